From an optimization exercise on the open Yosys and OpenROAD flow, aimed at small area; shortcuts taken in it are not production practice. Where RTL was checked, it was by simulation tests only, not by an equivalence proof against the original. Runs are listed by start time; runs that overlapped did not see each other's results, and the first one shown may already differ from the original design. Some runs may be left out. An edit can pass the tests and still lose a function that they never use. Only the layout flow was run in run 11; the RTL was not checked for function there. Power figures rest on the tool's default switching activity, not on a simulated workload. The clock port is modelled as an ideal driver; clocking choices that lean on that would not hold on a real chip.

[design/flow/constraint.sdc]
create_clock -name core_clock -period 10.0 [get_ports {clk}]
set_input_delay 2.0000 -clock core_clock [delete_from_list [all_inputs] [get_ports {clk}]]
set_output_delay 2.0000 -clock core_clock [all_outputs]
set_load 0.01 [all_outputs]
[design/flow/config.mk]
export PLATFORM = sky130hd
export DESIGN_NAME = video_frame_top
export DESIGN_NICKNAME = video_frame_top
export VERILOG_FILES = /design/flow/design.v
export SDC_FILE = /design/flow/constraint.sdc
export NUM_CORES = 4
export LEC_CHECK = 0
export CAP_MARGIN = 20
export CORE_MARGIN = 2
export CORE_UTILIZATION = 40
export SLEW_MARGIN = 20
[design/flow/design.v]
localparam integer H_ACTIVE = 16;
localparam integer H_TOTAL  = 24;
localparam integer V_ACTIVE = 8;
localparam integer V_TOTAL  = 10;
localparam integer HSYNC_START = 18;
localparam integer HSYNC_END   = 21;
localparam integer VSYNC_LINE  = 9;
localparam integer HCOUNT_BITS = 5;
localparam integer VCOUNT_BITS = 4;
localparam integer PIXEL_BITS      = 8;
localparam integer PIXELS_PER_WORD = 4;
localparam integer WORD_BITS       = 36;
localparam integer PARITY_BITS     = WORD_BITS - PIXEL_BITS * PIXELS_PER_WORD;
localparam integer WORDS_PER_LINE  = 4;
localparam integer FRAME_WORDS     = 32;
localparam integer ADDR_BITS       = 5;
localparam integer PHASE_BITS   = 2;
localparam [1:0]   READ_PHASE   = 2'd0;
localparam [1:0]   WRITE_PHASE  = 2'd2;
localparam integer READ_LATENCY = 2;
`timescale 1ns/1ps
`default_nettype none
module raster_timing
(
   input wire        clk,
   input wire        rst_n,
   output reg  [4:0] raster_hcount,
   output reg  [3:0] raster_vcount,
   output reg        raster_hsync,
   output reg        raster_vsync,
   output reg        raster_blank
);
localparam integer H_ACTIVE = 16;
localparam integer H_TOTAL  = 24;
localparam integer V_ACTIVE = 8;
localparam integer V_TOTAL  = 10;
localparam integer HSYNC_START = 18;
localparam integer HSYNC_END   = 21;
localparam integer VSYNC_LINE  = 9;
localparam integer HCOUNT_BITS = 5;
localparam integer VCOUNT_BITS = 4;
localparam integer PIXEL_BITS      = 8;
localparam integer PIXELS_PER_WORD = 4;
localparam integer WORD_BITS       = 36;
localparam integer PARITY_BITS     = WORD_BITS - PIXEL_BITS * PIXELS_PER_WORD;
localparam integer WORDS_PER_LINE  = 4;
localparam integer FRAME_WORDS     = 32;
localparam integer ADDR_BITS       = 5;
localparam integer PHASE_BITS   = 2;
localparam [1:0]   READ_PHASE   = 2'd0;
localparam [1:0]   WRITE_PHASE  = 2'd2;
localparam integer READ_LATENCY = 2;
   reg [HCOUNT_BITS-1:0] h_next;
   reg [VCOUNT_BITS-1:0] v_next;
   always @(*)
   begin
      h_next = raster_hcount + 1'b1;
      v_next = raster_vcount;
      if (raster_hcount == H_TOTAL - 1)
      begin
         h_next = {HCOUNT_BITS{1'b0}};
         if (raster_vcount == V_TOTAL - 1)
            v_next = {VCOUNT_BITS{1'b0}};
         else
            v_next = raster_vcount + 1'b1;
      end
   end
   always @(posedge clk or negedge rst_n)
   begin
      if (!rst_n)
      begin
         raster_hcount <= {HCOUNT_BITS{1'b0}};
         raster_vcount <= {VCOUNT_BITS{1'b0}};
         raster_hsync  <= 1'b0;
         raster_vsync  <= 1'b0;
         raster_blank  <= 1'b0;
      end
      else
      begin
         raster_hcount <= h_next;
         raster_vcount <= v_next;
         raster_hsync  <= (h_next >= HSYNC_START) && (h_next < HSYNC_END);
         raster_vsync  <= (v_next == VSYNC_LINE);
         raster_blank  <= (h_next >= H_ACTIVE) || (v_next >= V_ACTIVE);
      end
   end
endmodule
`default_nettype wire
`timescale 1ns/1ps
`default_nettype none
module pixel_packer
(
   input wire         clk,
   input wire         rst_n,
   input wire         pix_req,
   input wire  [7:0]  pix_data,
   input wire         pix_start,
   output reg         pix_ack,
   output reg  [4:0]  wr_addr,
   output reg  [35:0] wr_data,
   output wire        wr_valid,
   input wire         wr_taken
);
localparam integer H_ACTIVE = 16;
localparam integer H_TOTAL  = 24;
localparam integer V_ACTIVE = 8;
localparam integer V_TOTAL  = 10;
localparam integer HSYNC_START = 18;
localparam integer HSYNC_END   = 21;
localparam integer VSYNC_LINE  = 9;
localparam integer HCOUNT_BITS = 5;
localparam integer VCOUNT_BITS = 4;
localparam integer PIXEL_BITS      = 8;
localparam integer PIXELS_PER_WORD = 4;
localparam integer WORD_BITS       = 36;
localparam integer PARITY_BITS     = WORD_BITS - PIXEL_BITS * PIXELS_PER_WORD;
localparam integer WORDS_PER_LINE  = 4;
localparam integer FRAME_WORDS     = 32;
localparam integer ADDR_BITS       = 5;
localparam integer PHASE_BITS   = 2;
localparam [1:0]   READ_PHASE   = 2'd0;
localparam [1:0]   WRITE_PHASE  = 2'd2;
localparam integer READ_LATENCY = 2;
   localparam integer FILL_BITS = 2;
   reg  [PIXEL_BITS*(PIXELS_PER_WORD-1)-1:0] part_q;
   reg  [FILL_BITS-1:0]                      fill_q;
   wire [FILL_BITS-1:0]                      fill_eff;
   reg  [ADDR_BITS-1:0]                      next_addr_q;
   wire [ADDR_BITS-1:0]                      addr_eff;
   reg                                       valid_q;
   wire                                      last_pix;
   wire                                      stall;
   wire                                      accept;
   assign fill_eff = pix_start ? {FILL_BITS{1'b0}} : fill_q;
   assign addr_eff = pix_start ? {ADDR_BITS{1'b0}} : next_addr_q;
   assign last_pix = (fill_eff == PIXELS_PER_WORD - 1);
   assign stall    = last_pix && valid_q && !wr_taken;
   assign accept   = pix_req && !pix_ack && !stall;
   assign wr_valid = valid_q;
   always @(posedge clk or negedge rst_n)
   begin
      if (!rst_n)
         pix_ack <= 1'b0;
      else if (accept)
         pix_ack <= 1'b1;
      else if (!pix_req)
         pix_ack <= 1'b0;
   end
   always @(posedge clk or negedge rst_n)
   begin
      if (!rst_n)
      begin
         fill_q      <= {FILL_BITS{1'b0}};
         next_addr_q <= {ADDR_BITS{1'b0}};
         valid_q     <= 1'b0;
      end
      else
      begin
         if (wr_taken)
            valid_q <= 1'b0;
         if (accept)
         begin
            if (last_pix)
            begin
               fill_q  <= {FILL_BITS{1'b0}};
               valid_q <= 1'b1;
               if (addr_eff == FRAME_WORDS - 1)
                  next_addr_q <= {ADDR_BITS{1'b0}};
               else
                  next_addr_q <= addr_eff + 1'b1;
            end
            else
            begin
               fill_q      <= fill_eff + 1'b1;
               next_addr_q <= addr_eff;
            end
         end
      end
   end
   always @(posedge clk)
   begin
      if (accept)
      begin
         part_q <= {pix_data, part_q[PIXEL_BITS*(PIXELS_PER_WORD-1)-1:PIXEL_BITS]};
         if (last_pix)
         begin
            wr_addr <= addr_eff;
            wr_data <= {{PARITY_BITS{1'b0}}, pix_data, part_q};
         end
      end
   end
endmodule
`default_nettype wire
`timescale 1ns/1ps
`default_nettype none
module frame_store
(
   input wire         clk,
   input wire         rst_n,
   input wire  [4:0]  raster_hcount,
   input wire  [4:0]  wr_addr,
   input wire  [35:0] wr_data,
   input wire         wr_valid,
   output wire        wr_taken,
   input wire  [4:0]  rd_addr,
   output reg  [35:0] rd_data
);
localparam integer H_ACTIVE = 16;
localparam integer H_TOTAL  = 24;
localparam integer V_ACTIVE = 8;
localparam integer V_TOTAL  = 10;
localparam integer HSYNC_START = 18;
localparam integer HSYNC_END   = 21;
localparam integer VSYNC_LINE  = 9;
localparam integer HCOUNT_BITS = 5;
localparam integer VCOUNT_BITS = 4;
localparam integer PIXEL_BITS      = 8;
localparam integer PIXELS_PER_WORD = 4;
localparam integer WORD_BITS       = 36;
localparam integer PARITY_BITS     = WORD_BITS - PIXEL_BITS * PIXELS_PER_WORD;
localparam integer WORDS_PER_LINE  = 4;
localparam integer FRAME_WORDS     = 32;
localparam integer ADDR_BITS       = 5;
localparam integer PHASE_BITS   = 2;
localparam [1:0]   READ_PHASE   = 2'd0;
localparam [1:0]   WRITE_PHASE  = 2'd2;
localparam integer READ_LATENCY = 2;
   reg  [WORD_BITS-1:0]  mem [0:FRAME_WORDS-1];
   wire [PHASE_BITS-1:0] phase;
   wire                  rd_slot;
   wire                  wr_slot;
   wire [ADDR_BITS-1:0]  mem_addr;
   reg  [ADDR_BITS-1:0]  rd_addr_q;
   reg                   rd_issue_q;
   assign phase   = raster_hcount[PHASE_BITS-1:0];
   assign rd_slot = (phase == READ_PHASE);
   assign wr_slot = (phase == WRITE_PHASE);
   assign mem_addr = wr_slot ? wr_addr : rd_addr;
   assign wr_taken = wr_slot && wr_valid;
   always @(posedge clk or negedge rst_n)
   begin
      if (!rst_n)
         rd_issue_q <= 1'b0;
      else
         rd_issue_q <= rd_slot;
   end
   always @(posedge clk)
   begin
      if (wr_taken)
         mem[mem_addr] <= wr_data;
      if (rd_slot)
         rd_addr_q <= mem_addr;
      if (rd_issue_q)
         rd_data <= mem[rd_addr_q];
   end
endmodule
`default_nettype wire
`timescale 1ns/1ps
`default_nettype none
module scan_reader
(
   input wire         clk,
   input wire         rst_n,
   input wire  [4:0]  raster_hcount,
   input wire  [3:0]  raster_vcount,
   input wire         raster_hsync,
   input wire         raster_vsync,
   input wire         raster_blank,
   output wire [4:0]  rd_addr,
   input wire  [35:0] rd_data,
   output reg  [7:0]  pix_out,
   output reg         hsync_out,
   output reg         vsync_out,
   output reg         blank_out
);
localparam integer H_ACTIVE = 16;
localparam integer H_TOTAL  = 24;
localparam integer V_ACTIVE = 8;
localparam integer V_TOTAL  = 10;
localparam integer HSYNC_START = 18;
localparam integer HSYNC_END   = 21;
localparam integer VSYNC_LINE  = 9;
localparam integer HCOUNT_BITS = 5;
localparam integer VCOUNT_BITS = 4;
localparam integer PIXEL_BITS      = 8;
localparam integer PIXELS_PER_WORD = 4;
localparam integer WORD_BITS       = 36;
localparam integer PARITY_BITS     = WORD_BITS - PIXEL_BITS * PIXELS_PER_WORD;
localparam integer WORDS_PER_LINE  = 4;
localparam integer FRAME_WORDS     = 32;
localparam integer ADDR_BITS       = 5;
localparam integer PHASE_BITS   = 2;
localparam [1:0]   READ_PHASE   = 2'd0;
localparam [1:0]   WRITE_PHASE  = 2'd2;
localparam integer READ_LATENCY = 2;
   localparam integer GROUP_BITS = HCOUNT_BITS - PHASE_BITS;
   localparam integer GROUPS     = H_TOTAL / PIXELS_PER_WORD;
   localparam [1:0]   LOAD_PHASE = READ_PHASE + READ_LATENCY + 1;
   wire [GROUP_BITS-1:0] group;
   wire [PHASE_BITS-1:0] phase;
   reg  [ADDR_BITS-1:0]  line_sel;
   reg  [ADDR_BITS-1:0]  word_sel;
   reg  [WORD_BITS-1:0]  shift_q;
   assign group = raster_hcount[HCOUNT_BITS-1:PHASE_BITS];
   assign phase = raster_hcount[PHASE_BITS-1:0];
   always @(*)
   begin
      if (group == GROUPS - 1)
      begin
         word_sel = {ADDR_BITS{1'b0}};
         if (raster_vcount >= V_ACTIVE - 1)
            line_sel = {ADDR_BITS{1'b0}};
         else
            line_sel = raster_vcount + 1'b1;
      end
      else
      begin
         word_sel = group + 1'b1;
         line_sel = raster_vcount;
      end
   end
   assign rd_addr = line_sel * WORDS_PER_LINE + word_sel;
   always @(posedge clk)
   begin
      if (phase == LOAD_PHASE)
         shift_q <= rd_data;
      else
         shift_q <= shift_q >> PIXEL_BITS;
   end
   always @(posedge clk or negedge rst_n)
   begin
      if (!rst_n)
      begin
         pix_out   <= 8'd0;
         hsync_out <= 1'b0;
         vsync_out <= 1'b0;
         blank_out <= 1'b1;
      end
      else
      begin
         pix_out   <= shift_q[PIXEL_BITS-1:0];
         hsync_out <= raster_hsync;
         vsync_out <= raster_vsync;
         blank_out <= raster_blank;
      end
   end
endmodule
`default_nettype wire
`timescale 1ns/1ps
`default_nettype none
module video_frame_top
(
   input wire         clk,
   input wire         rst_n,
   input wire         pix_req,
   input wire  [7:0]  pix_data,
   input wire         pix_start,
   output wire        pix_ack,
   output wire [7:0]  pix_out,
   output wire        hsync_out,
   output wire        vsync_out,
   output wire        blank_out
);
localparam integer H_ACTIVE = 16;
localparam integer H_TOTAL  = 24;
localparam integer V_ACTIVE = 8;
localparam integer V_TOTAL  = 10;
localparam integer HSYNC_START = 18;
localparam integer HSYNC_END   = 21;
localparam integer VSYNC_LINE  = 9;
localparam integer HCOUNT_BITS = 5;
localparam integer VCOUNT_BITS = 4;
localparam integer PIXEL_BITS      = 8;
localparam integer PIXELS_PER_WORD = 4;
localparam integer WORD_BITS       = 36;
localparam integer PARITY_BITS     = WORD_BITS - PIXEL_BITS * PIXELS_PER_WORD;
localparam integer WORDS_PER_LINE  = 4;
localparam integer FRAME_WORDS     = 32;
localparam integer ADDR_BITS       = 5;
localparam integer PHASE_BITS   = 2;
localparam [1:0]   READ_PHASE   = 2'd0;
localparam [1:0]   WRITE_PHASE  = 2'd2;
localparam integer READ_LATENCY = 2;
   wire [ADDR_BITS-1:0]   rd_addr;
   wire [WORD_BITS-1:0]   rd_data;
   wire [HCOUNT_BITS-1:0] raster_hcount;
   wire [VCOUNT_BITS-1:0] raster_vcount;
   wire                   raster_hsync;
   wire                   raster_vsync;
   wire                   raster_blank;
   wire [ADDR_BITS-1:0]   wr_addr;
   wire [WORD_BITS-1:0]   wr_data;
   wire                   wr_valid;
   wire                   wr_taken;
   raster_timing raster_timing_inst (
      .clk           (clk),
      .rst_n         (rst_n),
      .raster_hcount (raster_hcount),
      .raster_vcount (raster_vcount),
      .raster_hsync  (raster_hsync),
      .raster_vsync  (raster_vsync),
      .raster_blank  (raster_blank)
   );
   pixel_packer pixel_packer_inst (
      .clk       (clk),
      .rst_n     (rst_n),
      .pix_req   (pix_req),
      .pix_data  (pix_data),
      .pix_start (pix_start),
      .pix_ack   (pix_ack),
      .wr_addr   (wr_addr),
      .wr_data   (wr_data),
      .wr_valid  (wr_valid),
      .wr_taken  (wr_taken)
   );
   frame_store frame_store_inst (
      .clk           (clk),
      .rst_n         (rst_n),
      .raster_hcount (raster_hcount),
      .wr_addr       (wr_addr),
      .wr_data       (wr_data),
      .wr_valid      (wr_valid),
      .wr_taken      (wr_taken),
      .rd_addr       (rd_addr),
      .rd_data       (rd_data)
   );
   scan_reader scan_reader_inst (
      .clk           (clk),
      .rst_n         (rst_n),
      .raster_hcount (raster_hcount),
      .raster_vcount (raster_vcount),
      .raster_hsync  (raster_hsync),
      .raster_vsync  (raster_vsync),
      .raster_blank  (raster_blank),
      .rd_addr       (rd_addr),
      .rd_data       (rd_data),
      .pix_out       (pix_out),
      .hsync_out     (hsync_out),
      .vsync_out     (vsync_out),
      .blank_out     (blank_out)
   );
endmodule
`default_nettype wire
[design/flow/run.sh]
#!/bin/bash
# synth_recipe.tcl (not shown) runs the flow's synth.tcl, then flattens the netlist and writes it again
# the make line also repeats each setting of config.mk as NAME=value (left out here)
make -C /OpenROAD-flow-scripts/flow DESIGN_CONFIG=/design/flow/config.mk WORK_HOME=/design/flow/orfs CLKGATE_MAP_FILE= SYNTH_SCRIPT=/design/flow/synth_recipe.tcl finish
==> impl_metrics.env, run 1 <==
export IMPL_status="complete, no violations"
export IMPL_netlist_area_sq_um=45400
export IMPL_area_delta_synth_final_pct=13.4
export IMPL_crit_chain="clkdlybuf4s50_1 -> nor2b_1 -> ha_1 -> nand3b_1 -> and3b_2 -> nand2_1 -> inv_2"
export IMPL_clock_sinks=1187
export IMPL_slowest_stage="and3b_2"
export IMPL_fillerInstances=9358
export IMPL_worst_path_buf_inv=2
export IMPL_synthesis_nets=2569
export IMPL_cts_hold_buf=0
export IMPL_drt_iter0_drc=2479
export IMPL_clk_pin_slew_ps=60
export IMPL_layout_cells_non_filler=4215
export IMPL_crit_arrival_ps=4990
export IMPL_cts_root_buf="clkbuf_16"
export IMPL_seq_area_sq_um=35200
export IMPL_track_usage_pct=19.3
export IMPL_ant_nets=0
export IMPL_use_met3_pct=3.35
export IMPL_grt_overflow_total=0
export IMPL_wl_per_cell_um=26.9
export IMPL_critPathMaxFanout=39
export IMPL_ctsHtreeMaxLevel=3
export IMPL_num_vias=23376
export IMPL_yosysSeqAreaShare_pct=77.4
export IMPL_layout_commonest_cell="edfxtp_1"
export IMPL_cp_end_kind="flip-flop"
export IMPL_drt_wl_total_um=113000
export IMPL_port_buffers=23
export IMPL_finalCriticalPeriod_ps=4680
export IMPL_met2_usage_pct=31.1
export IMPL_fin_skew_ps=28.4
export IMPL_drc=0
export IMPL_dp_hpwl_um=55900
export IMPL_first_pass_iters=5
export IMPL_worstSkewPairLatency_ps=700
export IMPL_slew_headroom_pct=27.1
export IMPL_critical_path_class="in2reg"
export IMPL_cpPeakStageDelay_ps=710
export IMPL_setup_tns_ps=0
export IMPL_cts_buffers=119
export IMPL_hp_class="reg2reg"
export IMPL_hold_violations=0
export IMPL_cts_max_path_buffers=3
export IMPL_core_rowCount=123
export IMPL_die_w_um=341
export IMPL_syn_area_per_cell_sq_um=17.8
export IMPL_cts_tree="done"
export IMPL_ys_warn_count=4
export IMPL_use_met1_pct=26.9
export IMPL_crit_family="buffers and inverters"
export IMPL_setup_viol=0
export IMPL_num_antenna_cells=0
export IMPL_fp_dieArea_sq_um=116000
export IMPL_crit_required_ps=10310
export IMPL_ys_ff_latch=1187
export IMPL_netlist_instances=2547
export IMPL_dp_cells=3985
export IMPL_startpoint_type="input port"
export IMPL_layout_nets=2634
export IMPL_antenna_found_initial=0
export IMPL_ios=24
export IMPL_grt_max_degree=135
export IMPL_tightest_slew_ps=1090
export IMPL_cts_resized=0
export IMPL_grt_setup_unrepaired="no"
export IMPL_multi_input_area_sq_um=9650
export IMPL_min_period_over_period_pct=46.8
export IMPL_drive_gt1_share_pct=11.9
export IMPL_grt_pass1_vias=23569
export IMPL_gr_max_usage_layer="met2"
export IMPL_routed_via_density=5.55
export IMPL_yosysUniqueCellTypes=50
export IMPL_drv_slew=0
export IMPL_dieHeight_um=341
export IMPL_post_cts_buffers=0
export IMPL_start_util_pct=40.4
export IMPL_routabilityCongestion=0.773
export IMPL_cap_violations=0
export IMPL_grt_pass1_wl_um=163000
export IMPL_layout_common_cells="edfxtp_1, mux2i_1, clkbuf_16"
export IMPL_max_freq_mhz=214
export IMPL_core_area_sq_um=112000
## through the flow
stage / hold slack, ps / util [%] / setup slack (ps) / instance area, sq um
after floorplan: 316 / - / 5700 / 45400
after global placement: 318 / 42.1 / 4770 / 47400
after detailed placement: 320 / 42.1 / 4620 / 47400
after CTS: 327 / 45.7 / 5370 / 51400
final: 324 / 45.8 / 5320 / 51500
after global routing: 326 / 45.8 / 5150 / 51500
## synth_stat cells (all sizes together)
master	n	area (sq um)
and2	10	62.6
nand3	103	515
mux2i	513	5130
inv	9	33.8
edfxtp	1122	33700
nor2b	12	75.1
a211oi	1	7.51
nor3	37	185
a21oi	104	521
nand4b	1	23.8
dfrtp	32	801
a22oi	96	721
xnor2	1	8.76
fa	1	20.0
a31oi	32	200
nor3b	1	12.5
or2	2	12.5
o31ai	1	7.51
o41ai	1	8.76
a21o	1	7.51
o32ai	1	8.76
dfstp	1	26.3
nand3b	3	22.5
or3b	1	8.76
o221a	1	11.3
o21a	2	15.0
nor4b	2	17.5
nand2b	3	18.8
clkbuf	44	173
o21ai	11	55.1
and3b	2	17.5
or3	1	6.26
xor2	3	26.3
and3	2	12.5
ha	9	113
a22o	67	587
nand2	114	428
nand4	2	12.5
dfxtp	32	641
buf	96	674
nor2	40	150
a31o	1	8.76
mux2	29	327
## final timing paths
check,endpoint,cells after the start,slack [ps],startpoint
hold / removal,scan_reader_inst.pix_out[7],0,320,scan_reader_inst.shift_q[7]
setup reg to reg,frame_store_inst.mem[31][21],5,6590,raster_timing_inst.raster_hcount[0]
setup / recovery,pixel_packer_inst.wr_data[31],7,5320,pix_start
max in group asynchronous,scan_reader_inst.pix_out[6],2,8160,rst_n
hold reg to reg,scan_reader_inst.pix_out[7],0,320,scan_reader_inst.shift_q[7]
min in group asynchronous,pixel_packer_inst.next_addr_q[4],2,1400,rst_n
## flip-flops by register name, indices dropped and copies added, names as in the netlist, 2 cells and up
register	count
pixel_packer_inst.wr_data	32
frame_store_inst.rd_addr_q	5
frame_store_inst.rd_data	32
frame_store_inst.mem	1024
pixel_packer_inst.fill_q	2
scan_reader_inst.pix_out	8
pixel_packer_inst.part_q	24
scan_reader_inst.shift_q	32
pixel_packer_inst.wr_addr	5
pixel_packer_inst.next_addr_q	5
raster_timing_inst.raster_vcount	4
raster_timing_inst.raster_hcount	5
## routing by layer
layer  wire length [um]  vias up
li1                   -    10179
met1              48500    12213
met2              53700      827
met3               7760      157
met4               3230        0
met5                  0        -
## layout make-up
| type | count | area share (%) |
|---|---|---|
| Clock inverter | 59 | 1.33 |
| Timing Repair Buffer | 84 | 1.47 |
| Tap cell | 1500 | 3.64 |
| Inverter | 9 | 0.0656 |
| Multi-Input combinational cell | 1211 | 18.7 |
| Clock buffer | 165 | 6.49 |
| Sequential cell | 1187 | 68.3 |
## kinds of logic (layout without fill, tap and decap cells)
| kind of cell | Yosys count | in the layout | synth area share (%) |
|---|---|---|---|
| and+or+nand+nor | 336 | 336 | 3.48 |
| AOI/OAI and AO/OA | 319 | 319 | 4.75 |
| buffers and inverters | 149 | 317 | 1.94 |
| adders and majority gates | 10 | 10 | 0.292 |
| muxes | 542 | 542 | 12.0 |
| xor gates and xnor gates | 4 | 4 | 0.0772 |
| DFF | 1187 | 1187 | 77.4 |
Power of run 1 is not shown: the default activity estimate is doubtful for this run.
==> run 2: changes to the inputs <==
==> design/flow/design.v (replaced) <==
localparam integer H_ACTIVE = 16;
localparam integer H_TOTAL  = 24;
localparam integer V_ACTIVE = 8;
localparam integer V_TOTAL  = 10;
localparam integer HSYNC_START = 18;
localparam integer HSYNC_END   = 21;
localparam integer VSYNC_LINE  = 9;
localparam integer HCOUNT_BITS = 5;
localparam integer VCOUNT_BITS = 4;
localparam integer PIXEL_BITS      = 8;
localparam integer PIXELS_PER_WORD = 4;
localparam integer WORD_BITS       = 36;
localparam integer PARITY_BITS     = WORD_BITS - PIXEL_BITS * PIXELS_PER_WORD;
localparam integer WORDS_PER_LINE  = 4;
localparam integer FRAME_WORDS     = 32;
localparam integer ADDR_BITS       = 5;
localparam integer PHASE_BITS   = 2;
localparam [1:0]   READ_PHASE   = 2'd0;
localparam [1:0]   WRITE_PHASE  = 2'd2;
localparam integer READ_LATENCY = 2;
`timescale 1ns/1ps
`default_nettype none
module raster_timing
(
   input wire        clk,
   input wire        rst_n,
   output reg  [4:0] raster_hcount,
   output reg  [3:0] raster_vcount,
   output wire       raster_hsync,
   output wire       raster_vsync,
   output wire       raster_blank
);
localparam integer H_ACTIVE = 16;
localparam integer H_TOTAL  = 24;
localparam integer V_ACTIVE = 8;
localparam integer V_TOTAL  = 10;
localparam integer HSYNC_START = 18;
localparam integer HSYNC_END   = 21;
localparam integer VSYNC_LINE  = 9;
localparam integer HCOUNT_BITS = 5;
localparam integer VCOUNT_BITS = 4;
localparam integer PIXEL_BITS      = 8;
localparam integer PIXELS_PER_WORD = 4;
localparam integer WORD_BITS       = 36;
localparam integer PARITY_BITS     = WORD_BITS - PIXEL_BITS * PIXELS_PER_WORD;
localparam integer WORDS_PER_LINE  = 4;
localparam integer FRAME_WORDS     = 32;
localparam integer ADDR_BITS       = 5;
localparam integer PHASE_BITS   = 2;
localparam [1:0]   READ_PHASE   = 2'd0;
localparam [1:0]   WRITE_PHASE  = 2'd2;
localparam integer READ_LATENCY = 2;
   wire h_last = (raster_hcount == H_TOTAL - 1);
   wire v_last = raster_vcount[3] & raster_vcount[0];
   always @(posedge clk or negedge rst_n)
   begin
      if (!rst_n)
      begin
         raster_hcount <= H_TOTAL - 1;
         raster_vcount <= 4'd15;
      end
      else if (h_last)
      begin
         raster_hcount <= {HCOUNT_BITS{1'b0}};
         raster_vcount <= v_last ? {VCOUNT_BITS{1'b0}} : raster_vcount + 1'b1;
      end
      else
         raster_hcount <= raster_hcount + 1'b1;
   end
   assign raster_hsync = (raster_hcount >= HSYNC_START) && (raster_hcount < HSYNC_END);
   assign raster_vsync = raster_vcount[3] & ~raster_vcount[1] & raster_vcount[0];
   assign raster_blank = raster_hcount[4] | raster_vcount[3];
endmodule
`default_nettype wire
`timescale 1ns/1ps
`default_nettype none
module pixel_packer
(
   input wire         clk,
   input wire         rst_n,
   input wire         pix_req,
   input wire  [7:0]  pix_data,
   input wire         pix_start,
   output reg         pix_ack,
   output reg  [4:0]  wr_addr,
   output reg  [31:0] wr_data
);
localparam integer H_ACTIVE = 16;
localparam integer H_TOTAL  = 24;
localparam integer V_ACTIVE = 8;
localparam integer V_TOTAL  = 10;
localparam integer HSYNC_START = 18;
localparam integer HSYNC_END   = 21;
localparam integer VSYNC_LINE  = 9;
localparam integer HCOUNT_BITS = 5;
localparam integer VCOUNT_BITS = 4;
localparam integer PIXEL_BITS      = 8;
localparam integer PIXELS_PER_WORD = 4;
localparam integer WORD_BITS       = 36;
localparam integer PARITY_BITS     = WORD_BITS - PIXEL_BITS * PIXELS_PER_WORD;
localparam integer WORDS_PER_LINE  = 4;
localparam integer FRAME_WORDS     = 32;
localparam integer ADDR_BITS       = 5;
localparam integer PHASE_BITS   = 2;
localparam [1:0]   READ_PHASE   = 2'd0;
localparam [1:0]   WRITE_PHASE  = 2'd2;
localparam integer READ_LATENCY = 2;
   reg  [23:0] part_q;
   reg  [1:0]  fill_q;
   reg         restart_q;
   wire [1:0]  fill_eff;
   wire [4:0]  addr_eff;
   wire        accept;
   wire        last_pix;
   assign accept   = pix_req & ~pix_ack;
   assign fill_eff = pix_start ? 2'd0 : fill_q;
   assign last_pix = (fill_eff == 2'd3);
   assign addr_eff = (pix_start | restart_q) ? 5'd0 : wr_addr + 1'b1;
   always @(posedge clk or negedge rst_n)
   begin
      if (!rst_n)
      begin
         pix_ack   <= 1'b0;
         fill_q    <= 2'd0;
         restart_q <= 1'b1;
      end
      else
      begin
         pix_ack <= pix_req;
         if (accept)
         begin
            fill_q    <= fill_eff + 1'b1;
            restart_q <= ~last_pix & (restart_q | pix_start);
         end
      end
   end
   always @(posedge clk)
   begin
      if (accept)
      begin
         part_q <= {pix_data, part_q[23:8]};
         if (last_pix)
         begin
            wr_addr <= addr_eff;
            wr_data <= {pix_data, part_q};
         end
      end
   end
endmodule
`default_nettype wire
`timescale 1ns/1ps
`default_nettype none
module frame_store
(
   input wire         clk,
   input wire  [4:0]  raster_hcount,
   input wire  [3:0]  raster_vcount,
   input wire  [4:0]  wr_addr,
   input wire  [31:0] wr_data,
   output wire [63:0] tap_data
);
   wire [3:0] phase_nx = {raster_hcount[3] ^ raster_vcount[0], raster_hcount[2:0]} + 1'b1;
   wire [7:0] wr_byte  = wr_data[8*phase_nx[1:0] +: 8];
   wire       grp_lo   = (phase_nx[2] == wr_addr[0]);
   wire       ins_0    = grp_lo & (phase_nx[3] == wr_addr[1]);
   wire       ins_8    = grp_lo & (phase_nx[3] != wr_addr[1]);
   genvar l;
   generate
      for (l = 0; l < 8; l = l + 1)
      begin : line
         reg  [127:0] ring_q;
         wire         sel = (wr_addr[4:2] == l);
         always @(posedge clk)
         begin
            ring_q[127:72] <= {ring_q[7:0], ring_q[127:80]};
            ring_q[71:64]  <= (sel & ins_8) ? wr_byte : ring_q[79:72];
            ring_q[63:8]   <= ring_q[71:16];
            ring_q[7:0]    <= (sel & ins_0) ? wr_byte : ring_q[15:8];
         end
         if (l % 2 == 0)
            assign tap_data[8*l +: 8] = ring_q[7:0];
         else
            assign tap_data[8*l +: 8] = ring_q[71:64];
      end
   endgenerate
endmodule
`default_nettype wire
`timescale 1ns/1ps
`default_nettype none
module scan_reader
(
   input wire  [3:0]  raster_vcount,
   input wire  [63:0] tap_data,
   output wire [7:0]  pix_out
);
   assign pix_out = tap_data[8*raster_vcount[2:0] +: 8];
endmodule
`default_nettype wire
`timescale 1ns/1ps
`default_nettype none
module video_frame_top
(
   input wire         clk,
   input wire         rst_n,
   input wire         pix_req,
   input wire  [7:0]  pix_data,
   input wire         pix_start,
   output wire        pix_ack,
   output wire [7:0]  pix_out,
   output wire        hsync_out,
   output wire        vsync_out,
   output wire        blank_out
);
   wire [4:0]  raster_hcount;
   wire [3:0]  raster_vcount;
   wire [4:0]  wr_addr;
   wire [31:0] wr_data;
   wire [63:0] tap_data;
   raster_timing raster_timing_inst (
      .clk           (clk),
      .rst_n         (rst_n),
      .raster_hcount (raster_hcount),
      .raster_vcount (raster_vcount),
      .raster_hsync  (hsync_out),
      .raster_vsync  (vsync_out),
      .raster_blank  (blank_out)
   );
   pixel_packer pixel_packer_inst (
      .clk       (clk),
      .rst_n     (rst_n),
      .pix_req   (pix_req),
      .pix_data  (pix_data),
      .pix_start (pix_start),
      .pix_ack   (pix_ack),
      .wr_addr   (wr_addr),
      .wr_data   (wr_data)
   );
   frame_store frame_store_inst (
      .clk           (clk),
      .raster_hcount (raster_hcount),
      .raster_vcount (raster_vcount),
      .wr_addr       (wr_addr),
      .wr_data       (wr_data),
      .tap_data      (tap_data)
   );
   scan_reader scan_reader_inst (
      .raster_vcount (raster_vcount),
      .tap_data      (tap_data),
      .pix_out       (pix_out)
   );
endmodule
`default_nettype wire
==> run 2 against run 1 <==
Net effect: still clean on timing, DRC and antenna; core utilization up 1.6 points; via count shrank 58%; maximum frequency fell by 7.6%; critical path depth shrank 4; worst setup slack worse by 390 ps; design area fell by 42%; die area is 43% lower; largest cell class unchanged.
==> impl_metrics.env, run 2 <==
export IMPL_core_rowCount=92
export IMPL_layout_common_cells="dfxtp_1, mux2_2, clkbuf_16"
export IMPL_synth_area_top_cells="dfxtp_1, edfxtp_1, mux2_2"
export IMPL_seq_area_sq_um=22700
export IMPL_wl_per_cell_um=15.4
export IMPL_num_vias=9749
export IMPL_max_freq_mhz=198
export IMPL_reg2reg_depth=4
export IMPL_crit_required_ps=8000
export IMPL_fin_skew_ps=21.3
export IMPL_fp_dieArea_sq_um=65900
export IMPL_top_regs="frame_store_inst.line.ring_q x1024, pixel_packer_inst.wr_data x32, pixel_packer_inst.part_q x24"
export IMPL_power_density_nw_per_um2=273
export IMPL_layout_nets=1481
export IMPL_setup_viol=0
export IMPL_rrSetupSlack_ps=6570
export IMPL_fillerInstances=5339
export IMPL_setup_ws_ps=4940
export IMPL_area_delta_synth_final_pct=17.2
export IMPL_synthesis_nets=1384
export IMPL_cpPeakStageDelay_ps=1020
export IMPL_synthArstFlopShare_pct=1.18
export IMPL_ys_warn_count=3
export IMPL_grt_max_degree=39
export IMPL_status="complete, no violations"
export IMPL_cts_resized=0
export IMPL_critPathMaxFanout=21
export IMPL_ys_ff_latch=1098
export IMPL_post_cts_buffers=0
export IMPL_clock_sinks=1098
export IMPL_start_util_pct=40.5
export IMPL_worstReg2RegStart="raster_timing_inst.raster_vcount[0]"
export IMPL_cts_max_path_buffers=3
export IMPL_cts_root_buf="clkbuf_16"
export IMPL_worstSkewPairLatency_ps=630
export IMPL_dpl_worst_slack_ps=5530
export IMPL_num_antenna_cells=0
export IMPL_drt_iter0_drc=430
export IMPL_yosysUniqueCellTypes=38
export IMPL_min_period_over_period_pct=50.6
export IMPL_startpoint="raster_timing_inst.raster_vcount[0]"
export IMPL_ant_nets=0
export IMPL_use_met3_pct=3.05
export IMPL_cts_tree="done"
export IMPL_yosys_area_top_type_share_pct=80.3
export IMPL_drive_gt1_share_pct=22.6
export IMPL_synth_common_cells="dfxtp_1, mux2_2, edfxtp_1"
export IMPL_drc=0
export IMPL_r2r_end="frame_store_inst.line[7].ring_q[3]"
export IMPL_holdCritStartpoint="frame_store_inst.line[3].ring_q[59]"
export IMPL_crit_family="flip-flops"
export IMPL_grt_pass1_vias=9948
export IMPL_cap_violations=0
export IMPL_ir_drop_v=0.000143
export IMPL_setup_tns_ps=0
export IMPL_min_to="frame_store_inst.line[3].ring_q[51]"
export IMPL_tightest_slew_ps=838
export IMPL_ctsHtreeMaxLevel=3
export IMPL_drv_slew=0
export IMPL_ios=24
export IMPL_min_path_cells=0
export IMPL_synth_edff_count=61
export IMPL_startpoint_type="flip-flop"
export IMPL_dieHeight_um=257
export IMPL_critical_path_class="reg2out"
export IMPL_largest_reg_flops=1024
export IMPL_track_usage_pct=11.5
export IMPL_met2_usage_pct=16.1
export IMPL_crit_chain="mux4_2 -> mux2_2 -> clkdlybuf4s50_1"
export IMPL_cts_buffers=93
export IMPL_layout_commonest_cell="dfxtp_1"
export IMPL_slew_headroom_pct=44.2
export IMPL_gr_max_usage_layer="met1"
export IMPL_multi_input_area_sq_um=2770
export IMPL_yosysMostFrequentCell="dfxtp_1"
export IMPL_clk_pin_slew_ps=70
export IMPL_slowest_stage="dfstp_2"
export IMPL_routabilityCongestion=0.702
export IMPL_use_met1_pct=16.9
export IMPL_cts_hold_buf=0
export IMPL_netlist_instances=1367
export IMPL_cp_end_kind="output port"
export IMPL_grt_pass1_wl_um=57300
export IMPL_antenna_found_initial=2
export IMPL_largest_register="frame_store_inst.line.ring_q"
export IMPL_crit_arrival_ps=3060
export IMPL_finalCriticalPeriod_ps=5060
export IMPL_drt_wl_total_um=36600
export IMPL_hp_class="reg2reg"
export IMPL_yosysSeqAreaShare_pct=88.8
export IMPL_synth_ff_type="dfxtp_1"
export IMPL_port_buffers=23
export IMPL_die_w_um=257
export IMPL_grt_setup_unrepaired="no"
export IMPL_worst_path_buf_inv=1
export IMPL_core_area_sq_um=63100
export IMPL_netlist_area_sq_um=25500
export IMPL_syn_area_per_cell_sq_um=18.7
export IMPL_leakage_nw=11.9
export IMPL_dp_hpwl_um=20900
export IMPL_routed_via_density=4.09
export IMPL_synth_top_cell_by_area="dfxtp_1"
export IMPL_hold_violations=0
export IMPL_first_pass_iters=4
export IMPL_grt_overflow_total=0
-- run 2: layout make-up --
class / count / share of cell area, %
Multi-Input combinational cell: 245 / 9.25
Clock buffer: 132 / 9.26
Sequential cell: 1098 / 75.8
Inverter: 1 / 0.0126
Clock inverter: 37 / 1.33
Tap cell: 846 / 3.54
Timing Repair Buffer: 25 / 0.820
-- run 2: per-layer routing --
layer	wire length, um	vias to the layer above
met4	1090	0
li1	-	4724
met2	15000	166
met5	0	-
met3	1990	99
met1	18500	4760
-- run 2: cells by family (layout without fill, tap and decap cells) --
kind of cell / Yosys count / after routing / share of synthesized area, %
flops: 1098 / 1098 / 88.8
mux: 162 / 162 / 8.20
simple gates: 55 / 55 / 1.46
buf+inv: 24 / 195 / 0.377
compound gates: 16 / 16 / 0.564
xor+xnor: 7 / 7 / 0.358
fa+ha+maj: 5 / 5 / 0.245
-- run 2: report_power, final --
group / switching, mW / leakage, nW / internal, mW / total (mW)
clock network: 1.50 / 1.58 / 2.12 / 3.62
registers: 0.0216 / 9.07 / 4.49 / 4.51
logic: 0.0204 / 1.24 / 0.0196 / 0.0400
total: 1.55 / 11.9 / 6.62 / 8.17
-- run 2: how the worst max path moves through the flow --
stage | depth (start not counted) | to
6_report | 3 | pix_out[5]
5_1_grt | 3 | pix_out[2]
2_1_floorplan | 3 | pixel_packer_inst.wr_addr[0]
3_5_place_dp | 3 | pix_out[2]
4_1_cts | 3 | pix_out[2]
3_3_place_gp | 3 | pix_out[3]
-- run 2: metrics by stage --
| step | hold WS (ps) | instance area, sq um | total power [mW] | util (%) | instances |
|---|---|---|---|---|---|
| finish | 307 | 29900 | 8.17 | 47.4 | 2384 |
| global route | 324 | 29900 | 8.45 | 47.4 | 2384 |
| CTS | 311 | 29900 | 8.26 | 47.4 | 2384 |
| detailed placement | 312 | 26700 | 4.65 | 42.4 | 2215 |
| global placement | 310 | 26700 | 4.64 | 42.4 | 2215 |
| floorplan | 310 | 25500 | 4.62 | - | 1367 |
==> run 3: changes to the inputs <==
--- a/design/flow/config.mk
+++ b/design/flow/config.mk
@@ -9,3 +9,6 @@
 export CORE_MARGIN = 2
 export CORE_UTILIZATION = 40
+export CTS_BUF_LIST = sky130_fd_sc_hd__clkbuf_8
+export CTS_CLUSTER_DIAMETER = 60
+export CTS_CLUSTER_SIZE = 18
 export SLEW_MARGIN = 20
==> run 3 against run 2 <==
Net effect: still clean on timing, DRC and antenna; clock skew is 3.8 ps higher; worst hold slack better by 11 ps; synthesized cell count unchanged; non-clock buffer count did not move; sequential power barely moved; routed wire length is 3.3% lower; via count shrank 3.4%; total power fell by 21%; global-route usage down 0.41 points; design area is 6.9% lower; critical endpoint is now pix_out[2]; largest cell class unchanged.
==> impl_metrics.env, run 3 <==
export IMPL_status="complete, no violations"
export IMPL_yosysSeqAreaShare_pct=88.8
export IMPL_netlist_instances=1367
export IMPL_cts_max_path_buffers=3
export IMPL_hp_class="reg2reg"
export IMPL_routabilityCongestion=0.702
export IMPL_first_pass_iters=4
export IMPL_largest_register="frame_store_inst.line.ring_q"
export IMPL_drv_slew=0
export IMPL_fin_skew_ps=25.2
export IMPL_crit_required_ps=8000
export IMPL_dp_hpwl_um=20900
export IMPL_cp_end_kind="output port"
export IMPL_hold_violations=0
export IMPL_synth_compound_area_share_pct=0.564
export IMPL_ios=24
export IMPL_num_vias=9416
export IMPL_ctsHtreeMaxLevel=3
export IMPL_ir_drop_v=0.000125
export IMPL_yosysUniqueCellTypes=38
export IMPL_synth_simple_area_share_pct=1.46
export IMPL_synth_top_cell_by_area="dfxtp_1"
export IMPL_synth_common_cells="dfxtp_1, mux2_2, edfxtp_1"
export IMPL_netlist_area_sq_um=25500
export IMPL_track_usage_pct=11.1
export IMPL_drt_wl_total_um=35400
export IMPL_synthesis_nets=1384
export IMPL_layout_nets=1459
export IMPL_yosysMostFrequentCell="dfxtp_1"
export IMPL_grt_pass1_vias=9502
export IMPL_ys_warn_count=3
export IMPL_ant_nets=0
export IMPL_layout_commonest_cell="dfxtp_1"
export IMPL_min_period_over_period_pct=51.0
export IMPL_start_util_pct=40.5
export IMPL_max_freq_mhz=196
export IMPL_grt_overflow_total=0
export IMPL_leakage_nw=10.9
export IMPL_synthArstFlopShare_pct=1.18
export IMPL_syn_area_per_cell_sq_um=18.7
export IMPL_critical_path_class="reg2out"
export IMPL_tightest_slew_ps=848
export IMPL_power_density_nw_per_um2=232
export IMPL_drc=0
export IMPL_setup_tns_ps=0
export IMPL_num_antenna_cells=0
export IMPL_core_rowCount=92
export IMPL_layout_cells_non_filler=2301
export IMPL_die_w_um=257
export IMPL_cts_buffers=71
export IMPL_cap_violations=0
export IMPL_setup_viol=0
export IMPL_layout_common_cells="dfxtp_1, mux2_2, clkbuf_8"
export IMPL_power_switching_mw=1.25
export IMPL_combinationalPowerShare_pct=0.6
export IMPL_p_sw_share_pct=19.3
export IMPL_post_cts_buffers=0
export IMPL_fp_dieArea_sq_um=65900
export IMPL_dieHeight_um=257
export IMPL_dp_cells=2215
export IMPL_reg2reg_depth=4
export IMPL_top_regs="frame_store_inst.line.ring_q x1024, pixel_packer_inst.wr_data x32, pixel_packer_inst.part_q x24"
export IMPL_synth_edff_count=61
export IMPL_finalCriticalPeriod_ps=5100
export IMPL_crit_arrival_ps=3100
export IMPL_power_internal_mw=5.21
export IMPL_min_path_cells=0
export IMPL_cts_hold_buf=0
export IMPL_synth_ff_type="dfxtp_1"
export IMPL_cts_root_buf="clkbuf_8"
export IMPL_grt_max_degree=39
export IMPL_core_area_sq_um=63100
export IMPL_drive_gt1_share_pct=18.6
export IMPL_port_buffers=23
export IMPL_yosys_area_top_type_share_pct=80.3
export IMPL_ys_ff_latch=1098
export IMPL_grt_pass1_wl_um=55000
export IMPL_synth_xor_area_share_pct=0.358
export IMPL_fillerInstances=5541
export IMPL_routed_via_density=4.09
export IMPL_synth_area_top_cells="dfxtp_1, edfxtp_1, mux2_2"
export IMPL_clock_sinks=1098
export IMPL_largest_reg_flops=1024
export IMPL_slew_headroom_pct=43.5
export IMPL_synthMuxAreaShare_pct=8.20
export IMPL_critPathMaxFanout=21
export IMPL_clk_pin_slew_ps=100
export IMPL_drt_iter0_drc=400
export IMPL_startpoint_type="flip-flop"
export IMPL_power_frac_seq_pct=69.8
export IMPL_synthAdderAreaFrac_pct=0.245
export IMPL_antenna_found_initial=2
export IMPL_wl_per_cell_um=15.4
export IMPL_cts_resized=0
export IMPL_area_delta_synth_final_pct=9.12
export IMPL_p_clk_share_pct=29.6
export IMPL_cts_tree="done"
export IMPL_grt_setup_unrepaired="no"
export IMPL_synth_comb_area_leader="multiplexers"
export IMPL_worstSkewPairLatency_ps=660
[run 3: cell count changes in the layout (fill, tap and decap cells not counted), moves of 6 or more]
cell	previous run	this run
bufinv_16	7	1
inv_1	1	8
clkbuf_8	21	74
clkbuf_1	13	0
clkinv_2	21	0
clkbuf_16	97	0
[run 3: per-stage QoR]
stage	power [mW]	area [sq um]	setup WS [ps]	utilization, %	hold WS (ps)
after CTS	6.54	27900	4760	44.2	319
final	6.45	27900	4900	44.2	318
after global routing	6.72	27900	4710	44.2	311
after global placement	4.64	26700	5570	42.4	310
after detailed placement	4.65	26700	5530	42.4	312
after floorplan	4.62	25500	5630	-	310
[run 3: kinds of logic after synthesis]
family	after synthesis
AOI/OAI and AO/OA	16
DFF	1098
xor gates and xnor gates	7
adders and majority gates	5
buffers and inverters	24
muxes	162
and+or+nand+nor	55
[run 3: area by class of cell]
class,instances,area [sq um],area share [%]
Clock inverter,12,96.3,0.346
Multi-Input combinational cell,245,2770,9.93
Inverter,1,3.75,0.0135
Sequential cell,1098,22700,81.4
Timing Repair Buffer,25,245,0.880
Clock buffer,74,1020,3.66
Tap cell,846,1060,3.80
[run 3: worst paths after layout]
| kind | start | endpoint | slack, ps |
|---|---|---|---|
| setup / recovery | raster_timing_inst.raster_vcount[0] | pix_out[2] | 4900 |
| hold / removal | frame_store_inst.line[7].ring_q[26] | frame_store_inst.line[7].ring_q[18] | 320 |
| setup reg to reg | raster_timing_inst.raster_vcount[0] | frame_store_inst.line[5].ring_q[5] | 6620 |
| hold reg to reg | frame_store_inst.line[7].ring_q[26] | frame_store_inst.line[7].ring_q[18] | 320 |
| max in group asynchronous | rst_n | raster_timing_inst.raster_hcount[3] | 7870 |
| min in group asynchronous | rst_n | pixel_packer_inst.pix_ack | 1730 |
[run 3: power by group through the flow]
stage / combinational [mW] / sequential (mW) / clock [mW]
2_1_floorplan: 0.0239 / 4.60 / 0
3_3_place_gp: 0.0396 / 4.60 / 0
3_5_place_dp: 0.0409 / 4.61 / 0
4_1_cts: 0.0411 / 4.51 / 2.00
5_1_grt: 0.0439 / 4.51 / 2.16
6_report: 0.0401 / 4.50 / 1.91
[run 3: per-layer routing]
layer / up-vias / global-route usage [%] / routed length, um
met2: 131 / 15.3 / 14400
met3: 66 / 3.31 / 1800
met1: 4622 / 16.4 / 18400
met5: - / 0 / 0
li1: 4597 / - / -
met4: 0 / 3.83 / 828
[run 3: worst max-delay path: stages, from the launching register on]
cell and delay (ps):
dfstp_2 1030, mux4_2 620, mux2_2 310, clkdlybuf4s50_1 500
==> run 4: changes to the inputs <==
--- a/design/flow/config.mk
+++ b/design/flow/config.mk
@@ -9,6 +9,6 @@
 export CORE_MARGIN = 2
 export CORE_UTILIZATION = 40
-export CTS_BUF_LIST = sky130_fd_sc_hd__clkbuf_8
-export CTS_CLUSTER_DIAMETER = 60
-export CTS_CLUSTER_SIZE = 18
+export CTS_BUF_LIST = sky130_fd_sc_hd__clkbuf_4
+export CTS_CLUSTER_DIAMETER = 40
+export CTS_CLUSTER_SIZE = 10
 export SLEW_MARGIN = 20
==> run 4 against run 3 <==
Net effect: still clean; via count grew 3.9%; maximum frequency shrank 3.9%; first-iteration DRC count shrank 8.8%; sequential share of layout area shrank 0.80 points; total power grew 3.6%; non-clock buffer count is the same; flip-flop and latch count is the same; synthesized cell count is the same; count of clock-buffer cells in the layout grew 77; largest cell class unchanged; largest power group unchanged.
==> impl_metrics.env, run 4 <==
export IMPL_drt_iter0_drc=365
export IMPL_top_regs="frame_store_inst.line.ring_q x1024, pixel_packer_inst.wr_data x32, pixel_packer_inst.part_q x24"
export IMPL_yosysMostFrequentCell="dfxtp_1"
export IMPL_startpoint_type="flip-flop"
export IMPL_ios=24
export IMPL_start_util_pct=40.5
export IMPL_dp_cells=2215
export IMPL_setup_viol=0
export IMPL_ys_warn_count=3
export IMPL_post_cts_buffers=0
export IMPL_drv_slew=0
export IMPL_rrSetupSlack_ps=6540
export IMPL_num_vias=9781
export IMPL_fin_skew_ps=37.7
export IMPL_netlist_instances=1367
export IMPL_cts_root_buf="clkbuf_4"
export IMPL_largest_reg_flops=1024
export IMPL_layout_commonest_cell="dfxtp_1"
export IMPL_ctsHtreeMaxLevel=4
export IMPL_drt_wl_total_um=36000
export IMPL_core_area_sq_um=63100
export IMPL_wl_per_cell_um=15.1
export IMPL_routabilityCongestion=0.702
export IMPL_status="complete, no violations"
export IMPL_ir_drop_v=0.000122
export IMPL_crit_required_ps=8000
export IMPL_leakage_nw=11.1
export IMPL_routed_via_density=4.10
export IMPL_layout_common_cells="dfxtp_1, clkbuf_4, mux2_2"
export IMPL_power_density_nw_per_um2=238
export IMPL_p_sw_share_pct=19.5
export IMPL_dp_hpwl_um=20900
export IMPL_cap_violations=0
export IMPL_syn_area_per_cell_sq_um=18.7
export IMPL_hold_ws_ps=304
export IMPL_combinationalPowerShare_pct=0.6
export IMPL_cts_tree="done"
export IMPL_grt_pass1_vias=10114
export IMPL_yosysSeqAreaShare_pct=88.8
export IMPL_hp_class="reg2reg"
export IMPL_synth_top_cell_by_area="dfxtp_1"
export IMPL_port_buffers=23
export IMPL_power_internal_mw=5.38
export IMPL_cp_end_kind="output port"
export IMPL_area_delta_synth_final_pct=10.2
export IMPL_fp_dieArea_sq_um=65900
export IMPL_dieHeight_um=257
export IMPL_p_clk_share_pct=32.0
export IMPL_max_freq_mhz=188
export IMPL_drive_gt1_share_pct=23.2
export IMPL_worstSkewPairLatency_ps=860
export IMPL_power_switching_mw=1.30
export IMPL_tightest_slew_ps=844
export IMPL_design_area_sq_um=28100
export IMPL_slew_headroom_pct=43.7
export IMPL_cts_hold_buf=0
export IMPL_cts_max_path_buffers=3
export IMPL_setup_tns_ps=0
export IMPL_first_pass_iters=4
export IMPL_critical_path_class="reg2out"
export IMPL_antenna_found_initial=3
export IMPL_die_w_um=257
export IMPL_cts_buffers=130
export IMPL_ys_ff_latch=1098
export IMPL_yosysUniqueCellTypes=38
export IMPL_hold_violations=0
export IMPL_largest_register="frame_store_inst.line.ring_q"
export IMPL_power_frac_seq_pct=67.4
export IMPL_yosys_area_top_type_share_pct=80.3
export IMPL_clock_sinks=1098
export IMPL_cts_resized=0
export IMPL_grt_pass1_wl_um=56600
export IMPL_min_period_over_period_pct=53.1
export IMPL_netlist_area_sq_um=25500
export IMPL_grt_max_degree=39
export IMPL_clk_pin_slew_ps=120
export IMPL_synth_ff_type="dfxtp_1"
export IMPL_core_rowCount=92
export IMPL_layout_nets=1518
export IMPL_synth_area_top_cells="dfxtp_1, edfxtp_1, mux2_2"
export IMPL_grt_setup_unrepaired="no"
export IMPL_synthArstFlopShare_pct=1.18
export IMPL_crit_arrival_ps=3310
export IMPL_ant_nets=0
export IMPL_synthesis_nets=1384
export IMPL_grt_overflow_total=0
export IMPL_drc=0
export IMPL_synth_edff_count=61
export IMPL_postPlaceCellArea_sq_um=26700
export IMPL_track_usage_pct=11.4
export IMPL_finalCriticalPeriod_ps=5310
export IMPL_layout_cells_non_filler=2384
export IMPL_critPathMaxFanout=21
export IMPL_synth_common_cells="dfxtp_1, mux2_2, edfxtp_1"
-- run 4: logic make-up after synthesis --
family / share of synthesized area, %
xor gates and xnor gates: 0.358
adders and majority gates: 0.245
buffers and inverters: 0.377
muxes: 8.20
AOI/OAI and AO/OA: 0.564
and+or+nand+nor: 1.46
DFF: 88.8
-- run 4: final timing paths --
path / from / end / cells past startpoint
max reg2reg: raster_timing_inst.raster_vcount[0] / frame_store_inst.line[7].ring_q[1] / 4
max in group asynchronous: rst_n / raster_timing_inst.raster_vcount[3] / 1
max: raster_timing_inst.raster_vcount[0] / pix_out[2] / 3
min: frame_store_inst.line[6].ring_q[58] / frame_store_inst.line[6].ring_q[50] / 0
min reg2reg: frame_store_inst.line[6].ring_q[58] / frame_store_inst.line[6].ring_q[50] / 0
min in group asynchronous: rst_n / pixel_packer_inst.fill_q[1] / 1
-- run 4: power groups by stage --
stage                     sequential (mW)  combinational (mW)  clock [mW]
final                                4.50              0.0400        2.14
after global routing                 4.51              0.0439        2.43
after CTS                            4.51              0.0411        2.25
after detailed placement             4.61              0.0409           0
after global placement               4.60              0.0396           0
after floorplan                      4.60              0.0239           0
-- run 4: area by class of cell --
class | count | area, sq um
Sequential cell | 1098 | 22700
Timing Repair Buffer | 25 | 245
Fill cell | 5572 | 34900
Antenna cell | 1 | 2.50
Clock inverter | 17 | 255
Tap cell | 846 | 1060
Inverter | 1 | 3.75
Clock buffer | 151 | 1130
Multi-Input combinational cell | 245 | 2770
-- run 4: per-stage QoR --
step           power [mW]  utilization, %  setup slack [ps]
3_3_place_gp         4.64            42.4              5570
2_1_floorplan        4.62               -              5630
3_5_place_dp         4.65            42.4              5530
5_1_grt              6.99            44.6              4470
4_1_cts              6.79            44.6              4530
6_report             6.69            44.6              4690
-- run 4: routing by layer --
metal  vias up  GRT usage (%)  part of all wire [%]
met5         -              0                     0
met4         0           4.44                   2.1
met3        71           4.01                   6.6
met2       193           15.6                    41
met1      4720           16.3                    50
li1       4797              -                     -
-- run 4: worst max-delay path, cell delays in order, from the launching register on --
cell,delay [ps]
dfstp_2,1040
mux4_2,620
mux2_2,310
clkdlybuf4s50_1,500
==> run 5: changes to the inputs <==
--- a/design/flow/config.mk
+++ b/design/flow/config.mk
@@ -8,7 +8,7 @@
 export CAP_MARGIN = 20
 export CORE_MARGIN = 2
-export CORE_UTILIZATION = 40
-export CTS_BUF_LIST = sky130_fd_sc_hd__clkbuf_4
-export CTS_CLUSTER_DIAMETER = 40
-export CTS_CLUSTER_SIZE = 10
+export CORE_UTILIZATION = 60
+export CTS_BUF_LIST = sky130_fd_sc_hd__clkbuf_16
+export CTS_CLUSTER_DIAMETER = 80
+export CTS_CLUSTER_SIZE = 34
 export SLEW_MARGIN = 20
==> run 5 against run 4 <==
Net effect: still clean; sequential share of layout area up 2.0 points; routed wire length down 5.4%; total power fell by 2.7%; critical path type unchanged; critical endpoint is now pix_out[3]; largest cell class unchanged.
==> impl_metrics.env, run 5 <==
export IMPL_status="complete, no violations"
export IMPL_dp_cells=1908
export IMPL_cp_end_kind="output port"
export IMPL_dieHeight_um=210
export IMPL_cts_buffers=39
export IMPL_crit_required_ps=8000
export IMPL_ys_ff_latch=1098
export IMPL_yosysSeqAreaShare_pct=88.8
export IMPL_tightest_slew_ps=798
export IMPL_synth_ff_type="dfxtp_1"
export IMPL_grt_setup_unrepaired="no"
export IMPL_num_vias=9197
export IMPL_cap_violations=0
export IMPL_routabilityCongestion=0.690
export IMPL_slowest_stage="dfstp_2"
export IMPL_layout_commonest_cell="dfxtp_1"
export IMPL_finalCriticalPeriod_ps=5040
export IMPL_critical_path_class="reg2out"
export IMPL_crit_chain="mux4_2 -> mux2_2 -> clkdlybuf4s50_1"
export IMPL_crit_family="flip-flops"
export IMPL_min_period_over_period_pct=50.4
export IMPL_cts_tree="done"
export IMPL_cts_root_buf="clkbuf_16"
export IMPL_core_rowCount=75
export IMPL_synth_xor_area_share_pct=0.358
export IMPL_synthAdderAreaFrac_pct=0.245
export IMPL_cts_hold_buf=0
export IMPL_max_freq_mhz=198
export IMPL_power_density_nw_per_um2=237
export IMPL_startpoint_type="flip-flop"
export IMPL_drt_iter0_drc=531
export IMPL_worstSkewPairLatency_ps=590
export IMPL_grt_pass1_vias=8917
export IMPL_dpl_worst_slack_ps=5560
export IMPL_antenna_found_initial=0
export IMPL_synth_compound_area_share_pct=0.564
export IMPL_ctsHtreeMaxLevel=2
export IMPL_crit_arrival_ps=3040
export IMPL_port_buffers=23
export IMPL_fp_dieArea_sq_um=44200
export IMPL_setup_tns_ps=0
export IMPL_top_regs="frame_store_inst.line.ring_q x1024, pixel_packer_inst.wr_data x32, pixel_packer_inst.part_q x24"
export IMPL_yosysUniqueCellTypes=38
export IMPL_postPlaceCellArea_sq_um=26400
export IMPL_leakage_nw=10.9
export IMPL_drive_gt1_share_pct=16.8
export IMPL_yosysMostFrequentCell="dfxtp_1"
export IMPL_synthArstFlopShare_pct=1.18
export IMPL_routed_via_density=4.71
export IMPL_synthesis_nets=1384
export IMPL_netlist_area_sq_um=25500
export IMPL_netlist_instances=1367
export IMPL_hold_ws_ps=315
export IMPL_drv_slew=0
export IMPL_fin_skew_ps=18.7
export IMPL_design_area_sq_um=27500
export IMPL_largest_register="frame_store_inst.line.ring_q"
export IMPL_setup_viol=0
export IMPL_wl_per_cell_um=17.4
export IMPL_setup_ws_ps=4960
export IMPL_ir_drop_v=0.000169
export IMPL_first_pass_iters=4
export IMPL_clock_sinks=1098
export IMPL_cpPeakStageDelay_ps=1030
export IMPL_track_usage_pct=15.8
export IMPL_grt_overflow_total=0
export IMPL_synth_simple_area_share_pct=1.46
export IMPL_rrSetupSlack_ps=6610
export IMPL_drc=0
export IMPL_yosys_area_top_type_share_pct=80.3
export IMPL_synth_edff_count=61
export IMPL_fin_util_pct=65.5
export IMPL_critPathMaxFanout=21
export IMPL_hp_class="reg2reg"
export IMPL_drt_wl_total_um=34100
export IMPL_post_cts_buffers=0
export IMPL_syn_area_per_cell_sq_um=18.7
export IMPL_totalPowerFinal_mw=6.51
export IMPL_synthMuxAreaShare_pct=8.20
export IMPL_dp_hpwl_um=20100
export IMPL_start_util_pct=60.9
export IMPL_synth_common_cells="dfxtp_1, mux2_2, edfxtp_1"
export IMPL_synth_top_cell_by_area="dfxtp_1"
export IMPL_worst_path_buf_inv=1
export IMPL_layout_cells_non_filler=1954
export IMPL_die_w_um=210
export IMPL_cts_resized=0
export IMPL_grt_pass1_wl_um=51600
export IMPL_synth_comb_area_leader="multiplexers"
export IMPL_synth_area_top_cells="dfxtp_1, edfxtp_1, mux2_2"
export IMPL_layout_nets=1427
export IMPL_slew_headroom_pct=46.8
export IMPL_largest_reg_flops=1024
export IMPL_area_delta_synth_final_pct=7.59
export IMPL_hold_violations=0
export IMPL_fillerInstances=2921
export IMPL_clk_pin_slew_ps=110
export IMPL_ys_warn_count=3
export IMPL_core_area_sq_um=41900
export IMPL_grt_max_degree=35
export IMPL_cts_max_path_buffers=3
export IMPL_ios=24
export IMPL_ant_nets=0
export IMPL_num_antenna_cells=0
export IMPL_layout_common_cells="dfxtp_1, mux2_2, edfxtp_1"
run 5: cells by family (layout without fill, tap and decap cells):
family	after synthesis	count (layout)
AOI/OAI and AO/OA	16	16
xor gates and xnor gates	7	7
adders and majority gates	5	5
buffers and inverters	24	72
DFF	1098	1098
muxes	162	162
and+or+nand+nor	55	55
run 5: metal layers:
metal	track usage (%)	wire length, um	vias to the layer above
li1	-	-	4532
met1	23.6	17600	4512
met2	23.6	14400	97
met3	2.49	1150	56
met4	5.89	932	0
met5	0	0	-
run 5: final timing paths:
kind / cells after the start / to / start
worst max-delay path: 3 / pix_out[3] / raster_timing_inst.raster_vcount[0]
worst min-delay path: 0 / frame_store_inst.line[6].ring_q[111] / frame_store_inst.line[6].ring_q[119]
worst max register to register: 4 / frame_store_inst.line[7].ring_q[71] / raster_timing_inst.raster_vcount[0]
worst min register to register: 0 / frame_store_inst.line[6].ring_q[111] / frame_store_inst.line[6].ring_q[119]
max in group asynchronous: 1 / raster_timing_inst.raster_hcount[3] / rst_n
min in group asynchronous: 1 / pixel_packer_inst.fill_q[1] / rst_n
run 5: where the power goes:
| part | switching, mW | leakage [nW] | total (mW) | internal, mW |
|---|---|---|---|---|
| Combinational | 0.0199 | 1.24 | 0.0394 | 0.0195 |
| Sequential | 0.0211 | 9.07 | 4.51 | 4.48 |
| Clock | 1.20 | 0.541 | 1.96 | 0.762 |
run 5: final cells by class:
cell class	instances	area, sq um	area share, %
multi-input combinational	245	2770	10.1
timing repair buffer	25	245	0.893
sequential	1098	22700	82.5
clock inverter	5	82.6	0.301
clock buffer	41	1030	3.74
inverter	1	3.75	0.0137
tap	539	674	2.46
==> run 6: changes to the inputs <==
--- a/design/flow/config.mk
+++ b/design/flow/config.mk
@@ -9,6 +9,6 @@
 export CORE_MARGIN = 2
 export CORE_UTILIZATION = 60
-export CTS_BUF_LIST = sky130_fd_sc_hd__clkbuf_16
-export CTS_CLUSTER_DIAMETER = 80
-export CTS_CLUSTER_SIZE = 34
+export CTS_BUF_LIST = sky130_fd_sc_hd__clkbuf_8
+export CTS_CLUSTER_DIAMETER = 60
+export CTS_CLUSTER_SIZE = 22
 export SLEW_MARGIN = 20
==> run 6 against run 5 <==
Net effect: non-clock buffer count unchanged; flip-flop and latch count unchanged; sequential share of layout area rose by 0.82 points; still clean on timing, DRC and antenna; critical path type unchanged; design area shrank 0.98%; routed wire length grew 0.33%; maximum frequency fell by 1.9%; largest cell class unchanged; synthesized cell count unchanged; critical endpoint unchanged.
==> impl_metrics.env, run 6 <==
export IMPL_critPathMaxFanout=21
export IMPL_num_vias=9212
export IMPL_synth_area_top_cells="dfxtp_1, edfxtp_1, mux2_2"
export IMPL_critical_path_class="reg2out"
export IMPL_grt_pass1_wl_um=51800
export IMPL_grt_overflow_total=0
export IMPL_num_antenna_cells=0
export IMPL_dieHeight_um=210
export IMPL_cts_max_path_buffers=3
export IMPL_crit_chain="mux4_2 -> mux2_2 -> clkdlybuf4s50_1"
export IMPL_largest_register="frame_store_inst.line.ring_q"
export IMPL_slew_headroom_pct=45.5
export IMPL_yosys_area_top_type_share_pct=80.3
export IMPL_die_w_um=210
export IMPL_min_period_over_period_pct=51.4
export IMPL_clk_pin_slew_ps=120
export IMPL_cts_hold_buf=0
export IMPL_cp_end_kind="output port"
export IMPL_synth_edff_count=61
export IMPL_setup_tns_ps=0
export IMPL_layout_nets=1444
export IMPL_ant_nets=0
export IMPL_synthArstFlopShare_pct=1.18
export IMPL_yosysMostFrequentCell="dfxtp_1"
export IMPL_core_area_sq_um=41900
export IMPL_drive_gt1_share_pct=17.6
export IMPL_grt_max_degree=33
export IMPL_crit_required_ps=8000
export IMPL_wl_per_cell_um=17.3
export IMPL_top_regs="frame_store_inst.line.ring_q x1024, pixel_packer_inst.wr_data x32, pixel_packer_inst.part_q x24"
export IMPL_crit_family="flip-flops"
export IMPL_yosysUniqueCellTypes=38
export IMPL_dp_cells=1908
export IMPL_synth_top_cell_by_area="dfxtp_1"
export IMPL_syn_area_per_cell_sq_um=18.7
export IMPL_setup_viol=0
export IMPL_grt_setup_unrepaired="no"
export IMPL_first_pass_iters=4
export IMPL_slowest_stage="dfstp_2"
export IMPL_cap_violations=0
export IMPL_worstReg2RegStart="raster_timing_inst.raster_vcount[0]"
export IMPL_totalPowerFinal_mw=6.24
export IMPL_core_rowCount=75
export IMPL_synthesis_nets=1384
export IMPL_largest_reg_flops=1024
export IMPL_hp_class="reg2reg"
export IMPL_drt_wl_total_um=34200
export IMPL_worstSkewPairLatency_ps=680
export IMPL_netlist_instances=1367
export IMPL_finalCriticalPeriod_ps=5140
export IMPL_crit_arrival_ps=3140
export IMPL_min_path_cells=0
export IMPL_drv_slew=0
export IMPL_cts_root_buf="clkbuf_8"
export IMPL_hold_violations=0
export IMPL_layout_cells_non_filler=1973
export IMPL_ios=24
export IMPL_power_density_nw_per_um2=229
export IMPL_drt_iter0_drc=473
export IMPL_startpoint_type="flip-flop"
export IMPL_grt_pass1_vias=9065
export IMPL_rrSetupSlack_ps=6590
export IMPL_synth_common_cells="dfxtp_1, mux2_2, edfxtp_1"
export IMPL_layout_common_cells="dfxtp_1, mux2_2, edfxtp_1"
export IMPL_netlist_area_sq_um=25500
export IMPL_post_cts_buffers=0
export IMPL_ctsHtreeMaxLevel=2
export IMPL_area_delta_synth_final_pct=6.54
export IMPL_min_to="frame_store_inst.line[7].ring_q[107]"
export IMPL_ys_warn_count=3
export IMPL_reg2reg_depth=4
export IMPL_leakage_nw=10.8
export IMPL_fp_dieArea_sq_um=44200
export IMPL_clock_sinks=1098
export IMPL_fin_skew_ps=25.3
export IMPL_cts_tree="done"
export IMPL_synth_ff_type="dfxtp_1"
export IMPL_drc=0
export IMPL_fillerInstances=2973
export IMPL_start_util_pct=60.9
export IMPL_yosysSeqAreaShare_pct=88.8
export IMPL_routabilityCongestion=0.690
export IMPL_routed_via_density=4.67
export IMPL_dp_hpwl_um=20100
export IMPL_cts_buffers=56
export IMPL_cts_resized=0
export IMPL_r2r_end="frame_store_inst.line[7].ring_q[71]"
export IMPL_ir_drop_v=0.000163
export IMPL_cpPeakStageDelay_ps=1030
export IMPL_holdCritStartpoint="frame_store_inst.line[7].ring_q[115]"
export IMPL_status="complete, no violations"
export IMPL_antenna_found_initial=0
export IMPL_tightest_slew_ps=817
export IMPL_ys_ff_latch=1098
export IMPL_max_freq_mhz=194
export IMPL_track_usage_pct=15.9
export IMPL_port_buffers=23
export IMPL_worst_path_buf_inv=1
export IMPL_layout_commonest_cell="dfxtp_1"
run 6: cell counts after synthesis:
No cell type changed its count.
run 6: how the worst max path moves through the flow:
stage	end	from	cells past startpoint	slack (ps)
5_1_grt	pix_out[3]	raster_timing_inst.raster_vcount[0]	3	4710
3_5_place_dp	pix_out[4]	raster_timing_inst.raster_vcount[0]	3	5560
6_report	pix_out[3]	raster_timing_inst.raster_vcount[0]	3	4860
4_1_cts	pix_out[3]	raster_timing_inst.raster_vcount[0]	3	4760
2_1_floorplan	pixel_packer_inst.wr_addr[0]	pix_req	3	5630
3_3_place_gp	pix_out[5]	raster_timing_inst.raster_vcount[0]	3	5560
run 6: per-stage QoR:
step	hold WS [ps]	worst slack (ps)	cell area (sq um)	utilization [%]
after global routing	320	4710	27200	64.8
after global placement	310	5560	26400	62.8
after floorplan	310	5630	25500	-
final	318	4860	27200	64.8
after detailed placement	312	5560	26400	62.8
after CTS	317	4760	27200	64.8
run 6: report_power, final:
part           switching, mW  total, mW  leakage (nW)  internal [mW]
clock                   1.16       1.69         0.452          0.532
sequential            0.0208       4.51          9.07           4.48
combinational         0.0200     0.0395          1.24         0.0196
total                   1.20       6.24          10.8           5.04
run 6: final cells by class:
| cell class | count | area [sq um] | area share (%) |
|---|---|---|---|
| clock buffers | 58 | 798 | 2.94 |
| clock inverters | 7 | 41.3 | 0.152 |
| well taps | 539 | 674 | 2.48 |
| repair buffers | 25 | 245 | 0.902 |
| inverters | 1 | 3.75 | 0.0138 |
| multi-input cells | 245 | 2770 | 10.2 |
| flip-flops and latches | 1098 | 22700 | 83.4 |
run 6: layer usage:
layer / wire length [um] / share of wire, % / vias up / GRT usage, %
met1: 17600 / 51 / 4491 / 23.4
met3: 1120 / 3.3 / 57 / 2.80
met2: 14600 / 43 / 104 / 23.7
met5: 0 / 0 / - / 0
li1: - / - / 4560 / -
met4: 885 / 2.6 / 0 / 6.14
run 6: cell families (layout without fill, tap and decap cells):
kind of cell	after synthesis	after routing	synth area share [%]
buffers and inverters	24	91	0.377
AND/OR/NAND/NOR	55	55	1.46
multiplexers	162	162	8.20
AO/OA/AOI/OAI	16	16	0.564
XOR/XNOR	7	7	0.358
flip-flops	1098	1098	88.8
adder cells (fa/ha/maj)	5	5	0.245
==> run 7: changes to the inputs <==
--- a/design/flow/design.v
+++ b/design/flow/design.v
@@ -171,15 +171,26 @@
          reg  [127:0] ring_q;
          wire         sel = (wr_addr[4:2] == l);
-         always @(posedge clk)
-         begin
-            ring_q[127:72] <= {ring_q[7:0], ring_q[127:80]};
-            ring_q[71:64]  <= (sel & ins_8) ? wr_byte : ring_q[79:72];
-            ring_q[63:8]   <= ring_q[71:16];
-            ring_q[7:0]    <= (sel & ins_0) ? wr_byte : ring_q[15:8];
-         end
          if (l % 2 == 0)
+         begin : even
+            always @(posedge clk)
+            begin
+               ring_q[127:72] <= {ring_q[7:0], ring_q[127:80]};
+               ring_q[71:64]  <= (sel & ins_8) ? wr_byte : ~ring_q[79:72];
+               ring_q[63:8]   <= ring_q[71:16];
+               ring_q[7:0]    <= (sel & ins_0) ? ~wr_byte : ~ring_q[15:8];
+            end
             assign tap_data[8*l +: 8] = ring_q[7:0];
+         end
          else
+         begin : odd
+            always @(posedge clk)
+            begin
+               ring_q[127:72] <= {ring_q[7:0], ring_q[127:80]};
+               ring_q[71:64]  <= (sel & ins_8) ? ~wr_byte : ~ring_q[79:72];
+               ring_q[63:8]   <= ring_q[71:16];
+               ring_q[7:0]    <= (sel & ins_0) ? wr_byte : ~ring_q[15:8];
+            end
             assign tap_data[8*l +: 8] = ring_q[71:64];
+         end
       end
    endgenerate
@@ -194,5 +205,5 @@
    output wire [7:0]  pix_out
 );
-   assign pix_out = tap_data[8*raster_vcount[2:0] +: 8];
+   assign pix_out = ~tap_data[8*raster_vcount[2:0] +: 8];
 endmodule
 `default_nettype wire
--- a/design/flow/config.mk
+++ b/design/flow/config.mk
@@ -8,7 +8,7 @@
 export CAP_MARGIN = 20
 export CORE_MARGIN = 2
-export CORE_UTILIZATION = 60
+export CORE_UTILIZATION = 40
 export CTS_BUF_LIST = sky130_fd_sc_hd__clkbuf_8
 export CTS_CLUSTER_DIAMETER = 60
-export CTS_CLUSTER_SIZE = 22
+export CTS_CLUSTER_SIZE = 18
 export SLEW_MARGIN = 20
==> run 7 against run 6 <==
Net effect: sequential share of layout area is 1.8 points lower; global-route usage down 4.3 points; clock power grew about 10%; worst setup slack worse by 130 ps; routed wire length grew 10%; maximum frequency fell by 2.6%; count of clock-buffer cells in the layout rose by 13; flip-flop and latch count did not move; highest routed layer is now met5.
==> impl_metrics.env, run 7 <==
export IMPL_status="complete, no violations"
export IMPL_first_pass_iters=4
export IMPL_track_usage_pct=11.6
export IMPL_setup_tns_ps=0
export IMPL_grt_overflow_total=0
export IMPL_critical_path_class="reg2out"
export IMPL_leakage_nw=10.9
export IMPL_synth_ff_type="dfxtp_1"
export IMPL_die_w_um=257
export IMPL_cts_hold_buf=0
export IMPL_cp_end_kind="output port"
export IMPL_largest_register="frame_store_inst.line.ring_q"
export IMPL_ir_drop_v=0.000137
export IMPL_tightest_slew_ps=1200
export IMPL_core_area_sq_um=63100
export IMPL_synth_edff_count=61
export IMPL_area_delta_synth_final_pct=8.93
export IMPL_crit_arrival_ps=3280
export IMPL_layout_common_cells="dfxtp_1, mux2i_1, clkbuf_8"
export IMPL_critPathMaxFanout=21
export IMPL_min_period_over_period_pct=52.8
export IMPL_ys_ff_latch=1098
export IMPL_cts_tree="done"
export IMPL_startpoint_type="flip-flop"
export IMPL_slew_headroom_pct=19.7
export IMPL_cap_violations=0
export IMPL_hp_class="reg2reg"
export IMPL_fp_dieArea_sq_um=65800
export IMPL_syn_area_per_cell_sq_um=18.3
export IMPL_yosysUniqueCellTypes=47
export IMPL_dp_hpwl_um=22100
export IMPL_top_regs="frame_store_inst.line.ring_q x1024, pixel_packer_inst.wr_data x32, pixel_packer_inst.part_q x24"
export IMPL_drive_gt1_share_pct=8.93
export IMPL_clock_sinks=1098
export IMPL_max_freq_mhz=190
export IMPL_crit_required_ps=8000
export IMPL_synth_common_cells="dfxtp_1, mux2i_1, edfxtp_1"
export IMPL_wl_per_cell_um=16.1
export IMPL_largest_reg_flops=1024
export IMPL_hold_ws_ps=322
export IMPL_clk_pin_slew_ps=120
export IMPL_dieHeight_um=257
export IMPL_grt_setup_unrepaired="no"
export IMPL_num_vias=9636
export IMPL_routed_via_density=4.13
export IMPL_core_rowCount=92
export IMPL_cts_max_path_buffers=3
export IMPL_grt_pass1_vias=9703
export IMPL_synthesis_nets=1413
export IMPL_grt_max_degree=39
export IMPL_yosysMostFrequentCell="dfxtp_1"
export IMPL_antenna_found_initial=3
export IMPL_worstSkewPairLatency_ps=660
export IMPL_finalCriticalPeriod_ps=5280
export IMPL_totalPowerFinal_mw=6.40
export IMPL_cts_resized=0
export IMPL_netlist_instances=1396
export IMPL_post_cts_buffers=0
export IMPL_power_density_nw_per_um2=230
export IMPL_drt_iter0_drc=464
export IMPL_yosys_area_top_type_share_pct=80.4
export IMPL_drv_slew=0
export IMPL_drc=0
export IMPL_netlist_area_sq_um=25500
export IMPL_synth_top_cell_by_area="dfxtp_1"
export IMPL_ant_nets=0
export IMPL_fin_skew_ps=25.4
export IMPL_synth_area_top_cells="dfxtp_1, edfxtp_1, mux2i_1"
export IMPL_ys_warn_count=3
export IMPL_cts_root_buf="clkbuf_8"
export IMPL_grt_pass1_wl_um=56900
export IMPL_drt_wl_total_um=37600
export IMPL_layout_nets=1493
export IMPL_ios=24
export IMPL_fillerInstances=5620
export IMPL_port_buffers=23
export IMPL_synthArstFlopShare_pct=1.18
export IMPL_ctsHtreeMaxLevel=3
export IMPL_layout_commonest_cell="dfxtp_1"
export IMPL_yosysSeqAreaShare_pct=88.9
export IMPL_cts_buffers=70
export IMPL_start_util_pct=40.4
export IMPL_setup_viol=0
export IMPL_routabilityCongestion=0.701
export IMPL_hold_violations=0
[run 7: cell types whose count changed in the layout (fill, tap and decap cells not counted), sizes merged, moves of 2 or more]
cell / before / now
mux2i: 1 / 145
inv: 7 / 14
clkbuf: 58 / 71
mux4: 24 / 16
and4bb: 2 / 0
mux2: 137 / 9
nand2: 11 / 19
o21a: 0 / 8
o21ai: 6 / 13
[run 7: path summary, 6_finish.rpt]
kind	from	endpoint	slack, ps	depth (start not counted)
setup / recovery	raster_timing_inst.raster_vcount[0]	pix_out[3]	4720	3
hold / removal	frame_store_inst.line[1].ring_q[21]	frame_store_inst.line[1].ring_q[13]	320	0
setup reg to reg	raster_timing_inst.raster_vcount[0]	frame_store_inst.line[6].ring_q[1]	6420	4
hold reg to reg	frame_store_inst.line[1].ring_q[21]	frame_store_inst.line[1].ring_q[13]	320	0
max in group asynchronous	rst_n	pixel_packer_inst.fill_q[1]	7690	1
min in group asynchronous	rst_n	raster_timing_inst.raster_hcount[3]	1810	1
[run 7: area by class of cell]
type,instances,area (sq um),area share [%]
Antenna cell,1,2.50,0.00901
Inverter,1,3.75,0.0135
Tap cell,846,1060,3.81
Timing Repair Buffer,26,260,0.937
Clock inverter,14,56.3,0.203
Multi-Input combinational cell,279,2760,9.93
Sequential cell,1098,22700,81.6
Clock buffer,71,977,3.52
[run 7: where the power goes]
group | total (mW) | internal, mW | switching, mW
combinational | 0.0398 | 0.0170 | 0.0228
sequential | 4.50 | 4.48 | 0.0211
clock | 1.86 | 0.651 | 1.21
[run 7: metrics by stage]
| step | area, sq um | worst slack, ps | cells | util, % |
|---|---|---|---|---|
| finish | 27800 | 4720 | 2336 | 44.0 |
| global route | 27800 | 4510 | 2336 | 44.0 |
| CTS | 27800 | 4570 | 2335 | 44.0 |
| detailed placement | 26700 | 5340 | 2250 | 42.4 |
| global placement | 26700 | 5330 | 2249 | 42.4 |
| floorplan | 25500 | 5630 | 1396 | - |
[run 7: critical path, cell delays in order (launching register included)]
cell	delay, ps
dfstp_2	1080
mux4_2	590
mux2i_1	310
clkdlybuf4s50_1	610
[run 7: routing by layer]
metal / part of all wire, % / wire, um / global-route usage, % / up-vias
met2: 41 / 15600 / 16.7 / 146
li1: - / - / - / 4711
met1: 51 / 19200 / 16.7 / 4703
met5: 0.058 / 22 / 0 / -
met3: 4.4 / 1650 / 3.20 / 72
met4: 2.9 / 1110 / 4.15 / 4
[run 7: cell families after synthesis]
group | synth area share, %
compound gates | 1.02
xor+xnor | 0.446
fa+ha+maj | 0.245
buf+inv | 0.348
flops | 88.9
mux | 7.50
simple gates | 1.57
==> run 8: changes to the inputs <==
--- a/design/flow/design.v
+++ b/design/flow/design.v
@@ -171,26 +171,15 @@
          reg  [127:0] ring_q;
          wire         sel = (wr_addr[4:2] == l);
+         always @(posedge clk)
+         begin
+            ring_q[127:72] <= {ring_q[7:0], ring_q[127:80]};
+            ring_q[71:64]  <= (sel & ins_8) ? wr_byte : ring_q[79:72];
+            ring_q[63:8]   <= ring_q[71:16];
+            ring_q[7:0]    <= (sel & ins_0) ? wr_byte : ring_q[15:8];
+         end
          if (l % 2 == 0)
-         begin : even
-            always @(posedge clk)
-            begin
-               ring_q[127:72] <= {ring_q[7:0], ring_q[127:80]};
-               ring_q[71:64]  <= (sel & ins_8) ? wr_byte : ~ring_q[79:72];
-               ring_q[63:8]   <= ring_q[71:16];
-               ring_q[7:0]    <= (sel & ins_0) ? ~wr_byte : ~ring_q[15:8];
-            end
             assign tap_data[8*l +: 8] = ring_q[7:0];
-         end
          else
-         begin : odd
-            always @(posedge clk)
-            begin
-               ring_q[127:72] <= {ring_q[7:0], ring_q[127:80]};
-               ring_q[71:64]  <= (sel & ins_8) ? ~wr_byte : ~ring_q[79:72];
-               ring_q[63:8]   <= ring_q[71:16];
-               ring_q[7:0]    <= (sel & ins_0) ? wr_byte : ~ring_q[15:8];
-            end
             assign tap_data[8*l +: 8] = ring_q[71:64];
-         end
       end
    endgenerate
@@ -205,5 +194,5 @@
    output wire [7:0]  pix_out
 );
-   assign pix_out = ~tap_data[8*raster_vcount[2:0] +: 8];
+   assign pix_out = tap_data[8*raster_vcount[2:0] +: 8];
 endmodule
 `default_nettype wire
--- a/design/flow/config.mk
+++ b/design/flow/config.mk
@@ -8,7 +8,8 @@
 export CAP_MARGIN = 20
 export CORE_MARGIN = 2
-export CORE_UTILIZATION = 40
+export CORE_UTILIZATION = 75
 export CTS_BUF_LIST = sky130_fd_sc_hd__clkbuf_8
-export CTS_CLUSTER_DIAMETER = 60
-export CTS_CLUSTER_SIZE = 18
+export CTS_CLUSTER_DIAMETER = 50
+export CTS_CLUSTER_SIZE = 20
+export PLACE_DENSITY = 0.85
 export SLEW_MARGIN = 20
==> run 8 against run 7 <==
Net effect: synthesized cell count decreased by 2.1%; worst setup slack improved by 100 ps; routed wire length increased by 0.95%; non-clock buffer count decreased by 1; critical path depth unchanged; maximum frequency increased by 2.0%; die area decreased by 46%; count of clock-buffer cells in the layout decreased by 10; core utilization increased by 37 points; worst hold slack got worse by 9.1 ps; global-route usage increased by 10 points; design area decreased by 2.2%.
==> impl_metrics.env, run 8 <==
export IMPL_status="complete, no violations"
export IMPL_slew_headroom_pct=38.5
export IMPL_cpPeakStageDelay_ps=1060
export IMPL_synth_top_cell_by_area="dfxtp_1"
export IMPL_cts_hold_buf=0
export IMPL_holdCritStartpoint="frame_store_inst.line[5].ring_q[99]"
export IMPL_cts_tree="done"
export IMPL_synth_common_cells="dfxtp_1, mux2_2, edfxtp_1"
export IMPL_dp_hpwl_um=22800
export IMPL_cts_root_buf="clkbuf_8"
export IMPL_yosysUniqueCellTypes=38
export IMPL_port_buffers=23
export IMPL_synth_edff_count=61
export IMPL_startpoint_type="flip-flop"
export IMPL_drc=0
export IMPL_largest_register="frame_store_inst.line.ring_q"
export IMPL_drt_wl_total_um=38000
export IMPL_startpoint="raster_timing_inst.raster_vcount[0]"
export IMPL_hold_violations=0
export IMPL_clk_pin_slew_ps=110
export IMPL_grt_overflow_total=0
export IMPL_finalCriticalPeriod_ps=5170
export IMPL_grt_pass1_vias=10060
export IMPL_worstReg2RegStart="raster_timing_inst.raster_hcount[0]"
export IMPL_critPathMaxFanout=21
export IMPL_synth_comb_area_leader="multiplexers"
export IMPL_fin_skew_ps=33.8
export IMPL_crit_arrival_ps=3170
export IMPL_synth_simple_area_share_pct=1.46
export IMPL_netlist_area_sq_um=25500
export IMPL_synthArstFlopShare_pct=1.18
export IMPL_min_period_over_period_pct=51.7
export IMPL_leakage_nw=10.8
export IMPL_cts_resized=0
export IMPL_crit_chain="mux4_2 -> mux2_2 -> clkdlybuf4s50_1"
export IMPL_dieHeight_um=188
export IMPL_area_delta_synth_final_pct=6.46
export IMPL_synthMuxAreaShare_pct=8.20
export IMPL_clock_sinks=1098
export IMPL_critical_path_class="reg2out"
export IMPL_ys_ff_latch=1098
export IMPL_synth_compound_area_share_pct=0.564
export IMPL_layout_common_cells="dfxtp_1, mux2_2, clkbuf_8, edfxtp_1, mux4_2"
export IMPL_totalPowerFinal_mw=6.32
export IMPL_power_density_nw_per_um2=233
export IMPL_cts_max_path_buffers=3
export IMPL_worst_path_buf_inv=1
export IMPL_synth_area_top_cells="dfxtp_1, edfxtp_1, mux2_2"
export IMPL_layout_nets=1449
export IMPL_ant_nets=0
export IMPL_cp_end_kind="output port"
export IMPL_synthesis_nets=1384
export IMPL_fp_dieArea_sq_um=35500
export IMPL_drive_gt1_share_pct=17.8
export IMPL_track_usage_pct=22.1
export IMPL_crit_required_ps=8000
export IMPL_routabilityCongestion=0.733
export IMPL_core_rowCount=67
export IMPL_post_cts_buffers=0
export IMPL_tightest_slew_ps=922
export IMPL_num_vias=9428
export IMPL_grt_max_degree=39
export IMPL_antenna_found_initial=1
export IMPL_crit_family="flip-flops"
export IMPL_cts_buffers=61
export IMPL_grt_setup_unrepaired="no"
export IMPL_drv_slew=0
export IMPL_synthAdderAreaFrac_pct=0.245
export IMPL_worstSkewPairLatency_ps=670
export IMPL_start_util_pct=76.1
export IMPL_yosysMostFrequentCell="dfxtp_1"
export IMPL_ir_drop_v=0.000186
export IMPL_grt_pass1_wl_um=57500
export IMPL_top_regs="frame_store_inst.line.ring_q x1024, pixel_packer_inst.wr_data x32, pixel_packer_inst.part_q x24"
export IMPL_synth_xor_area_share_pct=0.358
export IMPL_setup_viol=0
export IMPL_fillerInstances=1560
export IMPL_ios=24
export IMPL_die_w_um=188
export IMPL_core_area_sq_um=33500
export IMPL_yosysSeqAreaShare_pct=88.8
export IMPL_ctsHtreeMaxLevel=2
export IMPL_yosys_area_top_type_share_pct=80.3
export IMPL_max_freq_mhz=193
export IMPL_netlist_instances=1367
export IMPL_slowest_stage="dfstp_2"
export IMPL_largest_reg_flops=1024
export IMPL_cap_violations=0
export IMPL_routed_via_density=4.99
export IMPL_layout_commonest_cell="dfxtp_1"
export IMPL_ys_warn_count=3
export IMPL_first_pass_iters=7
export IMPL_num_antenna_cells=0
export IMPL_drt_iter0_drc=437
export IMPL_hp_class="reg2reg"
export IMPL_setup_tns_ps=0
export IMPL_syn_area_per_cell_sq_um=18.7
export IMPL_synth_ff_type="dfxtp_1"
export IMPL_wl_per_cell_um=20.1
-- run 8: area by class of cell --
class | instances | area, sq um | area share [%]
sequential | 1098 | 22700 | 83.4
inverter | 1 | 3.75 | 0.0138
multi-input combinational | 245 | 2770 | 10.2
clock buffer | 61 | 840 | 3.09
timing repair buffer | 25 | 245 | 0.902
clock inverter | 11 | 93.8 | 0.345
tap | 448 | 561 | 2.06
-- run 8: cell families after synthesis --
kind of cell,Yosys count
adders and majority gates,5
AOI/OAI and AO/OA,16
buffers and inverters,24
muxes,162
and+or+nand+nor,55
DFF,1098
xor gates and xnor gates,7
-- run 8: power by group --
part	switching [mW]	total (mW)	internal, mW
Sequential	0.0243	4.51	4.48
Combinational	0.0212	0.0411	0.0199
Clock	1.18	1.78	0.598
Total	1.22	6.32	5.10
-- run 8: metrics by stage --
step	cell area, sq um	util [%]	hold WS, ps	setup slack (ps)	cells
after floorplan	25500	-	310	5630	1367
after global placement	26200	78.3	310	5570	1817
after detailed placement	26200	78.3	312	5530	1817
after CTS	27200	81.0	309	4750	1889
after global routing	27200	81.0	307	4720	1889
final	27200	81.0	313	4830	1889
-- run 8: worst paths after layout --
path / endpoint / slack (ps) / cells after the start
max in group asynchronous: pixel_packer_inst.fill_q[0] / 7830 / 1
setup / recovery: pix_out[3] / 4830 / 3
min in group asynchronous: pixel_packer_inst.pix_ack / 1730 / 1
hold / removal: frame_store_inst.line[5].ring_q[91] / 310 / 0
hold reg to reg: frame_store_inst.line[5].ring_q[91] / 310 / 0
setup reg to reg: frame_store_inst.line[0].ring_q[66] / 6600 / 5
-- run 8: metal layers --
layer,vias to the layer above,GRT usage [%],share of wire [%]
met2,180,36.8,48
met1,4588,29.8,46
li1,4578,-,-
met5,-,0,0.034
met3,80,4.17,3.7
met4,2,7.09,2.6
==> run 9: changes to the inputs <==
--- a/design/flow/design.v
+++ b/design/flow/design.v
@@ -171,15 +171,26 @@
          reg  [127:0] ring_q;
          wire         sel = (wr_addr[4:2] == l);
-         always @(posedge clk)
-         begin
-            ring_q[127:72] <= {ring_q[7:0], ring_q[127:80]};
-            ring_q[71:64]  <= (sel & ins_8) ? wr_byte : ring_q[79:72];
-            ring_q[63:8]   <= ring_q[71:16];
-            ring_q[7:0]    <= (sel & ins_0) ? wr_byte : ring_q[15:8];
-         end
          if (l % 2 == 0)
+         begin : even
+            always @(posedge clk)
+            begin
+               ring_q[127:72] <= {ring_q[7:0], ring_q[127:80]};
+               ring_q[71:64]  <= (sel & ins_8) ? wr_byte : ~ring_q[79:72];
+               ring_q[63:8]   <= ring_q[71:16];
+               ring_q[7:0]    <= (sel & ins_0) ? ~wr_byte : ~ring_q[15:8];
+            end
             assign tap_data[8*l +: 8] = ring_q[7:0];
+         end
          else
+         begin : odd
+            always @(posedge clk)
+            begin
+               ring_q[127:72] <= {ring_q[7:0], ring_q[127:80]};
+               ring_q[71:64]  <= (sel & ins_8) ? ~wr_byte : ~ring_q[79:72];
+               ring_q[63:8]   <= ring_q[71:16];
+               ring_q[7:0]    <= (sel & ins_0) ? wr_byte : ~ring_q[15:8];
+            end
             assign tap_data[8*l +: 8] = ring_q[71:64];
+         end
       end
    endgenerate
@@ -194,5 +205,5 @@
    output wire [7:0]  pix_out
 );
-   assign pix_out = tap_data[8*raster_vcount[2:0] +: 8];
+   assign pix_out = ~tap_data[8*raster_vcount[2:0] +: 8];
 endmodule
 `default_nettype wire
==> design/flow/flow/run.sh (new file) <==
#!/bin/bash
# Layout flow: the standard ORFS flow (standard synthesis unchanged), with
#  - the smallest buffer on the ports,
#  - power recovery after global routing, which downsizes cells with slack to spare.
# The clock tree settings come from config.mk. Each step's full output is in orfs/logs/;
# the make output goes to flow_make.log here.
set -euo pipefail
export BUFFER_PORTS_ARGS="-buffer_cell sky130_fd_sc_hd__buf_1"
export RECOVER_POWER=100
bash standard.sh synth > flow_synth.log 2>&1
bash standard.sh finish > flow_make.log 2>&1
==> design/flow/standard.sh (new file) <==
#!/bin/bash
# synth_recipe.tcl (not shown) runs the flow's synth.tcl, then flattens the netlist and writes it again
# the make line also repeats each setting of config.mk as NAME=value (left out here)
make -C /OpenROAD-flow-scripts/flow DESIGN_CONFIG=/design/flow/config.mk WORK_HOME=/design/flow/orfs CLKGATE_MAP_FILE= SYNTH_SCRIPT=/design/flow/synth_recipe.tcl "${@:-finish}"
--- a/design/flow/config.mk
+++ b/design/flow/config.mk
@@ -8,8 +8,7 @@
 export CAP_MARGIN = 20
 export CORE_MARGIN = 2
-export CORE_UTILIZATION = 75
+export CORE_UTILIZATION = 40
 export CTS_BUF_LIST = sky130_fd_sc_hd__clkbuf_8
-export CTS_CLUSTER_DIAMETER = 50
-export CTS_CLUSTER_SIZE = 20
-export PLACE_DENSITY = 0.85
+export CTS_CLUSTER_DIAMETER = 60
+export CTS_CLUSTER_SIZE = 18
 export SLEW_MARGIN = 20
removed: design/flow/run.sh
==> run 9 against run 8 <==
Net effect: the layout now fails its checks (max-capacitance violations, max-slew violations); worst hold slack about the same; flip-flop and latch count stayed put; critical path type unchanged; sequential power about the same; largest power group unchanged; total power up 2.0%.
==> impl_metrics.env, run 9 <==
export IMPL_status="failed layout checks"
export IMPL_so_faults="max-capacitance violations, max-slew violations"
export IMPL_antenna_found_initial=2
export IMPL_crit_family="flip-flops"
export IMPL_ir_drop_v=0.000125
export IMPL_grt_max_degree=39
export IMPL_worst_path_buf_inv=1
export IMPL_leakage_nw=10.9
export IMPL_cts_resized=0
export IMPL_layout_commonest_cell="dfxtp_1"
export IMPL_worstSkewPairLatency_ps=680
export IMPL_cts_max_path_buffers=3
export IMPL_ctsHtreeMaxLevel=3
export IMPL_setup_viol=0
export IMPL_dieHeight_um=257
export IMPL_synth_area_top_cells="dfxtp_1, edfxtp_1, mux2i_1"
export IMPL_synth_ff_type="dfxtp_1"
export IMPL_layout_common_cells="dfxtp_1, mux2i_1, clkbuf_8"
export IMPL_crit_chain="mux4_2 -> mux2i_1 -> buf_1"
export IMPL_cts_hold_buf=0
export IMPL_layout_cells_non_filler=2343
export IMPL_cap_violations=11
export IMPL_crit_required_ps=8000
export IMPL_tightest_slew_ps=2630
export IMPL_critPathMaxFanout=21
export IMPL_yosysMostFrequentCell="dfxtp_1"
export IMPL_largest_register="frame_store_inst.line.ring_q"
export IMPL_top_regs="frame_store_inst.line.ring_q x1024, pixel_packer_inst.wr_data x32, pixel_packer_inst.part_q x24"
export IMPL_clk_pin_slew_ps=110
export IMPL_first_pass_iters=4
export IMPL_num_vias=9604
export IMPL_die_w_um=257
export IMPL_slowest_stage="dfstp_1"
export IMPL_synth_edff_count=61
export IMPL_ios=24
export IMPL_cts_buffers=71
export IMPL_area_delta_synth_final_pct=8.15
export IMPL_port_buffers=23
export IMPL_power_density_nw_per_um2=234
export IMPL_routabilityCongestion=0.709
export IMPL_hold_ws_ps=314
export IMPL_routed_via_density=4.10
export IMPL_drv_slew=144
export IMPL_cpPeakStageDelay_ps=1520
export IMPL_drt_iter0_drc=521
export IMPL_grt_pass1_vias=9742
export IMPL_setup_tns_ps=0
export IMPL_startpoint_type="flip-flop"
export IMPL_drive_gt1_share_pct=7.48
export IMPL_wl_per_cell_um=16.2
export IMPL_drc=0
export IMPL_post_cts_buffers=0
export IMPL_design_area_sq_um=27600
export IMPL_fin_skew_ps=33.6
export IMPL_core_rowCount=92
export IMPL_critical_path_class="reg2out"
export IMPL_ys_warn_count=3
export IMPL_dp_cells=2251
export IMPL_grt_setup_unrepaired="no"
export IMPL_largest_reg_flops=1024
export IMPL_yosys_area_top_type_share_pct=80.4
export IMPL_hp_class="reg2reg"
export IMPL_postPlaceCellArea_sq_um=26600
export IMPL_finalCriticalPeriod_ps=5340
export IMPL_netlist_instances=1396
export IMPL_clock_sinks=1098
export IMPL_synth_common_cells="dfxtp_1, mux2i_1, edfxtp_1"
export IMPL_grt_overflow_total=0
export IMPL_ant_nets=0
export IMPL_netlist_area_sq_um=25500
export IMPL_crit_arrival_ps=3340
export IMPL_cts_tree="done"
export IMPL_num_antenna_cells=0
export IMPL_synthArstFlopShare_pct=1.18
export IMPL_slew_headroom_pct=-77.2
export IMPL_cp_end_kind="output port"
export IMPL_yosysUniqueCellTypes=47
export IMPL_start_util_pct=40.4
export IMPL_yosysSeqAreaShare_pct=88.9
export IMPL_min_period_over_period_pct=53.4
export IMPL_drt_wl_total_um=38000
export IMPL_cts_root_buf="clkbuf_8"
export IMPL_hold_violations=0
export IMPL_max_freq_mhz=187
export IMPL_core_area_sq_um=63100
export IMPL_track_usage_pct=11.8
export IMPL_syn_area_per_cell_sq_um=18.3
export IMPL_grt_pass1_wl_um=57600
export IMPL_dp_hpwl_um=22500
export IMPL_synth_top_cell_by_area="dfxtp_1"
export IMPL_synthesis_nets=1413
export IMPL_layout_nets=1495
export IMPL_ys_ff_latch=1098
export IMPL_fp_dieArea_sq_um=65800
-- run 9: changes by cell type after synthesis, moves of 3 or more --
cell | before | now
mux2i_1 | 1 | 145
mux2_2 | 134 | 9
mux2_1 | 3 | 0
o21a_1 | 0 | 8
o21ai_1 | 0 | 8
clkbuf_1 | 18 | 8
buf_1 | 0 | 3
mux4_2 | 24 | 16
nand2_1 | 11 | 18
-- run 9: cell families after synthesis --
kind of cell | Yosys count | synth area share, %
flip-flops | 1098 | 88.9
multiplexers | 170 | 7.50
AND/OR/NAND/NOR | 64 | 1.57
AO/OA/AOI/OAI | 32 | 1.02
buffers and inverters | 19 | 0.348
XOR/XNOR | 8 | 0.446
adder cells (fa/ha/maj) | 5 | 0.245
-- run 9: area by class of cell --
type | count | area [sq um]
inverter | 1 | 3.75
fill | 5578 | 35500
timing repair buffer | 27 | 101
sequential | 1098 | 22700
multi-input combinational | 279 | 2640
tap | 846 | 1060
clock inverter | 18 | 92.6
clock buffer | 74 | 1020
-- run 9: worst paths after layout --
| kind | start | end | slack, ps | depth (start not counted) |
|---|---|---|---|---|
| setup reg to reg | raster_timing_inst.raster_vcount[0] | frame_store_inst.line[7].ring_q[64] | 4880 | 4 |
| setup / recovery | raster_timing_inst.raster_vcount[0] | pix_out[3] | 4660 | 3 |
| max in group asynchronous | rst_n | pixel_packer_inst.pix_ack | 7990 | 1 |
| hold reg to reg | frame_store_inst.line[6].ring_q[56] | frame_store_inst.line[6].ring_q[48] | 310 | 0 |
| hold / removal | frame_store_inst.line[6].ring_q[56] | frame_store_inst.line[6].ring_q[48] | 310 | 0 |
| min in group asynchronous | rst_n | raster_timing_inst.raster_hcount[3] | 1430 | 1 |
-- run 9: per-stage QoR --
step / utilization [%] / power [mW] / setup slack, ps
after floorplan: - / 4.62 / 5630
after global placement: 42.2 / 4.64 / 5850
after detailed placement: 42.2 / 4.64 / 5820
after CTS: 43.9 / 6.54 / 5010
after global routing: 43.7 / 6.72 / 4400
final: 43.7 / 6.45 / 4660
-- run 9: metal layers --
metal	global-route usage, %	wire, um
met5	0	24
met1	16.4	18700
met3	3.26	1970
met2	17.6	16400
met4	4.04	875
-- run 9: worst register-to-register path: stages (launching register included) --
cell and delay [ps]:
dfstp_1 1520, xor3_1 690, and2_0 340, o21ai_0 2050, mux2i_1 290
-- run 9: power breakdown --
| group | internal, mW | total [mW] | switching, mW | leakage, nW |
|---|---|---|---|---|
| Combinational | 0.0129 | 0.0345 | 0.0216 | 1.08 |
| Sequential | 4.48 | 4.51 | 0.0223 | 9.18 |
| Clock | 0.683 | 1.91 | 1.23 | 0.617 |
==> run 10: changes to the inputs <==
==> design/flow/flow/run.sh (replaced) <==
#!/bin/bash
# Layout flow: the standard ORFS flow (standard synthesis unchanged), with
#  - the smallest buffer on the ports,
#  - a power-recovery pass (downsizing cells with slack) before the placement-stage repair.
# The floorplan and clock tree settings come from config.mk. Each step's full output is
# in orfs/logs/; the make output of each call goes to its own log here.
set -euo pipefail
HERE=$(pwd)
export BUFFER_PORTS_ARGS="-buffer_cell sky130_fd_sc_hd__buf_1"
export PRE_RESIZE_TCL=$HERE/flow/pre_resize.tcl
bash standard.sh synth > flow_synth.log 2>&1
bash standard.sh finish > flow_make.log 2>&1
==> design/flow/flow/pre_resize.tcl (new file) <==
# Before the placement-stage repair: downsize cells that have slack to spare.
# repair_design right after this fixes any slew or capacitance the smaller cells leave.
set_dont_use $::env(DONT_USE_CELLS)
estimate_parasitics -placement
repair_timing -recover_power 100 -verbose
--- a/design/flow/config.mk
+++ b/design/flow/config.mk
@@ -8,7 +8,8 @@
 export CAP_MARGIN = 20
 export CORE_MARGIN = 2
-export CORE_UTILIZATION = 40
+export CORE_UTILIZATION = 75
 export CTS_BUF_LIST = sky130_fd_sc_hd__clkbuf_8
-export CTS_CLUSTER_DIAMETER = 60
-export CTS_CLUSTER_SIZE = 18
+export CTS_CLUSTER_DIAMETER = 50
+export CTS_CLUSTER_SIZE = 20
+export PLACE_DENSITY = 0.85
 export SLEW_MARGIN = 20
==> run 10 against run 9 <==
Net effect: the run now finishes clean; sequential power is essentially flat; clock skew shrank 14 ps; cell count shrank 17%; count of clock-buffer cells in the layout shrank 10; total power shrank 1.5%; largest cell class unchanged.
==> impl_metrics.env, run 10 <==
export IMPL_status="complete, no violations"
export IMPL_ant_nets=0
export IMPL_p_clk_share_pct=28.4
export IMPL_area_delta_synth_final_pct=6.65
export IMPL_grt_overflow_total=0
export IMPL_routabilityCongestion=0.733
export IMPL_first_pass_iters=5
export IMPL_ios=24
export IMPL_hold_ws_ps=327
export IMPL_crit_arrival_ps=2670
export IMPL_drc=0
export IMPL_drive_gt1_share_pct=9.16
export IMPL_power_frac_seq_pct=71.0
export IMPL_postPlaceCellArea_sq_um=26200
export IMPL_layout_commonest_cell="dfxtp_1"
export IMPL_worstSkewPairLatency_ps=690
export IMPL_cts_resized=0
export IMPL_cts_hold_buf=0
export IMPL_min_period_over_period_pct=46.7
export IMPL_power_switching_mw=1.25
export IMPL_hp_class="reg2reg"
export IMPL_port_buffers=23
export IMPL_cp_end_kind="output port"
export IMPL_routed_via_density=5.09
export IMPL_startpoint_type="flip-flop"
export IMPL_largest_reg_flops=1024
export IMPL_cts_max_path_buffers=3
export IMPL_cts_buffers=61
export IMPL_power_density_nw_per_um2=234
export IMPL_cpPeakStageDelay_ps=1110
export IMPL_tightest_slew_ps=1110
export IMPL_ys_warn_count=3
export IMPL_largest_register="frame_store_inst.line.ring_q"
export IMPL_synth_edff_count=61
export IMPL_power_internal_mw=5.11
export IMPL_layout_nets=1499
export IMPL_ys_ff_latch=1098
export IMPL_drv_slew=0
export IMPL_cap_violations=0
export IMPL_fp_dieArea_sq_um=35500
export IMPL_r2r_end="frame_store_inst.line[7].ring_q[3]"
export IMPL_grt_max_degree=30
export IMPL_layout_common_cells="dfxtp_1, mux2i_1, clkbuf_8"
export IMPL_num_antenna_cells=0
export IMPL_slew_headroom_pct=25.7
export IMPL_ctsHtreeMaxLevel=2
export IMPL_rrSetupSlack_ps=6120
export IMPL_start_util_pct=76.1
export IMPL_critPathMaxFanout=29
export IMPL_layout_cells_non_filler=1944
export IMPL_fin_skew_ps=19.9
export IMPL_grt_pass1_wl_um=62200
export IMPL_dp_hpwl_um=25000
export IMPL_ir_drop_v=0.000176
export IMPL_p_sw_share_pct=19.6
export IMPL_synth_common_cells="dfxtp_1, mux2i_1, edfxtp_1"
export IMPL_synth_top_cell_by_area="dfxtp_1"
export IMPL_wl_per_cell_um=21.2
export IMPL_num_vias=9900
export IMPL_synthArstFlopShare_pct=1.18
export IMPL_design_area_sq_um=27200
export IMPL_totalPowerFinal_mw=6.35
export IMPL_leakage_nw=10.9
export IMPL_die_w_um=188
export IMPL_antenna_found_initial=0
export IMPL_worstReg2RegStart="raster_timing_inst.raster_hcount[0]"
export IMPL_yosysMostFrequentCell="dfxtp_1"
export IMPL_finalCriticalPeriod_ps=4670
export IMPL_cts_root_buf="clkbuf_8"
export IMPL_crit_chain="inv_1 -> ha_1 -> o311a_1 -> buf_1"
export IMPL_critical_path_class="reg2out"
export IMPL_drt_wl_total_um=41200
export IMPL_clock_sinks=1098
export IMPL_combinationalPowerShare_pct=0.6
export IMPL_dp_cells=1867
export IMPL_reg2reg_depth=5
export IMPL_post_cts_buffers=0
export IMPL_drt_iter0_drc=649
export IMPL_hold_violations=0
export IMPL_top_regs="frame_store_inst.line.ring_q x1024, pixel_packer_inst.wr_data x32, pixel_packer_inst.part_q x24"
export IMPL_yosysSeqAreaShare_pct=88.9
export IMPL_core_area_sq_um=33500
export IMPL_clk_pin_slew_ps=120
export IMPL_min_to="frame_store_inst.line[4].ring_q[103]"
export IMPL_crit_required_ps=8000
export IMPL_holdCritStartpoint="frame_store_inst.line[4].ring_q[111]"
export IMPL_track_usage_pct=24.0
export IMPL_dieHeight_um=188
export IMPL_cts_tree="done"
export IMPL_synth_ff_type="dfxtp_1"
export IMPL_setup_viol=0
export IMPL_min_path_cells=0
export IMPL_slowest_stage="dfstp_1"
export IMPL_grt_setup_unrepaired="no"
export IMPL_grt_pass1_vias=10581
export IMPL_netlist_instances=1396
export IMPL_synth_area_top_cells="dfxtp_1, edfxtp_1, mux2i_1"
export IMPL_synthesis_nets=1413
export IMPL_setup_tns_ps=0
export IMPL_yosysUniqueCellTypes=47
export IMPL_max_freq_mhz=214
export IMPL_netlist_area_sq_um=25500
export IMPL_syn_area_per_cell_sq_um=18.3
export IMPL_yosys_area_top_type_share_pct=80.4
export IMPL_core_rowCount=67
run 10: cell count changes in the layout (fill, tap and decap cells not counted), sizes merged:
cell,previous run,this run
bufinv,0,1
buf,21,37
clkbuf,80,68
clkinv,0,1
inv,17,10
run 10: worst max path at each step:
stage / from / to / slack [ps] / depth (start not counted)
3_5_place_dp: raster_timing_inst.raster_vcount[0] / pix_out[6] / 6060 / 4
5_1_grt: raster_timing_inst.raster_hcount[0] / hsync_out / 5150 / 4
3_3_place_gp: raster_timing_inst.raster_vcount[0] / pix_out[1] / 5890 / 3
6_report: raster_timing_inst.raster_hcount[0] / hsync_out / 5330 / 4
4_1_cts: raster_timing_inst.raster_vcount[0] / pix_out[2] / 5290 / 4
2_1_floorplan: pix_req / pixel_packer_inst.wr_addr[0] / 5630 / 3
run 10: worst max-delay path, delay by kind of cell (launching register included):
kind                       cells  cell delay, ps
AOI/OAI and AO/OA              1             310
adders and majority gates      1             260
DFF                            1            1110
buffers and inverters          2             310
run 10: cell type report:
class                      count  area (sq um)
sequential                  1098         22700
tap                          448           561
clock buffer                  64           881
clock inverter                13          86.3
multi-input combinational    279          2690
inverter                       1          3.75
timing repair buffer          41           309
fill                        1620          6330
run 10: power groups by stage:
stage | clock network [mW] | logic, mW | registers [mW]
2_1_floorplan | 0 | 0.0221 | 4.60
3_3_place_gp | 0 | 0.0319 | 4.60
3_5_place_dp | 0 | 0.0358 | 4.61
4_1_cts | 1.84 | 0.0367 | 4.51
5_1_grt | 1.98 | 0.0394 | 4.52
6_report | 1.81 | 0.0362 | 4.51
run 10: cells by family (layout without fill, tap and decap cells):
logic type	after synthesis	count (layout)	synth area share [%]
fa+ha+maj	5	5	0.245
xor+xnor	8	8	0.446
buf+inv	19	119	0.348
simple gates	64	64	1.57
flops	1098	1098	88.9
compound gates	32	32	1.02
mux	170	170	7.50
run 10: per-layer routing:
layer	share of wire, %	vias up	track usage (%)
li1	-	4712	-
met1	45	4884	32.7
met2	49	229	40.2
met3	3.5	75	3.59
met4	2.6	0	8.05
met5	0	-	0
run 10: through the flow:
| stage | setup WS [ps] | util (%) |
|---|---|---|
| 3_5_place_dp | 6060 | 78.2 |
| 3_3_place_gp | 5890 | 77.8 |
| 4_1_cts | 5290 | 81.1 |
| 6_report | 5330 | 81.1 |
| 5_1_grt | 5150 | 81.1 |
| 2_1_floorplan | 5630 | - |
==> run 11: changes to the inputs <==
--- a/design/flow/design.v
+++ b/design/flow/design.v
@@ -160,5 +160,5 @@
    output wire [63:0] tap_data
 );
-   wire [3:0] phase_nx = {raster_hcount[3] ^ raster_vcount[0], raster_hcount[2:0]} + 1'b1;
+   wire [3:0] phase_nx = {raster_hcount[3] ^ raster_vcount[0], raster_hcount[2:0]};
    wire [7:0] wr_byte  = wr_data[8*phase_nx[1:0] +: 8];
    wire       grp_lo   = (phase_nx[2] == wr_addr[0]);
@@ -176,9 +176,9 @@
             begin
                ring_q[127:72] <= {ring_q[7:0], ring_q[127:80]};
-               ring_q[71:64]  <= (sel & ins_8) ? wr_byte : ~ring_q[79:72];
+               ring_q[71:64]  <= (sel & ins_8) ? ~wr_byte : ~ring_q[79:72];
                ring_q[63:8]   <= ring_q[71:16];
-               ring_q[7:0]    <= (sel & ins_0) ? ~wr_byte : ~ring_q[15:8];
+               ring_q[7:0]    <= (sel & ins_0) ? wr_byte : ~ring_q[15:8];
             end
-            assign tap_data[8*l +: 8] = ring_q[7:0];
+            assign tap_data[8*l +: 8] = ring_q[15:8];
          end
          else
@@ -187,9 +187,9 @@
             begin
                ring_q[127:72] <= {ring_q[7:0], ring_q[127:80]};
-               ring_q[71:64]  <= (sel & ins_8) ? ~wr_byte : ~ring_q[79:72];
+               ring_q[71:64]  <= (sel & ins_8) ? wr_byte : ~ring_q[79:72];
                ring_q[63:8]   <= ring_q[71:16];
-               ring_q[7:0]    <= (sel & ins_0) ? wr_byte : ~ring_q[15:8];
+               ring_q[7:0]    <= (sel & ins_0) ? ~wr_byte : ~ring_q[15:8];
             end
-            assign tap_data[8*l +: 8] = ring_q[71:64];
+            assign tap_data[8*l +: 8] = ring_q[79:72];
          end
       end
==> design/flow/flow/run.sh (replaced) <==
#!/bin/bash
# Layout flow: the standard ORFS flow (standard synthesis unchanged), with
#  - the smallest buffer (buf_1) on the ports,
#  - clock tree synthesis without dummy loads (same clustering settings as config.mk).
# Each step's full output is in orfs/logs/; the make output of each call goes to its
# own log here.
set -euo pipefail
export BUFFER_PORTS_ARGS="-buffer_cell sky130_fd_sc_hd__buf_1"
export CTS_ARGS="-sink_clustering_enable -repair_clock_nets -sink_clustering_size 20 -sink_clustering_max_diameter 50 -buf_list sky130_fd_sc_hd__clkbuf_8 -dont_use_dummy_load"
bash standard.sh synth > flow_synth.log 2>&1
bash standard.sh finish > flow_make.log 2>&1
removed: design/flow/flow/pre_resize.tcl
==> run 11 against run 10 <==
Net effect: clock power shrank 6%; die area grew 0.37%; clock skew grew 34 ps; sequential share of layout area grew 0.45 points; first-iteration DRC count shrank 9.9%; worst setup slack lost 270 ps; register-to-register slack gained 550 ps; sequential power is essentially flat; cell count shrank 1.9%; critical path depth shrank 1; flip-flop and latch count is the same; routed wire length shrank 2.9%; largest power group unchanged.
==> impl_metrics.env, run 11 <==
export IMPL_status="complete, no violations"
export IMPL_yosysMostFrequentCell="dfxtp_1"
export IMPL_dp_hpwl_um=25100
export IMPL_synth_edff_count=61
export IMPL_clk_pin_slew_ps=110
export IMPL_max_freq_mhz=203
export IMPL_min_to="frame_store_inst.line[2].ring_q[54]"
export IMPL_worstReg2RegStart="raster_timing_inst.raster_vcount[0]"
export IMPL_top_regs="frame_store_inst.line.ring_q x1024, pixel_packer_inst.wr_data x32, pixel_packer_inst.part_q x24"
export IMPL_fin_util_pct=80.5
export IMPL_grt_pass1_vias=10152
export IMPL_dpl_worst_slack_ps=5780
export IMPL_crit_required_ps=8000
export IMPL_dieHeight_um=189
export IMPL_finalCriticalPeriod_ps=4940
export IMPL_cap_violations=0
export IMPL_crit_arrival_ps=2940
export IMPL_ant_nets=0
export IMPL_power_internal_mw=5.05
export IMPL_grt_overflow_total=0
export IMPL_synth_common_cells="dfxtp_1, mux2i_1, edfxtp_1"
export IMPL_p_sw_share_pct=19.4
export IMPL_yosys_area_top_type_share_pct=80.1
export IMPL_leakage_nw=10.6
export IMPL_synthArstFlopShare_pct=1.18
export IMPL_min_period_over_period_pct=49.4
export IMPL_wl_per_cell_um=21.0
export IMPL_core_area_sq_um=33600
export IMPL_layout_cells_non_filler=1907
export IMPL_grt_max_degree=39
export IMPL_ctsHtreeMaxLevel=2
export IMPL_slew_headroom_pct=24.0
export IMPL_antenna_found_initial=1
export IMPL_reg2reg_depth=4
export IMPL_worstSkewPairLatency_ps=700
export IMPL_netlist_instances=1381
export IMPL_grt_pass1_wl_um=59500
export IMPL_die_w_um=189
export IMPL_layout_common_cells="dfxtp_1, mux2i_1, clkbuf_8, edfxtp_1, buf_1"
export IMPL_cts_resized=0
export IMPL_drt_wl_total_um=40000
export IMPL_ys_ff_latch=1098
export IMPL_first_pass_iters=5
export IMPL_num_vias=9608
export IMPL_yosysUniqueCellTypes=38
export IMPL_routed_via_density=5.04
export IMPL_netlist_area_sq_um=25600
export IMPL_largest_reg_flops=1024
export IMPL_synth_area_top_cells="dfxtp_1, edfxtp_1, mux2i_1"
export IMPL_startpoint_type="flip-flop"
export IMPL_start_util_pct=76.2
export IMPL_tightest_slew_ps=1110
export IMPL_holdCritStartpoint="frame_store_inst.line[2].ring_q[62]"
export IMPL_post_cts_buffers=0
export IMPL_hp_class="reg2reg"
export IMPL_cts_root_buf="clkbuf_8"
export IMPL_drv_slew=0
export IMPL_power_switching_mw=1.21
export IMPL_power_frac_seq_pct=72.0
export IMPL_hold_violations=0
export IMPL_core_rowCount=67
export IMPL_track_usage_pct=23.2
export IMPL_grt_setup_unrepaired="no"
export IMPL_drc=0
export IMPL_port_buffers=23
export IMPL_ios=24
export IMPL_cts_hold_buf=0
export IMPL_yosysSeqAreaShare_pct=88.5
export IMPL_cts_buffers=61
export IMPL_power_density_nw_per_um2=231
export IMPL_dp_cells=1846
export IMPL_largest_register="frame_store_inst.line.ring_q"
export IMPL_drt_iter0_drc=585
export IMPL_cts_max_path_buffers=3
export IMPL_cp_end_kind="output port"
export IMPL_setup_ws_ps=5060
export IMPL_cts_tree="done"
export IMPL_combinationalPowerShare_pct=0.6
export IMPL_drive_gt1_share_pct=9.05
export IMPL_clock_sinks=1098
export IMPL_setup_tns_ps=0
export IMPL_synth_top_cell_by_area="dfxtp_1"
export IMPL_num_antenna_cells=0
export IMPL_ir_drop_v=0.000176
export IMPL_synthesis_nets=1398
export IMPL_layout_commonest_cell="dfxtp_1"
export IMPL_critPathMaxFanout=22
export IMPL_r2r_end="frame_store_inst.line[6].ring_q[0]"
export IMPL_fin_skew_ps=53.7
export IMPL_min_path_cells=0
export IMPL_synth_ff_type="dfxtp_1"
export IMPL_p_clk_share_pct=27.3
export IMPL_ys_warn_count=3
export IMPL_fp_dieArea_sq_um=35600
export IMPL_layout_nets=1478
export IMPL_routabilityCongestion=0.759
export IMPL_area_delta_synth_final_pct=5.68
export IMPL_syn_area_per_cell_sq_um=18.5
export IMPL_setup_viol=0
export IMPL_rrSetupSlack_ps=6670
export IMPL_critical_path_class="reg2out"
-- run 11: cell count changes after synthesis, moves of 3 or more --
cell      change
a21oi_4       -5
mux2i_1      +15
nand3_1       -3
nor3_4        -4
o21ai_1       -8
buf_6         +6
o21ai_2       -3
o21a_1        -8
nor4_4       +12
nand2_1      -10
nand2b_1      +3
or4_1         +4
-- run 11: logic make-up after synthesis --
kind of cell    count (synthesis)  share of synthesized area [%]
xor+xnor                        9                          0.430
buf+inv                        23                          0.625
compound gates                  6                          0.132
fa+ha+maj                       5                          0.244
mux                           186                           8.10
flops                        1098                           88.5
simple gates                   54                           1.93
-- run 11: how the worst max path moves through the flow --
stage                                        start                           end  slack [ps]  cells after the start
6_report       raster_timing_inst.raster_vcount[0]                    pix_out[3]        5060                      3
5_1_grt        raster_timing_inst.raster_vcount[0]                    pix_out[3]        4910                      3
4_1_cts        raster_timing_inst.raster_vcount[0]                    pix_out[3]        5000                      3
3_5_place_dp   raster_timing_inst.raster_vcount[0]                    pix_out[3]        5780                      3
3_3_place_gp   raster_timing_inst.raster_vcount[0]                    pix_out[3]        5810                      3
2_1_floorplan                              pix_req  pixel_packer_inst.wr_addr[0]        5630                      3
-- run 11: per-stage QoR --
step / cell area (sq um) / hold slack (ps) / total power [mW]
2_1_floorplan: 25600 / 310 / 4.62
3_3_place_gp: 26200 / 310 / 4.64
3_5_place_dp: 26200 / 312 / 4.65
4_1_cts: 27100 / 285 / 6.29
5_1_grt: 27100 / 299 / 6.44
6_report: 27100 / 295 / 6.26
-- run 11: cell type report --
cell class              count  area, sq um
flip-flops and latches   1098        22700
fillers                  1671         6560
clock buffers              61          840
inverters                   3         11.3
multi-input cells         260         2790
repair buffers             37          191
well taps                 448          561
-- run 11: worst max-delay path: stages (launching register included) --
cell and delay [ps]:
dfstp_2 1070, mux4_2 580, mux2i_1 400, buf_1 200
-- run 11: metal layers --
| layer | vias up | GRT usage [%] | wire (um) |
|---|---|---|---|
| li1 | 4640 | - | - |
| met1 | 4665 | 32.0 | 18300 |
| met2 | 224 | 37.1 | 18400 |
| met3 | 77 | 5.10 | 2200 |
| met4 | 2 | 7.78 | 1160 |
| met5 | - | 0 | 7 |
-- run 11: power by group through the flow --
stage	Sequential [mW]	Combinational (mW)	Clock, mW
floorplan	4.60	0.0233	0
global placement	4.60	0.0344	0
finish	4.51	0.0385	1.71
global route	4.52	0.0409	1.88
CTS	4.51	0.0390	1.74
detailed placement	4.61	0.0386	0
==> run 12: changes to the inputs <==
--- a/design/flow/design.v
+++ b/design/flow/design.v
@@ -160,5 +160,5 @@
    output wire [63:0] tap_data
 );
-   wire [3:0] phase_nx = {raster_hcount[3] ^ raster_vcount[0], raster_hcount[2:0]};
+   wire [3:0] phase_nx = {raster_hcount[3] ^ raster_vcount[0], raster_hcount[2:0]} + 1'b1;
    wire [7:0] wr_byte  = wr_data[8*phase_nx[1:0] +: 8];
    wire       grp_lo   = (phase_nx[2] == wr_addr[0]);
@@ -176,9 +176,9 @@
             begin
                ring_q[127:72] <= {ring_q[7:0], ring_q[127:80]};
-               ring_q[71:64]  <= (sel & ins_8) ? ~wr_byte : ~ring_q[79:72];
+               ring_q[71:64]  <= (sel & ins_8) ? wr_byte : ~ring_q[79:72];
                ring_q[63:8]   <= ring_q[71:16];
-               ring_q[7:0]    <= (sel & ins_0) ? wr_byte : ~ring_q[15:8];
+               ring_q[7:0]    <= (sel & ins_0) ? ~wr_byte : ~ring_q[15:8];
             end
-            assign tap_data[8*l +: 8] = ring_q[15:8];
+            assign tap_data[8*l +: 8] = ring_q[7:0];
          end
          else
@@ -187,9 +187,9 @@
             begin
                ring_q[127:72] <= {ring_q[7:0], ring_q[127:80]};
-               ring_q[71:64]  <= (sel & ins_8) ? wr_byte : ~ring_q[79:72];
+               ring_q[71:64]  <= (sel & ins_8) ? ~wr_byte : ~ring_q[79:72];
                ring_q[63:8]   <= ring_q[71:16];
-               ring_q[7:0]    <= (sel & ins_0) ? ~wr_byte : ~ring_q[15:8];
+               ring_q[7:0]    <= (sel & ins_0) ? wr_byte : ~ring_q[15:8];
             end
-            assign tap_data[8*l +: 8] = ring_q[79:72];
+            assign tap_data[8*l +: 8] = ring_q[71:64];
          end
       end
==> run 12 against run 11 <==
Net effect: register-to-register slack lost 150 ps; worst setup slack gained 130 ps; first-iteration DRC count shrank 7.7%; sequential share of layout area grew 0.40 points; critical path depth is the same; largest power group unchanged.
==> impl_metrics.env, run 12 <==
export IMPL_status="complete, no violations"
export IMPL_hold_ws_ps=305
export IMPL_startpoint_type="flip-flop"
export IMPL_netlist_instances=1396
export IMPL_drc=0
export IMPL_combinationalPowerShare_pct=0.6
export IMPL_start_util_pct=76.1
export IMPL_synth_area_top_cells="dfxtp_1, edfxtp_1, mux2i_1"
export IMPL_ios=24
export IMPL_hp_class="reg2reg"
export IMPL_die_w_um=188
export IMPL_met2_usage_pct=36.9
export IMPL_drt_wl_total_um=38700
export IMPL_clock_sinks=1098
export IMPL_use_met1_pct=31.6
export IMPL_crit_chain="mux4_2 -> mux2i_1 -> buf_1"
export IMPL_grt_pass1_wl_um=58700
export IMPL_dp_hpwl_um=23100
export IMPL_ys_ff_latch=1098
export IMPL_cts_tree="done"
export IMPL_synthesis_nets=1413
export IMPL_layout_nets=1483
export IMPL_grt_pass1_vias=10170
export IMPL_yosysSeqAreaShare_pct=88.9
export IMPL_critical_path_class="reg2out"
export IMPL_antenna_found_initial=0
export IMPL_layout_commonest_cell="dfxtp_1"
export IMPL_ir_drop_v=0.000146
export IMPL_cts_max_path_buffers=3
export IMPL_p_clk_share_pct=27.3
export IMPL_ant_nets=0
export IMPL_layout_common_cells="dfxtp_1, mux2i_1, clkbuf_8, edfxtp_1, buf_1"
export IMPL_design_area_sq_um=26900
export IMPL_core_rowCount=67
export IMPL_tightest_slew_ps=1220
export IMPL_crit_required_ps=8000
export IMPL_routabilityCongestion=0.733
export IMPL_leakage_nw=10.7
export IMPL_port_buffers=23
export IMPL_area_delta_synth_final_pct=5.56
export IMPL_drv_slew=0
export IMPL_largest_reg_flops=1024
export IMPL_core_area_sq_um=33500
export IMPL_cpPeakStageDelay_ps=1090
export IMPL_power_internal_mw=5.05
export IMPL_post_cts_buffers=0
export IMPL_synth_ff_type="dfxtp_1"
export IMPL_top_regs="frame_store_inst.line.ring_q x1024, pixel_packer_inst.wr_data x32, pixel_packer_inst.part_q x24"
export IMPL_synth_top_cell_by_area="dfxtp_1"
export IMPL_largest_register="frame_store_inst.line.ring_q"
export IMPL_clk_pin_slew_ps=110
export IMPL_use_met3_pct=3.48
export IMPL_hold_violations=0
export IMPL_cts_hold_buf=0
export IMPL_setup_viol=0
export IMPL_power_switching_mw=1.20
export IMPL_track_usage_pct=22.5
export IMPL_synth_edff_count=61
export IMPL_crit_arrival_ps=2810
export IMPL_slowest_stage="dfstp_2"
export IMPL_slew_headroom_pct=18.8
export IMPL_cp_end_kind="output port"
export IMPL_fin_util_pct=80.3
export IMPL_syn_area_per_cell_sq_um=18.3
export IMPL_min_period_over_period_pct=48.1
export IMPL_routed_via_density=5.02
export IMPL_dieHeight_um=188
export IMPL_yosysMostFrequentCell="dfxtp_1"
export IMPL_max_freq_mhz=208
export IMPL_first_pass_iters=4
export IMPL_netlist_area_sq_um=25500
export IMPL_drt_iter0_drc=540
export IMPL_grt_overflow_total=0
export IMPL_worstSkewPairLatency_ps=650
export IMPL_yosys_area_top_type_share_pct=80.4
export IMPL_ctsHtreeMaxLevel=2
export IMPL_p_sw_share_pct=19.3
export IMPL_drive_gt1_share_pct=8.13
export IMPL_num_antenna_cells=0
export IMPL_finalCriticalPeriod_ps=4810
export IMPL_postPlaceCellArea_sq_um=26100
export IMPL_critPathMaxFanout=21
export IMPL_cts_root_buf="clkbuf_8"
export IMPL_grt_max_degree=39
export IMPL_power_density_nw_per_um2=232
export IMPL_grt_setup_unrepaired="no"
export IMPL_synthArstFlopShare_pct=1.18
export IMPL_fin_skew_ps=28.8
export IMPL_num_vias=9604
export IMPL_ys_warn_count=3
export IMPL_cts_buffers=61
export IMPL_worst_path_buf_inv=1
export IMPL_wl_per_cell_um=20.2
export IMPL_totalPowerFinal_mw=6.25
export IMPL_synth_common_cells="dfxtp_1, mux2i_1, edfxtp_1"
export IMPL_setup_tns_ps=0
export IMPL_fp_dieArea_sq_um=35500
export IMPL_yosysUniqueCellTypes=47
export IMPL_crit_family="flip-flops"
export IMPL_cap_violations=0
export IMPL_cts_resized=0
export IMPL_power_frac_seq_pct=72.1
export IMPL_gr_max_usage_layer="met2"
run 12: changes by cell type in the layout (fill, tap and decap cells not counted), sizes merged, moves of 5 or more:
cell / before / now
nand3: 4 / 9
nor3: 5 / 10
buf: 37 / 25
nor4: 12 / 0
a21oi: 2 / 8
nand2: 8 / 19
mux2i: 160 / 145
o21ai: 3 / 13
o21a: 0 / 8
run 12: worst paths after layout:
path	start	end	slack, ps	depth (start not counted)
worst max-delay path	raster_timing_inst.raster_vcount[0]	pix_out[1]	5190	3
worst min-delay path	frame_store_inst.line[6].ring_q[124]	frame_store_inst.line[6].ring_q[116]	300	0
worst max register to register	raster_timing_inst.raster_vcount[0]	frame_store_inst.line[3].ring_q[65]	6520	4
worst min register to register	frame_store_inst.line[6].ring_q[124]	frame_store_inst.line[6].ring_q[116]	300	0
max in group asynchronous	rst_n	raster_timing_inst.raster_hcount[3]	8130	1
min in group asynchronous	rst_n	pixel_packer_inst.pix_ack	1380	1
run 12: worst reg2reg max path: stages, from the launching register on:
cell and delay (ps):
dfstp_2 1090, xor3_1 620, and2_1 390, o21ai_2 1040
mux2i_1 280
run 12: cell families after synthesis:
kind of cell,share of synthesized area (%)
flip-flops,88.9
buffers and inverters,0.348
XOR/XNOR,0.446
multiplexers,7.50
AND/OR/NAND/NOR,1.57
adder cells (fa/ha/maj),0.245
AO/OA/AOI/OAI,1.02
run 12: power by group through the flow:
stage | Combinational (mW) | Clock, mW | Sequential (mW)
global placement | 0.0319 | 0 | 4.60
finish | 0.0357 | 1.71 | 4.51
detailed placement | 0.0355 | 0 | 4.61
floorplan | 0.0221 | 0 | 4.60
CTS | 0.0365 | 1.74 | 4.51
global route | 0.0388 | 1.88 | 4.52
run 12: per-layer routing:
layer	vias to the layer above	share of wire [%]	wire (um)
met2	160	47	18300
met1	4697	47	18100
li1	4683	-	-
met3	64	3.3	1280
met5	-	0	0
met4	0	2.6	995
run 12: final cells by class:
cell class                 count  area [sq um]
tap                          448           561
timing repair buffer          25           101
multi-input combinational    279          2750
sequential                  1098         22700
inverter                       1          3.75
fill                        1693          6610
clock buffer                  61           840
run 12: stage by stage:
stage | worst slack (ps) | std cells
2_1_floorplan | 5630 | 1396
3_3_place_gp | 5890 | 1851
3_5_place_dp | 5830 | 1851
4_1_cts | 5110 | 1912
5_1_grt | 5060 | 1912
6_report | 5190 | 1912
==> run 13: changes to the inputs <==
--- a/design/flow/flow/run.sh
+++ b/design/flow/flow/run.sh
@@ -7,5 +7,5 @@
 set -euo pipefail
 export BUFFER_PORTS_ARGS="-buffer_cell sky130_fd_sc_hd__buf_1"
-export CTS_ARGS="-sink_clustering_enable -repair_clock_nets -sink_clustering_size 20 -sink_clustering_max_diameter 50 -buf_list sky130_fd_sc_hd__clkbuf_8 -dont_use_dummy_load"
+export CTS_ARGS="-sink_clustering_enable -repair_clock_nets -sink_clustering_size 36 -sink_clustering_max_diameter 60 -buf_list sky130_fd_sc_hd__clkbuf_16 -dont_use_dummy_load"
 bash standard.sh synth > flow_synth.log 2>&1
 bash standard.sh finish > flow_make.log 2>&1
==> run 13 against run 12 <==
Net effect: still clean on timing, DRC and antenna; count of clock-buffer cells in the layout down 22; sequential share of layout area is 0.42 points lower; clock skew increased by 24 ps; worst hold slack gained 3.9 ps; flip-flop and latch count unchanged; via count up 0.71%; core utilization is 0.41 points higher; clock power increased by 9.9%; cell count fell by 1.2%; critical path type unchanged; largest power group unchanged.
==> impl_metrics.env, run 13 <==
export IMPL_ctsHtreeMaxLevel=2
export IMPL_ys_ff_latch=1098
export IMPL_wl_per_cell_um=21.6
export IMPL_hp_class="reg2reg"
export IMPL_ys_warn_count=3
export IMPL_startpoint_type="flip-flop"
export IMPL_tightest_slew_ps=1160
export IMPL_cts_resized=0
export IMPL_layout_commonest_cell="dfxtp_1"
export IMPL_cts_max_path_buffers=3
export IMPL_synthArstFlopShare_pct=1.18
export IMPL_post_cts_buffers=0
export IMPL_synth_area_top_cells="dfxtp_1, edfxtp_1, mux2i_1"
export IMPL_routabilityCongestion=0.733
export IMPL_critical_path_class="reg2out"
export IMPL_finalCriticalPeriod_ps=4750
export IMPL_reg2reg_depth=5
export IMPL_num_antenna_cells=0
export IMPL_dp_hpwl_um=23100
export IMPL_grt_max_degree=39
export IMPL_top_regs="frame_store_inst.line.ring_q x1024, pixel_packer_inst.wr_data x32, pixel_packer_inst.part_q x24"
export IMPL_layout_common_cells="dfxtp_1, mux2i_1, edfxtp_1"
export IMPL_met2_usage_pct=39.6
export IMPL_design_area_sq_um=27100
export IMPL_antenna_found_initial=0
export IMPL_power_density_nw_per_um2=237
export IMPL_netlist_area_sq_um=25500
export IMPL_die_w_um=188
export IMPL_ant_nets=0
export IMPL_port_buffers=23
export IMPL_grt_pass1_wl_um=61900
export IMPL_power_frac_seq_pct=70.2
export IMPL_grt_overflow_total=0
export IMPL_p_sw_share_pct=18.9
export IMPL_cap_violations=0
export IMPL_fp_dieArea_sq_um=35500
export IMPL_yosysUniqueCellTypes=47
export IMPL_cts_buffers=39
export IMPL_min_path_cells=0
export IMPL_drt_iter0_drc=590
export IMPL_setup_viol=0
export IMPL_crit_arrival_ps=2750
export IMPL_slew_headroom_pct=22.7
export IMPL_drt_wl_total_um=40800
export IMPL_start_util_pct=76.1
export IMPL_fin_skew_ps=52.5
export IMPL_postPlaceCellArea_sq_um=26100
export IMPL_critPathMaxFanout=21
export IMPL_worstSkewPairLatency_ps=580
export IMPL_synthesis_nets=1413
export IMPL_power_internal_mw=5.21
export IMPL_fin_util_pct=80.7
export IMPL_grt_setup_unrepaired="no"
export IMPL_yosysSeqAreaShare_pct=88.9
export IMPL_hold_violations=0
export IMPL_drc=0
export IMPL_use_met1_pct=33.4
export IMPL_track_usage_pct=23.8
export IMPL_crit_required_ps=8000
export IMPL_synth_common_cells="dfxtp_1, mux2i_1, edfxtp_1"
export IMPL_largest_register="frame_store_inst.line.ring_q"
export IMPL_use_met3_pct=3.32
export IMPL_ir_drop_v=0.000188
export IMPL_drv_slew=0
export IMPL_clock_sinks=1098
export IMPL_num_vias=9672
export IMPL_yosys_area_top_type_share_pct=80.4
export IMPL_synth_edff_count=61
export IMPL_ios=24
export IMPL_max_freq_mhz=211
export IMPL_status="complete, no violations"
export IMPL_p_clk_share_pct=29.2
export IMPL_gr_max_usage_layer="met2"
export IMPL_setup_tns_ps=0
export IMPL_layout_nets=1461
export IMPL_cts_root_buf="clkbuf_16"
export IMPL_yosysMostFrequentCell="dfxtp_1"
export IMPL_synth_ff_type="dfxtp_1"
export IMPL_largest_reg_flops=1024
export IMPL_synth_top_cell_by_area="dfxtp_1"
export IMPL_drive_gt1_share_pct=6.73
export IMPL_syn_area_per_cell_sq_um=18.3
export IMPL_grt_pass1_vias=10311
export IMPL_min_period_over_period_pct=47.5
export IMPL_clk_pin_slew_ps=120
export IMPL_dieHeight_um=188
export IMPL_core_area_sq_um=33500
export IMPL_power_switching_mw=1.22
export IMPL_first_pass_iters=5
export IMPL_cp_end_kind="output port"
export IMPL_netlist_instances=1396
export IMPL_cts_hold_buf=0
export IMPL_leakage_nw=10.8
export IMPL_combinationalPowerShare_pct=0.6
export IMPL_cts_tree="done"
export IMPL_core_rowCount=67
export IMPL_area_delta_synth_final_pct=6.10
export IMPL_routed_via_density=5.12
## run 13: worst max-delay path, stage by stage (launching register included)
cell     delay [ps]
dfstp_2        1080
mux4_2          600
mux2i_1         270
buf_1           230
## run 13: cells by family (layout without fill, tap and decap cells)
| family | count (synthesis) | in the layout | synth area share [%] |
|---|---|---|---|
| AND/OR/NAND/NOR | 64 | 64 | 1.57 |
| XOR/XNOR | 8 | 8 | 0.446 |
| multiplexers | 170 | 170 | 7.50 |
| buffers and inverters | 19 | 65 | 0.348 |
| AO/OA/AOI/OAI | 32 | 32 | 1.02 |
| adder cells (fa/ha/maj) | 5 | 5 | 0.245 |
| flip-flops | 1098 | 1098 | 88.9 |
## run 13: final timing paths
path                                                      start                              endpoint  slack, ps
setup reg to reg            raster_timing_inst.raster_hcount[0]    frame_store_inst.line[2].ring_q[7]       6500
min in group asynchronous                                 rst_n   raster_timing_inst.raster_hcount[3]       1480
max in group asynchronous                                 rst_n             pixel_packer_inst.pix_ack       8000
hold reg to reg            frame_store_inst.line[6].ring_q[114]  frame_store_inst.line[6].ring_q[106]        310
hold / removal             frame_store_inst.line[6].ring_q[114]  frame_store_inst.line[6].ring_q[106]        310
setup / recovery            raster_timing_inst.raster_vcount[0]                            pix_out[1]       5250
## run 13: area by class of cell
type / count / area [sq um]
Sequential cell: 1098 / 22700
Tap cell: 448 / 561
Inverter: 1 / 3.75
Clock buffer: 39 / 976
Timing Repair Buffer: 25 / 101
Fill cell: 1666 / 6470
Multi-Input combinational cell: 279 / 2750
## run 13: metal layers
layer / share of wire (%) / vias up / wire length, um
met2: 48 / 178 / 19500
met4: 2.6 / 0 / 1050
met1: 46 / 4782 / 18900
met5: 0 / - / 0
met3: 3.2 / 71 / 1320
li1: - / 4641 / -
## run 13: through the flow
| step | power, mW | std cells | hold slack, ps | setup slack, ps |
|---|---|---|---|---|
| floorplan | 4.62 | 1396 | 310 | 5630 |
| global placement | 4.64 | 1851 | 310 | 5890 |
| detailed placement | 4.64 | 1851 | 312 | 5830 |
| CTS | 6.45 | 1890 | 311 | 5210 |
| global route | 6.60 | 1890 | 313 | 5120 |
| finish | 6.43 | 1890 | 309 | 5250 |
## run 13: power by group through the flow
stage	logic (mW)	registers, mW	clock network (mW)
after floorplan	0.0221	4.60	0
after global placement	0.0319	4.60	0
after detailed placement	0.0355	4.61	0
after CTS	0.0360	4.51	1.90
after global routing	0.0385	4.52	2.04
final	0.0354	4.51	1.88
==> run 14: changes to the inputs <==
--- a/design/flow/flow/run.sh
+++ b/design/flow/flow/run.sh
@@ -7,5 +7,5 @@
 set -euo pipefail
 export BUFFER_PORTS_ARGS="-buffer_cell sky130_fd_sc_hd__buf_1"
-export CTS_ARGS="-sink_clustering_enable -repair_clock_nets -sink_clustering_size 36 -sink_clustering_max_diameter 60 -buf_list sky130_fd_sc_hd__clkbuf_16 -dont_use_dummy_load"
+export CTS_ARGS="-sink_clustering_enable -repair_clock_nets -sink_clustering_size 22 -sink_clustering_max_diameter 45 -buf_list sky130_fd_sc_hd__clkbuf_8 -dont_use_dummy_load"
 bash standard.sh synth > flow_synth.log 2>&1
 bash standard.sh finish > flow_make.log 2>&1
==> run 14 against run 13 <==
Net effect: via count fell by 0.29%; synthesized area did not move; maximum frequency fell by 2.5%; clock skew rose by 12 ps; count of clock-buffer cells in the layout rose by 20; worst setup slack got worse by 120 ps; critical endpoint unchanged.
==> impl_metrics.env, run 14 <==
export IMPL_status="complete, no violations"
export IMPL_hp_class="reg2reg"
export IMPL_power_density_nw_per_um2=231
export IMPL_layout_common_cells="dfxtp_1, mux2i_1, edfxtp_1"
export IMPL_critPathMaxFanout=21
export IMPL_antenna_found_initial=0
export IMPL_layout_nets=1481
export IMPL_netlist_area_sq_um=25500
export IMPL_max_freq_mhz=205
export IMPL_top_regs="frame_store_inst.line.ring_q x1024, pixel_packer_inst.wr_data x32, pixel_packer_inst.part_q x24"
export IMPL_cts_resized=0
export IMPL_cts_max_path_buffers=3
export IMPL_worst_path_buf_inv=1
export IMPL_num_vias=9644
export IMPL_tightest_slew_ps=1150
export IMPL_core_rowCount=67
export IMPL_setup_tns_ps=0
export IMPL_critical_path_class="reg2out"
export IMPL_grt_max_degree=39
export IMPL_ctsHtreeMaxLevel=2
export IMPL_start_util_pct=76.1
export IMPL_track_usage_pct=22.9
export IMPL_largest_register="frame_store_inst.line.ring_q"
export IMPL_routabilityCongestion=0.733
export IMPL_hold_violations=0
export IMPL_startpoint_type="flip-flop"
export IMPL_fin_util_pct=80.2
export IMPL_syn_area_per_cell_sq_um=18.3
export IMPL_ir_drop_v=0.000160
export IMPL_slew_headroom_pct=23.4
export IMPL_cpPeakStageDelay_ps=1100
export IMPL_synth_ff_type="dfxtp_1"
export IMPL_fin_skew_ps=64.5
export IMPL_holdCritStartpoint="frame_store_inst.line[3].ring_q[108]"
export IMPL_drc=0
export IMPL_synthArstFlopShare_pct=1.18
export IMPL_cap_violations=0
export IMPL_finalCriticalPeriod_ps=4870
export IMPL_fillerInstances=1705
export IMPL_worstReg2RegStart="raster_timing_inst.raster_vcount[0]"
export IMPL_crit_required_ps=8000
export IMPL_first_pass_iters=4
export IMPL_startpoint="raster_timing_inst.raster_vcount[0]"
export IMPL_synthesis_nets=1413
export IMPL_largest_reg_flops=1024
export IMPL_grt_setup_unrepaired="no"
export IMPL_dp_hpwl_um=23100
export IMPL_ys_ff_latch=1098
export IMPL_ys_warn_count=3
export IMPL_worstSkewPairLatency_ps=690
export IMPL_cts_root_buf="clkbuf_8"
export IMPL_post_cts_buffers=0
export IMPL_crit_arrival_ps=2870
export IMPL_port_buffers=23
export IMPL_synth_common_cells="dfxtp_1, mux2i_1, edfxtp_1"
export IMPL_drive_gt1_share_pct=8.00
export IMPL_cp_end_kind="output port"
export IMPL_yosysSeqAreaShare_pct=88.9
export IMPL_clock_sinks=1098
export IMPL_synth_area_top_cells="dfxtp_1, edfxtp_1, mux2i_1"
export IMPL_cts_hold_buf=0
export IMPL_yosysMostFrequentCell="dfxtp_1"
export IMPL_netlist_instances=1396
export IMPL_num_antenna_cells=0
export IMPL_drv_slew=0
export IMPL_cts_buffers=59
export IMPL_min_period_over_period_pct=48.7
export IMPL_area_delta_synth_final_pct=5.45
export IMPL_fp_dieArea_sq_um=35500
export IMPL_hold_ws_ps=294
export IMPL_wl_per_cell_um=20.4
export IMPL_crit_chain="mux4_2 -> mux2i_1 -> buf_1"
export IMPL_grt_overflow_total=0
export IMPL_synth_top_cell_by_area="dfxtp_1"
export IMPL_cts_tree="done"
export IMPL_ant_nets=0
export IMPL_dieHeight_um=188
export IMPL_yosys_area_top_type_share_pct=80.4
export IMPL_yosysUniqueCellTypes=47
export IMPL_grt_pass1_vias=10244
export IMPL_core_area_sq_um=33500
export IMPL_drt_iter0_drc=644
export IMPL_synth_edff_count=61
export IMPL_routed_via_density=5.05
export IMPL_ios=24
export IMPL_grt_pass1_wl_um=59400
export IMPL_setup_viol=0
export IMPL_drt_wl_total_um=38900
export IMPL_crit_family="flip-flops"
export IMPL_die_w_um=188
export IMPL_clk_pin_slew_ps=120
export IMPL_layout_commonest_cell="dfxtp_1"
export IMPL_slowest_stage="dfstp_2"
export IMPL_leakage_nw=10.7
==> run 14: cell counts after synthesis <==
No cell type changed its count.
==> run 14: cell type report <==
class                      count  area (sq um)  share of cell area [%]
multi-input combinational    279          2750                    10.2
inverter                       1          3.75                  0.0140
sequential                  1098         22700                    84.3
clock buffer                  59           812                    3.02
timing repair buffer          25           101                   0.377
tap                          448           561                    2.08
==> run 14: stage by stage <==
| stage | power (mW) | cells | area (sq um) | setup WS, ps |
|---|---|---|---|---|
| finish | 6.22 | 1910 | 26900 | 5130 |
| global route | 6.42 | 1910 | 26900 | 5010 |
| CTS | 6.27 | 1910 | 26900 | 5080 |
| detailed placement | 4.64 | 1851 | 26100 | 5830 |
| global placement | 4.64 | 1851 | 26100 | 5890 |
| floorplan | 4.62 | 1396 | 25500 | 5630 |
==> run 14: cells by family (layout without fill, tap and decap cells) <==
family                   after synthesis  count (layout)  share of synthesized area, %
XOR/XNOR                               8               8                         0.446
adder cells (fa/ha/maj)                5               5                         0.245
AO/OA/AOI/OAI                         32              32                          1.02
multiplexers                         170             170                          7.50
flip-flops                          1098            1098                          88.9
AND/OR/NAND/NOR                       64              64                          1.57
buffers and inverters                 19              85                         0.348
==> run 14: metal layers <==
| metal | wire, um | part of all wire (%) | global-route usage, % |
|---|---|---|---|
| met2 | 18100 | 47 | 36.8 |
| met5 | 0 | 0 | 0 |
| met4 | 1040 | 2.7 | 8.83 |
| met1 | 17800 | 46 | 32.1 |
| met3 | 1980 | 5.1 | 3.41 |
==> run 14: final timing paths <==
path	to	slack, ps	cells after the start
min reg2reg	frame_store_inst.line[3].ring_q[100]	290	0
min	frame_store_inst.line[3].ring_q[100]	290	0
max reg2reg	frame_store_inst.line[3].ring_q[69]	6530	4
max in group asynchronous	pixel_packer_inst.fill_q[1]	8130	1
min in group asynchronous	raster_timing_inst.raster_hcount[3]	1370	1
max	pix_out[1]	5130	3
==> run 14: power by group <==
part / leakage (nW) / switching, mW / internal (mW)
clock network: 0.424 / 1.15 / 0.532
logic: 1.09 / 0.0214 / 0.0135
registers: 9.18 / 0.0255 / 4.48
==> run 14: worst register-to-register path: stages (launching register included) <==
cell	delay, ps
dfstp_2	1100
xor3_1	630
and2_1	390
o21ai_2	990
mux2i_1	280
==> run 15: changes to the inputs <==
--- a/design/flow/flow/run.sh
+++ b/design/flow/flow/run.sh
@@ -7,5 +7,5 @@
 set -euo pipefail
 export BUFFER_PORTS_ARGS="-buffer_cell sky130_fd_sc_hd__buf_1"
-export CTS_ARGS="-sink_clustering_enable -repair_clock_nets -sink_clustering_size 22 -sink_clustering_max_diameter 45 -buf_list sky130_fd_sc_hd__clkbuf_8 -dont_use_dummy_load"
+export CTS_ARGS="-sink_clustering_enable -repair_clock_nets -sink_clustering_size 20 -sink_clustering_max_diameter 50 -buf_list \"sky130_fd_sc_hd__clkbuf_4 sky130_fd_sc_hd__clkbuf_8\" -dont_use_dummy_load"
 bash standard.sh synth > flow_synth.log 2>&1
 bash standard.sh finish > flow_make.log 2>&1
==> run 15 against run 14 <==
Net effect: still clean; count of clock-buffer cells in the layout grew 2; synthesized cell count is the same; synthesized area did not move; sequential power about the same; critical path depth unchanged; die area did not move; register-to-register slack hardly changed.
==> impl_metrics.env, run 15 <==
export IMPL_drive_gt1_share_pct=8.13
export IMPL_dp_cells=1851
export IMPL_use_met3_pct=3.48
export IMPL_synthArstFlopShare_pct=1.18
export IMPL_synthesis_nets=1413
export IMPL_dp_hpwl_um=23100
export IMPL_cts_max_path_buffers=3
export IMPL_gr_max_usage_layer="met2"
export IMPL_ios=24
export IMPL_crit_required_ps=8000
export IMPL_clock_sinks=1098
export IMPL_cts_tree="done"
export IMPL_leakage_nw=10.7
export IMPL_max_freq_mhz=208
export IMPL_grt_overflow_total=0
export IMPL_clk_pin_slew_ps=110
export IMPL_core_rowCount=67
export IMPL_die_w_um=188
export IMPL_crit_family="flip-flops"
export IMPL_port_buffers=23
export IMPL_power_frac_seq_pct=72.1
export IMPL_critPathMaxFanout=21
export IMPL_num_vias=9604
export IMPL_hold_violations=0
export IMPL_core_area_sq_um=33500
export IMPL_hp_class="reg2reg"
export IMPL_wl_per_cell_um=20.2
export IMPL_largest_reg_flops=1024
export IMPL_cts_buffers=61
export IMPL_antenna_found_initial=0
export IMPL_synth_ff_type="dfxtp_1"
export IMPL_rrSetupSlack_ps=6520
export IMPL_syn_area_per_cell_sq_um=18.3
export IMPL_p_sw_share_pct=19.3
export IMPL_fp_dieArea_sq_um=35500
export IMPL_cts_hold_buf=0
export IMPL_layout_common_cells="dfxtp_1, mux2i_1, clkbuf_8, edfxtp_1, buf_1"
export IMPL_drv_slew=0
export IMPL_use_met1_pct=31.6
export IMPL_drc=0
export IMPL_ys_warn_count=3
export IMPL_synth_edff_count=61
export IMPL_postPlaceCellArea_sq_um=26100
export IMPL_area_delta_synth_final_pct=5.56
export IMPL_cpPeakStageDelay_ps=1090
export IMPL_ys_ff_latch=1098
export IMPL_crit_chain="mux4_2 -> mux2i_1 -> buf_1"
export IMPL_routabilityCongestion=0.733
export IMPL_worstSkewPairLatency_ps=650
export IMPL_combinationalPowerShare_pct=0.6
export IMPL_design_area_sq_um=26900
export IMPL_netlist_instances=1396
export IMPL_largest_register="frame_store_inst.line.ring_q"
export IMPL_p_clk_share_pct=27.3
export IMPL_totalPowerFinal_mw=6.25
export IMPL_start_util_pct=76.1
export IMPL_grt_pass1_vias=10170
export IMPL_met2_usage_pct=36.9
export IMPL_status="complete, no violations"
export IMPL_post_cts_buffers=0
export IMPL_worst_path_buf_inv=1
export IMPL_dpl_worst_slack_ps=5830
export IMPL_slew_headroom_pct=18.8
export IMPL_setup_viol=0
export IMPL_ant_nets=0
export IMPL_setup_tns_ps=0
export IMPL_finalCriticalPeriod_ps=4810
export IMPL_grt_max_degree=39
export IMPL_crit_arrival_ps=2810
export IMPL_track_usage_pct=22.5
export IMPL_grt_pass1_wl_um=58700
export IMPL_cp_end_kind="output port"
export IMPL_grt_setup_unrepaired="no"
export IMPL_dieHeight_um=188
export IMPL_min_period_over_period_pct=48.1
export IMPL_yosysSeqAreaShare_pct=88.9
export IMPL_ir_drop_v=0.000146
export IMPL_num_antenna_cells=0
export IMPL_setup_ws_ps=5190
export IMPL_ctsHtreeMaxLevel=2
export IMPL_yosysUniqueCellTypes=47
export IMPL_yosysMostFrequentCell="dfxtp_1"
export IMPL_power_internal_mw=5.05
export IMPL_seq_area_sq_um=22700
export IMPL_cts_resized=0
export IMPL_startpoint_type="flip-flop"
export IMPL_fin_util_pct=80.3
export IMPL_layout_commonest_cell="dfxtp_1"
export IMPL_fin_skew_ps=28.8
export IMPL_netlist_area_sq_um=25500
export IMPL_cap_violations=0
export IMPL_critical_path_class="reg2out"
export IMPL_layout_nets=1483
export IMPL_multi_input_area_sq_um=2750
export IMPL_first_pass_iters=4
export IMPL_power_density_nw_per_um2=232
export IMPL_cts_root_buf="clkbuf_8"
export IMPL_hold_ws_ps=305
export IMPL_power_switching_mw=1.20
export IMPL_layout_cells_non_filler=1912
export IMPL_tightest_slew_ps=1220
export IMPL_top_regs="frame_store_inst.line.ring_q x1024, pixel_packer_inst.wr_data x32, pixel_packer_inst.part_q x24"
export IMPL_synth_top_cell_by_area="dfxtp_1"
export IMPL_fillerInstances=1693
export IMPL_slowest_stage="dfstp_2"
export IMPL_synth_area_top_cells="dfxtp_1, edfxtp_1, mux2i_1"
export IMPL_drt_wl_total_um=38700
export IMPL_synth_common_cells="dfxtp_1, mux2i_1, edfxtp_1"
export IMPL_yosys_area_top_type_share_pct=80.4
export IMPL_drt_iter0_drc=540
export IMPL_routed_via_density=5.02
==> run 15: cell count changes in the layout (fill, tap and decap cells not counted), sizes merged <==
cell,before,now
clkbuf,59,61
==> run 15: cell families after synthesis <==
family	after synthesis	synth area share (%)
multiplexers	170	7.50
AND/OR/NAND/NOR	64	1.57
buffers and inverters	19	0.348
XOR/XNOR	8	0.446
flip-flops	1098	88.9
AO/OA/AOI/OAI	32	1.02
adder cells (fa/ha/maj)	5	0.245
==> run 15: area by class of cell <==
class                      instances  area share [%]
sequential                      1098            84.2
multi-input combinational        279            10.2
clock buffer                      61            3.12
tap                              448            2.08
timing repair buffer              25           0.376
inverter                           1          0.0139
==> run 15: layer usage <==
metal | vias to the layer above | part of all wire (%)
met5 | - | 0
met4 | 0 | 2.6
met3 | 64 | 3.3
met2 | 160 | 47
met1 | 4697 | 47
li1 | 4683 | -
==> run 15: worst paths after layout <==
kind	start	cells after the start	to
max in group asynchronous	rst_n	1	raster_timing_inst.raster_hcount[3]
min in group asynchronous	rst_n	1	pixel_packer_inst.pix_ack
min	frame_store_inst.line[6].ring_q[124]	0	frame_store_inst.line[6].ring_q[116]
max	raster_timing_inst.raster_vcount[0]	3	pix_out[1]
max reg2reg	raster_timing_inst.raster_vcount[0]	4	frame_store_inst.line[3].ring_q[65]
min reg2reg	frame_store_inst.line[6].ring_q[124]	0	frame_store_inst.line[6].ring_q[116]
==> run 15: power groups by stage <==
| stage | Combinational [mW] | Clock (mW) | Sequential, mW |
|---|---|---|---|
| 6_report | 0.0357 | 1.71 | 4.51 |
| 5_1_grt | 0.0388 | 1.88 | 4.52 |
| 4_1_cts | 0.0365 | 1.74 | 4.51 |
| 3_5_place_dp | 0.0355 | 0 | 4.61 |
| 3_3_place_gp | 0.0319 | 0 | 4.60 |
| 2_1_floorplan | 0.0221 | 0 | 4.60 |
==> run 16: changes to the inputs <==
==> design/flow/flow/run.sh (replaced) <==
#!/bin/bash
# Layout flow: the standard ORFS flow (standard synthesis unchanged), with
#  - the combinational logic restructured for area after floorplanning (post_floorplan.tcl),
#  - the smallest buffer (buf_1) on the ports,
#  - clock tree synthesis without dummy loads (same clustering settings as config.mk).
# Each step's full output is in orfs/logs/; the make output of each call goes to its
# own log here.
set -euo pipefail
HERE=$(pwd)
PLAT=$FLOW_HOME/platforms/$FLOW_PLATFORM
DONT_USE=$(sed -n '/DONT_USE_CELLS +=/,/^export FILL_CELLS/p' $PLAT/config.mk | grep -oE "sky130_fd_sc_hd__\w+" | tr '\n' ' ')
python3 flow/filter_lib.py $PLAT/lib/sky130_fd_sc_hd__tt_025C_1v80.lib $HERE/rmp.lib $DONT_USE > flow_filter_lib.log 2>&1
export RMP_LIB=$HERE/rmp.lib
export POST_FLOORPLAN_TCL=$HERE/flow/post_floorplan.tcl
export BUFFER_PORTS_ARGS="-buffer_cell sky130_fd_sc_hd__buf_1"
export CTS_ARGS="-sink_clustering_enable -repair_clock_nets -sink_clustering_size 20 -sink_clustering_max_diameter 50 -buf_list sky130_fd_sc_hd__clkbuf_8 -dont_use_dummy_load"
bash standard.sh synth > flow_synth.log 2>&1
bash standard.sh finish > flow_make.log 2>&1
==> design/flow/flow/filter_lib.py (new file) <==
# Writes a copy of a liberty file without the named cells (the platform's don't-use list),
# for the area restructuring step, whose ABC run reads a liberty file and ignores set_dont_use.
# usage: python3 filter_lib.py IN.lib OUT.lib CELL...
import re, sys
src, dst, drop = sys.argv[1], sys.argv[2], set(sys.argv[3:])
text = open(src).read()
out = []
pos = 0
for m in re.finditer(r'\n\s*cell\s*\(\s*"?([\w]+)"?\s*\)\s*\{', text):
    if m.start() < pos or m.group(1) not in drop:
        continue
    # find the matching closing brace of this cell group
    depth = 0
    i = m.end() - 1
    while True:
        c = text[i]
        if c == '{':
            depth += 1
        elif c == '}':
            depth -= 1
            if depth == 0:
                break
        i += 1
    out.append(text[pos:m.start()])
    pos = i + 1
out.append(text[pos:])
open(dst, 'w').write(''.join(out))
==> design/flow/flow/post_floorplan.tcl (new file) <==
# After floorplanning: restructure the combinational logic for area with ABC
# (OpenROAD's restructure), on a liberty file without the platform's don't-use cells.
# Registers are not touched.
set rmp_dir $::env(OBJECTS_DIR)/rmp
file mkdir $rmp_dir
restructure -target area \
  -liberty_file $::env(RMP_LIB) \
  -tielo_port sky130_fd_sc_hd__conb_1/LO \
  -tiehi_port sky130_fd_sc_hd__conb_1/HI \
  -work_dir $rmp_dir \
  -abc_logfile $::env(LOG_DIR)/2_1_restructure_abc.log
report_design_area
==> run 16 against run 15 <==
Net effect: critical endpoint is now pix_out[4]; sequential power increased by 1%; first-iteration DRC count rose by 130%; clock power barely moved; maximum frequency decreased by 18%; via count grew 16%; highest routed layer unchanged; clock skew rose by 38 ps; die area did not move; cell count up 2.1%; flip-flop and latch count is the same; count of clock-buffer cells in the layout unchanged; core utilization shrank 2.0 points; largest cell class unchanged; critical path depth grew 2.
==> impl_metrics.env, run 16 <==
export IMPL_grt_overflow_total=0
export IMPL_port_buffers=23
export IMPL_ios=24
export IMPL_area_delta_synth_final_pct=2.94
export IMPL_num_vias=11114
export IMPL_drv_slew=0
export IMPL_layout_commonest_cell="dfxtp_1"
export IMPL_cts_hold_buf=0
export IMPL_startpoint_type="flip-flop"
export IMPL_start_util_pct=76.1
export IMPL_synth_ff_type="dfxtp_1"
export IMPL_top_layer="met4"
export IMPL_crit_chain="clkinv_1 -> o221ai_1 -> a21oi_1 -> a31oi_1 -> buf_1"
export IMPL_fin_util_pct=78.3
export IMPL_layout_common_cells="dfxtp_1, a22oi_1, clkbuf_8, edfxtp_1, clkinv_1"
export IMPL_grt_pass1_wl_um=70700
export IMPL_dpl_worst_slack_ps=5090
export IMPL_yosys_area_top_type_share_pct=80.4
export IMPL_power_frac_seq_pct=72.1
export IMPL_cts_buffers=61
export IMPL_layout_nets=1518
export IMPL_wl_per_cell_um=24.8
export IMPL_rrSetupSlack_ps=5560
export IMPL_power_density_nw_per_um2=242
export IMPL_wl_met2_um=22200
export IMPL_cts_resized=0
export IMPL_ys_warn_count=3
export IMPL_synth_area_top_cells="dfxtp_1, edfxtp_1, mux2i_1"
export IMPL_cpPeakStageDelay_ps=940
export IMPL_grt_max_degree=35
export IMPL_largest_reg_flops=1024
export IMPL_cp_end_kind="output port"
export IMPL_tightest_slew_ps=932
export IMPL_postPlaceCellArea_sq_um=25400
export IMPL_synthArstFlopShare_pct=1.18
export IMPL_worstSkewPairLatency_ps=670
export IMPL_critPathMaxFanout=34
export IMPL_hold_violations=0
export IMPL_drt_met1_wl_um=19300
export IMPL_track_usage_pct=27.6
export IMPL_cap_violations=0
export IMPL_grt_pass1_vias=11323
export IMPL_fin_skew_ps=66.7
export IMPL_largest_register="frame_store_inst.line.ring_q"
export IMPL_crit_arrival_ps=3850
export IMPL_yosysMostFrequentCell="dfxtp_1"
export IMPL_dieHeight_um=188
export IMPL_synth_common_cells="dfxtp_1, mux2i_1, edfxtp_1"
export IMPL_ant_nets=0
export IMPL_ctsHtreeMaxLevel=2
export IMPL_hp_class="reg2reg"
export IMPL_dp_cells=1891
export IMPL_combinationalPowerShare_pct=0.7
export IMPL_slew_headroom_pct=37.5
export IMPL_layout_cells_non_filler=1953
export IMPL_status="complete, no violations"
export IMPL_met3_length_um=3830
export IMPL_cts_max_path_buffers=3
export IMPL_dp_hpwl_um=29700
export IMPL_yosysUniqueCellTypes=47
export IMPL_ys_ff_latch=1098
export IMPL_synth_top_cell_by_area="dfxtp_1"
export IMPL_antenna_found_initial=0
export IMPL_fillerInstances=1625
export IMPL_leakage_nw=10.2
export IMPL_synth_edff_count=61
export IMPL_grt_setup_unrepaired="no"
export IMPL_netlist_instances=1396
export IMPL_cts_root_buf="clkbuf_8"
export IMPL_p_sw_share_pct=19.8
export IMPL_power_switching_mw=1.25
export IMPL_drc=0
export IMPL_setup_tns_ps=0
export IMPL_cts_tree="done"
export IMPL_syn_area_per_cell_sq_um=18.3
export IMPL_finalCriticalPeriod_ps=5850
export IMPL_routabilityCongestion=0.849
export IMPL_post_cts_buffers=0
export IMPL_synthesis_nets=1413
export IMPL_netlist_area_sq_um=25500
export IMPL_yosysSeqAreaShare_pct=88.9
export IMPL_routed_via_density=5.69
export IMPL_ir_drop_v=0.000201
export IMPL_power_internal_mw=5.09
export IMPL_slowest_stage="dfstp_2"
export IMPL_setup_ws_ps=4150
export IMPL_drive_gt1_share_pct=4.99
export IMPL_clock_sinks=1098
export IMPL_setup_viol=0
export IMPL_crit_required_ps=8000
export IMPL_drt_wl_total_um=48400
export IMPL_p_clk_share_pct=27.2
export IMPL_drt_iter0_drc=1226
export IMPL_fp_dieArea_sq_um=35500
export IMPL_core_area_sq_um=33500
export IMPL_core_rowCount=67
export IMPL_min_period_over_period_pct=58.5
export IMPL_critical_path_class="reg2out"
export IMPL_first_pass_iters=8
export IMPL_top_regs="frame_store_inst.line.ring_q x1024, pixel_packer_inst.wr_data x32, pixel_packer_inst.part_q x24"
export IMPL_max_freq_mhz=171
export IMPL_die_w_um=188
export IMPL_clk_pin_slew_ps=110
export IMPL_design_area_sq_um=26300
==> run 16: cell counts after synthesis <==
No cell type changed its count.
==> run 16: worst paths after layout <==
kind / from / end / cells after the start
hold reg to reg: frame_store_inst.line[3].ring_q[95] / frame_store_inst.line[3].ring_q[87] / 0
min in group asynchronous: rst_n / pixel_packer_inst.fill_q[1] / 1
hold / removal: frame_store_inst.line[3].ring_q[95] / frame_store_inst.line[3].ring_q[87] / 0
setup / recovery: raster_timing_inst.raster_vcount[1] / pix_out[4] / 5
max in group asynchronous: rst_n / raster_timing_inst.raster_hcount[3] / 1
setup reg to reg: raster_timing_inst.raster_hcount[0] / frame_store_inst.line[2].ring_q[67] / 11
==> run 16: through the flow <==
step                      hold slack (ps)  power (mW)
after floorplan                       310        4.62
after global placement                310        4.69
after detailed placement              312        4.71
after CTS                             287        6.36
after global routing                  283        6.51
final                                 283        6.34
==> run 16: final cells by class <==
type                            count  area [sq um]  share of cell area, %
Antenna cell                        1          2.50                0.00953
Clock buffer                       61           840                   3.20
Inverter                           43           161                  0.615
Multi-Input combinational cell    275          1910                   7.27
Sequential cell                  1098         22700                   86.3
Tap cell                          448           561                   2.13
Timing Repair Buffer               27           116                  0.443
==> run 16: routing by layer <==
layer,up-vias,global-route usage (%)
li1,4946,-
met1,5307,36.0
met2,652,44.4
met3,209,5.57
met4,0,14.5
met5,-,0
==> run 16: logic make-up (layout without fill, tap and decap cells) <==
| logic type | after synthesis | in the layout | share of synthesized area, % |
|---|---|---|---|
| simple gates | 64 | 63 | 1.57 |
| other cells | 0 | 1 | 0 |
| fa+ha+maj | 5 | 0 | 0.245 |
| buf+inv | 19 | 131 | 0.348 |
| xor+xnor | 8 | 1 | 0.446 |
| compound gates | 32 | 211 | 1.02 |
| flops | 1098 | 1098 | 88.9 |
| mux | 170 | 0 | 7.50 |
==> run 16: power groups by stage <==
| stage | clock [mW] | combinational (mW) | sequential, mW |
|---|---|---|---|
| 2_1_floorplan | 0 | 0.0221 | 4.60 |
| 3_3_place_gp | 0 | 0.0361 | 4.66 |
| 3_5_place_dp | 0 | 0.0394 | 4.67 |
| 4_1_cts | 1.74 | 0.0409 | 4.57 |
| 5_1_grt | 1.88 | 0.0446 | 4.58 |
| 6_report | 1.73 | 0.0425 | 4.57 |
==> run 16: critical path: cells and delay by family (launching register included) <==
family	cells	cell delay, ps
AO/OA/AOI/OAI	3	1120
buffers and inverters	2	1130
flip-flops	1	940
==> run 17: changes to the inputs <==
--- a/design/flow/design.v
+++ b/design/flow/design.v
@@ -205,5 +205,14 @@
    output wire [7:0]  pix_out
 );
-   assign pix_out = ~tap_data[8*raster_vcount[2:0] +: 8];
+   reg [7:0] sel_or;
+   integer   i;
+   always @(*)
+   begin
+      sel_or = 8'd0;
+      for (i = 0; i < 8; i = i + 1)
+         if (raster_vcount[2:0] == i)
+            sel_or = sel_or | ~tap_data[8*i +: 8];
+   end
+   assign pix_out = sel_or;
 endmodule
 `default_nettype wire
--- a/design/flow/flow/run.sh
+++ b/design/flow/flow/run.sh
@@ -14,5 +14,5 @@
 export POST_FLOORPLAN_TCL=$HERE/flow/post_floorplan.tcl
 export BUFFER_PORTS_ARGS="-buffer_cell sky130_fd_sc_hd__buf_1"
-export CTS_ARGS="-sink_clustering_enable -repair_clock_nets -sink_clustering_size 20 -sink_clustering_max_diameter 50 -buf_list sky130_fd_sc_hd__clkbuf_8 -dont_use_dummy_load"
+export CTS_ARGS="-sink_clustering_enable -repair_clock_nets -sink_clustering_size 18 -sink_clustering_max_diameter 50 -buf_list sky130_fd_sc_hd__clkbuf_8 -dont_use_dummy_load"
 bash standard.sh synth > flow_synth.log 2>&1
 bash standard.sh finish > flow_make.log 2>&1
--- a/design/flow/config.mk
+++ b/design/flow/config.mk
@@ -11,5 +11,5 @@
 export CTS_BUF_LIST = sky130_fd_sc_hd__clkbuf_8
 export CTS_CLUSTER_DIAMETER = 50
-export CTS_CLUSTER_SIZE = 20
+export CTS_CLUSTER_SIZE = 18
 export PLACE_DENSITY = 0.85
 export SLEW_MARGIN = 20
==> run 17 against run 16 <==
Net effect: still clean on timing, DRC and antenna; total power fell by 0.12%; clock skew decreased by 8.8 ps; design area is 0.13% lower; maximum frequency is 21% higher; non-clock buffer count up 7; first-iteration DRC count fell by 25%; routed wire length shrank 12%; count of clock-buffer cells in the layout rose by 10; critical path depth grew 2; sequential share of layout area is 0.12 points higher; worst setup slack better by 1000 ps; critical endpoint unchanged; highest routed layer unchanged.
==> impl_metrics.env, run 17 <==
export IMPL_tightest_slew_ps=867
export IMPL_drt_wl_total_um=42600
export IMPL_ys_ff_latch=1098
export IMPL_rrSetupSlack_ps=5920
export IMPL_synthArstFlopShare_pct=1.18
export IMPL_reg2reg_depth=11
export IMPL_drc=0
export IMPL_layout_common_cells="dfxtp_1, o22ai_1, clkbuf_8"
export IMPL_dp_hpwl_um=27700
export IMPL_endpoint="pix_out[4]"
export IMPL_port_buffers=23
export IMPL_yosys_area_top_type_share_pct=80.3
export IMPL_clock_sinks=1098
export IMPL_synth_top_cell_by_area="dfxtp_1"
export IMPL_synth_area_top_cells="dfxtp_1, edfxtp_1, mux2i_1"
export IMPL_ctsHtreeMaxLevel=3
export IMPL_drv_slew=0
export IMPL_critical_path_class="reg2out"
export IMPL_critPathMaxFanout=16
export IMPL_startpoint="raster_timing_inst.raster_vcount[0]"
export IMPL_core_area_sq_um=33500
export IMPL_startpoint_type="flip-flop"
export IMPL_fin_util_pct=78.2
export IMPL_die_w_um=188
export IMPL_worstReg2RegStart="raster_timing_inst.raster_hcount[0]"
export IMPL_fp_dieArea_sq_um=35500
export IMPL_grt_pass1_wl_um=63600
export IMPL_synth_edff_count=61
export IMPL_cts_buffers=71
export IMPL_layout_commonest_cell="dfxtp_1"
export IMPL_track_usage_pct=24.5
export IMPL_layout_nets=1544
export IMPL_finalCriticalPeriod_ps=4850
export IMPL_synth_ff_type="dfxtp_1"
export IMPL_syn_area_per_cell_sq_um=17.8
export IMPL_wl_per_cell_um=21.5
export IMPL_drt_iter0_drc=914
export IMPL_ios=24
export IMPL_grt_max_degree=33
export IMPL_largest_reg_flops=1024
export IMPL_hold_violations=0
export IMPL_setup_viol=0
export IMPL_num_antenna_cells=0
export IMPL_cts_max_path_buffers=3
export IMPL_ant_nets=0
export IMPL_grt_overflow_total=0
export IMPL_crit_required_ps=8000
export IMPL_cts_hold_buf=0
export IMPL_r2r_end="frame_store_inst.line[1].ring_q[0]"
export IMPL_yosysMostFrequentCell="dfxtp_1"
export IMPL_cp_end_kind="output port"
export IMPL_dieHeight_um=188
export IMPL_antenna_found_initial=1
export IMPL_routabilityCongestion=0.885
export IMPL_start_util_pct=76.1
export IMPL_area_delta_synth_final_pct=2.76
export IMPL_max_freq_mhz=206
export IMPL_cap_violations=0
export IMPL_grt_setup_unrepaired="no"
export IMPL_fillerInstances=1725
export IMPL_multi_input_area_sq_um=1670
export IMPL_seq_area_sq_um=22700
export IMPL_largest_register="frame_store_inst.line.ring_q"
export IMPL_crit_arrival_ps=2850
export IMPL_clk_pin_slew_ps=100
export IMPL_netlist_area_sq_um=25500
export IMPL_cts_tree="done"
export IMPL_setup_tns_ps=0
export IMPL_core_rowCount=67
export IMPL_worstSkewPairLatency_ps=620
export IMPL_min_period_over_period_pct=48.5
export IMPL_post_cts_buffers=0
export IMPL_yosysSeqAreaShare_pct=88.8
export IMPL_layout_cells_non_filler=1978
export IMPL_num_vias=10615
export IMPL_cts_resized=0
export IMPL_synth_common_cells="dfxtp_1, mux2i_1, edfxtp_1"
export IMPL_drive_gt1_share_pct=6.01
export IMPL_status="complete, no violations"
export IMPL_slew_headroom_pct=41.8
export IMPL_ys_warn_count=4
export IMPL_synthesis_nets=1459
export IMPL_hold_ws_ps=294
export IMPL_leakage_nw=10.2
export IMPL_yosysUniqueCellTypes=48
export IMPL_first_pass_iters=6
export IMPL_netlist_instances=1437
export IMPL_fin_skew_ps=57.9
export IMPL_grt_pass1_vias=10803
export IMPL_ir_drop_v=0.000178
export IMPL_cts_root_buf="clkbuf_8"
export IMPL_hp_class="reg2reg"
export IMPL_top_regs="frame_store_inst.line.ring_q x1024, pixel_packer_inst.wr_data x32, pixel_packer_inst.part_q x24"
export IMPL_routed_via_density=5.37
export IMPL_dp_cells=1907
export IMPL_power_density_nw_per_um2=242
## run 17: cell count changes in the layout (fill, tap and decap cells not counted), moves of 6 or more
cell | previous run | this run
o221ai_1 | 32 | 6
buf_4 | 4 | 11
o21ai_0 | 6 | 14
a31oi_1 | 8 | 1
o22a_1 | 0 | 6
a221o_1 | 16 | 0
o22ai_1 | 2 | 151
a221oi_1 | 0 | 11
a22oi_1 | 129 | 8
clkbuf_8 | 61 | 71
## run 17: metrics by stage
stage | power (mW) | setup WS (ps) | area, sq um
3_5_place_dp | 4.62 | 5820 | 25200
5_1_grt | 6.53 | 4930 | 26200
4_1_cts | 6.37 | 5190 | 26200
3_3_place_gp | 4.61 | 5910 | 25200
2_1_floorplan | 4.62 | 5630 | 25500
6_report | 6.33 | 5150 | 26200
## run 17: worst max-delay path, stage by stage (launching register included)
cell and delay, ps:
dfstp_2 570, clkinv_1 190, nor2_1 200, clkinv_1 380, o22a_1 350, o22ai_1 170, or3_1 230, buf_1 180
## run 17: how the worst min path moves through the flow
stage / start / endpoint / slack (ps) / cells past startpoint
CTS: frame_store_inst.line[5].ring_q[61] / frame_store_inst.line[5].ring_q[53] / 290 / 0
floorplan: frame_store_inst.line[0].ring_q[108] / frame_store_inst.line[0].ring_q[100] / 310 / 0
finish: frame_store_inst.line[5].ring_q[20] / frame_store_inst.line[5].ring_q[12] / 290 / 0
detailed placement: frame_store_inst.line[1].ring_q[2] / frame_store_inst.line[1].ring_q[122] / 310 / 0
global placement: frame_store_inst.line[4].ring_q[82] / frame_store_inst.line[4].ring_q[74] / 310 / 0
global route: frame_store_inst.line[5].ring_q[20] / frame_store_inst.line[5].ring_q[12] / 280 / 0
## run 17: per-layer routing
metal	up-vias	global-route usage [%]	wire length (um)
met5	-	0	0
met4	0	10.1	1820
met3	118	4.47	2140
met2	352	40.9	20600
met1	5171	32.2	18100
li1	4974	-	-
## run 17: logic make-up (layout without fill, tap and decap cells)
| logic type | Yosys count | count (layout) | synth area share [%] |
|---|---|---|---|
| xor+xnor | 10 | 0 | 0.603 |
| buf+inv | 31 | 153 | 0.495 |
| flops | 1098 | 1098 | 88.8 |
| simple gates | 83 | 62 | 2.20 |
| fa+ha+maj | 10 | 0 | 0.490 |
| mux | 146 | 0 | 5.77 |
| compound gates | 59 | 217 | 1.61 |
## run 17: report_power, final
group	switching [mW]	total [mW]	internal, mW
clock network	1.17	1.82	0.644
logic	0.0177	0.0260	0.00832
registers	0.0227	4.49	4.47
## run 17: final cells by class
| type | instances | share of cell area, % |
|---|---|---|
| Clock buffer | 71 | 3.73 |
| Tap cell | 448 | 2.14 |
| Timing Repair Buffer | 34 | 0.644 |
| Sequential cell | 1098 | 86.4 |
| Multi-Input combinational cell | 279 | 6.36 |
| Inverter | 48 | 0.687 |
==> run 18: changes to the inputs <==
--- a/design/flow/flow/run.sh
+++ b/design/flow/flow/run.sh
@@ -14,5 +14,5 @@
 export POST_FLOORPLAN_TCL=$HERE/flow/post_floorplan.tcl
 export BUFFER_PORTS_ARGS="-buffer_cell sky130_fd_sc_hd__buf_1"
-export CTS_ARGS="-sink_clustering_enable -repair_clock_nets -sink_clustering_size 18 -sink_clustering_max_diameter 50 -buf_list sky130_fd_sc_hd__clkbuf_8 -dont_use_dummy_load"
+export CTS_ARGS="-sink_clustering_enable -repair_clock_nets -sink_clustering_size 20 -sink_clustering_max_diameter 30 -buf_list sky130_fd_sc_hd__clkbuf_8 -dont_use_dummy_load"
 bash standard.sh synth > flow_synth.log 2>&1
 bash standard.sh finish > flow_make.log 2>&1
--- a/design/flow/config.mk
+++ b/design/flow/config.mk
@@ -10,6 +10,6 @@
 export CORE_UTILIZATION = 75
 export CTS_BUF_LIST = sky130_fd_sc_hd__clkbuf_8
-export CTS_CLUSTER_DIAMETER = 50
-export CTS_CLUSTER_SIZE = 18
+export CTS_CLUSTER_DIAMETER = 30
+export CTS_CLUSTER_SIZE = 20
 export PLACE_DENSITY = 0.85
 export SLEW_MARGIN = 20
==> run 18 against run 17 <==
Net effect: routed wire length rose by 4.2%; critical path type unchanged; via count rose by 2.7%; design area rose by 2.6%; core utilization rose by 2.0 points; synthesized cell count did not move; cell count rose by 2.5%; total power rose by 8.3%; flip-flop and latch count did not move; clock power rose by 29%; critical path depth fell by 1; worst setup slack got worse by 50 ps.
==> impl_metrics.env, run 18 <==
export IMPL_status="complete, no violations"
export IMPL_setup_viol=0
export IMPL_dp_cells=1907
export IMPL_slew_headroom_pct=39.6
export IMPL_critical_path_class="reg2out"
export IMPL_num_antenna_cells=0
export IMPL_design_area_sq_um=26900
export IMPL_wl_per_cell_um=21.9
export IMPL_fin_skew_ps=58.8
export IMPL_synth_ff_type="dfxtp_1"
export IMPL_area_delta_synth_final_pct=5.40
export IMPL_crit_chain="clkinv_1 -> nor2_1 -> clkinv_1 -> o22a_1 -> o221ai_1 -> buf_1"
export IMPL_track_usage_pct=25.9
export IMPL_synth_edff_count=61
export IMPL_crit_arrival_ps=2900
export IMPL_clk_pin_slew_ps=70
export IMPL_hold_violations=0
export IMPL_leakage_nw=10.6
export IMPL_tightest_slew_ps=898
export IMPL_netlist_instances=1437
export IMPL_layout_commonest_cell="dfxtp_1"
export IMPL_yosysUniqueCellTypes=48
export IMPL_dp_hpwl_um=27700
export IMPL_post_cts_buffers=0
export IMPL_setup_tns_ps=0
export IMPL_antenna_found_initial=1
export IMPL_num_vias=10897
export IMPL_synthesis_nets=1459
export IMPL_synth_area_top_cells="dfxtp_1, edfxtp_1, mux2i_1"
export IMPL_synth_top_cell_by_area="dfxtp_1"
export IMPL_cp_common_cell="clkinv_1"
export IMPL_largest_register="frame_store_inst.line.ring_q"
export IMPL_largest_reg_flops=1024
export IMPL_dieHeight_um=188
export IMPL_ios=24
export IMPL_grt_pass1_vias=11486
export IMPL_top_regs="frame_store_inst.line.ring_q x1024, pixel_packer_inst.wr_data x32, pixel_packer_inst.part_q x24"
export IMPL_drt_iter0_drc=1040
export IMPL_worstSkewPairLatency_ps=690
export IMPL_cap_violations=0
export IMPL_synthArstFlopShare_pct=1.18
export IMPL_fp_dieArea_sq_um=35500
export IMPL_ys_ff_latch=1098
export IMPL_die_w_um=188
export IMPL_drc=0
export IMPL_grt_setup_unrepaired="no"
export IMPL_finalCriticalPeriod_ps=4900
export IMPL_max_freq_mhz=204
export IMPL_cts_max_path_buffers=3
export IMPL_layout_nets=1593
export IMPL_ir_drop_v=0.000171
export IMPL_postPlaceCellArea_sq_um=25200
export IMPL_cts_hold_buf=0
export IMPL_syn_area_per_cell_sq_um=17.8
export IMPL_grt_max_degree=33
export IMPL_core_rowCount=67
export IMPL_netlist_area_sq_um=25500
export IMPL_grt_overflow_total=0
export IMPL_critPathMaxFanout=16
export IMPL_cts_root_buf="clkbuf_8"
export IMPL_first_pass_iters=5
export IMPL_ant_nets=0
export IMPL_layout_common_cells="dfxtp_1, o22ai_1, clkbuf_8"
export IMPL_crit_required_ps=8000
export IMPL_routabilityCongestion=0.885
export IMPL_yosys_area_top_type_share_pct=80.3
export IMPL_drive_gt1_share_pct=8.93
export IMPL_cpPeakStageDelay_ps=560
export IMPL_reg2reg_depth=11
export IMPL_layout_cells_non_filler=2027
export IMPL_grt_pass1_wl_um=66900
export IMPL_cts_tree="done"
export IMPL_min_path_cells=0
export IMPL_drt_wl_total_um=44400
export IMPL_start_util_pct=76.1
export IMPL_cts_buffers=120
export IMPL_yosysSeqAreaShare_pct=88.8
export IMPL_ctsHtreeMaxLevel=3
export IMPL_drv_slew=0
export IMPL_cts_resized=0
export IMPL_fillerInstances=1618
export IMPL_clock_sinks=1098
export IMPL_cp_end_kind="output port"
export IMPL_startpoint_type="flip-flop"
export IMPL_min_period_over_period_pct=49.0
export IMPL_power_density_nw_per_um2=255
export IMPL_synth_common_cells="dfxtp_1, mux2i_1, edfxtp_1"
export IMPL_core_area_sq_um=33500
export IMPL_hp_class="reg2reg"
export IMPL_routed_via_density=5.38
export IMPL_port_buffers=23
export IMPL_slowest_stage="dfstp_2"
export IMPL_yosysMostFrequentCell="dfxtp_1"
export IMPL_ys_warn_count=4
==> run 18: cell counts after synthesis <==
No cell type changed its count.
==> run 18: area by class of cell <==
| class | count | area [sq um] | share of cell area [%] |
|---|---|---|---|
| Timing Repair Buffer | 34 | 169 | 0.628 |
| Sequential cell | 1098 | 22700 | 84.3 |
| Tap cell | 448 | 561 | 2.08 |
| Multi-Input combinational cell | 279 | 1670 | 6.20 |
| Inverter | 48 | 180 | 0.670 |
| Clock buffer | 120 | 1650 | 6.14 |
==> run 18: final timing paths <==
check	end	slack [ps]	start
setup reg to reg	frame_store_inst.line[4].ring_q[2]	5870	raster_timing_inst.raster_hcount[0]
hold reg to reg	frame_store_inst.line[3].ring_q[73]	290	frame_store_inst.line[3].ring_q[81]
max in group asynchronous	raster_timing_inst.raster_hcount[3]	8120	rst_n
min in group asynchronous	pixel_packer_inst.pix_ack	1370	rst_n
setup / recovery	pix_out[6]	5100	raster_timing_inst.raster_vcount[0]
hold / removal	frame_store_inst.line[3].ring_q[73]	290	frame_store_inst.line[3].ring_q[81]
==> run 18: metrics by stage <==
stage / setup slack (ps) / hold slack, ps / power, mW / util [%]
3_3_place_gp: 5910 / 310 / 4.61 / 75.3
2_1_floorplan: 5630 / 310 / 4.62 / -
6_report: 5100 / 295 / 6.86 / 80.2
5_1_grt: 4880 / 300 / 7.07 / 80.2
3_5_place_dp: 5820 / 312 / 4.62 / 75.3
4_1_cts: 5080 / 296 / 6.90 / 80.2
==> run 18: logic make-up after synthesis <==
| logic type | after synthesis | share of synthesized area, % |
|---|---|---|
| multiplexers | 146 | 5.77 |
| XOR/XNOR | 10 | 0.603 |
| flip-flops | 1098 | 88.8 |
| buffers and inverters | 31 | 0.495 |
| AND/OR/NAND/NOR | 83 | 2.20 |
| adder cells (fa/ha/maj) | 10 | 0.490 |
| AO/OA/AOI/OAI | 59 | 1.61 |
==> run 18: worst max-delay path, delay by kind of cell (launching register included) <==
kind / cells / cell delay (ps)
DFF: 1 / 560
buffers and inverters: 3 / 780
and+or+nand+nor: 1 / 190
AOI/OAI and AO/OA: 2 / 710
==> run 18: power by group <==
group	leakage (nW)	internal, mW	total [mW]	switching, mW
Combinational	0.499	0.00832	0.0266	0.0183
Clock	0.863	1.06	2.34	1.28
Sequential	9.21	4.47	4.50	0.0231
Total	10.6	5.54	6.86	1.32
==> run 18: per-layer routing <==
metal	wire [um]	vias up	GRT usage, %
met5	13	-	0
met4	2000	2	12.6
met3	2270	120	6.74
met2	21500	385	42.4
met1	18500	5311	32.5
li1	-	5079	-
==> run 19: changes to the inputs <==
--- a/design/flow/flow/run.sh
+++ b/design/flow/flow/run.sh
@@ -14,5 +14,5 @@
 export POST_FLOORPLAN_TCL=$HERE/flow/post_floorplan.tcl
 export BUFFER_PORTS_ARGS="-buffer_cell sky130_fd_sc_hd__buf_1"
-export CTS_ARGS="-sink_clustering_enable -repair_clock_nets -sink_clustering_size 20 -sink_clustering_max_diameter 30 -buf_list sky130_fd_sc_hd__clkbuf_8 -dont_use_dummy_load"
+export CTS_ARGS="-sink_clustering_enable -repair_clock_nets -sink_clustering_size 20 -sink_clustering_max_diameter 50 -buf_list sky130_fd_sc_hd__clkbuf_8 -dont_use_dummy_load"
 bash standard.sh synth > flow_synth.log 2>&1
 bash standard.sh finish > flow_make.log 2>&1
--- a/design/flow/config.mk
+++ b/design/flow/config.mk
@@ -10,6 +10,6 @@
 export CORE_UTILIZATION = 75
 export CTS_BUF_LIST = sky130_fd_sc_hd__clkbuf_8
-export CTS_CLUSTER_DIAMETER = 30
+export CTS_CLUSTER_DIAMETER = 50
 export CTS_CLUSTER_SIZE = 20
-export PLACE_DENSITY = 0.85
+export PLACE_DENSITY = 0.95
 export SLEW_MARGIN = 20
==> run 19 against run 18 <==
Net effect: clock power decreased by 27%; total power decreased by 9.3%; sequential share of layout area increased by 2.6 points; critical path depth increased by 1; core utilization decreased by 2.4 points; highest routed layer unchanged; non-clock buffer count unchanged; cell count decreased by 2.9%; worst setup slack got worse by 55 ps; critical endpoint is now pix_out[2]; synthesized area unchanged; design area decreased by 3.0%.
==> impl_metrics.env, run 19 <==
export IMPL_cts_tree="done"
export IMPL_met3_length_um=2350
export IMPL_tightest_slew_ps=788
export IMPL_totalPowerFinal_mw=6.22
export IMPL_area_delta_synth_final_pct=2.25
export IMPL_synthesis_nets=1459
export IMPL_power_density_nw_per_um2=238
export IMPL_ios=24
export IMPL_die_w_um=188
export IMPL_core_area_sq_um=33500
export IMPL_netlist_area_sq_um=25500
export IMPL_start_util_pct=76.1
export IMPL_drt_iter0_drc=819
export IMPL_dp_hpwl_um=28800
export IMPL_min_path_cells=0
export IMPL_largest_register="frame_store_inst.line.ring_q"
export IMPL_status="complete, no violations"
export IMPL_cts_max_path_buffers=3
export IMPL_clk_pin_slew_ps=120
export IMPL_grt_max_degree=40
export IMPL_cp_end_kind="output port"
export IMPL_grt_pass1_wl_um=61800
export IMPL_synth_common_cells="dfxtp_1, mux2i_1, edfxtp_1"
export IMPL_combinationalPowerShare_pct=0.4
export IMPL_grt_overflow_total=0
export IMPL_largest_reg_flops=1024
export IMPL_worstSkewPairLatency_ps=670
export IMPL_core_rowCount=67
export IMPL_yosys_area_top_type_share_pct=80.3
export IMPL_critical_path_class="reg2out"
export IMPL_drc=0
export IMPL_wl_per_cell_um=21.7
export IMPL_synth_edff_count=61
export IMPL_hold_violations=0
export IMPL_synth_top_cell_by_area="dfxtp_1"
export IMPL_critPathMaxFanout=14
export IMPL_power_frac_seq_pct=72.2
export IMPL_hp_class="reg2reg"
export IMPL_synthArstFlopShare_pct=1.18
export IMPL_fin_util_pct=77.8
export IMPL_cts_root_buf="clkbuf_8"
export IMPL_power_switching_mw=1.19
export IMPL_crit_arrival_ps=2960
export IMPL_yosysSeqAreaShare_pct=88.8
export IMPL_setup_viol=0
export IMPL_setup_tns_ps=0
export IMPL_netlist_instances=1437
export IMPL_cp_common_cell="clkinv_1"
export IMPL_p_clk_share_pct=27.3
export IMPL_crit_required_ps=8000
export IMPL_finalCriticalPeriod_ps=4960
export IMPL_postPlaceCellArea_sq_um=25200
export IMPL_synth_ff_type="dfxtp_1"
export IMPL_grt_pass1_vias=10648
export IMPL_startpoint_type="flip-flop"
export IMPL_dieHeight_um=188
export IMPL_layout_commonest_cell="dfxtp_1"
export IMPL_synth_area_top_cells="dfxtp_1, edfxtp_1, mux2i_1"
export IMPL_yosysUniqueCellTypes=48
export IMPL_yosysMostFrequentCell="dfxtp_1"
export IMPL_cts_buffers=61
export IMPL_leakage_nw=10.2
export IMPL_post_cts_buffers=0
export IMPL_clock_sinks=1098
export IMPL_min_period_over_period_pct=49.6
export IMPL_slew_headroom_pct=47.3
export IMPL_port_buffers=23
export IMPL_drv_slew=0
export IMPL_reg2reg_depth=11
export IMPL_cts_resized=0
export IMPL_drt_met1_wl_um=17800
export IMPL_drt_wl_total_um=42700
export IMPL_rrSetupSlack_ps=6000
export IMPL_routabilityCongestion=0.923
export IMPL_num_vias=10480
export IMPL_ys_warn_count=4
export IMPL_fin_skew_ps=41.1
export IMPL_wl_met2_um=20000
export IMPL_fillerInstances=1714
export IMPL_power_internal_mw=5.03
export IMPL_cap_violations=0
export IMPL_grt_setup_unrepaired="no"
export IMPL_layout_nets=1534
export IMPL_drive_gt1_share_pct=5.39
export IMPL_p_sw_share_pct=19.2
export IMPL_syn_area_per_cell_sq_um=17.8
export IMPL_ys_ff_latch=1098
export IMPL_ctsHtreeMaxLevel=2
export IMPL_first_pass_iters=7
export IMPL_ant_nets=0
export IMPL_cpPeakStageDelay_ps=680
export IMPL_top_regs="frame_store_inst.line.ring_q x1024, pixel_packer_inst.wr_data x32, pixel_packer_inst.part_q x24"
export IMPL_slowest_stage="dfstp_2"
export IMPL_layout_common_cells="dfxtp_1, o22ai_1, clkbuf_8, edfxtp_1, clkinv_1"
export IMPL_top_layer="met5"
export IMPL_max_freq_mhz=202
export IMPL_fp_dieArea_sq_um=35500
export IMPL_design_area_sq_um=26100
export IMPL_ir_drop_v=0.000201
export IMPL_cts_hold_buf=0
export IMPL_routed_via_density=5.32
export IMPL_crit_chain="clkinv_1 -> nor2_1 -> clkinv_1 -> o22ai_1 -> a21oi_1 -> o221ai_1 -> buf_1"
export IMPL_track_usage_pct=24.2
export IMPL_antenna_found_initial=4
## run 19: changes by cell type in the layout (fill, tap and decap cells not counted)
cell,change
clkbuf_8,-59
nor2b_4,+1
nor2b_2,-1
diode_2,+1
## run 19: final timing paths
check                                                    start                             endpoint
min in group asynchronous                                rst_n            pixel_packer_inst.pix_ack
max reg2reg                raster_timing_inst.raster_hcount[0]   frame_store_inst.line[3].ring_q[2]
min                        frame_store_inst.line[3].ring_q[93]  frame_store_inst.line[3].ring_q[85]
max                        raster_timing_inst.raster_vcount[2]                           pix_out[2]
max in group asynchronous                                rst_n          pixel_packer_inst.fill_q[1]
min reg2reg                frame_store_inst.line[3].ring_q[93]  frame_store_inst.line[3].ring_q[85]
## run 19: final cells by class
cell class | count | area [sq um] | share of cell area (%)
clock buffer | 61 | 840 | 3.22
sequential | 1098 | 22700 | 86.9
antenna | 1 | 2.50 | 0.00959
timing repair buffer | 34 | 169 | 0.647
inverter | 48 | 180 | 0.691
tap | 448 | 561 | 2.15
multi-input combinational | 279 | 1670 | 6.41
## run 19: kinds of logic (layout without fill, tap and decap cells)
family                   count (synthesis)  count (layout)  share of synthesized area [%]
flip-flops                            1098            1098                           88.8
AO/OA/AOI/OAI                           59             217                           1.61
other                                    0               1                              0
multiplexers                           146               0                           5.77
AND/OR/NAND/NOR                         83              62                           2.20
XOR/XNOR                                10               0                          0.603
adder cells (fa/ha/maj)                 10               0                          0.490
buffers and inverters                   31             143                          0.495
## run 19: worst max-delay path, delay by kind of cell (launching register included)
family,cells,cell delay (ps)
flops,1,680
simple gates,1,270
compound gates,3,500
buf+inv,3,840
## run 19: routing by layer
layer	vias up	GRT usage (%)
met2	355	39.5
li1	4958	-
met3	148	4.79
met4	2	13.8
met5	-	0
met1	5017	30.4
## run 19: metrics by stage
step	worst slack, ps	hold WS (ps)	cells
after global routing	4920	293	1968
after floorplan	5630	310	1437
after global placement	5740	310	1907
after CTS	5080	295	1968
after detailed placement	5550	312	1907
final	5040	294	1969
## run 19: power groups by stage
stage | logic (mW) | clock network, mW | registers [mW]
after floorplan | 0.0227 | 0 | 4.60
after global placement | 0.0234 | 0 | 4.59
after detailed placement | 0.0256 | 0 | 4.60
after CTS | 0.0259 | 1.72 | 4.50
after global routing | 0.0280 | 1.87 | 4.50
final | 0.0263 | 1.70 | 4.49
==> run 20: changes to the inputs <==
--- a/design/flow/config.mk
+++ b/design/flow/config.mk
@@ -8,5 +8,5 @@
 export CAP_MARGIN = 20
 export CORE_MARGIN = 2
-export CORE_UTILIZATION = 75
+export CORE_UTILIZATION = 82
 export CTS_BUF_LIST = sky130_fd_sc_hd__clkbuf_8
 export CTS_CLUSTER_DIAMETER = 50
==> run 20 against run 19 <==
Net effect: worst setup slack got worse by 46 ps; sequential power barely moved; routed wire length rose by 4.4%; count of clock-buffer cells in the layout did not move; still clean on timing, DRC and antenna; design area fell by 0.29%; cell count fell by 2.7%; core utilization rose by 7.2 points; clock skew rose by 21 ps; clock power barely moved.
==> impl_metrics.env, run 20 <==
export IMPL_num_vias=10688
export IMPL_largest_register="frame_store_inst.line.ring_q"
export IMPL_grt_setup_unrepaired="no"
export IMPL_port_buffers=23
export IMPL_syn_area_per_cell_sq_um=17.8
export IMPL_yosysMostFrequentCell="dfxtp_1"
export IMPL_synth_xor_area_share_pct=0.603
export IMPL_ios=24
export IMPL_routed_via_density=5.58
export IMPL_max_freq_mhz=200
export IMPL_p_sw_share_pct=19.2
export IMPL_core_rowCount=64
export IMPL_ys_warn_count=4
export IMPL_drt_iter0_drc=913
export IMPL_area_delta_synth_final_pct=1.96
export IMPL_top_regs="frame_store_inst.line.ring_q x1024, pixel_packer_inst.wr_data x32, pixel_packer_inst.part_q x24"
export IMPL_synth_common_cells="dfxtp_1, mux2i_1, edfxtp_1"
export IMPL_largest_reg_flops=1024
export IMPL_multi_input_area_sq_um=1670
export IMPL_grt_pass1_wl_um=65600
export IMPL_dieHeight_um=180
export IMPL_clock_sinks=1098
export IMPL_yosys_area_top_type_share_pct=80.3
export IMPL_power_frac_seq_pct=72.2
export IMPL_clk_pin_slew_ps=120
export IMPL_ant_nets=0
export IMPL_synth_top_cell_by_area="dfxtp_1"
export IMPL_drc=0
export IMPL_start_util_pct=83.4
export IMPL_netlist_area_sq_um=25500
export IMPL_synth_comb_area_leader="multiplexers"
export IMPL_slew_headroom_pct=40.2
export IMPL_netlist_instances=1437
export IMPL_post_cts_buffers=0
export IMPL_seq_area_sq_um=22700
export IMPL_min_period_over_period_pct=50.0
export IMPL_drive_gt1_share_pct=5.33
export IMPL_finalCriticalPeriod_ps=5000
export IMPL_crit_chain="clkinv_1 -> nor2_1 -> clkinv_1 -> o22ai_1 -> a21oi_1 -> o221ai_1 -> buf_1"
export IMPL_synthAdderAreaFrac_pct=0.490
export IMPL_crit_required_ps=8000
export IMPL_cts_hold_buf=0
export IMPL_crit_arrival_ps=3000
export IMPL_synthArstFlopShare_pct=1.18
export IMPL_cp_end_kind="output port"
export IMPL_ys_ff_latch=1098
export IMPL_hp_class="reg2reg"
export IMPL_tightest_slew_ps=891
export IMPL_wl_per_cell_um=23.3
export IMPL_ir_drop_v=0.000200
export IMPL_grt_max_degree=28
export IMPL_setup_viol=0
export IMPL_combinationalPowerShare_pct=0.4
export IMPL_power_density_nw_per_um2=239
export IMPL_p_clk_share_pct=27.3
export IMPL_drt_wl_total_um=44600
export IMPL_layout_nets=1533
export IMPL_antenna_found_initial=1
export IMPL_worstSkewPairLatency_ps=640
export IMPL_track_usage_pct=27.6
export IMPL_cap_violations=0
export IMPL_totalPowerFinal_mw=6.22
export IMPL_layout_common_cells="dfxtp_1, o22ai_1, clkbuf_8, edfxtp_1, clkinv_1"
export IMPL_grt_overflow_total=0
export IMPL_synth_edff_count=61
export IMPL_setup_tns_ps=0
export IMPL_slowest_stage="dfstp_2"
export IMPL_status="complete, no violations"
export IMPL_die_w_um=180
export IMPL_fin_skew_ps=62.4
export IMPL_cpPeakStageDelay_ps=690
export IMPL_layout_commonest_cell="dfxtp_1"
export IMPL_ctsHtreeMaxLevel=2
export IMPL_cts_root_buf="clkbuf_8"
export IMPL_cp_common_cell="clkinv_1"
export IMPL_yosysUniqueCellTypes=48
export IMPL_fillerInstances=1226
export IMPL_cts_tree="done"
export IMPL_routabilityCongestion=0.922
export IMPL_fp_dieArea_sq_um=32500
export IMPL_first_pass_iters=5
export IMPL_cts_buffers=61
export IMPL_synthesis_nets=1459
export IMPL_num_antenna_cells=0
export IMPL_leakage_nw=10.1
export IMPL_startpoint_type="flip-flop"
export IMPL_core_area_sq_um=30600
export IMPL_cts_resized=0
export IMPL_cts_max_path_buffers=3
export IMPL_grt_pass1_vias=10880
export IMPL_drv_slew=0
export IMPL_dp_hpwl_um=29300
export IMPL_yosysSeqAreaShare_pct=88.8
export IMPL_synth_compound_area_share_pct=1.61
export IMPL_synthMuxAreaShare_pct=5.77
export IMPL_synth_area_top_cells="dfxtp_1, edfxtp_1, mux2i_1"
export IMPL_synth_ff_type="dfxtp_1"
export IMPL_critical_path_class="reg2out"
export IMPL_critPathMaxFanout=14
export IMPL_synth_simple_area_share_pct=2.20
export IMPL_power_switching_mw=1.20
export IMPL_hold_violations=0
export IMPL_power_internal_mw=5.03
[run 20: cell count changes in the layout (fill, tap and decap cells not counted), sizes merged]
cell	previous run	this run
buf	34	33
diode	1	0
[run 20: power by group through the flow]
| stage | combinational, mW | clock [mW] | sequential, mW |
|---|---|---|---|
| final | 0.0277 | 1.70 | 4.50 |
| after global routing | 0.0293 | 1.86 | 4.50 |
| after CTS | 0.0269 | 1.72 | 4.50 |
| after detailed placement | 0.0266 | 0 | 4.60 |
| after global placement | 0.0232 | 0 | 4.59 |
| after floorplan | 0.0227 | 0 | 4.60 |
[run 20: worst max-delay path: cells and delay by family (launching register included)]
family | cells | cell delay [ps]
compound gates | 3 | 480
simple gates | 1 | 290
flops | 1 | 690
buf+inv | 3 | 880
[run 20: path summary, 6_finish.rpt]
path / cells past startpoint / slack (ps) / to / from
max in group asynchronous: 1 / 8050 / pixel_packer_inst.fill_q[1] / rst_n
min in group asynchronous: 1 / 1420 / raster_timing_inst.raster_hcount[3] / rst_n
min: 0 / 330 / frame_store_inst.line[3].ring_q[38] / frame_store_inst.line[3].ring_q[46]
max reg2reg: 11 / 5520 / frame_store_inst.line[1].ring_q[2] / raster_timing_inst.raster_hcount[0]
max: 7 / 5000 / pix_out[2] / raster_timing_inst.raster_vcount[2]
min reg2reg: 0 / 330 / frame_store_inst.line[3].ring_q[38] / frame_store_inst.line[3].ring_q[46]
[run 20: cells by family after synthesis]
family,count (synthesis)
multiplexers,146
flip-flops,1098
adder cells (fa/ha/maj),10
AND/OR/NAND/NOR,83
AO/OA/AOI/OAI,59
XOR/XNOR,10
buffers and inverters,31
[run 20: layer usage]
layer,routed length [um],GRT usage [%],vias up
met4,2430,13.1,0
li1,-,-,4944
met2,21400,45.8,449
met5,0,0,-
met1,18100,36.3,5146
met3,2630,4.45,149
[run 20: per-stage QoR]
stage	setup WS (ps)	instance area, sq um	util (%)	std cells	hold WS [ps]
floorplan	5630	25500	-	1437	310
global placement	5500	25200	82.3	1854	310
detailed placement	5270	25200	82.3	1854	312
CTS	5050	26000	85.0	1915	321
global route	4920	26000	85.1	1915	333
finish	5000	26000	85.1	1915	326
[run 20: area by class of cell]
cell class / count / share of cell area [%]
Sequential cell: 1098 / 87.1
Clock buffer: 61 / 3.23
Tap cell: 396 / 1.90
Multi-Input combinational cell: 279 / 6.43
Inverter: 48 / 0.693
Timing Repair Buffer: 33 / 0.620
==> run 21: changes to the inputs <==
--- a/design/flow/flow/run.sh
+++ b/design/flow/flow/run.sh
@@ -14,5 +14,5 @@
 export POST_FLOORPLAN_TCL=$HERE/flow/post_floorplan.tcl
 export BUFFER_PORTS_ARGS="-buffer_cell sky130_fd_sc_hd__buf_1"
-export CTS_ARGS="-sink_clustering_enable -repair_clock_nets -sink_clustering_size 20 -sink_clustering_max_diameter 50 -buf_list sky130_fd_sc_hd__clkbuf_8 -dont_use_dummy_load"
+export CTS_ARGS="-sink_clustering_enable -repair_clock_nets -sink_clustering_size 12 -sink_clustering_max_diameter 30 -buf_list sky130_fd_sc_hd__clkbuf_4 -dont_use_dummy_load"
 bash standard.sh synth > flow_synth.log 2>&1
 bash standard.sh finish > flow_make.log 2>&1
--- a/design/flow/config.mk
+++ b/design/flow/config.mk
@@ -8,8 +8,8 @@
 export CAP_MARGIN = 20
 export CORE_MARGIN = 2
-export CORE_UTILIZATION = 82
-export CTS_BUF_LIST = sky130_fd_sc_hd__clkbuf_8
-export CTS_CLUSTER_DIAMETER = 50
-export CTS_CLUSTER_SIZE = 20
+export CORE_UTILIZATION = 75
+export CTS_BUF_LIST = sky130_fd_sc_hd__clkbuf_4
+export CTS_CLUSTER_DIAMETER = 30
+export CTS_CLUSTER_SIZE = 12
 export PLACE_DENSITY = 0.95
 export SLEW_MARGIN = 20
==> run 21 against run 20 <==
Net effect: worst hold slack got worse by 50 ps; sequential share of layout area fell by 0.79 points; synthesized cell count did not move; routed wire length fell by 2.8%; die area rose by 9.1%; critical path depth did not move; flip-flop and latch count did not move.
==> impl_metrics.env, run 21 <==
export IMPL_cp_end_kind="output port"
export IMPL_power_switching_mw=1.23
export IMPL_ios=24
export IMPL_drt_iter0_drc=827
export IMPL_tightest_slew_ps=827
export IMPL_port_buffers=23
export IMPL_crit_required_ps=8000
export IMPL_ant_nets=0
export IMPL_synth_compound_area_share_pct=1.61
export IMPL_p_sw_share_pct=19.5
export IMPL_die_w_um=188
export IMPL_num_vias=10928
export IMPL_syn_area_per_cell_sq_um=17.8
export IMPL_power_internal_mw=5.09
export IMPL_startpoint_type="flip-flop"
export IMPL_grt_overflow_total=0
export IMPL_use_met3_pct=6.80
export IMPL_clk_pin_slew_ps=100
export IMPL_cts_tree="done"
export IMPL_p_clk_share_pct=28.5
export IMPL_yosys_area_top_type_share_pct=80.3
export IMPL_synth_comb_area_leader="multiplexers"
export IMPL_drt_wl_total_um=43300
export IMPL_synth_edff_count=61
export IMPL_setup_tns_ps=0
export IMPL_largest_register="frame_store_inst.line.ring_q"
export IMPL_grt_pass1_vias=11318
export IMPL_cts_resized=0
export IMPL_min_period_over_period_pct=50.3
export IMPL_cts_buffers=132
export IMPL_cts_hold_buf=0
export IMPL_first_pass_iters=18
export IMPL_grt_max_degree=40
export IMPL_synth_simple_area_share_pct=2.20
export IMPL_routabilityCongestion=0.923
export IMPL_setup_viol=0
export IMPL_ys_ff_latch=1098
export IMPL_postPlaceCellArea_sq_um=25200
export IMPL_synthAdderAreaFrac_pct=0.490
export IMPL_cap_violations=0
export IMPL_combinationalPowerShare_pct=0.4
export IMPL_fin_skew_ps=68.6
export IMPL_drive_gt1_share_pct=9.62
export IMPL_cts_max_path_buffers=3
export IMPL_slew_headroom_pct=44.9
export IMPL_hold_violations=0
export IMPL_fp_dieArea_sq_um=35500
export IMPL_dieHeight_um=188
export IMPL_grt_pass1_wl_um=63300
export IMPL_reg2reg_depth=11
export IMPL_synthArstFlopShare_pct=1.18
export IMPL_netlist_area_sq_um=25500
export IMPL_largest_reg_flops=1024
export IMPL_antenna_found_initial=6
export IMPL_holdCritStartpoint="frame_store_inst.line[0].ring_q[36]"
export IMPL_finalCriticalPeriod_ps=5030
export IMPL_area_delta_synth_final_pct=2.89
export IMPL_drc=0
export IMPL_wl_per_cell_um=21.2
export IMPL_layout_common_cells="dfxtp_1, o22ai_1, clkbuf_4"
export IMPL_gr_max_usage_layer="met2"
export IMPL_ctsHtreeMaxLevel=4
export IMPL_ys_warn_count=4
export IMPL_fin_util_pct=78.3
export IMPL_synth_common_cells="dfxtp_1, mux2i_1, edfxtp_1"
export IMPL_start_util_pct=76.1
export IMPL_met2_usage_pct=40.9
export IMPL_track_usage_pct=24.9
export IMPL_rrSetupSlack_ps=5840
export IMPL_core_rowCount=67
export IMPL_critical_path_class="reg2out"
export IMPL_leakage_nw=10.3
export IMPL_synthesis_nets=1459
export IMPL_post_cts_buffers=0
export IMPL_top_regs="frame_store_inst.line.ring_q x1024, pixel_packer_inst.wr_data x32, pixel_packer_inst.part_q x24"
export IMPL_min_path_cells=0
export IMPL_layout_nets=1605
export IMPL_dp_hpwl_um=28800
export IMPL_crit_arrival_ps=3030
export IMPL_ir_drop_v=0.000169
export IMPL_core_area_sq_um=33500
export IMPL_critPathMaxFanout=14
export IMPL_hold_ws_ps=276
export IMPL_synth_xor_area_share_pct=0.603
export IMPL_worstReg2RegStart="raster_timing_inst.raster_hcount[0]"
export IMPL_netlist_instances=1437
export IMPL_power_density_nw_per_um2=241
export IMPL_routed_via_density=5.34
export IMPL_cts_root_buf="clkbuf_4"
export IMPL_hp_class="reg2reg"
export IMPL_grt_setup_unrepaired="no"
export IMPL_synth_area_top_cells="dfxtp_1, edfxtp_1, mux2i_1"
export IMPL_status="complete, no violations"
export IMPL_drv_slew=0
export IMPL_yosysUniqueCellTypes=48
export IMPL_design_area_sq_um=26300
export IMPL_power_frac_seq_pct=71.1
export IMPL_use_met1_pct=29.9
export IMPL_synth_top_cell_by_area="dfxtp_1"
export IMPL_worstSkewPairLatency_ps=820
export IMPL_r2r_end="frame_store_inst.line[7].ring_q[0]"
export IMPL_synth_ff_type="dfxtp_1"
export IMPL_min_to="frame_store_inst.line[0].ring_q[28]"
export IMPL_max_freq_mhz=199
export IMPL_clock_sinks=1098
export IMPL_yosysMostFrequentCell="dfxtp_1"
export IMPL_synthMuxAreaShare_pct=5.77
export IMPL_layout_commonest_cell="dfxtp_1"
export IMPL_yosysSeqAreaShare_pct=88.8
==> run 21: area by class of cell <==
cell class | count | area (sq um)
inverter | 48 | 180
sequential | 1098 | 22700
fill | 1744 | 7280
antenna | 6 | 15.0
timing repair buffer | 34 | 169
multi-input combinational | 279 | 1670
tap | 448 | 561
clock buffer | 132 | 991
==> run 21: how the worst max path moves through the flow <==
stage / startpoint / end / slack [ps] / cells after the start
final: raster_timing_inst.raster_vcount[2] / pix_out[2] / 4970 / 7
after floorplan: pix_req / pixel_packer_inst.wr_addr[0] / 5630 / 3
after CTS: raster_timing_inst.raster_vcount[2] / pix_out[2] / 4950 / 7
after global placement: pix_req / pixel_packer_inst.wr_data[27] / 5740 / 5
after global routing: raster_timing_inst.raster_vcount[0] / pix_out[2] / 4770 / 6
after detailed placement: pix_req / pixel_packer_inst.wr_data[11] / 5550 / 5
==> run 21: critical path: stages (launching register included) <==
cell and delay [ps]:
dfstp_2 660, clkinv_1 360, nor2_1 260, clkinv_1 260, o22ai_1 240, a21oi_1 60
o221ai_1 190, buf_1 200
==> run 21: power groups by stage <==
stage | registers (mW) | logic [mW] | clock network, mW
4_1_cts | 4.49 | 0.0258 | 1.85
3_3_place_gp | 4.59 | 0.0234 | 0
6_report | 4.49 | 0.0262 | 1.80
3_5_place_dp | 4.60 | 0.0256 | 0
5_1_grt | 4.50 | 0.0279 | 2.02
2_1_floorplan | 4.60 | 0.0227 | 0
==> run 21: logic make-up (layout without fill, tap and decap cells) <==
family,after synthesis,count (layout)
other,0,6
AND/OR/NAND/NOR,83,62
buffers and inverters,31,214
AO/OA/AOI/OAI,59,217
adder cells (fa/ha/maj),10,0
XOR/XNOR,10,0
flip-flops,1098,1098
multiplexers,146,0
==> run 21: layer usage <==
layer  routed length (um)  vias up  part of all wire, %
met4                 2110        0                  4.9
li1                     -     5145                    -
met2                20900      419                   48
met3                 2940      136                  6.8
met5                    0        -                    0
met1                17400     5228                   40
==> run 21: stage by stage <==
step / power, mW / setup WS [ps] / instances
floorplan: 4.62 / 5630 / 1437
global placement: 4.61 / 5740 / 1907
detailed placement: 4.62 / 5550 / 1907
CTS: 6.37 / 4950 / 2039
global route: 6.54 / 4770 / 2041
finish: 6.32 / 4970 / 2045
==> run 22: changes to the inputs <==
--- a/design/flow/flow/run.sh
+++ b/design/flow/flow/run.sh
@@ -14,5 +14,5 @@
 export POST_FLOORPLAN_TCL=$HERE/flow/post_floorplan.tcl
 export BUFFER_PORTS_ARGS="-buffer_cell sky130_fd_sc_hd__buf_1"
-export CTS_ARGS="-sink_clustering_enable -repair_clock_nets -sink_clustering_size 12 -sink_clustering_max_diameter 30 -buf_list sky130_fd_sc_hd__clkbuf_4 -dont_use_dummy_load"
+export CTS_ARGS="-sink_clustering_enable -repair_clock_nets -sink_clustering_size 32 -sink_clustering_max_diameter 50 -buf_list sky130_fd_sc_hd__clkbuf_16 -dont_use_dummy_load"
 bash standard.sh synth > flow_synth.log 2>&1
 bash standard.sh finish > flow_make.log 2>&1
--- a/design/flow/config.mk
+++ b/design/flow/config.mk
@@ -9,7 +9,7 @@
 export CORE_MARGIN = 2
 export CORE_UTILIZATION = 75
-export CTS_BUF_LIST = sky130_fd_sc_hd__clkbuf_4
-export CTS_CLUSTER_DIAMETER = 30
-export CTS_CLUSTER_SIZE = 12
+export CTS_BUF_LIST = sky130_fd_sc_hd__clkbuf_16
+export CTS_CLUSTER_DIAMETER = 50
+export CTS_CLUSTER_SIZE = 32
 export PLACE_DENSITY = 0.95
 export SLEW_MARGIN = 20
==> run 22 against run 21 <==
Net effect: total power rose by 4.5%; non-clock buffer count stayed put; register-to-register slack lost 30 ps; maximum frequency is 3.0% higher; sequential power barely moved; largest power group unchanged; highest routed layer unchanged.
==> impl_metrics.env, run 22 <==
export IMPL_critPathMaxFanout=16
export IMPL_ys_warn_count=4
export IMPL_yosysSeqAreaShare_pct=88.8
export IMPL_status="complete, no violations"
export IMPL_max_freq_mhz=205
export IMPL_combinationalPowerShare_pct=0.4
export IMPL_fin_util_pct=79.0
export IMPL_leakage_nw=10.3
export IMPL_startpoint_type="flip-flop"
export IMPL_dp_hpwl_um=28800
export IMPL_dp_cells=1907
export IMPL_synth_common_cells="dfxtp_1, mux2i_1, edfxtp_1"
export IMPL_reg2reg_depth=11
export IMPL_endpoint="pix_out[6]"
export IMPL_rrSetupSlack_ps=5810
export IMPL_grt_overflow_total=0
export IMPL_fp_dieArea_sq_um=35500
export IMPL_cts_hold_buf=0
export IMPL_first_pass_iters=6
export IMPL_cap_violations=0
export IMPL_finalCriticalPeriod_ps=4880
export IMPL_ctsHtreeMaxLevel=2
export IMPL_largest_register="frame_store_inst.line.ring_q"
export IMPL_p_sw_share_pct=18.9
export IMPL_crit_arrival_ps=2880
export IMPL_ys_ff_latch=1098
export IMPL_setup_viol=0
export IMPL_grt_max_degree=40
export IMPL_crit_chain="clkinv_1 -> nor2_1 -> clkinv_1 -> o22a_1 -> o221ai_1 -> buf_1"
export IMPL_layout_nets=1522
export IMPL_drv_slew=0
export IMPL_startpoint="raster_timing_inst.raster_vcount[0]"
export IMPL_area_delta_synth_final_pct=3.78
export IMPL_synth_area_top_cells="dfxtp_1, edfxtp_1, mux2i_1"
export IMPL_crit_family="compound AO/OA/AOI/OAI gates"
export IMPL_r2r_end="frame_store_inst.line[7].ring_q[4]"
export IMPL_hp_class="reg2reg"
export IMPL_tightest_slew_ps=812
export IMPL_post_cts_buffers=0
export IMPL_cts_max_path_buffers=3
export IMPL_clk_pin_slew_ps=110
export IMPL_ant_nets=0
export IMPL_power_switching_mw=1.25
export IMPL_die_w_um=188
export IMPL_dieHeight_um=188
export IMPL_yosysUniqueCellTypes=48
export IMPL_cp_common_cell="clkinv_1"
export IMPL_track_usage_pct=26.0
export IMPL_p_clk_share_pct=31.6
export IMPL_worst_path_buf_inv=3
export IMPL_cts_tree="done"
export IMPL_antenna_found_initial=4
export IMPL_setup_tns_ps=0
export IMPL_synth_ff_type="dfxtp_1"
export IMPL_netlist_instances=1437
export IMPL_synth_edff_count=61
export IMPL_min_period_over_period_pct=48.8
export IMPL_hold_ws_ps=272
export IMPL_slew_headroom_pct=45.7
export IMPL_netlist_area_sq_um=25500
export IMPL_grt_pass1_vias=10982
export IMPL_start_util_pct=76.1
export IMPL_totalPowerFinal_mw=6.61
export IMPL_power_density_nw_per_um2=250
export IMPL_crit_required_ps=8000
export IMPL_worstSkewPairLatency_ps=600
export IMPL_slowest_stage="dfstp_2"
export IMPL_synthArstFlopShare_pct=1.18
export IMPL_layout_common_cells="dfxtp_1, o22ai_1, edfxtp_1"
export IMPL_hold_violations=0
export IMPL_clock_sinks=1098
export IMPL_drive_gt1_share_pct=4.64
export IMPL_core_rowCount=67
export IMPL_synth_top_cell_by_area="dfxtp_1"
export IMPL_layout_commonest_cell="dfxtp_1"
export IMPL_fillerInstances=1692
export IMPL_cp_depth=6
export IMPL_routabilityCongestion=0.923
export IMPL_power_internal_mw=5.36
export IMPL_ios=24
export IMPL_worstReg2RegStart="raster_timing_inst.raster_hcount[0]"
export IMPL_yosysMostFrequentCell="dfxtp_1"
export IMPL_core_area_sq_um=33500
export IMPL_routed_via_density=5.45
export IMPL_top_regs="frame_store_inst.line.ring_q x1024, pixel_packer_inst.wr_data x32, pixel_packer_inst.part_q x24"
export IMPL_layout_cells_non_filler=1958
export IMPL_port_buffers=23
export IMPL_power_frac_seq_pct=68.0
export IMPL_ir_drop_v=0.000212
export IMPL_cts_buffers=49
export IMPL_grt_setup_unrepaired="no"
export IMPL_cts_root_buf="clkbuf_16"
export IMPL_yosys_area_top_type_share_pct=80.3
export IMPL_drc=0
export IMPL_fin_skew_ps=72.6
export IMPL_syn_area_per_cell_sq_um=17.8
export IMPL_num_vias=10662
export IMPL_grt_pass1_wl_um=66500
export IMPL_cpPeakStageDelay_ps=570
export IMPL_cp_end_kind="output port"
export IMPL_critical_path_class="reg2out"
export IMPL_largest_reg_flops=1024
export IMPL_cts_resized=0
export IMPL_drt_wl_total_um=45800
export IMPL_drt_iter0_drc=955
export IMPL_wl_per_cell_um=23.4
export IMPL_synthesis_nets=1459
## run 22: power by group through the flow
stage               Clock [mW]  Sequential [mW]  Combinational [mW]
finish                    2.08             4.50              0.0267
global placement             0             4.59              0.0234
floorplan                    0             4.60              0.0227
detailed placement           0             4.60              0.0256
CTS                       2.11             4.50              0.0263
global route              2.25             4.50              0.0284
## run 22: layout make-up
type                            instances  area [sq um]  area share [%]
Sequential cell                      1098         22700            85.6
Multi-Input combinational cell        279          1670            6.32
Clock buffer                           49          1230            4.63
Tap cell                              448           561            2.12
Inverter                               48           180           0.680
Timing Repair Buffer                   34           169           0.638
Antenna cell                            2          5.00          0.0189
## run 22: cell families (layout without fill, tap and decap cells)
kind of cell               after synthesis  after routing  synth area share (%)
buffers and inverters                   31            131                 0.495
other                                    0              2                     0
adders and majority gates               10              0                 0.490
muxes                                  146              0                  5.77
xor gates and xnor gates                10              0                 0.603
and+or+nand+nor                         83             62                  2.20
AOI/OAI and AO/OA                       59            217                  1.61
DFF                                   1098           1098                  88.8
## run 22: layer usage
layer | track usage (%) | vias to the layer above | share of wire, %
li1 | - | 4951 | -
met1 | 32.1 | 5225 | 40
met2 | 44.8 | 353 | 49
met3 | 4.21 | 133 | 5.5
met4 | 12.8 | 0 | 4.8
met5 | 0 | - | 0
## run 22: worst register-to-register path: stages (launching register included)
cell      delay, ps
dfstp_2         550
clkinv_1        450
nor2_1          380
nand2_1         180
o22ai_1         240
nor2_1           90
a21oi_1         230
clkinv_1        110
or3_1           460
nor2_1          640
clkinv_1        470
o22ai_1         310
## run 22: worst min path at each step
stage	startpoint	endpoint	slack, ps	cells after the start
2_1_floorplan	frame_store_inst.line[0].ring_q[108]	frame_store_inst.line[0].ring_q[100]	310	0
3_3_place_gp	frame_store_inst.line[1].ring_q[122]	frame_store_inst.line[1].ring_q[114]	310	0
3_5_place_dp	frame_store_inst.line[4].ring_q[23]	frame_store_inst.line[4].ring_q[15]	310	0
4_1_cts	frame_store_inst.line[6].ring_q[51]	frame_store_inst.line[6].ring_q[43]	270	0
5_1_grt	frame_store_inst.line[6].ring_q[91]	frame_store_inst.line[6].ring_q[83]	270	0
6_report	frame_store_inst.line[6].ring_q[91]	frame_store_inst.line[6].ring_q[83]	270	0
## run 22: through the flow
step / setup slack [ps] / area [sq um]
4_1_cts: 5160 / 26500
3_5_place_dp: 5550 / 25200
2_1_floorplan: 5630 / 25500
6_report: 5120 / 26500
5_1_grt: 4970 / 26500
3_3_place_gp: 5740 / 25200
==> run 23: changes to the inputs <==
--- a/design/flow/flow/run.sh
+++ b/design/flow/flow/run.sh
@@ -14,5 +14,5 @@
 export POST_FLOORPLAN_TCL=$HERE/flow/post_floorplan.tcl
 export BUFFER_PORTS_ARGS="-buffer_cell sky130_fd_sc_hd__buf_1"
-export CTS_ARGS="-sink_clustering_enable -repair_clock_nets -sink_clustering_size 32 -sink_clustering_max_diameter 50 -buf_list sky130_fd_sc_hd__clkbuf_16 -dont_use_dummy_load"
+export CTS_ARGS="-sink_clustering_enable -repair_clock_nets -sink_clustering_size 20 -sink_clustering_max_diameter 50 -buf_list sky130_fd_sc_hd__clkbuf_8 -dont_use_dummy_load"
 bash standard.sh synth > flow_synth.log 2>&1
 bash standard.sh finish > flow_make.log 2>&1
==> design/flow/config.mk (replaced) <==
export PLATFORM = sky130hd
export DESIGN_NAME = video_frame_top
export DESIGN_NICKNAME = video_frame_top
export VERILOG_FILES = /design/flow/design.v
export SDC_FILE = /design/flow/constraint.sdc
export NUM_CORES = 4
export LEC_CHECK = 0
export CAP_MARGIN = 5
export CORE_MARGIN = 2
export CORE_UTILIZATION = 75
export CTS_BUF_LIST = sky130_fd_sc_hd__clkbuf_8
export CTS_CLUSTER_DIAMETER = 50
export CTS_CLUSTER_SIZE = 20
export PLACE_DENSITY = 0.95
export SLEW_MARGIN = 5
==> run 23 against run 22 <==
Net effect: first-iteration DRC count is 14% lower; clock skew is 31 ps lower; count of clock-buffer cells in the layout is 12 higher; global-route usage is 1.8 points lower; critical path depth is 1 higher; core utilization is 1.2 points lower; cell count is 0.56% higher.
==> impl_metrics.env, run 23 <==
export IMPL_p_clk_share_pct=27.3
export IMPL_cts_buffers=61
export IMPL_ir_drop_v=0.000201
export IMPL_dp_hpwl_um=28800
export IMPL_min_period_over_period_pct=49.5
export IMPL_clk_pin_slew_ps=120
export IMPL_core_area_sq_um=33500
export IMPL_first_pass_iters=7
export IMPL_port_buffers=23
export IMPL_yosys_area_top_type_share_pct=80.3
export IMPL_cp_common_cell="clkinv_1"
export IMPL_hold_ws_ps=294
export IMPL_grt_max_degree=40
export IMPL_layout_cells_non_filler=1969
export IMPL_power_frac_seq_pct=72.3
export IMPL_routabilityCongestion=0.923
export IMPL_yosysUniqueCellTypes=48
export IMPL_critical_path_class="reg2out"
export IMPL_critPathMaxFanout=14
export IMPL_synth_top_cell_by_area="dfxtp_1"
export IMPL_finalCriticalPeriod_ps=4950
export IMPL_layout_nets=1534
export IMPL_start_util_pct=76.1
export IMPL_status="complete, no violations"
export IMPL_cpPeakStageDelay_ps=680
export IMPL_yosysSeqAreaShare_pct=88.8
export IMPL_cap_violations=0
export IMPL_grt_pass1_wl_um=61800
export IMPL_crit_arrival_ps=2950
export IMPL_slowest_stage="dfstp_2"
export IMPL_totalPowerFinal_mw=6.22
export IMPL_fillerInstances=1715
export IMPL_drc=0
export IMPL_track_usage_pct=24.2
export IMPL_yosysMostFrequentCell="dfxtp_1"
export IMPL_synthesis_nets=1459
export IMPL_clock_sinks=1098
export IMPL_synth_edff_count=61
export IMPL_drive_gt1_share_pct=5.39
export IMPL_leakage_nw=10.1
export IMPL_synth_area_top_cells="dfxtp_1, edfxtp_1, mux2i_1"
export IMPL_area_delta_synth_final_pct=2.23
export IMPL_dp_cells=1907
export IMPL_setup_viol=0
export IMPL_tightest_slew_ps=1260
export IMPL_ant_nets=0
export IMPL_netlist_instances=1437
export IMPL_ios=24
export IMPL_power_density_nw_per_um2=238
export IMPL_power_internal_mw=5.03
export IMPL_synth_ff_type="dfxtp_1"
export IMPL_drt_wl_total_um=42600
export IMPL_ys_ff_latch=1098
export IMPL_dieHeight_um=188
export IMPL_cts_hold_buf=0
export IMPL_combinationalPowerShare_pct=0.4
export IMPL_wl_per_cell_um=21.7
export IMPL_synth_common_cells="dfxtp_1, mux2i_1, edfxtp_1"
export IMPL_core_rowCount=67
export IMPL_max_freq_mhz=202
export IMPL_die_w_um=188
export IMPL_cts_root_buf="clkbuf_8"
export IMPL_grt_overflow_total=0
export IMPL_ctsHtreeMaxLevel=2
export IMPL_cp_end_kind="output port"
export IMPL_cts_tree="done"
export IMPL_hp_class="reg2reg"
export IMPL_hold_violations=0
export IMPL_layout_commonest_cell="dfxtp_1"
export IMPL_startpoint_type="flip-flop"
export IMPL_drt_iter0_drc=818
export IMPL_routed_via_density=5.32
export IMPL_grt_pass1_vias=10648
export IMPL_post_cts_buffers=0
export IMPL_syn_area_per_cell_sq_um=17.8
export IMPL_fin_util_pct=77.8
export IMPL_fin_skew_ps=41.1
export IMPL_fp_dieArea_sq_um=35500
export IMPL_power_switching_mw=1.19
export IMPL_slew_headroom_pct=15.5
export IMPL_netlist_area_sq_um=25500
export IMPL_crit_required_ps=8000
export IMPL_top_regs="frame_store_inst.line.ring_q x1024, pixel_packer_inst.wr_data x32, pixel_packer_inst.part_q x24"
export IMPL_cts_max_path_buffers=3
export IMPL_synthArstFlopShare_pct=1.18
export IMPL_largest_reg_flops=1024
export IMPL_crit_chain="clkinv_1 -> nor2_1 -> clkinv_1 -> o22ai_1 -> a21oi_1 -> o221ai_1 -> buf_1"
export IMPL_cts_resized=0
export IMPL_p_sw_share_pct=19.2
export IMPL_antenna_found_initial=4
export IMPL_worstSkewPairLatency_ps=670
export IMPL_drv_slew=0
export IMPL_largest_register="frame_store_inst.line.ring_q"
export IMPL_num_vias=10473
export IMPL_layout_common_cells="dfxtp_1, o22ai_1, clkbuf_8, edfxtp_1, clkinv_1"
export IMPL_setup_tns_ps=0
export IMPL_grt_setup_unrepaired="no"
export IMPL_ys_warn_count=4
==> run 23: path summary, 6_finish.rpt <==
| check | to | depth (start not counted) | start | slack [ps] |
|---|---|---|---|---|
| max in group asynchronous | pixel_packer_inst.fill_q[1] | 1 | rst_n | 8100 |
| min reg2reg | frame_store_inst.line[3].ring_q[85] | 0 | frame_store_inst.line[3].ring_q[93] | 290 |
| min in group asynchronous | pixel_packer_inst.pix_ack | 1 | rst_n | 1390 |
| max reg2reg | frame_store_inst.line[3].ring_q[1] | 11 | raster_timing_inst.raster_hcount[0] | 6010 |
| max | pix_out[2] | 7 | raster_timing_inst.raster_vcount[2] | 5050 |
| min | frame_store_inst.line[3].ring_q[85] | 0 | frame_store_inst.line[3].ring_q[93] | 290 |
==> run 23: final cells by class <==
cell class | instances | area, sq um | area share, %
Timing Repair Buffer | 34 | 169 | 0.647
Multi-Input combinational cell | 279 | 1670 | 6.39
Sequential cell | 1098 | 22700 | 86.9
Tap cell | 448 | 561 | 2.15
Inverter | 48 | 180 | 0.691
Clock buffer | 61 | 840 | 3.22
Antenna cell | 1 | 2.50 | 0.00959
==> run 23: cells by family after synthesis <==
group | synth area share (%)
xor+xnor | 0.603
flops | 88.8
simple gates | 2.20
fa+ha+maj | 0.490
compound gates | 1.61
mux | 5.77
buf+inv | 0.495
==> run 23: worst max-delay path: cells and delay by family, from the launching register on <==
kind / cells / cell delay [ps]
AO/OA/AOI/OAI: 3 / 500
flip-flops: 1 / 680
buffers and inverters: 3 / 840
AND/OR/NAND/NOR: 1 / 270
==> run 23: routing by layer <==
layer  vias up  track usage [%]  wire length [um]
met2       345             39.5             20100
met5         -                0                13
met3       148             4.79              2340
li1       4961                -                 -
met1      5017             30.4             17800
met4         2             13.8              2450
==> run 23: power by group through the flow <==
stage / combinational [mW] / clock [mW] / sequential [mW]
2_1_floorplan: 0.0227 / 0 / 4.60
3_3_place_gp: 0.0234 / 0 / 4.59
3_5_place_dp: 0.0256 / 0 / 4.60
4_1_cts: 0.0259 / 1.72 / 4.50
5_1_grt: 0.0278 / 1.87 / 4.50
6_report: 0.0261 / 1.70 / 4.49
==> run 23: metrics by stage <==
step / cell area, sq um / setup WS [ps]
global placement: 25200 / 5740
CTS: 26100 / 5080
detailed placement: 25200 / 5550
finish: 26100 / 5050
global route: 26100 / 4920
floorplan: 25500 / 5630

==> afterwards: timing with drivers on the ports <==
No port has a modelled driver above. Below, the same layouts with a new extraction and two added sets of constraints. Step 1: set_driving_cell puts a clkbuf_16 on clk and a buf_2 on each other input, an assumption about the parent block. Step 2 moves the port delays by t, midway between the first and last clock arrival at a register: inputs arrive t later, outputs are due t later. That takes back most of the time a late clock gives input paths. a / b / c = no drivers / after step 1 / after step 2; a / b = the first two.
run | shift t [ns] | setup WS [ns] | latest minus earliest clock arrival (ns)
run 1 | 0.756 | 5.323 / 5.356 / 4.600 | 0.029 / 0.029
run 2 | 0.677 | 4.937 / 4.880 / 5.557 | 0.022 / 0.022
run 3 | 0.701 | 4.896 / 4.842 / 5.543 | 0.031 / 0.032
run 4 | 0.883 | 4.689 / 4.637 / 5.520 | 0.051 / 0.052
run 5 | 0.641 | 4.958 / 4.904 / 5.545 | 0.027 / 0.028
run 6 | 0.726 | 4.858 / 4.804 / 5.530 | 0.029 / 0.030
run 7 | 0.703 | 4.723 / 4.671 / 5.374 | 0.028 / 0.028
run 8 | 0.708 | 4.827 / 4.777 / 5.485 | 0.045 / 0.045
run 9 | 0.718 | 4.655 / 4.602 / 4.244 | 0.035 / 0.035
run 10 | 0.730 | 5.332 / 5.283 / 6.013 | 0.021 / 0.020
run 11 | 0.714 | 5.064 / 5.015 / 5.729 | 0.064 / 0.063
run 12 | 0.688 | 5.191 / 5.143 / 5.831 | 0.030 / 0.029
run 13 | 0.613 | 5.254 / 5.199 / 5.811 | 0.053 / 0.053
run 14 | 0.707 | 5.131 / 5.082 / 5.788 | 0.065 / 0.065
run 15 | 0.688 | 5.191 / 5.143 / 5.831 | 0.030 / 0.029
run 16 | 0.682 | 4.147 / 4.098 / 4.780 | 0.075 / 0.074
run 17 | 0.643 | 5.148 / 5.097 / 5.740 | 0.061 / 0.061
run 18 | 0.712 | 5.098 / 5.050 / 5.762 | 0.062 / 0.062
run 19 | 0.697 | 5.043 / 4.998 / 5.695 | 0.048 / 0.047
run 20 | 0.662 | 4.997 / 4.952 / 5.523 | 0.079 / 0.079
run 21 | 0.815 | 4.974 / 4.926 / 5.741 | 0.109 / 0.108
run 22 | 0.615 | 5.120 / 5.070 / 5.685 | 0.072 / 0.073
run 23 | 0.697 | 5.045 / 5.001 / 5.572 | 0.047 / 0.047
For run 1, which loses most, drivers alone change the setup slack by +0.033 ns; drivers and shift together by -0.723 ns.
